From an optimization exercise on the open Yosys and OpenROAD flow, aimed at small area, a short achievable clock period and few clock cycles; shortcuts taken in it are not production practice. Where RTL was checked, it was by simulation tests only, not by an equivalence proof against the original. Runs are listed by start time; runs that overlapped did not see each other's results, and the first one shown may already differ from the original design. The series may have gaps, and a smaller design here may also do less where the tests do not look. Function not checked in runs 3 to 10, 19, 20 and 27: the RTL went through the layout flow alone.

## flow/config.mk

```make
export PLATFORM = sky130hd
export DESIGN_NAME = life_top
export DESIGN_NICKNAME = life_top
export VERILOG_FILES = /design/flow/design.v
export SDC_FILE = /design/flow/constraint.sdc
export NUM_CORES = 4
export LEC_CHECK = 0
export CAP_MARGIN = 20
export CORE_MARGIN = 2
export CORE_UTILIZATION = 40
export SLEW_MARGIN = 20
```

## flow/constraint.sdc

```tcl
create_clock -name core_clock -period 7.0 [get_ports {clk}]
set_input_delay 1.4000 -clock core_clock [delete_from_list [all_inputs] [get_ports {clk}]]
set_output_delay 1.4000 -clock core_clock [all_outputs]
set_load 0.01 [all_outputs]
```

## flow/design.v

```verilog
`timescale 1ns/1ps
module row_ram (
    input  logic                   clk,
    input  logic [5-1:0] addr,
    input  logic [40-1:0]  wdata,
    input  logic                   wen,
    output logic [40-1:0]  rdata    
);
    logic [40-1:0] cells [30];
    always_ff @(posedge clk) begin
        if (wen) begin
            cells[addr] <= wdata;
        end
    end
    always_ff @(posedge clk) begin
        rdata <= cells[addr];
    end
endmodule
`timescale 1ns/1ps
module cmd_front (
    input  logic                   clk,
    input  logic                   reset_n,
    input  logic                   preset_load,
    input  logic                   toggle,
    input  logic                   step,
    input  logic                   rd_en,
    input  logic [2:0]             preset_sel,
    input  logic [6-1:0] cell_x,
    input  logic [5-1:0] cell_y,
    input  logic [5-1:0] rd_row,
    input  logic                   busy,
    output logic                   cmd_valid,
    output logic [1:0]             cmd,
    output logic [2:0]             preset,
    output logic [6-1:0] col,
    output logic [5-1:0] row
);
    logic accept;
    logic any_strobe;
    assign any_strobe = preset_load | toggle | step | rd_en;
    assign accept     = any_strobe && !busy && !cmd_valid;  
    always_ff @(posedge clk or negedge reset_n) begin
        if (!reset_n) begin
            cmd_valid <= 1'b0;
        end else begin
            cmd_valid <= accept;
        end
    end
    always_ff @(posedge clk) begin
        if (accept) begin
            preset <= preset_sel;
            col    <= cell_x;
            if (preset_load) begin
                cmd <= 2'd0;
            end else if (toggle) begin
                cmd <= 2'd1;
                row <= cell_y;
            end else if (step) begin
                cmd <= 2'd2;
            end else begin
                cmd <= 2'd3;
                row <= rd_row;
            end
        end
    end
endmodule
`timescale 1ns/1ps
module preset_rom (
    input  logic [2:0]             preset,
    input  logic [5-1:0] row,
    output logic [40-1:0]  pattern
);
    always_comb begin
        pattern = '0;
        case (preset)
            3'd1: begin
                case (row)
                    5'd0:    pattern = (40'(7'b1) << (40 - (1) - (1)));
                    5'd1:    pattern = (40'(7'b11) << (40 - (2) - (2)));
                    5'd2:    pattern = (40'(7'b11) << (40 - (1) - (2)));
                    default: pattern = '0;
                endcase
            end
            3'd2: begin
                case (row)
                    5'd13, 5'd17:        pattern = (40'(7'b10101) << (40 - (17) - (5)));
                    5'd14, 5'd15, 5'd16: pattern = (40'(7'b10001) << (40 - (17) - (5)));
                    default:             pattern = '0;
                endcase
            end
            3'd3: begin
                case (row)
                    5'd13, 5'd14: pattern = (40'(7'b11011) << (40 - (17) - (5)));
                    5'd15:        pattern = (40'(7'b01010) << (40 - (17) - (5)));
                    5'd16, 5'd17: pattern = (40'(7'b1010101) << (40 - (16) - (7)));
                    5'd18:        pattern = (40'(7'b1100011) << (40 - (16) - (7)));
                    default:      pattern = '0;
                endcase
            end
            default: pattern = '0;    
        endcase
    end
endmodule
`timescale 1ns/1ps
module life_row_rule (
    input  logic [40-1:0] above,
    input  logic [40-1:0] middle,
    input  logic [40-1:0] below,
    output logic [40-1:0] next
);
    logic [40+1:0] a_pad;
    logic [40+1:0] m_pad;
    logic [40+1:0] b_pad;
    assign a_pad = {1'b0, above, 1'b0};
    assign m_pad = {1'b0, middle, 1'b0};
    assign b_pad = {1'b0, below, 1'b0};
    for (genvar i = 0; i < 40; i++) begin : g_cell
        logic [3:0] nbr;
        assign nbr = 4'(a_pad[i]) + 4'(a_pad[i+1]) + 4'(a_pad[i+2])
                   + 4'(m_pad[i])                  + 4'(m_pad[i+2])
                   + 4'(b_pad[i]) + 4'(b_pad[i+1]) + 4'(b_pad[i+2]);
        assign next[i] = (nbr == 4'd3) || (middle[i] && nbr == 4'd2);
    end
endmodule
`timescale 1ns/1ps
module life_engine (
    input  logic                   clk,
    input  logic                   reset_n,
    input  logic                   cmd_valid,
    input  logic [1:0]             cmd,
    input  logic [2:0]             preset,
    input  logic [6-1:0] col,
    input  logic [5-1:0] row,
    output logic                   busy,
    output logic                   rd_valid,
    output logic [40-1:0]  rd_data,
    output logic [5-1:0] cur_addr,
    output logic [40-1:0]  cur_wdata,
    output logic                   cur_wen,
    input  logic [40-1:0]  cur_rdata,
    output logic [5-1:0] nxt_addr,
    output logic [40-1:0]  nxt_wdata,
    output logic                   nxt_wen,
    input  logic [40-1:0]  nxt_rdata
);
    localparam logic [5-1:0] LAST_ROW = 5'(30 - 1);
    localparam logic [5-1:0] ROW_END  = 5'(30);
    localparam logic [3:0] S_IDLE       = 4'd0;
    localparam logic [3:0] S_PRESET     = 4'd1;
    localparam logic [3:0] S_TGL_RD     = 4'd2;
    localparam logic [3:0] S_TGL_WAIT   = 4'd3;
    localparam logic [3:0] S_TGL_WR     = 4'd4;
    localparam logic [3:0] S_STEP_FETCH = 4'd5;
    localparam logic [3:0] S_STEP_WRITE = 4'd6;
    localparam logic [3:0] S_COPY       = 4'd7;
    localparam logic [3:0] S_READ       = 4'd8;
    logic [3:0]             state;
    logic [5-1:0] cnt;      
    logic [1:0]             phase;    
    logic [40-1:0]  win_above;
    logic [40-1:0]  win_mid;
    logic [40-1:0]  win_below;
    logic [40-1:0]  rom_word;
    logic [40-1:0]  rule_word;
    logic [40-1:0]  toggle_mask;
    preset_rom u_preset_rom (
        .preset  (preset),
        .row     (cnt),
        .pattern (rom_word)
    );
    life_row_rule u_row_rule (
        .above  (win_above),
        .middle (win_mid),
        .below  (win_below),
        .next   (rule_word)
    );
    assign toggle_mask = 40'(1) << (40 - 1 - col);
    assign busy        = cmd_valid || (state != S_IDLE) || rd_valid;
    always_comb begin
        cur_addr  = row;           
        cur_wdata = cur_rdata ^ toggle_mask;
        cur_wen   = 1'b0;
        nxt_addr  = cnt;
        nxt_wdata = rule_word;
        nxt_wen   = 1'b0;
        case (state)
            S_PRESET: begin
                cur_addr  = cnt;
                cur_wdata = rom_word;
                cur_wen   = 1'b1;
            end
            S_TGL_WR: cur_wen = 1'b1;
            S_STEP_FETCH: begin
                case (phase)
                    2'd0:    cur_addr = (cnt == '0) ? cnt : cnt - 1'b1;
                    2'd1:    cur_addr = cnt;
                    default: cur_addr = (cnt == LAST_ROW) ? cnt : cnt + 1'b1;
                endcase
            end
            S_STEP_WRITE: nxt_wen = 1'b1;
            S_COPY: begin
                nxt_addr  = (cnt == ROW_END) ? LAST_ROW : cnt;
                cur_addr  = cnt - 1'b1;
                cur_wdata = nxt_rdata;
                cur_wen   = (cnt != '0);
            end
            default: ;
        endcase
    end
    always_ff @(posedge clk) begin
        if (state == S_STEP_FETCH) begin
            case (phase)
                2'd1:    win_above <= (cnt == '0) ? '0 : cur_rdata;
                2'd2:    win_mid   <= cur_rdata;
                2'd3:    win_below <= (cnt == LAST_ROW) ? '0 : cur_rdata;
                default: ;
            endcase
        end
    end
    always_ff @(posedge clk or negedge reset_n) begin
        if (!reset_n) begin
            state    <= S_IDLE;
            cnt      <= '0;
            phase    <= '0;
            rd_valid <= 1'b0;
            rd_data  <= '0;
        end else begin
            rd_valid <= 1'b0;
            case (state)
                S_IDLE: begin
                    if (cmd_valid) begin
                        cnt   <= '0;
                        phase <= '0;
                        case (cmd)
                            2'd0: state <= S_PRESET;
                            2'd1: state <= S_TGL_RD;
                            2'd2:   state <= S_STEP_FETCH;
                            default:     state <= S_READ;
                        endcase
                    end
                end
                S_PRESET: begin
                    cnt <= cnt + 1'b1;
                    if (cnt == LAST_ROW) state <= S_IDLE;
                end
                S_TGL_RD:   state <= S_TGL_WAIT;
                S_TGL_WAIT: state <= S_TGL_WR;
                S_TGL_WR:   state <= S_IDLE;
                S_STEP_FETCH: begin
                    phase <= phase + 1'b1;
                    if (phase == 2'd3) state <= S_STEP_WRITE;
                end
                S_STEP_WRITE: begin
                    if (cnt == LAST_ROW) begin
                        cnt   <= '0;
                        state <= S_COPY;
                    end else begin
                        cnt   <= cnt + 1'b1;
                        state <= S_STEP_FETCH;
                    end
                end
                S_COPY: begin
                    cnt <= cnt + 1'b1;
                    if (cnt == ROW_END) state <= S_IDLE;
                end
                S_READ: begin
                    rd_valid <= 1'b1;
                    rd_data  <= cur_rdata;
                    state    <= S_IDLE;
                end
                default: state <= S_IDLE;
            endcase
        end
    end
endmodule
`timescale 1ns/1ps
module life_top (
    input  logic                   clk,
    input  logic                   reset_n,
    input  logic                   preset_load,
    input  logic [2:0]             preset_sel,
    input  logic                   toggle,
    input  logic [6-1:0] cell_x,
    input  logic [5-1:0] cell_y,
    input  logic                   step,
    input  logic                   rd_en,
    input  logic [5-1:0] rd_row,
    output logic                   busy,
    output logic                   rd_valid,
    output logic [40-1:0]  rd_data
);
    logic                   cmd_valid;
    logic [1:0]             cmd;
    logic [2:0]             preset;
    logic [6-1:0] col;
    logic [5-1:0] row;
    logic [5-1:0] cur_addr;
    logic [40-1:0]  cur_wdata;
    logic                   cur_wen;
    logic [40-1:0]  cur_rdata;
    logic [5-1:0] nxt_addr;
    logic [40-1:0]  nxt_wdata;
    logic                   nxt_wen;
    logic [40-1:0]  nxt_rdata;
    cmd_front u_cmd_front (
        .clk         (clk),
        .reset_n     (reset_n),
        .preset_load (preset_load),
        .toggle      (toggle),
        .step        (step),
        .rd_en       (rd_en),
        .preset_sel  (preset_sel),
        .cell_x      (cell_x),
        .cell_y      (cell_y),
        .rd_row      (rd_row),
        .busy        (busy),
        .cmd_valid   (cmd_valid),
        .cmd         (cmd),
        .preset      (preset),
        .col         (col),
        .row         (row)
    );
    life_engine u_life_engine (
        .clk       (clk),
        .reset_n   (reset_n),
        .cmd_valid (cmd_valid),
        .cmd       (cmd),
        .preset    (preset),
        .col       (col),
        .row       (row),
        .busy      (busy),
        .rd_valid  (rd_valid),
        .rd_data   (rd_data),
        .cur_addr  (cur_addr),
        .cur_wdata (cur_wdata),
        .cur_wen   (cur_wen),
        .cur_rdata (cur_rdata),
        .nxt_addr  (nxt_addr),
        .nxt_wdata (nxt_wdata),
        .nxt_wen   (nxt_wen),
        .nxt_rdata (nxt_rdata)
    );
    row_ram u_cur_ram (
        .clk   (clk),
        .addr  (cur_addr),
        .wdata (cur_wdata),
        .wen   (cur_wen),
        .rdata (cur_rdata)
    );
    row_ram u_nxt_ram (
        .clk   (clk),
        .addr  (nxt_addr),
        .wdata (nxt_wdata),
        .wen   (nxt_wen),
        .rdata (nxt_rdata)
    );
endmodule
```

## flow/run.sh

```bash
#!/bin/bash
# synth_recipe.tcl (not shown) runs the flow's synth.tcl, then flattens the netlist and writes it again
# the make line also repeats each setting of config.mk as NAME=value (left out here)
make -C /OpenROAD-flow-scripts/flow DESIGN_CONFIG=/design/flow/config.mk WORK_HOME=/design/flow/orfs CLKGATE_MAP_FILE= SYNTH_SCRIPT=/design/flow/synth_recipe.tcl finish
```

==> flow_metrics.env, run 1 <==
export IMPL_outcome="finished clean"
export IMPL_netlist_area_um2=108000
export IMPL_portBuffers=66
export IMPL_antenna_found_initial=12
export IMPL_drc=0
export IMPL_dp_final_hpwl_um=173000
export IMPL_synth_ff_type="edfxtp_1"
export IMPL_regArea_um2=79100
export IMPL_htree_levels=5
export IMPL_path_common_cell="buf_4"
export IMPL_postSynthCellCount=7577
export IMPL_final_layout_size_suffix_gt1_share_pct=10.0
export IMPL_drv_cap=0
export IMPL_synthXorXnorAreaFrac_pct=0.350
export IMPL_cp_end_kind="flop"
export IMPL_r2r_start="u_life_engine.cnt[1]$_DFFE_PN0P_"
export IMPL_slowest_delay_ns=1.03
export IMPL_cts_sinks=2669
export IMPL_cp_start_kind="flop"
export IMPL_ys_warn_count=4
export IMPL_synth_comb_area_leader="simple AND/OR/NAND/NOR gates"
export IMPL_crit_end="u_cur_ram.cells[3][3]$_DFFE_PP_"
export IMPL_final_hold_viol_count=0
export IMPL_synth_fa_ha_area_share_pct=4.39
export IMPL_setup_viol=0
export IMPL_skew_ns=0.0435
export IMPL_async_flop_share_pct=1.99
export IMPL_syn_nets=7886
export IMPL_yosys_area_share_simple_pct=11.0
export IMPL_ant_nets=0
export IMPL_vias_per_cell=5.74
export IMPL_clkLatencyLatePin_ns=0.86
export IMPL_gp_congestion=0.863
export IMPL_cts_buffers=273
export IMPL_fin_crit_sh_pct=81.6
export IMPL_path_clk_slew_ns=0.06
export IMPL_fmax_mhz=175
export IMPL_fin_hold_ws_ns=0.510
export IMPL_max_clock_path_buffers=4
export IMPL_fin_util_pct=45.5
export IMPL_pin_count=67
export IMPL_cts_setup_buffers=0
export IMPL_dp_cells=10900
export IMPL_core_area_um2=268000
export IMPL_fp_dieW_um=523
export IMPL_overflow=0
export IMPL_synthMuxAreaShare_pct=0.806
export IMPL_synth_compound_area_share_pct=7.09
export IMPL_drtIter0Drc=9051
export IMPL_grt_first_pass_wirelength_um=446000
export IMPL_cp_depth=10
export IMPL_startpoint="u_life_engine.cnt[1]$_DFFE_PN0P_"
export IMPL_worstPathMaxFanout=45
export IMPL_rr_worst_depth=10
export IMPL_r2r_slack_ns=1.29
export IMPL_crit_required_ns=7.50
export IMPL_firstDrtPassIters=13
export IMPL_tightest_slew_ns=1.16
export IMPL_synth_seq_cells=2669
export IMPL_dieArea_um2=273000
export IMPL_syn_area_per_cell_um2=14.2
export IMPL_cts_root_buf="clkbuf_16"
export IMPL_worstHoldPathType="flop to flop"
export IMPL_finalCriticalPeriod_ns=5.71
export IMPL_synth_seq_area_share_pct=73.4
export IMPL_postCtsHoldBufs=0
export IMPL_slew_headroom_pct=22.4
export IMPL_r2r_end="u_cur_ram.cells[3][3]$_DFFE_PP_"
export IMPL_track_usage_pct=22.2
export IMPL_slew_viol_final=0
export IMPL_grt_start_max_net_pins=189
export IMPL_cpLargestDelayFamily="simple AND/OR/NAND/NOR gates"
export IMPL_nFillCells=23200
export IMPL_crit_path_cell_trace="clkinv_1 > ha_1 > nand4_4 > buf_4 > mux2i_1 > o211ai_1 > or2_4 > nand2_1 > nor2_4 > buf_4"
export IMPL_tns_ns=0
export IMPL_die_h_um=523
export IMPL_cpMaxStageDelayCell="nor2_4"
export IMPL_finalWirelength_um=311000
export IMPL_path_buf_inv=3
export IMPL_instances_no_fill=11400
export IMPL_wire_per_inst_um=27.2
export IMPL_start_util_pct=40.2
export IMPL_rsz0062_at_grt="no"
export IMPL_synth_distinct_cells=84
export IMPL_cp_arrival_ns=6.21
export IMPL_multi_input_area_um2=26300
export IMPL_syn_to_final_growth_pct=13.1
export IMPL_cts_tree="built"
export IMPL_num_vias=65600
export IMPL_crit_type="flop to flop"
export IMPL_row_count=190
export IMPL_cts_resized=0
export IMPL_synth_edf_count=2536
export IMPL_grt_pass1_vias=64500
export IMPL_layout_nets=7980
==> metal layers <==
metal | part of all wire, % | global-route usage [%] | vias to the layer above
met5 | 0.010 | 0 | -
met2 | 48 | 36.8 | 3155
met4 | 4.1 | 8.57 | 6
met1 | 39 | 29.7 | 33300
li1 | - | - | 28500
met3 | 8.3 | 3.16 | 615
==> cells in the mapped netlist (5+ instances only) <==
library cell | count | area share (%)
edfxtp_1 | 2536 | 71
nand2_1 | 1655 | 5.8
nand3_1 | 507 | 2.4
a21oi_1 | 407 | 1.9
inv_1 | 287 | 1.0
a222oi_1 | 280 | 2.6
buf_2 | 203 | 0.94
clkbuf_1 | 194 | 0.68
fa_1 | 156 | 2.9
ha_1 | 128 | 1.5
nor2_1 | 112 | 0.39
o21ai_0 | 110 | 0.51
a31oi_1 | 108 | 0.63
and3_1 | 97 | 0.56
and2_1 | 89 | 0.52
nor4_1 | 82 | 0.48
dfxtp_1 | 80 | 1.5
dfrtp_1 | 53 | 1.2
mux2_2 | 46 | 0.48
nand4_1 | 45 | 0.26
o211a_1 | 37 | 0.34
a211oi_1 | 36 | 0.25
mux2i_1 | 35 | 0.33
a22oi_1 | 31 | 0.22
xnor2_1 | 24 | 0.20
a32oi_1 | 22 | 0.18
buf_1 | 20 | 0.070
xor2_1 | 19 | 0.15
buf_4 | 16 | 0.11
nor3_1 | 15 | 0.070
nand2b_1 | 14 | 0.081
and4_1 | 13 | 0.11
nor2b_1 | 9 | 0.052
a311oi_1 | 8 | 0.065
buf_6 | 8 | 0.084
o211ai_1 | 8 | 0.056
or3_1 | 7 | 0.041
nor3b_1 | 5 | 0.035
==> per-stage QoR <==
step                instance area, µm²  setup WS (ns)
floorplan                       108000           1.80
global placement                113000           1.53
detailed placement              113000           1.44
CTS                             122000           1.41
global route                    122000           1.07
finish                          122000           1.29
==> cell type report <==
type | instances | area share (%)
flip-flops and latches | 2669 | 64.9
multi-input cells | 4178 | 21.6
clock buffers | 350 | 6.11
well taps | 3552 | 3.65
repair buffers | 260 | 2.03
inverters | 289 | 0.892
clock inverters | 125 | 0.800
diodes | 3 | 0.00616
==> worst min path at each step <==
stage | startpoint | endpoint | slack [ns] | depth (start not counted)
after floorplan | u_cur_ram.rdata[37]$_DFF_P_ | u_life_engine.win_mid[37]$_DFFE_PP_ | 0.46 | 0
after global placement | u_life_engine.rd_data[13]$_DFFE_PN0P_ | u_life_engine.rd_data[13]$_DFFE_PN0P_ | 0.50 | 1
after detailed placement | u_life_engine.rd_data[19]$_DFFE_PN0P_ | u_life_engine.rd_data[19]$_DFFE_PN0P_ | 0.50 | 1
after CTS | u_life_engine.rd_data[19]$_DFFE_PN0P_ | u_life_engine.rd_data[19]$_DFFE_PN0P_ | 0.51 | 1
after global routing | u_life_engine.rd_data[39]$_DFFE_PN0P_ | u_life_engine.rd_data[39]$_DFFE_PN0P_ | 0.53 | 1
final | u_life_engine.rd_data[17]$_DFFE_PN0P_ | u_life_engine.rd_data[17]$_DFFE_PN0P_ | 0.51 | 1
==> state kept, by name (all words and copies together) (netlist names) <==
signal / count
u_cmd_front.cmd: 2
u_cmd_front.cmd_valid: 1
u_cmd_front.col: 6
u_cmd_front.preset: 3
u_cmd_front.row: 5
u_cur_ram.cells: 1200
u_cur_ram.rdata: 40
u_life_engine.cnt: 5
u_life_engine.phase: 2
u_life_engine.rd_data: 40
u_life_engine.rd_valid: 1
u_life_engine.state: 4
u_life_engine.win_above: 40
u_life_engine.win_below: 40
u_life_engine.win_mid: 40
u_nxt_ram.cells: 1200
u_nxt_ram.rdata: 40
==> cells by family after synthesis <==
logic type	after synthesis
XOR/XNOR	43
adder cells (fa/ha/maj)	284
multiplexers	81
AO/OA/AOI/OAI	1083
flip-flops	2669
buffers and inverters	730
AND/OR/NAND/NOR	2687
==> layout by cell type (no fill, tap or decap), types with 27 or more instances in the layout <==
cell / n
edfxtp_1: 2536
nand2_1: 1650
nand3_1: 504
a21oi_1: 405
inv_1: 287
a222oi_1: 280
clkbuf_16: 279
buf_4: 166
fa_1: 156
ha_1: 128
a31oi_1: 108
and3_1: 97
and2_1: 86
nor4_1: 82
dfxtp_1: 80
o21ai_0: 77
nor2_4: 65
clkdlybuf4s50_1: 65
dfrtp_1: 53
clkbuf_1: 52
nor2_1: 49
clkinv_2: 48
mux2_2: 46
nand4_1: 45
clkinv_1: 39
a211oi_1: 36
mux2i_1: 35
o211a_1: 33
a22oi_1: 31
buf_12: 27
Testbench counts, summed over its fixed seeds: cycles 64,256.
Power of run 1 is not shown: the default activity estimate is doubtful for this run.
==> inputs of run 2 (changes only) <==
==> flow/design.v (replaced) <==
`timescale 1ns/1ps
module preset_rom (
    input  logic [2:0]             preset,
    input  logic [5-1:0] row,
    output logic [40-1:0]  pattern
);
    always_comb begin
        pattern = '0;
        case (preset)
            3'd1: begin
                case (row)
                    5'd0:    pattern = (40'(7'b1) << (40 - (1) - (1)));
                    5'd1:    pattern = (40'(7'b11) << (40 - (2) - (2)));
                    5'd2:    pattern = (40'(7'b11) << (40 - (1) - (2)));
                    default: pattern = '0;
                endcase
            end
            3'd2: begin
                case (row)
                    5'd13, 5'd17:        pattern = (40'(7'b10101) << (40 - (17) - (5)));
                    5'd14, 5'd15, 5'd16: pattern = (40'(7'b10001) << (40 - (17) - (5)));
                    default:             pattern = '0;
                endcase
            end
            3'd3: begin
                case (row)
                    5'd13, 5'd14: pattern = (40'(7'b11011) << (40 - (17) - (5)));
                    5'd15:        pattern = (40'(7'b01010) << (40 - (17) - (5)));
                    5'd16, 5'd17: pattern = (40'(7'b1010101) << (40 - (16) - (7)));
                    5'd18:        pattern = (40'(7'b1100011) << (40 - (16) - (7)));
                    default:      pattern = '0;
                endcase
            end
            default: pattern = '0;    
        endcase
    end
endmodule
`timescale 1ns/1ps
module life_row_rule (
    input  logic [40-1:0] above,
    input  logic [40-1:0] middle,
    input  logic [40-1:0] below,
    output logic [40-1:0] next
);
    logic [1:0] vsum [0:40+1];
    assign vsum[0]            = 2'd0;
    assign vsum[40+1] = 2'd0;
    for (genvar i = 0; i < 40; i++) begin : g_col
        assign vsum[i+1] = 2'(above[i]) + 2'(middle[i]) + 2'(below[i]);
    end
    for (genvar i = 0; i < 40; i++) begin : g_cell
        logic [3:0] s;
        assign s       = 4'(vsum[i]) + 4'(vsum[i+1]) + 4'(vsum[i+2]);
        assign next[i] = (s == 4'd3) || (middle[i] && s == 4'd4);
    end
endmodule
`timescale 1ns/1ps
module life_engine (
    input  logic                   clk,
    input  logic                   reset_n,
    input  logic                   preset_load,
    input  logic [2:0]             preset_sel,
    input  logic                   toggle,
    input  logic [6-1:0] cell_x,
    input  logic [5-1:0] cell_y,
    input  logic                   step,
    input  logic                   rd_en,
    input  logic [5-1:0] rd_row,
    output logic                   busy,
    output logic                   rd_valid,
    output logic [40-1:0]  rd_data
);
    localparam int C  = 40;
    localparam int R  = 30;
    localparam int K  = 6;       
    localparam int G  = R / K;                
    localparam int PW = (G > 4) ? 3 : (G > 2) ? 2 : 1;
    logic                   busy_q;
    logic                   op_pre, op_tgl, op_stp, op_rd;
    logic [PW-1:0]          cnt;               
    logic [PW-1:0]          ptr;               
    logic [2:0]             sel_q;
    logic [6-1:0] x_q;
    logic [5-1:0] y_q;               
    logic                   accept;
    assign accept = !busy_q && (preset_load || toggle || step || rd_en);
    assign busy   = busy_q;
    always_ff @(posedge clk) begin
        if (!busy_q) begin
            sel_q <= preset_sel;
            x_q   <= cell_x;
            y_q   <= toggle ? cell_y : rd_row;
        end
    end
    logic [PW-1:0] y_grp;
    always_comb begin
        y_grp = '0;
        for (int g = 0; g < G; g++)
            if (y_q >= 5'(g * K)) y_grp = PW'(g);
    end
    logic [PW-1:0] ptr_nx;
    assign ptr_nx = (ptr == PW'(G - 1)) ? '0 : ptr + 1'b1;
    logic grp_last;       
    logic tgl_here;       
    assign grp_last = (cnt == PW'(G - 1));
    assign tgl_here = (ptr == y_grp);
    always_ff @(posedge clk or negedge reset_n) begin
        if (!reset_n) begin
            busy_q   <= 1'b0;
            op_pre   <= 1'b0;
            op_tgl   <= 1'b0;
            op_stp   <= 1'b0;
            op_rd    <= 1'b0;
            cnt      <= '0;
            ptr      <= '0;
            rd_valid <= 1'b0;
        end else begin
            ptr      <= ptr_nx;
            rd_valid <= op_rd;
            if (accept) begin
                op_pre <= preset_load;
                op_tgl <= !preset_load && toggle;
                op_stp <= !preset_load && !toggle && step;
                op_rd  <= !preset_load && !toggle && !step && rd_en;
                cnt    <= '0;
                busy_q <= 1'b1;
            end else begin
                if (grp_last) begin
                    op_pre <= 1'b0;
                    op_stp <= 1'b0;
                end
                if (tgl_here) op_tgl <= 1'b0;
                op_rd  <= 1'b0;
                cnt    <= cnt + 1'b1;
                busy_q <= ((op_pre || op_stp) && (32'(cnt) + 2 < G)) ||
                          (op_tgl && !tgl_here && (ptr_nx != y_grp));
            end
        end
    end
    logic [R*C-1:0] grid;
    logic [C-1:0]   prev;      
    logic [C-1:0]   first;     
    logic [C-1:0] head [0:K-1];
    for (genvar j = 0; j < K; j++) begin : g_head
        assign head[j] = grid[j*C +: C];
    end
    logic [C-1:0] above, below;
    assign above = (ptr == '0) ? '0 : prev;
    assign below = (ptr == PW'(G - 1)) ? '0 :
                   (op_stp && grp_last) ? first : grid[K*C +: C];
    logic [C-1:0] col_hit;
    assign col_hit = C'(1) << (C - 1 - 32'(x_q));
    logic [K*C-1:0] eng_out;
    logic [C-1:0]   pass_last;
    for (genvar j = 0; j < K; j++) begin : g_row
        logic [C-1:0] up, dn, nxt, pat, pass, keep;
        logic         row_hit;
        assign up = (j == 0)     ? above : head[(j == 0) ? 0 : j - 1];
        assign dn = (j == K - 1) ? below : head[(j == K - 1) ? 0 : j + 1];
        life_row_rule u_rule (
            .above  (up),
            .middle (head[j]),
            .below  (dn),
            .next   (nxt)
        );
        preset_rom u_rom (
            .preset  (sel_q),
            .row     (5'(32'(ptr) * K + j)),
            .pattern (pat)
        );
        assign row_hit = op_tgl && (y_q == 5'(32'(ptr) * K + j));
        assign pass    = head[j] ^ (row_hit ? col_hit : '0);
        assign keep = op_pre ? pat : pass;
        assign eng_out[j*C +: C] = op_stp ? nxt : keep;
        if (j == K - 1) begin : g_last
            assign pass_last = (op_stp && !grp_last) ? head[j] : eng_out[j*C +: C];
        end
    end
    always_ff @(posedge clk) begin
        grid[(G-1)*K*C +: K*C] <= eng_out;
        for (int p = 0; p < G - 1; p++)
            grid[p*K*C +: K*C] <= grid[(p+1)*K*C +: K*C];
        prev <= pass_last;
        if (op_stp && cnt == '0) first <= head[0];
    end
    logic [R-1:0] rd_sel;
    logic [C-1:0] rd_word;
    always_comb begin
        for (int p = 0; p < G; p++)
            for (int j = 0; j < K; j++)
                rd_sel[p*K + j] = (y_q == 5'(((32'(ptr) + p) % G) * K + j));
    end
    always_comb begin
        rd_word = '0;
        for (int q = 0; q < R; q++)
            rd_word = rd_word | (grid[q*C +: C] & {C{rd_sel[q]}});
    end
    always_ff @(posedge clk) begin
        rd_data <= rd_word;
    end
endmodule
`timescale 1ns/1ps
module life_top (
    input  logic                   clk,
    input  logic                   reset_n,
    input  logic                   preset_load,
    input  logic [2:0]             preset_sel,
    input  logic                   toggle,
    input  logic [6-1:0] cell_x,
    input  logic [5-1:0] cell_y,
    input  logic                   step,
    input  logic                   rd_en,
    input  logic [5-1:0] rd_row,
    output logic                   busy,
    output logic                   rd_valid,
    output logic [40-1:0]  rd_data
);
    life_engine u_life_engine (
        .clk         (clk),
        .reset_n     (reset_n),
        .preset_load (preset_load),
        .preset_sel  (preset_sel),
        .toggle      (toggle),
        .cell_x      (cell_x),
        .cell_y      (cell_y),
        .step        (step),
        .rd_en       (rd_en),
        .rd_row      (rd_row),
        .busy        (busy),
        .rd_valid    (rd_valid),
        .rd_data     (rd_data)
    );
endmodule
==> run 2 against run 1 <==
Non-clock buffer count shrank 64. First-iteration DRC count shrank 24%. Clock-buffer cell count shrank 138. Critical path type unchanged. Highest routed layer unchanged.
==> flow_metrics.env, run 2 <==
export IMPL_outcome="finished clean"
export IMPL_skew_ns=0.0254
export IMPL_syn_to_final_growth_pct=12.1
export IMPL_cp_end_kind="flop"
export IMPL_dieArea_um2=187000
export IMPL_finalCriticalPeriod_ns=6.66
export IMPL_postSynthCellCount=6875
export IMPL_dp_slack_ns=0.103
export IMPL_start_util_pct=40.1
export IMPL_final_cell_mix="1,280 x dfxtp_1, 708 x fa_1, 683 x inv_1"
export IMPL_cts_sinks=1346
export IMPL_tns_ns=0
export IMPL_rsz0062_at_grt="no"
export IMPL_wire_per_inst_um=28.9
export IMPL_synth_top_cell_area_share_pct=34.9
export IMPL_num_vias=55600
export IMPL_gp_congestion=0.968
export IMPL_multi_input_area_um2=42200
export IMPL_crit_required_ns=7.65
export IMPL_cts_tree="built"
export IMPL_fin_ws_ns=0.345
export IMPL_path_clk_slew_ns=0.06
export IMPL_setup_viol=0
export IMPL_nFillCells=16900
export IMPL_finalWirelength_um=272000
export IMPL_yosys_top_cells_count="1,280 x dfxtp_1, 708 x fa_1, 685 x inv_1"
export IMPL_cp_depth=21
export IMPL_cts_root_buf="clkbuf_16"
export IMPL_grt_first_pass_wirelength_um=393000
export IMPL_synth_distinct_cells=96
export IMPL_vias_per_cell=5.89
export IMPL_startpoint="u_life_engine.ptr[0]$_DFF_PN0_"
export IMPL_r2r_end="u_life_engine.rd_data[26]$_DFF_P_"
export IMPL_row_count=157
export IMPL_cts_buffers=147
export IMPL_top_register="u_life_engine.grid"
export IMPL_worstPathMaxFanout=11
export IMPL_slew_viol_final=0
export IMPL_r2r_start="u_life_engine.ptr[0]$_DFF_PN0_"
export IMPL_firstDrtPassIters=8
export IMPL_drc=0
export IMPL_ys_warn_count=6
export IMPL_synth_seq_cells=1346
export IMPL_max_clock_path_buffers=3
export IMPL_syn_nets=8121
export IMPL_fmax_mhz=150
export IMPL_crit_end="u_life_engine.rd_data[26]$_DFF_P_"
export IMPL_cpLargestDelayFamily="adder cells"
export IMPL_regArea_um2=27600
export IMPL_drv_cap=0
export IMPL_portBuffers=66
export IMPL_fin_hold_ws_ns=0.331
export IMPL_largest_register_ffs=1200
export IMPL_netlist_area_um2=73300
export IMPL_slew_headroom_pct=16.1
export IMPL_crit_type="flop to flop"
export IMPL_fin_crit_sh_pct=95.1
export IMPL_synth_ff_type="dfxtp_1"
export IMPL_die_h_um=432
export IMPL_final_common_cell="dfxtp_1"
export IMPL_worstHoldPathType="flop to flop"
export IMPL_fin_util_pct=45.0
export IMPL_ant_nets=0
export IMPL_core_area_um2=183000
export IMPL_cp_start_kind="flop"
export IMPL_slowest_delay_ns=0.54
export IMPL_final_hold_viol_count=0
export IMPL_synth_seq_area_share_pct=37.6
export IMPL_synthTopCellsByArea="dfxtp_1 35%, fa_1 19%, ha_1 8.8%"
export IMPL_async_flop_share_pct=0.892
export IMPL_syn_area_per_cell_um2=10.7
export IMPL_path_common_cell="ha_1"
export IMPL_pin_count=67
export IMPL_dp_final_hpwl_um=207000
export IMPL_rr_worst_depth=21
export IMPL_clkLatencyLatePin_ns=0.79
export IMPL_r2r_slack_ns=0.34
export IMPL_synth_edf_count=54
export IMPL_cpMaxStageDelayCell="or4_1"
export IMPL_track_usage_pct=29.1
export IMPL_fp_dieW_um=432
export IMPL_crit_path_cell_trace="clkinv_1 > ha_1 > ha_2 > inv_1 > ha_1 > nand3_1 > a2111oi_0 > o21a_1 > o21ai_0 > xnor2_2 > ha_1 > fa_1 > ha_1 > nor4_1 > a211oi_1 > buf_4 > nor2_2 > a2bb2oi_4 > buf_4 > o211ai_1 > or4_1"
export IMPL_htree_levels=4
export IMPL_grt_start_max_net_pins=154
export IMPL_layout_nets=8174
export IMPL_synth_most_common_cell="dfxtp_1"
export IMPL_final_layout_size_suffix_gt1_share_pct=7.83
export IMPL_cp_arrival_ns=7.30
export IMPL_yosys_area_top_type="dfxtp_1"
export IMPL_path_buf_inv=4
export IMPL_tightest_slew_ns=1.23
export IMPL_overflow=0
export IMPL_grt_pass1_vias=55800
export IMPL_drtIter0Drc=6878
export IMPL_holdCritStartpoint="u_life_engine.grid[548]$_DFF_P_"
export IMPL_antenna_found_initial=18
[run 2: cell count changes after synthesis, sizes merged, moves of 385 or more]
cell and change:
nand3 -402, inv +399, dfxtp +1200, edfxtp -2482, nand2 -1135, ha +385, fa +552
[run 2: layout make-up]
cell class              instances  area share (%)
clock buffers                 212            5.26
clock inverters                57           0.876
inverters                     688            3.16
well taps                    2385            3.63
multi-input cells            4549            51.3
repair buffers                196            2.19
flip-flops and latches       1346            33.5
diodes                          4          0.0122
[run 2: repair_timing]
action | 4_1_cts | 5_1_grt
hold buffers | 0 | 0
setup endpoints to repair | 0 | 27
gates resized for setup | 0 | 3
setup buffers | 0 | 0
[run 2: routing by layer]
layer	routed length (µm)	GRT usage (%)	up-vias
met5	34	0	-
met1	111000	38.9	28100
li1	-	-	24000
met2	120000	44.4	2825
met4	16800	16.0	6
met3	24300	5.24	622
[run 2: metrics by stage]
stage	cells	area, µm²
after floorplan	6875	73300
after global placement	9163	77100
after detailed placement	9164	77100
after CTS	9433	82100
after global routing	9433	82200
final	9437	82200
[run 2: worst min path at each step]
stage                                           end  cells after the start
finish              u_life_engine.grid[308]$_DFF_P_                      0
floorplan           u_life_engine.grid[223]$_DFF_P_                      0
global placement     u_life_engine.grid[50]$_DFF_P_                      0
CTS                 u_life_engine.grid[308]$_DFF_P_                      0
global route        u_life_engine.grid[308]$_DFF_P_                      0
detailed placement  u_life_engine.grid[209]$_DFF_P_                      0
[run 2: worst register-to-register path, delay by kind of cell, from the launching register on]
family,cells,cell delay (ns)
xor+xnor,1,0.41
simple gates,4,1.37
compound gates,6,1.39
buf+inv,4,0.93
flops,1,0.34
fa+ha+maj,6,2.07
[run 2: kinds of logic after synthesis]
| group | after synthesis | synth area share, % |
|---|---|---|
| AOI/OAI and AO/OA | 1259 | 12.0 |
| buffers and inverters | 980 | 5.19 |
| xor gates and xnor gates | 306 | 3.80 |
| DFF | 1346 | 37.6 |
| adders and majority gates | 1222 | 28.1 |
| and+or+nand+nor | 1464 | 9.08 |
| muxes | 298 | 4.27 |
Testbench counts for the RTL of run 2, summed over its fixed seeds: cycles 4,551.
Power of run 2 is not shown: the default activity estimate is doubtful for this run.
==> inputs of run 3 (changes only) <==
--- a/flow/design.v
+++ b/flow/design.v
@@ -44,12 +44,15 @@
 );
-    logic [1:0] vsum [0:40+1];
-    assign vsum[0]            = 2'd0;
-    assign vsum[40+1] = 2'd0;
+    logic [40+1:0] l, h;
+    assign l[0] = 1'b0; assign h[0] = 1'b0;
+    assign l[40+1] = 1'b0; assign h[40+1] = 1'b0;
     for (genvar i = 0; i < 40; i++) begin : g_col
-        assign vsum[i+1] = 2'(above[i]) + 2'(middle[i]) + 2'(below[i]);
+        assign {h[i+1], l[i+1]} = 2'(above[i]) + 2'(middle[i]) + 2'(below[i]);
     end
     for (genvar i = 0; i < 40; i++) begin : g_cell
-        logic [3:0] s;
-        assign s       = 4'(vsum[i]) + 4'(vsum[i+1]) + 4'(vsum[i+2]);
-        assign next[i] = (s == 4'd3) || (middle[i] && s == 4'd4);
+        logic s1, c1, n0, c2, one;
+        assign {c1, s1} = 2'(l[i]) + 2'(l[i+2]) + 2'(above[i]);
+        assign n0  = s1 ^ below[i];
+        assign c2  = s1 & below[i];
+        assign one = ((h[i] ^ h[i+2]) & ~(c1 | c2)) | ((c1 ^ c2) & ~(h[i] | h[i+2]));
+        assign next[i] = one & (n0 | middle[i]);
     end
@@ -76,3 +79,3 @@
     localparam int G  = R / K;                
-    localparam int PW = (G > 4) ? 3 : (G > 2) ? 2 : 1;
+    localparam int PW = (G > 8) ? 4 : (G > 4) ? 3 : (G > 2) ? 2 : 1;
     logic                   busy_q;
@@ -80,3 +83,3 @@
     logic [PW-1:0]          cnt;               
-    logic [PW-1:0]          ptr;               
+    logic [G-1:0]           ptr;               
     logic [2:0]             sel_q;
@@ -94,10 +97,16 @@
     end
-    logic [PW-1:0] y_grp;
+    logic [G-1:0] y_grp;
+    logic [K-1:0] y_off;
     always_comb begin
         y_grp = '0;
+        y_off = '0;
         for (int g = 0; g < G; g++)
-            if (y_q >= 5'(g * K)) y_grp = PW'(g);
-    end
-    logic [PW-1:0] ptr_nx;
-    assign ptr_nx = (ptr == PW'(G - 1)) ? '0 : ptr + 1'b1;
+            for (int j = 0; j < K; j++)
+                if (y_q == 5'(g * K + j)) begin
+                    y_grp[g] = 1'b1;
+                    y_off[j] = 1'b1;
+                end
+    end
+    logic [G-1:0] ptr_nx;
+    assign ptr_nx = {ptr[G-2:0], ptr[G-1]};
     logic grp_last;       
@@ -105,3 +114,3 @@
     assign grp_last = (cnt == PW'(G - 1));
-    assign tgl_here = (ptr == y_grp);
+    assign tgl_here = |(ptr & y_grp);
     always_ff @(posedge clk or negedge reset_n) begin
@@ -114,3 +123,3 @@
             cnt      <= '0;
-            ptr      <= '0;
+            ptr      <= G'(1);
             rd_valid <= 1'b0;
@@ -135,3 +144,3 @@
                 busy_q <= ((op_pre || op_stp) && (32'(cnt) + 2 < G)) ||
-                          (op_tgl && !tgl_here && (ptr_nx != y_grp));
+                          (op_tgl && !tgl_here && !(|(ptr_nx & y_grp)));
             end
@@ -147,4 +156,4 @@
     logic [C-1:0] above, below;
-    assign above = (ptr == '0) ? '0 : prev;
-    assign below = (ptr == PW'(G - 1)) ? '0 :
+    assign above = ptr[0] ? '0 : prev;
+    assign below = ptr[G-1] ? '0 :
                    (op_stp && grp_last) ? first : grid[K*C +: C];
@@ -165,8 +174,16 @@
         );
-        preset_rom u_rom (
-            .preset  (sel_q),
-            .row     (5'(32'(ptr) * K + j)),
-            .pattern (pat)
-        );
-        assign row_hit = op_tgl && (y_q == 5'(32'(ptr) * K + j));
+        logic [C-1:0] pat_g [0:G-1];
+        for (genvar g = 0; g < G; g++) begin : g_rom
+            preset_rom u_rom (
+                .preset  (sel_q),
+                .row     (5'(g * K + j)),
+                .pattern (pat_g[g])
+            );
+        end
+        always_comb begin
+            pat = '0;
+            for (int g = 0; g < G; g++)
+                pat = pat | (pat_g[g] & {C{ptr[g]}});
+        end
+        assign row_hit = op_tgl && tgl_here && y_off[j];
         assign pass    = head[j] ^ (row_hit ? col_hit : '0);
@@ -187,6 +204,11 @@
     logic [C-1:0] rd_word;
-    always_comb begin
+    logic [G-1:0] rd_pos;      
+    always_comb begin
+        rd_pos = '0;
+        for (int p = 0; p < G; p++)
+            for (int v = 0; v < G; v++)
+                if (ptr[v] && y_grp[(v + p) % G]) rd_pos[p] = 1'b1;
         for (int p = 0; p < G; p++)
             for (int j = 0; j < K; j++)
-                rd_sel[p*K + j] = (y_q == 5'(((32'(ptr) + p) % G) * K + j));
+                rd_sel[p*K + j] = rd_pos[p] && y_off[j];
     end
--- a/flow/config.mk
+++ b/flow/config.mk
@@ -7,2 +7,3 @@
 export LEC_CHECK = 0
+export ABC_CLOCK_PERIOD_IN_PS = 2500
 export CAP_MARGIN = 20
==> run 3 against run 2 <==
Register-to-register slack gained 1.5 ns. Cell count shrank 7.8%. Sequential share of layout area is 2.4 points higher. Design area decreased by 6.4%. Critical endpoint is now u_life_engine.grid[1045]$_DFF_P_. Highest routed layer unchanged.
==> flow_metrics.env, run 3 <==
export IMPL_cts_buffers=142
export IMPL_row_count=151
export IMPL_portBuffers=66
export IMPL_r2r_end="u_life_engine.grid[1045]$_DFF_P_"
export IMPL_tightest_slew_ns=1.20
export IMPL_drtIter0Drc=6933
export IMPL_slew_viol_final=0
export IMPL_crit_path_cell_trace="nor2b_1 > o21ai_1 > and3_2 > nor3_2 > buf_4 > nand2_1 > or4_1 > nand3_1"
export IMPL_track_usage_pct=29.8
export IMPL_synthTopCellsByArea="dfxtp_1 37%, fa_1 14%, ha_1 13%"
export IMPL_die_h_um=418
export IMPL_synth_seq_area_share_pct=40.2
export IMPL_synth_ff_type="dfxtp_1"
export IMPL_final_layout_size_suffix_gt1_share_pct=6.73
export IMPL_cp_arrival_ns=5.88
export IMPL_dp_final_hpwl_um=188000
export IMPL_final_hold_viol_count=0
export IMPL_async_flop_share_pct=1.04
export IMPL_finalWirelength_um=264000
export IMPL_final_common_cell="dfxtp_1"
export IMPL_slew_headroom_pct=19.9
export IMPL_cts_resized=0
export IMPL_tns_ns=0
export IMPL_yosys_area_top_type="dfxtp_1"
export IMPL_worstHoldPathType="flop to flop"
export IMPL_path_clk_slew_ns=0.07
export IMPL_syn_to_final_growth_pct=12.1
export IMPL_synth_seq_cells=1348
export IMPL_setup_viol=0
export IMPL_grt_start_max_net_pins=145
export IMPL_netlist_area_um2=68600
export IMPL_core_area_um2=170000
export IMPL_grt_first_pass_wirelength_um=375000
export IMPL_synth_most_common_cell="dfxtp_1"
export IMPL_grt_pass1_vias=52100
export IMPL_holdCritStartpoint="u_life_engine.grid[600]$_DFF_P_"
export IMPL_min_to="u_life_engine.grid[360]$_DFF_P_"
export IMPL_fp_dieW_um=418
export IMPL_min_path_cells=0
export IMPL_worstPathMaxFanout=37
export IMPL_num_vias=52800
export IMPL_crit_required_ns=7.73
export IMPL_drv_cap=0
export IMPL_synth_distinct_cells=86
export IMPL_wire_per_inst_um=30.3
export IMPL_skew_ns=0.0338
export IMPL_fmax_mhz=194
export IMPL_r2r_start="u_life_engine.y_q[3]$_DFFE_PN_"
export IMPL_htree_levels=4
export IMPL_startpoint="u_life_engine.y_q[3]$_DFFE_PN_"
export IMPL_cp_start_kind="flop"
export IMPL_cpMaxStageDelayCell="edfxtp_1"
export IMPL_cts_root_buf="clkbuf_16"
export IMPL_gp_congestion=0.944
export IMPL_yosys_top_cells_count="1,280 x dfxtp_1, 759 x inv_1, 689 x ha_1"
export IMPL_antenna_found_initial=16
export IMPL_postSynthCellCount=6346
export IMPL_layout_nets=7552
export IMPL_firstDrtPassIters=6
export IMPL_vias_per_cell=6.07
export IMPL_r2r_slack_ns=1.85
export IMPL_start_util_pct=40.4
export IMPL_final_cell_mix="1,280 x dfxtp_1, 759 x inv_1, 689 x ha_1"
export IMPL_cts_sinks=1348
export IMPL_syn_nets=7540
export IMPL_cts_setup_buffers=0
export IMPL_rsz0062_at_grt="no"
export IMPL_clkLatencyLatePin_ns=0.81
export IMPL_finalCriticalPeriod_ns=5.15
export IMPL_syn_area_per_cell_um2=10.8
export IMPL_fin_crit_sh_pct=73.6
export IMPL_dieArea_um2=175000
export IMPL_max_clock_path_buffers=3
export IMPL_pin_count=67
export IMPL_cts_tree="built"
export IMPL_rr_worst_depth=8
export IMPL_slowest_delay_ns=0.82
export IMPL_largest_register_ffs=1200
export IMPL_synth_top_cell_area_share_pct=37.4
export IMPL_drc=0
export IMPL_outcome="finished clean"
export IMPL_ant_nets=0
export IMPL_postCtsHoldBufs=0
export IMPL_overflow=0
export IMPL_cp_end_kind="flop"
export IMPL_ys_warn_count=10
export IMPL_synth_edf_count=54
export IMPL_crit_type="flop to flop"
export IMPL_top_register="u_life_engine.grid"
-- run 3: metal layers --
metal / share of wire, % / vias up / GRT usage (%) / wire length, µm
li1: - / 22600 / - / -
met1: 40 / 26500 / 39.3 / 106000
met2: 44 / 2994 / 46.0 / 117000
met3: 9.5 / 700 / 5.83 / 25000
met4: 5.9 / 12 / 15.7 / 15700
met5: 0.035 / - / 0 / 91
-- run 3: area by class of cell --
| type | count | area (µm²) |
|---|---|---|
| repair buffers | 166 | 1450 |
| flip-flops and latches | 1348 | 27600 |
| clock buffers | 194 | 4020 |
| clock inverters | 68 | 975 |
| multi-input cells | 3941 | 37200 |
| inverters | 759 | 2850 |
| fillers | 15500 | 93000 |
| well taps | 2218 | 2780 |
| diodes | 4 | 10.0 |
-- run 3: kinds of logic (layout without fill, tap and decap cells) --
group                      Yosys count  after routing  synth area share [%]
buffers and inverters             1057           1187                  6.01
DFF                               1348           1348                  40.2
xor gates and xnor gates           179            179                  2.31
muxes                              128            128                  1.91
adders and majority gates         1169           1169                  26.6
and+or+nand+nor                    956            956                  6.97
AOI/OAI and AO/OA                 1509           1509                  16.0
other                                0              4                     0
-- run 3: worst max-delay path, delay by kind of cell, from the launching register on --
family	cells	cell delay [ns]
and+or+nand+nor	6	3.41
DFF	1	0.82
AOI/OAI and AO/OA	1	0.51
buffers and inverters	1	0.31
-- run 3: worst max-delay path by stage --
stage,end,slack [ns],depth (start not counted)
final,u_life_engine.grid[1045]$_DFF_P_,1.85,8
after global routing,u_life_engine.grid[1047]$_DFF_P_,1.66,8
after CTS,u_life_engine.grid[1048]$_DFF_P_,2.06,8
after detailed placement,u_life_engine.prev[10]$_DFF_P_,2.09,14
after global placement,u_life_engine.rd_data[23]$_DFF_P_,2.23,8
after floorplan,u_life_engine.grid[1198]$_DFF_P_,3.13,17
-- run 3: through the flow --
step	cells	setup slack, ns	utilization, %	hold WS, ns	cell area (µm²)
final	8698	1.85	45.3	0.334	76900
after detailed placement	8432	2.09	42.3	0.331	71900
after CTS	8694	2.06	45.3	0.331	76900
after floorplan	6346	3.13	-	0.323	68600
after global routing	8695	1.66	45.3	0.344	76900
after global placement	8432	2.23	42.3	0.326	71900
Power of run 3 is not shown: the default activity estimate is doubtful for this run.
==> inputs of run 4 (changes only) <==
--- a/flow/config.mk
+++ b/flow/config.mk
@@ -7,3 +7,2 @@
 export LEC_CHECK = 0
-export ABC_CLOCK_PERIOD_IN_PS = 2500
 export CAP_MARGIN = 20
==> run 4 against run 3 <==
Still clean. First-iteration DRC count did not move. Via count did not move. Wire length did not move. Critical path depth did not move. Synthesized area did not move. Cell count did not move. Sequential cell count did not move. Sequential share of layout area did not move.
==> flow_metrics.env, run 4 <==
export IMPL_crit_path_cell_trace="nor2b_1 > o21ai_1 > and3_2 > nor3_2 > buf_4 > nand2_1 > or4_1 > nand3_1"
export IMPL_final_layout_size_suffix_gt1_share_pct=6.73
export IMPL_synth_edf_count=54
export IMPL_drv_cap=0
export IMPL_stdcell_area_um2=76900
export IMPL_cts_buffers=142
export IMPL_cts_resized=0
export IMPL_cpMaxStageDelayCell="edfxtp_1"
export IMPL_crit_type="flop to flop"
export IMPL_cp_arrival_ns=5.88
export IMPL_cts_root_buf="clkbuf_16"
export IMPL_finalWirelength_um=264000
export IMPL_drc=0
export IMPL_vias_per_cell=6.07
export IMPL_start_util_pct=40.4
export IMPL_worstHoldPathType="flop to flop"
export IMPL_max_clock_path_buffers=3
export IMPL_synth_most_common_cell="dfxtp_1"
export IMPL_antenna_found_initial=16
export IMPL_grt_first_pass_wirelength_um=375000
export IMPL_layout_nets=7552
export IMPL_slew_headroom_pct=19.9
export IMPL_worstPathMaxFanout=37
export IMPL_synth_distinct_cells=86
export IMPL_grt_start_max_net_pins=145
export IMPL_regArea_um2=27600
export IMPL_path_buf_inv=1
export IMPL_final_common_cell="dfxtp_1"
export IMPL_post_dp_cell_area_um2=71900
export IMPL_crit_required_ns=7.73
export IMPL_cts_setup_buffers=0
export IMPL_syn_nets=7540
export IMPL_num_vias=52800
export IMPL_cpLargestDelayFamily="simple AND/OR/NAND/NOR gates"
export IMPL_syn_area_per_cell_um2=10.8
export IMPL_largest_register_ffs=1200
export IMPL_outcome="finished clean"
export IMPL_async_flop_share_pct=1.04
export IMPL_yosys_area_top_type="dfxtp_1"
export IMPL_wire_per_inst_um=30.3
export IMPL_setup_viol=0
export IMPL_gp_congestion=0.944
export IMPL_ant_nets=0
export IMPL_syn_to_final_growth_pct=12.1
export IMPL_firstDrtPassIters=6
export IMPL_dp_final_hpwl_um=188000
export IMPL_finalCriticalPeriod_ns=5.15
export IMPL_row_count=151
export IMPL_skew_ns=0.0338
export IMPL_synth_ff_type="dfxtp_1"
export IMPL_fmax_mhz=194
export IMPL_die_h_um=418
export IMPL_core_area_um2=170000
export IMPL_rsz0062_at_grt="no"
export IMPL_top_register="u_life_engine.grid"
export IMPL_synth_seq_cells=1348
export IMPL_cts_sinks=1348
export IMPL_cts_tree="built"
export IMPL_track_usage_pct=29.8
export IMPL_tns_ns=0
export IMPL_cp_end_kind="flop"
export IMPL_slowest_delay_ns=0.82
export IMPL_fp_dieW_um=418
export IMPL_cp_start_kind="flop"
export IMPL_final_cell_mix="1,280 x dfxtp_1, 759 x inv_1, 689 x ha_1"
export IMPL_synthTopCellsByArea="dfxtp_1 37%, fa_1 14%, ha_1 13%"
export IMPL_drtIter0Drc=6933
export IMPL_ys_warn_count=10
export IMPL_final_hold_viol_count=0
export IMPL_slew_viol_final=0
export IMPL_htree_levels=4
export IMPL_synth_seq_area_share_pct=40.2
export IMPL_pin_count=67
export IMPL_dieArea_um2=175000
export IMPL_synth_top_cell_area_share_pct=37.4
export IMPL_path_clk_slew_ns=0.07
export IMPL_tightest_slew_ns=1.20
export IMPL_overflow=0
export IMPL_yosys_top_cells_count="1,280 x dfxtp_1, 759 x inv_1, 689 x ha_1"
export IMPL_clkLatencyLatePin_ns=0.81
export IMPL_netlist_area_um2=68600
export IMPL_postCtsHoldBufs=0
export IMPL_portBuffers=66
export IMPL_postSynthCellCount=6346
export IMPL_nFillCells=15500
export IMPL_multi_input_area_um2=37200
export IMPL_grt_pass1_vias=52100
export IMPL_fin_crit_sh_pct=73.6
## run 4: cell counts in the layout (fill, tap and decap cells not counted)
Identical to the previous run, type by type.
## run 4: cell type report
class,count,area share [%]
tap,2218,3.61
antenna,4,0.0130
multi-input combinational,3941,48.4
inverter,759,3.71
sequential,1348,35.9
clock inverter,68,1.27
clock buffer,194,5.23
timing repair buffer,166,1.88
## run 4: cell families (layout without fill, tap and decap cells)
group | count (synthesis) | after routing | share of synthesized area [%]
mux | 128 | 128 | 1.91
buf+inv | 1057 | 1187 | 6.01
flops | 1348 | 1348 | 40.2
simple gates | 956 | 956 | 6.97
fa+ha+maj | 1169 | 1169 | 26.6
other cells | 0 | 4 | 0
xor+xnor | 179 | 179 | 2.31
compound gates | 1509 | 1509 | 16.0
## run 4: path summary, 6_finish.rpt
kind	slack (ns)	cells after the start	endpoint	from
setup reg to reg	1.85	8	u_life_engine.grid[1045]$_DFF_P_	u_life_engine.y_q[3]$_DFFE_PN_
hold reg to reg	0.33	0	u_life_engine.grid[360]$_DFF_P_	u_life_engine.grid[600]$_DFF_P_
setup / recovery	1.85	8	u_life_engine.grid[1045]$_DFF_P_	u_life_engine.y_q[3]$_DFFE_PN_
max in group asynchronous	5.33	1	u_life_engine.op_stp$_DFFE_PN0P_	reset_n
hold / removal	0.33	0	u_life_engine.grid[360]$_DFF_P_	u_life_engine.grid[600]$_DFF_P_
min in group asynchronous	1.07	1	u_life_engine.busy_q$_DFF_PN0_	reset_n
## run 4: metrics by stage
stage	setup WS, ns	cells	hold WS, ns	utilization (%)
after floorplan	3.13	6346	0.323	-
after global placement	2.23	8432	0.326	42.3
after detailed placement	2.09	8432	0.331	42.3
after CTS	2.06	8694	0.331	45.3
after global routing	1.66	8695	0.344	45.3
final	1.85	8698	0.334	45.3
## run 4: metal layers
layer	part of all wire (%)	routed length (µm)	GRT usage [%]	vias up
met5	0.035	91	0	-
met1	40	106000	39.3	26500
met3	9.5	25000	5.83	700
met2	44	117000	46.0	2994
li1	-	-	-	22600
met4	5.9	15700	15.7	12
Power of run 4 is not shown: the default activity estimate is doubtful for this run.
==> inputs of run 5 (changes only) <==
--- a/flow/design.v
+++ b/flow/design.v
@@ -85,4 +85,6 @@
     logic [2:0]             sel_q;
-    logic [6-1:0] x_q;
-    logic [5-1:0] y_q;               
+    logic [4:0]             xh_q;              
+    logic [7:0]             xl_q;              
+    logic [G-1:0]           y_grp;             
+    logic [K-1:0]           y_off;             
     logic                   accept;
@@ -90,2 +92,24 @@
     assign busy   = busy_q;
+    logic [5-1:0] y_in;
+    logic [G-1:0]           y_grp_d;
+    logic [K-1:0]           y_off_d;
+    logic [4:0]             xh_d;
+    logic [7:0]             xl_d;
+    assign y_in = toggle ? cell_y : rd_row;
+    always_comb begin
+        y_grp_d = '0;
+        y_off_d = '0;
+        for (int g = 0; g < G; g++)
+            for (int j = 0; j < K; j++)
+                if (y_in == 5'(g * K + j)) begin
+                    y_grp_d[g] = 1'b1;
+                    y_off_d[j] = 1'b1;
+                end
+        xh_d = '0;
+        xl_d = '0;
+        for (int h = 0; h < 5; h++)
+            if (cell_x[5:3] == 3'(h)) xh_d[h] = 1'b1;
+        for (int l = 0; l < 8; l++)
+            if (cell_x[2:0] == 3'(l)) xl_d[l] = 1'b1;
+    end
     always_ff @(posedge clk) begin
@@ -93,17 +117,7 @@
             sel_q <= preset_sel;
-            x_q   <= cell_x;
-            y_q   <= toggle ? cell_y : rd_row;
-        end
-    end
-    logic [G-1:0] y_grp;
-    logic [K-1:0] y_off;
-    always_comb begin
-        y_grp = '0;
-        y_off = '0;
-        for (int g = 0; g < G; g++)
-            for (int j = 0; j < K; j++)
-                if (y_q == 5'(g * K + j)) begin
-                    y_grp[g] = 1'b1;
-                    y_off[j] = 1'b1;
-                end
+            xh_q  <= xh_d;
+            xl_q  <= xl_d;
+            y_grp <= y_grp_d;
+            y_off <= y_off_d;
+        end
     end
@@ -160,3 +174,5 @@
     logic [C-1:0] col_hit;
-    assign col_hit = C'(1) << (C - 1 - 32'(x_q));
+    for (genvar b = 0; b < C; b++) begin : g_colhit
+        assign col_hit[b] = xh_q[(C - 1 - b) / 8] && xl_q[(C - 1 - b) % 8];
+    end
     logic [K*C-1:0] eng_out;
--- a/flow/config.mk
+++ b/flow/config.mk
@@ -10,2 +10,3 @@
 export CORE_UTILIZATION = 40
+export SETUP_SLACK_MARGIN = 3.5
 export SLEW_MARGIN = 20
==> run 5 against run 4 <==
Die area fell by 2.5%. Wire length fell by 8.1%. Maximum frequency rose by 44%. Largest cell class unchanged. Sequential cell count rose by 13. Design area rose by 0.16%. Sequential share of layout area rose by 0.46 points. First-iteration DRC count fell by 15%. Utilization rose by 0.94 points. Critical path type unchanged. Critical endpoint is now u_life_engine.prev[20]$_DFF_P_.
==> flow_metrics.env, run 5 <==
export IMPL_pin_count=67
export IMPL_cts_buffers=144
export IMPL_grt_pass1_vias=49900
export IMPL_tns_ns=0
export IMPL_worstPathMaxFanout=8
export IMPL_yosys_top_cells_count="1,280 x dfxtp_1, 761 x inv_1, 688 x ha_1"
export IMPL_syn_area_per_cell_um2=11.0
export IMPL_ys_warn_count=10
export IMPL_met2_length_um=107000
export IMPL_row_count=150
export IMPL_final_common_cell="dfxtp_1"
export IMPL_top_layer="met5"
export IMPL_nFillCells=15100
export IMPL_netlist_area_um2=66900
export IMPL_num_vias=50800
export IMPL_crit_required_ns=7.65
export IMPL_path_clk_slew_ns=0.06
export IMPL_largest_register_ffs=1200
export IMPL_wire_per_inst_um=28.6
export IMPL_fp_dieW_um=413
export IMPL_syn_nets=7262
export IMPL_firstDrtPassIters=8
export IMPL_wl_met3_um=25200
export IMPL_postSynthCellCount=6069
export IMPL_fin_ws_ns=3.41
export IMPL_stdcell_area_um2=77000
export IMPL_syn_to_final_growth_pct=15.2
export IMPL_tightest_slew_ns=1.25
export IMPL_grt_first_pass_wirelength_um=347000
export IMPL_slew_viol_final=0
export IMPL_layout_nets=7336
export IMPL_top_register="u_life_engine.grid"
export IMPL_final_cell_mix="1,280 x dfxtp_1, 743 x inv_1, 648 x ha_1"
export IMPL_cp_arrival_ns=4.23
export IMPL_ant_nets=0
export IMPL_async_flop_share_pct=1.03
export IMPL_setup_viol=0
export IMPL_regArea_um2=28000
export IMPL_finalWirelength_um=242000
export IMPL_cts_root_buf="clkbuf_16"
export IMPL_synth_edf_count=67
export IMPL_dp_slack_ns=2.61
export IMPL_grt_start_max_net_pins=147
export IMPL_dieArea_um2=170000
export IMPL_final_hold_viol_count=0
export IMPL_htree_levels=4
export IMPL_crit_type="flop to flop"
export IMPL_drv_cap=0
export IMPL_worstHoldPathType="flop to flop"
export IMPL_max_clock_path_buffers=3
export IMPL_clkLatencyLatePin_ns=0.82
export IMPL_wl_met1_um=98300
export IMPL_slew_headroom_pct=16.4
export IMPL_final_layout_size_suffix_gt1_share_pct=9.99
export IMPL_synth_most_common_cell="dfxtp_1"
export IMPL_drc=0
export IMPL_start_util_pct=40.1
export IMPL_track_usage_pct=28.0
export IMPL_synthTopCellsByArea="dfxtp_1 38%, fa_1 14%, ha_1 13%"
export IMPL_gp_congestion=0.917
export IMPL_die_h_um=413
export IMPL_cp_end_kind="flop"
export IMPL_yosys_area_top_type="dfxtp_1"
export IMPL_post_dp_cell_area_um2=70200
export IMPL_skew_ns=0.0488
export IMPL_outcome="finished clean"
export IMPL_fmax_mhz=279
export IMPL_dp_final_hpwl_um=162000
export IMPL_synth_ff_type="dfxtp_1"
export IMPL_synth_seq_cells=1361
export IMPL_postCtsHoldBufs=0
export IMPL_portBuffers=66
export IMPL_fin_crit_sh_pct=51.3
export IMPL_overflow=0
export IMPL_core_area_um2=167000
export IMPL_synth_distinct_cells=60
export IMPL_finalCriticalPeriod_ns=3.59
export IMPL_cts_sinks=1361
export IMPL_multi_input_area_um2=36200
export IMPL_synth_top_cell_area_share_pct=38.3
export IMPL_cp_start_kind="flop"
export IMPL_rsz0062_at_grt="yes"
export IMPL_vias_per_cell=6.00
export IMPL_synth_seq_area_share_pct=41.9
export IMPL_cts_tree="built"
export IMPL_fin_hold_ws_ns=0.338
export IMPL_drtIter0Drc=5885
export IMPL_antenna_found_initial=10
==> run 5: path summary, 6_finish.rpt <==
check,startpoint,endpoint,slack (ns),cells past startpoint
worst max-delay path,u_life_engine.cnt[0]$_DFF_PN0_,u_life_engine.prev[20]$_DFF_P_,3.41,16
worst min-delay path,u_life_engine.grid[397]$_DFF_P_,u_life_engine.grid[157]$_DFF_P_,0.34,0
worst max register to register,u_life_engine.cnt[0]$_DFF_PN0_,u_life_engine.prev[20]$_DFF_P_,3.41,16
worst min register to register,u_life_engine.grid[397]$_DFF_P_,u_life_engine.grid[157]$_DFF_P_,0.34,0
max in group asynchronous,reset_n,u_life_engine.ptr[4]$_DFF_PN0_,5.22,1
min in group asynchronous,reset_n,u_life_engine.rd_valid$_DFF_PN0_,1.10,1
==> run 5: through the flow <==
step / instances / utilization (%)
floorplan: 6069 / -
global placement: 8123 / 42.1
detailed placement: 8123 / 42.1
CTS: 8422 / 45.5
global route: 8460 / 46.2
finish: 8471 / 46.2
==> run 5: what timing repair did <==
item | in CTS | in global routing
gates cloned | 8 | 2
gates resized for setup | 61 | 210
setup buffers | 32 | 34
endpoints found under the setup margin | 192 | 80
pin swaps | 27 | 125
==> run 5: area by class of cell <==
type / count / area share, %
multi-input combinational: 3662 / 47.1
sequential: 1361 / 36.4
clock buffer: 195 / 5.51
inverter: 763 / 3.72
tap: 2204 / 3.58
timing repair buffer: 211 / 2.71
clock inverter: 64 / 1.02
antenna: 11 / 0.0357
==> run 5: critical path, cell delays in order (launching register included) <==
cell	delay, ns
dfrtp_1	0.39
inv_2	0.09
ha_4	0.23
and3_4	0.24
buf_12	0.17
buf_4	0.13
nand2_4	0.05
a21oi_4	0.16
fa_2	0.49
fa_1	0.54
ha_2	0.18
inv_2	0.05
ha_4	0.23
a22oi_2	0.13
o21ai_1	0.09
mux2i_1	0.16
o21ai_1	0.10
==> run 5: cell families after synthesis <==
family                   count (synthesis)  share of synthesized area (%)
AND/OR/NAND/NOR                        671                           4.78
buffers and inverters                 1054                           5.94
AO/OA/AOI/OAI                         1599                           17.3
multiplexers                            16                          0.241
XOR/XNOR                               200                           2.62
adder cells (fa/ha/maj)               1168                           27.2
flip-flops                            1361                           41.9
==> run 5: per-layer routing <==
layer / vias to the layer above / global-route usage (%)
li1: 21900 / -
met1: 25500 / 37.1
met2: 2765 / 42.6
met3: 601 / 7.09
met4: 8 / 13.2
met5: - / 0
Power of run 5 is not shown: the default activity estimate is doubtful for this run.
==> inputs of run 6 (changes only) <==
--- a/flow/config.mk
+++ b/flow/config.mk
@@ -10,3 +10,3 @@
 export CORE_UTILIZATION = 40
-export SETUP_SLACK_MARGIN = 3.5
+export SETUP_SLACK_MARGIN = 4.2
 export SLEW_MARGIN = 20
==> run 6 against run 5 <==
Clock-buffer cell count increased by 16. Maximum frequency decreased by 1.6%. Sequential share of layout area decreased by 2.6 points. Global-route usage increased by 2.2 points. Critical endpoint is now u_life_engine.prev[21]$_DFF_P_. Highest routed layer unchanged. Still clean. Design area increased by 8.9%. Synthesized cell count unchanged. Non-clock buffer count increased by 353. Critical path type unchanged.
==> flow_metrics.env, run 6 <==
export IMPL_vias_per_cell=6.12
export IMPL_overflow=0
export IMPL_synth_distinct_cells=60
export IMPL_synth_seq_cells=1361
export IMPL_firstDrtPassIters=9
export IMPL_final_hold_viol_count=0
export IMPL_synth_seq_area_share_pct=41.9
export IMPL_post_dp_cell_area_um2=70400
export IMPL_finalWirelength_um=266000
export IMPL_synth_most_common_cell="dfxtp_1"
export IMPL_multi_input_area_um2=38600
export IMPL_fmax_mhz=274
export IMPL_gp_congestion=0.922
export IMPL_htree_levels=4
export IMPL_netlist_area_um2=66900
export IMPL_outcome="finished clean"
export IMPL_cp_arrival_ns=4.28
export IMPL_syn_area_per_cell_um2=11.0
export IMPL_die_h_um=413
export IMPL_final_layout_size_suffix_gt1_share_pct=24.0
export IMPL_row_count=150
export IMPL_postSynthCellCount=6069
export IMPL_postCtsHoldBufs=0
export IMPL_synth_top_cell_area_share_pct=38.3
export IMPL_max_clock_path_buffers=3
export IMPL_dieArea_um2=170000
export IMPL_finalCriticalPeriod_ns=3.65
export IMPL_grt_start_max_net_pins=107
export IMPL_antenna_found_initial=17
export IMPL_grt_first_pass_wirelength_um=372000
export IMPL_drv_cap=0
export IMPL_tns_ns=0
export IMPL_syn_to_final_growth_pct=25.4
export IMPL_worstHoldPathType="flop to flop"
export IMPL_final_common_cell="dfxtp_1"
export IMPL_nFillCells=14200
export IMPL_cts_buffers=145
export IMPL_regArea_um2=28300
export IMPL_rsz0062_at_grt="yes"
export IMPL_fin_hold_ws_ns=0.333
export IMPL_yosys_top_cells_count="1,280 x dfxtp_1, 761 x inv_1, 688 x ha_1"
export IMPL_path_clk_slew_ns=0.07
export IMPL_pin_count=67
export IMPL_top_register="u_life_engine.grid"
export IMPL_slew_headroom_pct=26.1
export IMPL_fp_dieW_um=413
export IMPL_async_flop_share_pct=1.03
export IMPL_cts_tree="built"
export IMPL_tightest_slew_ns=1.11
export IMPL_crit_required_ns=7.64
export IMPL_synth_edf_count=67
export IMPL_skew_ns=0.0351
export IMPL_track_usage_pct=30.2
export IMPL_grt_pass1_vias=53200
export IMPL_final_cell_mix="1,090 x dfxtp_1, 683 x inv_1, 553 x ha_1"
export IMPL_start_util_pct=40.1
export IMPL_synthTopCellsByArea="dfxtp_1 38%, fa_1 14%, ha_1 13%"
export IMPL_num_vias=54100
export IMPL_synth_ff_type="dfxtp_1"
export IMPL_slew_viol_final=0
export IMPL_cts_sinks=1361
export IMPL_fin_crit_sh_pct=52.1
export IMPL_wire_per_inst_um=30.2
export IMPL_crit_type="flop to flop"
export IMPL_portBuffers=66
export IMPL_stdcell_area_um2=83800
export IMPL_largest_register_ffs=1200
export IMPL_fin_ws_ns=3.35
export IMPL_layout_nets=7699
export IMPL_ys_warn_count=10
export IMPL_cp_end_kind="flop"
export IMPL_dp_slack_ns=2.62
export IMPL_drtIter0Drc=6930
export IMPL_cts_root_buf="clkbuf_16"
export IMPL_cp_start_kind="flop"
export IMPL_ant_nets=0
export IMPL_clkLatencyLatePin_ns=0.83
export IMPL_core_area_um2=167000
export IMPL_yosys_area_top_type="dfxtp_1"
export IMPL_syn_nets=7262
export IMPL_drc=0
export IMPL_setup_viol=0
export IMPL_dp_final_hpwl_um=162000
export IMPL_worstPathMaxFanout=9
-- run 6: cell types whose count changed in the layout (fill, tap and decap cells not counted), sizes merged, moves of 4 or more --
cell and delta:
buf +370, clkdlybuf4s50 -43, clkdlybuf4s15 +24, clkbuf +15, clkinv -10, a211o +4
diode -4, inv +4
-- run 6: cells by family (layout without fill, tap and decap cells) --
| family | count (synthesis) | in the layout | share of synthesized area (%) |
|---|---|---|---|
| xor gates and xnor gates | 200 | 200 | 2.62 |
| buffers and inverters | 1054 | 1594 | 5.94 |
| other | 0 | 7 | 0 |
| and+or+nand+nor | 671 | 684 | 4.78 |
| adders and majority gates | 1168 | 1168 | 27.2 |
| DFF | 1361 | 1361 | 41.9 |
| muxes | 16 | 16 | 0.241 |
| AOI/OAI and AO/OA | 1599 | 1603 | 17.3 |
-- run 6: layout make-up --
class	count	area share [%]
tap	2204	3.29
timing repair buffer	564	7.42
clock inverter	56	0.781
inverter	763	3.42
clock buffer	211	5.25
sequential	1361	33.8
multi-input combinational	3671	46.0
antenna	7	0.0209
-- run 6: path summary, 6_finish.rpt --
path | end | cells past startpoint | slack (ns) | from
worst min-delay path | u_life_engine.grid[105]$_DFF_P_ | 0 | 0.33 | u_life_engine.grid[345]$_DFF_P_
worst max register to register | u_life_engine.prev[21]$_DFF_P_ | 16 | 3.35 | u_life_engine.cnt[0]$_DFF_PN0_
max in group asynchronous | u_life_engine.op_stp$_DFFE_PN0P_ | 1 | 5.16 | reset_n
min in group asynchronous | u_life_engine.rd_valid$_DFF_PN0_ | 1 | 1.13 | reset_n
worst max-delay path | u_life_engine.prev[21]$_DFF_P_ | 16 | 3.35 | u_life_engine.cnt[0]$_DFF_PN0_
worst min register to register | u_life_engine.grid[105]$_DFF_P_ | 0 | 0.33 | u_life_engine.grid[345]$_DFF_P_
-- run 6: repair_timing --
action                                  in CTS  in global routing
gates resized for setup                    755                484
endpoints found under the setup margin     370                277
pin swaps                                  287                274
setup buffers                              277                136
gates cloned                                23                  3
-- run 6: worst max-delay path: stages, from the launching register on --
cell and delay (ns):
dfrtp_1 0.38, inv_2 0.07, ha_4 0.18, buf_12 0.14, buf_6 0.11, nand3_4 0.10
buf_12 0.18, nand2_1 0.09, a21oi_2 0.21, fa_2 0.51, fa_1 0.57, ha_1 0.16
inv_1 0.07, ha_1 0.29, a22oi_1 0.15, o21a_1 0.16, o221ai_1 0.10
-- run 6: layer usage --
layer	up-vias	global-route usage [%]	share of wire [%]
met5	-	0	0.052
met4	20	18.0	6.8
met3	888	8.20	12
met2	3536	45.9	44
met1	27000	38.3	38
li1	22600	-	-
-- run 6: stage by stage --
stage,util [%],std cells
2_1_floorplan,-,6069
3_3_place_gp,42.2,8123
3_5_place_dp,42.2,8124
4_1_cts,48.4,8691
5_1_grt,50.3,8831
6_report,50.3,8837
Power of run 6 is not shown: the default activity estimate is doubtful for this run.
==> inputs of run 7 (changes only) <==
--- a/flow/design.v
+++ b/flow/design.v
@@ -79,6 +79,6 @@
     localparam int G  = R / K;                
-    localparam int PW = (G > 8) ? 4 : (G > 4) ? 3 : (G > 2) ? 2 : 1;
     logic                   busy_q;
     logic                   op_pre, op_tgl, op_stp, op_rd;
-    logic [PW-1:0]          cnt;               
+    logic [G-1:0]           stg;               
+    logic                   use_first;         
     logic [G-1:0]           ptr;               
@@ -127,3 +127,3 @@
     logic tgl_here;       
-    assign grp_last = (cnt == PW'(G - 1));
+    assign grp_last = stg[G-1];
     assign tgl_here = |(ptr & y_grp);
@@ -132,2 +132,3 @@
             busy_q   <= 1'b0;
+            use_first <= 1'b0;
             op_pre   <= 1'b0;
@@ -136,3 +137,3 @@
             op_rd    <= 1'b0;
-            cnt      <= '0;
+            stg      <= '0;
             ptr      <= G'(1);
@@ -147,4 +148,5 @@
                 op_rd  <= !preset_load && !toggle && !step && rd_en;
-                cnt    <= '0;
-                busy_q <= 1'b1;
+                stg       <= G'(1);
+                use_first <= 1'b0;
+                busy_q    <= 1'b1;
             end else begin
@@ -156,4 +158,5 @@
                 op_rd  <= 1'b0;
-                cnt    <= cnt + 1'b1;
-                busy_q <= ((op_pre || op_stp) && (32'(cnt) + 2 < G)) ||
+                stg       <= {stg[G-2:0], 1'b0};
+                use_first <= op_stp && stg[G-2];
+                busy_q <= ((op_pre || op_stp) && !stg[G-1] && !stg[G-2]) ||
                           (op_tgl && !tgl_here && !(|(ptr_nx & y_grp)));
@@ -172,3 +175,3 @@
     assign below = ptr[G-1] ? '0 :
-                   (op_stp && grp_last) ? first : grid[K*C +: C];
+                   use_first ? first : grid[K*C +: C];
     logic [C-1:0] col_hit;
@@ -216,3 +219,3 @@
         prev <= pass_last;
-        if (op_stp && cnt == '0) first <= head[0];
+        if (op_stp && stg[0]) first <= head[0];
     end
--- a/flow/config.mk
+++ b/flow/config.mk
@@ -10,3 +10,3 @@
 export CORE_UTILIZATION = 40
-export SETUP_SLACK_MARGIN = 4.2
+export SETUP_SLACK_MARGIN = 4.0
 export SLEW_MARGIN = 20
==> run 7 against run 6 <==
Non-clock buffer count down 187. Largest cell class unchanged. Register-to-register slack gained 0.18 ns. Design area decreased by 4.1%. Still clean. Synthesized cell count down 1.6%. Clock-buffer cell count fell by 19. Utilization fell by 1.7 points. Clock skew up 0.010 ns.
==> flow_metrics.env, run 7 <==
export IMPL_gp_congestion=0.907
export IMPL_grt_start_max_net_pins=120
export IMPL_final_hold_viol_count=0
export IMPL_yosys_area_top_type="dfxtp_1"
export IMPL_cts_tree="built"
export IMPL_drtIter0Drc=6564
export IMPL_dieArea_um2=170000
export IMPL_grt_first_pass_wirelength_um=360000
export IMPL_finalCriticalPeriod_ns=3.46
export IMPL_rsz0062_at_grt="yes"
export IMPL_antenna_found_initial=18
export IMPL_vias_per_cell=6.07
export IMPL_layout_nets=7409
export IMPL_cpMaxStageDelayCell="dfrtp_4"
export IMPL_slowest_delay_ns=0.55
export IMPL_clkLatencyLatePin_ns=0.82
export IMPL_ys_warn_count=10
export IMPL_worstPathMaxFanout=5
export IMPL_pin_count=67
export IMPL_dp_cells=8023
export IMPL_cp_end_kind="flop"
export IMPL_grt_pass1_vias=51300
export IMPL_postSynthCellCount=5970
export IMPL_syn_to_final_growth_pct=20.4
export IMPL_async_flop_share_pct=1.25
export IMPL_cts_sinks=1364
export IMPL_stdcell_area_um2=80400
export IMPL_top_register="u_life_engine.grid"
export IMPL_wire_per_inst_um=29.7
export IMPL_skew_ns=0.0451
export IMPL_syn_area_per_cell_um2=11.2
export IMPL_finalWirelength_um=254000
export IMPL_fp_dieW_um=413
export IMPL_synth_seq_cells=1364
export IMPL_final_common_cell="dfxtp_1"
export IMPL_crit_type="flop to flop"
export IMPL_post_dp_cell_area_um2=70100
export IMPL_fmax_mhz=289
export IMPL_overflow=0
export IMPL_syn_nets=7159
export IMPL_cts_root_buf="clkbuf_16"
export IMPL_path_buf_inv=4
export IMPL_synth_most_common_cell="dfxtp_1"
export IMPL_drv_cap=0
export IMPL_cts_buffers=146
export IMPL_tns_ns=0
export IMPL_largest_register_ffs=1200
export IMPL_slew_viol_final=0
export IMPL_crit_path_cell_trace="buf_12 > buf_16 > mux2i_4 > nor2_4 > fa_2 > buf_6 > fa_1 > ha_2 > inv_2 > ha_4 > a22o_1 > o211ai_1 > o221ai_1"
export IMPL_synth_edf_count=67
export IMPL_synth_seq_area_share_pct=42.0
export IMPL_htree_levels=4
export IMPL_die_h_um=413
export IMPL_synth_top_cell_area_share_pct=38.4
export IMPL_synth_ff_type="dfxtp_1"
export IMPL_final_layout_size_suffix_gt1_share_pct=18.0
export IMPL_cp_start_kind="flop"
export IMPL_netlist_area_um2=66800
export IMPL_crit_required_ns=7.63
export IMPL_cp_arrival_ns=4.10
export IMPL_r2r_start="u_life_engine.use_first$_DFF_PN0_"
export IMPL_cpLargestDelayFamily="adder cells"
export IMPL_row_count=149
export IMPL_firstDrtPassIters=9
export IMPL_path_clk_slew_ns=0.07
export IMPL_outcome="finished clean"
export IMPL_slew_headroom_pct=21.6
export IMPL_ant_nets=0
export IMPL_final_cell_mix="1,190 x dfxtp_1, 698 x inv_1, 563 x ha_1"
export IMPL_portBuffers=66
export IMPL_worstHoldPathType="flop to flop"
export IMPL_synth_distinct_cells=62
export IMPL_start_util_pct=40.4
export IMPL_num_vias=51800
export IMPL_tightest_slew_ns=1.18
export IMPL_dp_final_hpwl_um=166000
export IMPL_yosys_top_cells_count="1,280 x dfxtp_1, 763 x inv_1, 684 x ha_1"
export IMPL_max_clock_path_buffers=3
export IMPL_startpoint="u_life_engine.use_first$_DFF_PN0_"
export IMPL_holdCritStartpoint="u_life_engine.grid[408]$_DFF_P_"
export IMPL_track_usage_pct=29.1
export IMPL_core_area_um2=165000
export IMPL_setup_viol=0
export IMPL_synthTopCellsByArea="dfxtp_1 38%, fa_1 14%, ha_1 13%"
export IMPL_fin_crit_sh_pct=49.5
export IMPL_instances_no_fill=8534
export IMPL_drc=0
[run 7: path summary, 6_finish.rpt]
| check | slack [ns] | cells after the start | endpoint |
|---|---|---|---|
| max | 3.54 | 13 | u_life_engine.prev[28]$_DFF_P_ |
| min | 0.31 | 0 | u_life_engine.grid[168]$_DFF_P_ |
| max reg2reg | 3.54 | 13 | u_life_engine.prev[28]$_DFF_P_ |
| min reg2reg | 0.31 | 0 | u_life_engine.grid[168]$_DFF_P_ |
| max in group asynchronous | 5.98 | 1 | u_life_engine.ptr[4]$_DFF_PN0_ |
| min in group asynchronous | 0.57 | 1 | u_life_engine.stg[4]$_DFF_PN0_ |
[run 7: cells by family after synthesis]
family / after synthesis / synth area share, %
AO/OA/AOI/OAI: 1578 / 17.6
XOR/XNOR: 199 / 2.61
adder cells (fa/ha/maj): 1164 / 27.2
buffers and inverters: 1047 / 5.90
flip-flops: 1364 / 42.0
multiplexers: 52 / 0.781
AND/OR/NAND/NOR: 566 / 3.87
[run 7: area by class of cell]
cell class              count  area (µm²)
flip-flops and latches   1364       28200
well taps                2189        2740
fillers                 14400       84900
diodes                      3        7.51
clock buffers             192        4250
clock inverters            78        1080
multi-input cells        3564       37200
inverters                 767        2880
repair buffers            377        4020
[run 7: metal layers]
layer	GRT usage, %	vias to the layer above	wire [µm]
met1	38.4	26000	98900
met2	44.5	3101	111000
li1	-	22000	-
met5	0	-	76
met3	6.41	736	28400
met4	15.5	12	15600
[run 7: what timing repair did]
| item | in CTS | in global routing |
|---|---|---|
| gates resized for setup | 383 | 415 |
| setup buffers | 94 | 134 |
| cloned | 5 | 5 |
| hold buffers | 0 | 0 |
| setup endpoints to repair | 332 | 225 |
| pin swaps | 131 | 198 |
[run 7: stage by stage]
step           setup slack (ns)  hold WS (ns)  util, %
2_1_floorplan              3.93         0.327        -
3_3_place_gp               2.82         0.333     42.4
3_5_place_dp               2.69         0.336     42.4
4_1_cts                    3.65         0.319     46.9
5_1_grt                    3.48         0.333     48.6
6_report                   3.54         0.308     48.6
Power of run 7 is not shown: the default activity estimate is doubtful for this run.
==> inputs of run 8 (changes only) <==
--- a/flow/config.mk
+++ b/flow/config.mk
@@ -10,3 +10,3 @@
 export CORE_UTILIZATION = 40
-export SETUP_SLACK_MARGIN = 4.0
+export SETUP_SLACK_MARGIN = 4.3
 export SLEW_MARGIN = 20
==> run 8 against run 7 <==
Cell count rose by 2.3%. Non-clock buffer count rose by 184. Die area did not move. Utilization rose by 2.3 points. Clock skew rose by 0.021 ns. Critical endpoint is now u_life_engine.prev[32]$_DFF_P_. Still clean. Critical path depth fell by 1. Via count rose by 4.0%. Design area rose by 4.8%.
==> flow_metrics.env, run 8 <==
export IMPL_post_dp_cell_area_um2=70500
export IMPL_top_register="u_life_engine.grid"
export IMPL_cts_root_buf="clkbuf_16"
export IMPL_firstDrtPassIters=7
export IMPL_dp_final_hpwl_um=168000
export IMPL_htree_levels=4
export IMPL_row_count=149
export IMPL_grt_first_pass_wirelength_um=374000
export IMPL_setup_viol=0
export IMPL_cp_end_kind="flop"
export IMPL_synthTopCellsByArea="dfxtp_1 38%, fa_1 14%, ha_1 13%"
export IMPL_portBuffers=66
export IMPL_slew_headroom_pct=21.3
export IMPL_yosys_area_top_type="dfxtp_1"
export IMPL_syn_area_per_cell_um2=11.2
export IMPL_layout_nets=7600
export IMPL_drc=0
export IMPL_path_clk_slew_ns=0.06
export IMPL_largest_register_ffs=1200
export IMPL_synth_seq_area_share_pct=42.0
export IMPL_grt_start_max_net_pins=120
export IMPL_outcome="finished clean"
export IMPL_gp_congestion=0.918
export IMPL_skew_ns=0.0660
export IMPL_worstPathMaxFanout=4
export IMPL_cts_buffers=146
export IMPL_max_clock_path_buffers=3
export IMPL_stdcell_area_um2=84300
export IMPL_worstHoldPathType="flop to flop"
export IMPL_yosys_top_cells_count="1,280 x dfxtp_1, 763 x inv_1, 684 x ha_1"
export IMPL_ant_nets=0
export IMPL_fin_crit_sh_pct=48.3
export IMPL_core_area_um2=165000
export IMPL_crit_path_cell_trace="buf_4 > buf_8 > mux2i_1 > nor2_2 > fa_2 > fa_1 > ha_1 > inv_1 > ha_1 > a22o_1 > o211ai_1 > o221ai_1"
export IMPL_synth_edf_count=67
export IMPL_r2r_slack_ns=3.62
export IMPL_final_hold_viol_count=0
export IMPL_syn_to_final_growth_pct=26.2
export IMPL_fin_util_pct=51.0
export IMPL_postSynthCellCount=5970
export IMPL_finalCriticalPeriod_ns=3.38
export IMPL_clkLatencyLatePin_ns=0.84
export IMPL_synth_seq_cells=1364
export IMPL_synth_top_cell_area_share_pct=38.4
export IMPL_start_util_pct=40.4
export IMPL_overflow=0
export IMPL_slew_viol_final=0
export IMPL_crit_type="flop to flop"
export IMPL_final_cell_mix="1,071 x dfxtp_1, 716 x inv_1, 597 x ha_1"
export IMPL_final_layout_size_suffix_gt1_share_pct=25.5
export IMPL_track_usage_pct=30.5
export IMPL_finalWirelength_um=274000
export IMPL_cpMaxStageDelayCell="fa_2"
export IMPL_cp_start_kind="flop"
export IMPL_rsz0062_at_grt="yes"
export IMPL_slowest_delay_ns=0.65
export IMPL_pin_count=67
export IMPL_tightest_slew_ns=1.18
export IMPL_synth_distinct_cells=62
export IMPL_synth_ff_type="dfxtp_1"
export IMPL_cpLargestDelayFamily="adder cells"
export IMPL_ys_warn_count=10
export IMPL_cp_arrival_ns=4.04
export IMPL_fin_hold_ws_ns=0.303
export IMPL_num_vias=53900
export IMPL_fp_dieW_um=413
export IMPL_path_common_cell="ha_1"
export IMPL_synth_most_common_cell="dfxtp_1"
export IMPL_path_buf_inv=3
export IMPL_postCtsHoldBufs=0
export IMPL_nFillCells=14000
export IMPL_wire_per_inst_um=31.3
export IMPL_crit_required_ns=7.66
export IMPL_die_h_um=413
export IMPL_final_common_cell="dfxtp_1"
export IMPL_vias_per_cell=6.17
export IMPL_cts_sinks=1364
export IMPL_dieArea_um2=170000
export IMPL_cts_tree="built"
export IMPL_async_flop_share_pct=1.25
export IMPL_netlist_area_um2=66800
export IMPL_syn_nets=7159
export IMPL_drv_cap=0
export IMPL_grt_pass1_vias=52400
export IMPL_antenna_found_initial=19
export IMPL_drtIter0Drc=7660
export IMPL_tns_ns=0
export IMPL_fmax_mhz=296
-- run 8: worst register-to-register path, cell delays in order, from the launching register on --
cell,delay [ns]
dfrtp_4,0.55
buf_4,0.17
buf_8,0.13
mux2i_1,0.19
nor2_2,0.08
fa_2,0.65
fa_1,0.47
ha_1,0.20
inv_1,0.06
ha_1,0.22
a22o_1,0.18
o211ai_1,0.15
o221ai_1,0.16
-- run 8: cell families after synthesis --
| group | count (synthesis) | synth area share, % |
|---|---|---|
| flops | 1364 | 42.0 |
| fa+ha+maj | 1164 | 27.2 |
| mux | 52 | 0.781 |
| simple gates | 566 | 3.87 |
| buf+inv | 1047 | 5.90 |
| xor+xnor | 199 | 2.61 |
| compound gates | 1578 | 17.6 |
-- run 8: metal layers --
| layer | up-vias | track usage (%) | share of wire (%) |
|---|---|---|---|
| li1 | 22400 | - | - |
| met1 | 26900 | 39.8 | 38 |
| met2 | 3695 | 44.9 | 42 |
| met3 | 888 | 9.73 | 13 |
| met4 | 22 | 16.3 | 6.5 |
| met5 | - | 0 | 0.048 |
-- run 8: what timing repair did --
item | CTS | global route
setup buffers | 203 | 179
setup endpoints to repair | 402 | 334
cloned | 18 | 19
pin swaps | 158 | 296
resized for setup | 803 | 637
-- run 8: path summary, 6_finish.rpt --
path | cells past startpoint | to | start
max | 12 | u_life_engine.prev[32]$_DFF_P_ | u_life_engine.use_first$_DFF_PN0_
min | 0 | u_life_engine.grid[131]$_DFF_P_ | u_life_engine.grid[371]$_DFF_P_
max reg2reg | 12 | u_life_engine.prev[32]$_DFF_P_ | u_life_engine.use_first$_DFF_PN0_
min reg2reg | 0 | u_life_engine.grid[131]$_DFF_P_ | u_life_engine.grid[371]$_DFF_P_
max in group asynchronous | 1 | u_life_engine.rd_valid$_DFF_PN0_ | reset_n
min in group asynchronous | 1 | u_life_engine.ptr[4]$_DFF_PN0_ | reset_n
-- run 8: metrics by stage --
| stage | worst slack (ns) | instances |
|---|---|---|
| 6_report | 3.62 | 8731 |
| 5_1_grt | 3.57 | 8723 |
| 4_1_cts | 3.73 | 8523 |
| 3_5_place_dp | 2.82 | 8033 |
| 3_3_place_gp | 2.81 | 8033 |
| 2_1_floorplan | 3.94 | 5970 |
-- run 8: cell type report --
cell class	instances	area, µm²	area share [%]
well taps	2189	2740	3.25
multi-input cells	3571	38500	45.7
inverters	767	2890	3.42
clock buffers	198	4220	5.01
flip-flops and latches	1364	28600	33.9
clock inverters	71	905	1.07
diodes	10	25.0	0.0297
repair buffers	561	6420	7.61
Power of run 8 is not shown: the default activity estimate is doubtful for this run.
==> inputs of run 9 (changes only) <==
--- a/flow/design.v
+++ b/flow/design.v
@@ -83,2 +83,3 @@
     logic                   use_first;         
+    logic                   first_cyc;         
     logic [G-1:0]           ptr;               
@@ -133,2 +134,3 @@
             use_first <= 1'b0;
+            first_cyc <= 1'b0;
             op_pre   <= 1'b0;
@@ -150,2 +152,3 @@
                 use_first <= 1'b0;
+                first_cyc <= !preset_load && !toggle && step;
                 busy_q    <= 1'b1;
@@ -160,2 +163,3 @@
                 use_first <= op_stp && stg[G-2];
+                first_cyc <= 1'b0;
                 busy_q <= ((op_pre || op_stp) && !stg[G-1] && !stg[G-2]) ||
@@ -173,3 +177,4 @@
     logic [C-1:0] above, below;
-    assign above = ptr[0] ? '0 : prev;
+    assign above = ptr[0] ? '0 :
+                   first_cyc ? grid[((G-1)*K + K-1)*C +: C] : prev;
     assign below = ptr[G-1] ? '0 :
@@ -181,3 +186,2 @@
     logic [K*C-1:0] eng_out;
-    logic [C-1:0]   pass_last;
     for (genvar j = 0; j < K; j++) begin : g_row
@@ -210,5 +214,2 @@
         assign eng_out[j*C +: C] = op_stp ? nxt : keep;
-        if (j == K - 1) begin : g_last
-            assign pass_last = (op_stp && !grp_last) ? head[j] : eng_out[j*C +: C];
-        end
     end
@@ -218,3 +219,3 @@
             grid[p*K*C +: K*C] <= grid[(p+1)*K*C +: K*C];
-        prev <= pass_last;
+        prev <= head[K-1];
         if (op_stp && stg[0]) first <= head[0];
--- a/flow/config.mk
+++ b/flow/config.mk
@@ -10,3 +10,3 @@
 export CORE_UTILIZATION = 40
-export SETUP_SLACK_MARGIN = 4.3
+export SETUP_SLACK_MARGIN = 4.0
 export SLEW_MARGIN = 20
==> run 9 against run 8 <==
Wire length decreased by 14%. Synthesized area down 0.48%. Utilization down 3.3 points. Critical path type unchanged. Largest cell class unchanged. Highest routed layer unchanged.
==> flow_metrics.env, run 9 <==
export IMPL_drc=0
export IMPL_portBuffers=66
export IMPL_async_flop_share_pct=1.32
export IMPL_syn_nets=7176
export IMPL_final_layout_size_suffix_gt1_share_pct=16.0
export IMPL_antenna_found_initial=17
export IMPL_path_clk_slew_ns=0.06
export IMPL_synth_most_common_cell="dfxtp_1"
export IMPL_synth_distinct_cells=55
export IMPL_ant_nets=0
export IMPL_rr_worst_depth=14
export IMPL_cpLargestDelayFamily="adder cells"
export IMPL_gp_congestion=0.906
export IMPL_r2r_slack_ns=3.69
export IMPL_grt_start_max_net_pins=137
export IMPL_tns_ns=0
export IMPL_fin_crit_sh_pct=47.3
export IMPL_slowest_delay_ns=0.50
export IMPL_core_area_um2=165000
export IMPL_final_hold_viol_count=0
export IMPL_min_to="u_life_engine.grid[149]$_DFF_P_"
export IMPL_finalWirelength_um=236000
export IMPL_grt_pass1_vias=50400
export IMPL_syn_area_per_cell_um2=11.1
export IMPL_r2r_end="u_life_engine.grid[969]$_DFF_P_"
export IMPL_final_common_cell="dfxtp_1"
export IMPL_dp_final_hpwl_um=157000
export IMPL_r2r_start="u_life_engine.first_cyc$_DFF_PN0_"
export IMPL_die_h_um=412
export IMPL_cts_root_buf="clkbuf_16"
export IMPL_tightest_slew_ns=1.19
export IMPL_start_util_pct=40.3
export IMPL_min_path_cells=0
export IMPL_synth_top_cell_area_share_pct=38.6
export IMPL_slew_headroom_pct=20.3
export IMPL_fmax_mhz=302
export IMPL_worstPathMaxFanout=6
export IMPL_dieArea_um2=169000
export IMPL_top_usage_layer="met2"
export IMPL_path_buf_inv=5
export IMPL_firstDrtPassIters=9
export IMPL_num_vias=50100
export IMPL_htree_levels=4
export IMPL_slew_viol_final=0
export IMPL_netlist_area_um2=66500
export IMPL_final_cell_mix="1,249 x dfxtp_1, 694 x inv_1, 569 x ha_1"
export IMPL_layout_nets=7345
export IMPL_overflow=0
export IMPL_grt_use_met3_pct=5.88
export IMPL_clkLatencyLatePin_ns=0.81
export IMPL_drtIter0Drc=6020
export IMPL_holdCritStartpoint="u_life_engine.grid[389]$_DFF_P_"
export IMPL_pin_count=67
export IMPL_yosys_top_cells_count="1,280 x dfxtp_1, 757 x inv_1, 684 x ha_1"
export IMPL_cp_end_kind="flop"
export IMPL_synth_seq_cells=1365
export IMPL_largest_register_ffs=1200
export IMPL_wire_per_inst_um=27.9
export IMPL_setup_viol=0
export IMPL_crit_type="flop to flop"
export IMPL_worstHoldPathType="flop to flop"
export IMPL_top_register="u_life_engine.grid"
export IMPL_cts_buffers=144
export IMPL_use_met1_pct=37.3
export IMPL_vias_per_cell=5.91
export IMPL_cts_sinks=1365
export IMPL_track_usage_pct=27.4
export IMPL_synth_ff_type="dfxtp_1"
export IMPL_ys_warn_count=10
export IMPL_skew_ns=0.0645
export IMPL_max_clock_path_buffers=3
export IMPL_cpMaxStageDelayCell="fa_1"
export IMPL_grt_first_pass_wirelength_um=342000
export IMPL_synth_edf_count=67
export IMPL_yosys_area_top_type="dfxtp_1"
export IMPL_cp_start_kind="flop"
export IMPL_cts_tree="built"
export IMPL_syn_to_final_growth_pct=18.3
export IMPL_postSynthCellCount=5987
export IMPL_row_count=149
export IMPL_synthTopCellsByArea="dfxtp_1 39%, fa_1 14%, ha_1 13%"
export IMPL_finalCriticalPeriod_ns=3.31
export IMPL_outcome="finished clean"
export IMPL_synth_seq_area_share_pct=42.3
export IMPL_rsz0062_at_grt="yes"
export IMPL_fp_dieW_um=412
export IMPL_crit_required_ns=7.67
export IMPL_crit_path_cell_trace="buf_12 > buf_12 > buf_8 > mux2i_1 > nor2_2 > fa_1 > buf_4 > fa_1 > ha_2 > inv_2 > ha_4 > a22o_1 > o211ai_1 > nand3_1"
export IMPL_use_met2_pct=41.6
export IMPL_cp_arrival_ns=3.98
export IMPL_drv_cap=0
## run 9: area by class of cell
| class | count | area (µm²) |
|---|---|---|
| fill | 14800 | 86400 |
| multi-input combinational | 3595 | 36800 |
| sequential | 1365 | 28200 |
| clock buffer | 197 | 4190 |
| timing repair buffer | 293 | 2980 |
| inverter | 757 | 2840 |
| tap | 2189 | 2740 |
| clock inverter | 70 | 902 |
| antenna | 4 | 10.0 |
## run 9: metrics by stage
| stage | std cells | area (µm²) | utilization (%) | hold WS [ns] | setup slack [ns] |
|---|---|---|---|---|---|
| after CTS | 8411 | 77100 | 46.7 | 0.320 | 3.76 |
| final | 8470 | 78600 | 47.7 | 0.316 | 3.69 |
| after detailed placement | 8041 | 69600 | 42.2 | 0.330 | 3.02 |
| after floorplan | 5987 | 66600 | - | 0.323 | 3.98 |
| after global placement | 8041 | 69600 | 42.2 | 0.327 | 3.10 |
| after global routing | 8466 | 78600 | 47.6 | 0.328 | 3.61 |
## run 9: cell families (layout without fill, tap and decap cells)
family | after synthesis | in the layout | synth area share, %
other cells | 0 | 4 | 0
xor+xnor | 189 | 189 | 2.49
mux | 92 | 92 | 1.39
compound gates | 1565 | 1567 | 16.7
simple gates | 582 | 583 | 3.97
buf+inv | 1030 | 1317 | 5.84
fa+ha+maj | 1164 | 1164 | 27.3
flops | 1365 | 1365 | 42.3
## run 9: layer usage
layer	vias to the layer above	wire [µm]
met5	-	105
met4	14	12100
met3	575	23300
met2	2608	103000
met1	25200	97600
li1	21700	-
## run 9: worst max path at each step
| stage | slack [ns] | start | endpoint | depth (start not counted) |
|---|---|---|---|---|
| floorplan | 3.98 | u_life_engine.ptr[0]$_DFF_PN1_ | u_life_engine.grid[997]$_DFF_P_ | 13 |
| global placement | 3.10 | u_life_engine.ptr[0]$_DFF_PN1_ | u_life_engine.grid[998]$_DFF_P_ | 12 |
| detailed placement | 3.02 | u_life_engine.ptr[0]$_DFF_PN1_ | u_life_engine.grid[998]$_DFF_P_ | 12 |
| CTS | 3.76 | u_life_engine.first_cyc$_DFF_PN0_ | u_life_engine.grid[967]$_DFF_P_ | 13 |
| global route | 3.61 | u_life_engine.first_cyc$_DFF_PN0_ | u_life_engine.grid[969]$_DFF_P_ | 14 |
| finish | 3.69 | u_life_engine.first_cyc$_DFF_PN0_ | u_life_engine.grid[969]$_DFF_P_ | 14 |
## run 9: what timing repair did
item / 4_1_cts / 5_1_grt
hold buffers: 0 / 0
pin swaps: 267 / 276
gates resized for setup: 423 / 233
endpoints found under the hold margin: 0 / 0
setup buffers: 93 / 53
cloned: 10 / 2
setup endpoints to repair: 259 / 116
Power of run 9 is not shown: the default activity estimate is doubtful for this run.
==> inputs of run 10 (changes only) <==
--- a/flow/config.mk
+++ b/flow/config.mk
@@ -10,2 +10,3 @@
 export CORE_UTILIZATION = 40
+export CTS_BUF_LIST = sky130_fd_sc_hd__clkbuf_4 sky130_fd_sc_hd__clkbuf_8
 export SETUP_SLACK_MARGIN = 4.0
==> run 10 against run 9 <==
Still clean. First-iteration DRC count fell by 0.73%. Design area fell by 0.45%. Register-to-register slack barely moved. Synthesized cell count did not move. Via count rose by 1.2%. Utilization fell by 0.22 points. Sequential share of layout area rose by 0.22 points. Wire length rose by 0.31%. Critical path depth fell by 2. Sequential cell count did not move. Clock skew rose by 0.0048 ns. Global-route usage rose by 0.11 points.
==> flow_metrics.env, run 10 <==
export IMPL_outcome="finished clean"
export IMPL_drtIter0Drc=5976
export IMPL_portBuffers=66
export IMPL_synth_compound_area_share_pct=16.7
export IMPL_crit_required_ns=7.77
export IMPL_gp_congestion=0.906
export IMPL_synth_top_cell_area_share_pct=38.6
export IMPL_core_area_um2=165000
export IMPL_cp_end_kind="flop"
export IMPL_yosys_area_top_type="dfxtp_1"
export IMPL_cts_buffers=222
export IMPL_synthXorXnorAreaFrac_pct=2.49
export IMPL_fp_dieW_um=412
export IMPL_path_clk_slew_ns=0.07
export IMPL_slew_viol_final=0
export IMPL_synthMuxAreaShare_pct=1.39
export IMPL_drv_cap=0
export IMPL_largest_register_ffs=1200
export IMPL_clkLatencyLatePin_ns=0.98
export IMPL_tightest_slew_ns=1.21
export IMPL_antenna_found_initial=16
export IMPL_synth_seq_cells=1365
export IMPL_overflow=0
export IMPL_skew_ns=0.0694
export IMPL_pin_count=67
export IMPL_rsz0062_at_grt="yes"
export IMPL_synthTopCellsByArea="dfxtp_1 39%, fa_1 14%, ha_1 13%"
export IMPL_ant_nets=0
export IMPL_worstPathMaxFanout=6
export IMPL_finalWirelength_um=237000
export IMPL_num_vias=50600
export IMPL_cts_root_buf="clkbuf_8"
export IMPL_crit_type="flop to flop"
export IMPL_fmax_mhz=302
export IMPL_final_hold_viol_count=0
export IMPL_final_common_cell="dfxtp_1"
export IMPL_track_usage_pct=27.5
export IMPL_cp_arrival_ns=4.09
export IMPL_syn_area_per_cell_um2=11.1
export IMPL_grt_pass1_vias=51200
export IMPL_slew_headroom_pct=19.4
export IMPL_async_flop_share_pct=1.32
export IMPL_synth_seq_area_share_pct=42.3
export IMPL_drc=0
export IMPL_cts_sinks=1365
export IMPL_syn_nets=7176
export IMPL_layout_nets=7420
export IMPL_wire_per_inst_um=27.5
export IMPL_yosys_area_share_simple_pct=3.97
export IMPL_yosys_top_cells_count="1,280 x dfxtp_1, 757 x inv_1, 684 x ha_1"
export IMPL_synth_ff_type="dfxtp_1"
export IMPL_syn_to_final_growth_pct=17.8
export IMPL_start_util_pct=40.3
export IMPL_cp_start_kind="flop"
export IMPL_worstHoldPathType="flop to flop"
export IMPL_cts_tree="built"
export IMPL_postSynthCellCount=5987
export IMPL_firstDrtPassIters=8
export IMPL_max_clock_path_buffers=3
export IMPL_final_layout_size_suffix_gt1_share_pct=18.3
export IMPL_vias_per_cell=5.88
export IMPL_htree_levels=4
export IMPL_synth_distinct_cells=55
export IMPL_synth_most_common_cell="dfxtp_1"
export IMPL_netlist_area_um2=66500
export IMPL_synth_fa_ha_area_share_pct=27.3
export IMPL_tns_ns=0
export IMPL_final_cell_mix="1,237 x dfxtp_1, 696 x inv_1, 577 x ha_1"
export IMPL_grt_start_max_net_pins=137
export IMPL_top_register="u_life_engine.grid"
export IMPL_row_count=149
export IMPL_synth_comb_area_leader="adder cells"
export IMPL_synth_edf_count=67
export IMPL_dp_final_hpwl_um=157000
export IMPL_setup_viol=0
export IMPL_finalCriticalPeriod_ns=3.32
export IMPL_grt_first_pass_wirelength_um=344000
export IMPL_dieArea_um2=169000
export IMPL_ys_warn_count=10
export IMPL_die_h_um=412
export IMPL_fin_crit_sh_pct=47.4
[run 10: timing repair]
item | 4_1_cts | 5_1_grt
hold buffers | 0 | 0
setup buffers | 97 | 50
pin swaps | 285 | 247
resized for setup | 561 | 195
setup endpoints to repair | 254 | 106
cloned | 6 | 2
[run 10: cells by family (layout without fill, tap and decap cells)]
group | after synthesis | in the layout
buffers and inverters | 1030 | 1457
adder cells (fa/ha/maj) | 1164 | 1164
multiplexers | 92 | 92
AND/OR/NAND/NOR | 582 | 583
AO/OA/AOI/OAI | 1565 | 1567
flip-flops | 1365 | 1365
XOR/XNOR | 189 | 189
other | 0 | 8
[run 10: per-stage QoR]
stage               hold slack [ns]  util, %  setup slack, ns  std cells  cell area, µm²
floorplan                     0.323        -             3.98       5987           66600
finish                        0.332     47.4             3.68       8614           78300
global placement              0.327     42.2             3.10       8041           69600
detailed placement            0.330     42.2             3.02       8041           69600
CTS                           0.326     46.7             3.74       8554           77000
global route                  0.333     47.4             3.61       8607           78200
[run 10: final timing paths]
path,startpoint,endpoint,slack [ns],cells after the start
max in group asynchronous,reset_n,u_life_engine.ptr[4]$_DFF_PN0_,6.19,1
min,u_life_engine.grid[283]$_DFF_P_,u_life_engine.grid[43]$_DFF_P_,0.33,0
min reg2reg,u_life_engine.grid[283]$_DFF_P_,u_life_engine.grid[43]$_DFF_P_,0.33,0
max reg2reg,u_life_engine.first_cyc$_DFF_PN0_,u_life_engine.grid[989]$_DFF_P_,3.68,12
min in group asynchronous,reset_n,u_life_engine.busy_q$_DFF_PN0_,0.39,1
max,u_life_engine.first_cyc$_DFF_PN0_,u_life_engine.grid[989]$_DFF_P_,3.68,12
[run 10: critical path, stage by stage, from the launching register on]
cell and delay, ns:
dfrtp_4 0.59, buf_12 0.18, buf_16 0.14, buf_4 0.13, mux2i_4 0.23, nor2_4 0.06
fa_2 0.62, fa_1 0.43, ha_2 0.20, inv_2 0.07, ha_4 0.20, a22oi_2 0.14
o22ai_1 0.09
[run 10: per-layer routing]
metal,wire [µm],track usage (%),vias up,share of wire [%]
li1,-,-,21900,-
met1,97600,37.2,25500,41
met2,103000,41.7,2726,44
met3,23700,6.11,579,10
met4,11800,13.2,6,5.0
met5,41,0,-,0.017
[run 10: cell type report]
cell class | count | area, µm²
Fill cell | 14900 | 86700
Multi-Input combinational cell | 3595 | 36600
Sequential cell | 1365 | 28200
Clock buffer | 343 | 4290
Inverter | 757 | 2840
Timing Repair Buffer | 290 | 2840
Tap cell | 2189 | 2740
Clock inverter | 67 | 763
Antenna cell | 8 | 20.0
Power of run 10 is not shown: the default activity estimate is doubtful for this run.
==> inputs of run 11 (changes only) <==
--- a/flow/design.v
+++ b/flow/design.v
@@ -44,16 +44,30 @@
 );
-    logic [40+1:0] l, h;
-    assign l[0] = 1'b0; assign h[0] = 1'b0;
-    assign l[40+1] = 1'b0; assign h[40+1] = 1'b0;
-    for (genvar i = 0; i < 40; i++) begin : g_col
+    localparam int C = 40;
+    logic [C+1:0] l, h;
+    assign l[0] = 1'b0;
+    assign h[0] = 1'b0;
+    assign l[C+1] = 1'b0;
+    assign h[C+1] = 1'b0;
+    for (genvar i = 0; i < C; i++) begin : g_col
         assign {h[i+1], l[i+1]} = 2'(above[i]) + 2'(middle[i]) + 2'(below[i]);
     end
-    for (genvar i = 0; i < 40; i++) begin : g_cell
-        logic s1, c1, n0, c2, one;
-        assign {c1, s1} = 2'(l[i]) + 2'(l[i+2]) + 2'(above[i]);
-        assign n0  = s1 ^ below[i];
-        assign c2  = s1 & below[i];
-        assign one = ((h[i] ^ h[i+2]) & ~(c1 | c2)) | ((c1 ^ c2) & ~(h[i] | h[i+2]));
-        assign next[i] = one & (n0 | middle[i]);
-    end
+    for (genvar i = 0; i < C; i += 2) begin : g_pair
+        logic [1:0] ph;
+        logic       p0, k, z0, z1, z2;
+        assign {k, p0} = 2'(l[i+1]) + 2'(l[i+2]);
+        assign ph      = 2'(h[i+1]) + 2'(h[i+2]) + 2'(k);
+        assign z0      = (ph == 2'd0);
+        assign z1      = (ph == 2'd1);
+        assign z2      = (ph == 2'd2);
+        assign next[i]   = rule(z0, z1, z2, h[i],   l[i],   p0, middle[i]);
+        assign next[i+1] = rule(z0, z1, z2, h[i+3], l[i+3], p0, middle[i+1]);
+    end
+    function automatic logic rule(input logic z0, input logic z1, input logic z2,
+                                  input logic v1, input logic v0, input logic p0,
+                                  input logic m);
+        logic w1, w2;
+        w1   = v1 ? z0 : z1;
+        w2   = v1 ? z1 : z2;
+        rule = (w1 && ((p0 ^ v0) || (m && p0 && v0))) || (w2 && m && !p0 && !v0);
+    endfunction
 endmodule
@@ -75,18 +89,16 @@
 );
-    localparam int C  = 40;
-    localparam int R  = 30;
-    localparam int K  = 6;       
-    localparam int G  = R / K;                
-    logic                   busy_q;
-    logic                   op_pre, op_tgl, op_stp, op_rd;
-    logic [G-1:0]           stg;               
-    logic                   use_first;         
-    logic                   first_cyc;         
-    logic [G-1:0]           ptr;               
-    logic [2:0]             sel_q;
-    logic [4:0]             xh_q;              
-    logic [7:0]             xl_q;              
-    logic [G-1:0]           y_grp;             
-    logic [K-1:0]           y_off;             
-    logic                   accept;
+    localparam int C = 40;
+    localparam int R = 30;
+    localparam int K = 6;       
+    localparam int G = R / K;                
+    logic         busy_q;
+    logic         op_pre, op_tgl, op_stp, op_rd;    
+    logic         run_pre, run_stp;   
+    logic [G-1:0] ptr;                
+    logic [2:0]   sel_q;
+    logic [4:0]   xh_q;               
+    logic [7:0]   xl_q;               
+    logic [G-1:0] y_grp;              
+    logic [K-1:0] y_off;              
+    logic         accept;
     assign accept = !busy_q && (preset_load || toggle || step || rd_en);
@@ -126,6 +138,14 @@
     assign ptr_nx = {ptr[G-2:0], ptr[G-1]};
-    logic grp_last;       
     logic tgl_here;       
-    assign grp_last = stg[G-1];
+    logic tgl_next;       
+    logic turn_end;       
     assign tgl_here = |(ptr & y_grp);
+    assign tgl_next = |(ptr_nx & y_grp);
+    assign turn_end = (run_pre || run_stp) && ptr[G-1];
+    logic pre_nx, stp_nx, tgl_nx, run_pre_nx, run_stp_nx;
+    assign pre_nx     = op_pre && !turn_end;
+    assign stp_nx     = op_stp && !turn_end;
+    assign tgl_nx     = op_tgl && !tgl_here;
+    assign run_pre_nx = pre_nx && (run_pre || ptr_nx[0]);
+    assign run_stp_nx = stp_nx && (run_stp || ptr_nx[0]);
     always_ff @(posedge clk or negedge reset_n) begin
@@ -133,4 +153,2 @@
             busy_q   <= 1'b0;
-            use_first <= 1'b0;
-            first_cyc <= 1'b0;
             op_pre   <= 1'b0;
@@ -139,3 +157,2 @@
             op_rd    <= 1'b0;
-            stg      <= '0;
             ptr      <= G'(1);
@@ -150,19 +167,20 @@
                 op_rd  <= !preset_load && !toggle && !step && rd_en;
-                stg       <= G'(1);
-                use_first <= 1'b0;
-                first_cyc <= !preset_load && !toggle && step;
-                busy_q    <= 1'b1;
+                busy_q <= 1'b1;
             end else begin
-                if (grp_last) begin
-                    op_pre <= 1'b0;
-                    op_stp <= 1'b0;
-                end
-                if (tgl_here) op_tgl <= 1'b0;
+                op_pre <= pre_nx;
+                op_tgl <= tgl_nx;
+                op_stp <= stp_nx;
                 op_rd  <= 1'b0;
-                stg       <= {stg[G-2:0], 1'b0};
-                use_first <= op_stp && stg[G-2];
-                first_cyc <= 1'b0;
-                busy_q <= ((op_pre || op_stp) && !stg[G-1] && !stg[G-2]) ||
-                          (op_tgl && !tgl_here && !(|(ptr_nx & y_grp)));
-            end
+                busy_q <= ((pre_nx || stp_nx) && !((run_pre_nx || run_stp_nx) && ptr_nx[G-1])) ||
+                          (tgl_nx && !tgl_next);
+            end
+        end
+    end
+    always_ff @(posedge clk) begin
+        if (accept) begin
+            run_pre <= preset_load && ptr_nx[0];
+            run_stp <= !preset_load && !toggle && step && ptr_nx[0];
+        end else begin
+            run_pre <= run_pre_nx;
+            run_stp <= run_stp_nx;
         end
@@ -171,3 +189,2 @@
     logic [C-1:0]   prev;      
-    logic [C-1:0]   first;     
     logic [C-1:0] head [0:K-1];
@@ -177,6 +194,4 @@
     logic [C-1:0] above, below;
-    assign above = ptr[0] ? '0 :
-                   first_cyc ? grid[((G-1)*K + K-1)*C +: C] : prev;
-    assign below = ptr[G-1] ? '0 :
-                   use_first ? first : grid[K*C +: C];
+    assign above = ptr[0]   ? '0 : prev;
+    assign below = ptr[G-1] ? '0 : grid[K*C +: C];
     logic [C-1:0] col_hit;
@@ -212,4 +227,4 @@
         assign pass    = head[j] ^ (row_hit ? col_hit : '0);
-        assign keep = op_pre ? pat : pass;
-        assign eng_out[j*C +: C] = op_stp ? nxt : keep;
+        assign keep = run_pre ? pat : pass;
+        assign eng_out[j*C +: C] = run_stp ? nxt : keep;
     end
@@ -220,3 +235,2 @@
         prev <= head[K-1];
-        if (op_stp && stg[0]) first <= head[0];
     end
==> run 11 against run 10 <==
Register-to-register slack improved by 0.04 ns. Cell count down 1.5%. Worst hold slack got worse by 0.0037 ns. Die area is 6.3% lower. Worst setup slack gained 0.039 ns. Wire length grew 3.6%. Critical endpoint is now u_life_engine.rd_data[8]$_DFF_P_. Via count increased by 6.5%.
==> flow_metrics.env, run 11 <==
export IMPL_slew_viol_final=0
export IMPL_slew_headroom_pct=28.8
export IMPL_setup_viol=0
export IMPL_final_hold_viol_count=0
export IMPL_postSynthCellCount=5909
export IMPL_clkLatencyLatePin_ns=0.98
export IMPL_synth_most_common_cell="dfxtp_1"
export IMPL_row_count=144
export IMPL_core_area_um2=154000
export IMPL_multi_input_area_um2=36400
export IMPL_fmax_mhz=305
export IMPL_netlist_area_um2=62200
export IMPL_yosys_top_cells_count="1,282 x dfxtp_1, 417 x nor2_1, 393 x o21ai_0"
export IMPL_tns_ns=0
export IMPL_nFillCells=13900
export IMPL_htree_levels=4
export IMPL_syn_to_final_growth_pct=20.3
export IMPL_max_clock_path_buffers=3
export IMPL_synth_edf_count=27
export IMPL_synth_distinct_cells=70
export IMPL_fp_dieW_um=398
export IMPL_syn_nets=6414
export IMPL_cts_sinks=1320
export IMPL_postCtsHoldBufs=0
export IMPL_gp_congestion=0.927
export IMPL_firstDrtPassIters=10
export IMPL_async_flop_share_pct=0.833
export IMPL_rsz0062_at_grt="yes"
export IMPL_outcome="finished clean"
export IMPL_synthTopCellsByArea="dfxtp_1 41%, fa_1 12%, a22oi_1 3.4%"
export IMPL_portBuffers=66
export IMPL_worstHoldPathType="flop to flop"
export IMPL_path_clk_slew_ns=0.08
export IMPL_largest_register_ffs=1200
export IMPL_synth_seq_cells=1320
export IMPL_ys_warn_count=11
export IMPL_cp_end_kind="flop"
export IMPL_drv_cap=0
export IMPL_dp_final_hpwl_um=158000
export IMPL_cts_buffers=201
export IMPL_finalCriticalPeriod_ns=3.28
export IMPL_cts_tree="built"
export IMPL_grt_first_pass_wirelength_um=346000
export IMPL_track_usage_pct=29.5
export IMPL_yosys_area_top_type="dfxtp_1"
export IMPL_top_register="u_life_engine.grid"
export IMPL_num_vias=53900
export IMPL_final_cell_mix="1,073 x dfxtp_1, 409 x nor2_1, 289 x o21ai_0"
export IMPL_overflow=0
export IMPL_cts_root_buf="clkbuf_8"
export IMPL_vias_per_cell=6.35
export IMPL_grt_pass1_vias=51600
export IMPL_cp_start_kind="flop"
export IMPL_dieArea_um2=159000
export IMPL_grt_start_max_net_pins=139
export IMPL_finalWirelength_um=245000
export IMPL_wire_per_inst_um=28.9
export IMPL_crit_required_ns=7.82
export IMPL_syn_area_per_cell_um2=10.5
export IMPL_regArea_um2=27200
export IMPL_layout_nets=6777
export IMPL_worstPathMaxFanout=7
export IMPL_die_h_um=398
export IMPL_antenna_found_initial=12
export IMPL_reg_top3="u_life_engine.grid (1200), u_life_engine.prev (40), u_life_engine.rd_data (40)"
export IMPL_skew_ns=0.0618
export IMPL_pin_count=67
export IMPL_final_common_cell="dfxtp_1"
export IMPL_final_layout_size_suffix_gt1_share_pct=21.5
export IMPL_start_util_pct=40.3
export IMPL_crit_type="flop to flop"
export IMPL_drc=0
export IMPL_synth_seq_area_share_pct=43.0
export IMPL_fin_crit_sh_pct=46.8
export IMPL_synth_ff_type="dfxtp_1"
export IMPL_tightest_slew_ns=1.07
export IMPL_cp_arrival_ns=4.10
export IMPL_ant_nets=0
export IMPL_synth_top_cell_area_share_pct=41.2
export IMPL_drtIter0Drc=6891
-- run 11: kinds of logic after synthesis --
family	count (synthesis)	share of synthesized area (%)
fa+ha+maj	480	14.0
flops	1320	43.0
xor+xnor	451	6.35
compound gates	1711	18.5
buf+inv	290	1.79
mux	18	0.304
simple gates	1639	16.0
-- run 11: critical path: stages (launching register included) --
cell       delay [ns]
dfrtp_4          0.59
buf_12           0.17
clkbuf_16        0.20
a222oi_1         0.27
buf_4            0.24
buf_4            0.14
buf_12           0.10
a21oi_4          0.07
buf_6            0.18
a22o_1           0.18
or4_1            0.52
or4_1            0.43
-- run 11: routing by layer --
| layer | vias to the layer above | GRT usage [%] | share of wire, % |
|---|---|---|---|
| met5 | - | 0.0605 | 0.023 |
| met2 | 3319 | 45.4 | 44 |
| met1 | 26900 | 38.8 | 40 |
| li1 | 23000 | - | - |
| met3 | 689 | 6.58 | 10 |
| met4 | 8 | 15.3 | 5.6 |
-- run 11: path summary, 6_finish.rpt --
| check | from | endpoint | slack [ns] | depth (start not counted) |
|---|---|---|---|---|
| min reg2reg | u_life_engine.grid[480]$_DFF_P_ | u_life_engine.grid[240]$_DFF_P_ | 0.33 | 0 |
| max reg2reg | u_life_engine.ptr[4]$_DFF_PN0_ | u_life_engine.rd_data[8]$_DFF_P_ | 3.72 | 11 |
| max | u_life_engine.ptr[4]$_DFF_PN0_ | u_life_engine.rd_data[8]$_DFF_P_ | 3.72 | 11 |
| min | u_life_engine.grid[480]$_DFF_P_ | u_life_engine.grid[240]$_DFF_P_ | 0.33 | 0 |
| max in group asynchronous | reset_n | u_life_engine.ptr[4]$_DFF_PN0_ | 5.50 | 1 |
| min in group asynchronous | reset_n | u_life_engine.ptr[1]$_DFF_PN0_ | 0.90 | 1 |
-- run 11: repair_timing --
item,in CTS,in global routing
setup buffers,135,121
pin swaps,126,218
gates resized for setup,582,457
endpoints found under the setup margin,328,263
cloned,10,5
-- run 11: layout make-up --
class,count,area share [%]
timing repair buffer,401,5.31
clock buffer,297,4.99
sequential,1320,36.4
multi-input combinational,4304,48.7
tap,2044,3.42
clock inverter,67,0.913
inverter,44,0.222
antenna,12,0.0401
-- run 11: metrics by stage --
step           area, µm²  worst slack, ns  cells  util (%)  hold WS (ns)
2_1_floorplan      62500             3.92   5909         -         0.327
3_3_place_gp       65500             2.74   7842      42.4         0.332
3_5_place_dp       65500             2.63   7842      42.4         0.336
4_1_cts            72200             3.77   8351      46.8         0.329
5_1_grt            74800             3.72   8479      48.5         0.340
6_report           74800             3.72   8489      48.5         0.328
Testbench counts for the RTL of run 11, summed over its fixed seeds: cycles 4,592.
Power of run 11 is not shown: the default activity estimate is doubtful for this run.
==> inputs of run 12 (changes only) <==
--- a/flow/config.mk
+++ b/flow/config.mk
@@ -11,3 +11,3 @@
 export CTS_BUF_LIST = sky130_fd_sc_hd__clkbuf_4 sky130_fd_sc_hd__clkbuf_8
-export SETUP_SLACK_MARGIN = 4.0
+export SETUP_SLACK_MARGIN = 4.3
 export SLEW_MARGIN = 20
==> run 12 against run 11 <==
Still clean on timing, DRC and antenna. Non-clock buffer count rose by 370. Worst setup slack lost 0.059 ns. Utilization increased by 5.5 points. Register-to-register slack got worse by 0.06 ns. Worst hold slack lost 0.013 ns. Sequential cell count stayed put. Largest cell class unchanged.
==> flow_metrics.env, run 12 <==
export IMPL_path_buf_inv=4
export IMPL_skew_ns=0.0760
export IMPL_synth_most_common_cell="dfxtp_1"
export IMPL_antenna_found_initial=12
export IMPL_synth_top_cell_area_share_pct=41.2
export IMPL_dieArea_um2=159000
export IMPL_drtIter0Drc=8005
export IMPL_setup_viol=0
export IMPL_start_util_pct=40.3
export IMPL_pin_count=67
export IMPL_track_usage_pct=31.1
export IMPL_cp_arrival_ns=4.22
export IMPL_syn_nets=6414
export IMPL_synthXorXnorAreaFrac_pct=6.35
export IMPL_final_cell_mix="1,011 x dfxtp_1, 459 x buf_4, 320 x nor2_1"
export IMPL_synthTopCellsByArea="dfxtp_1 41%, fa_1 12%, a22oi_1 3.4%"
export IMPL_cp_end_kind="flop"
export IMPL_synth_comb_area_leader="compound AO/OA/AOI/OAI gates"
export IMPL_ant_nets=0
export IMPL_outcome="finished clean"
export IMPL_synth_compound_area_share_pct=18.5
export IMPL_wire_per_inst_um=30.1
export IMPL_synth_seq_area_share_pct=43.0
export IMPL_layout_nets=7167
export IMPL_postCtsHoldBufs=0
export IMPL_ys_warn_count=11
export IMPL_nFillCells=12900
export IMPL_fin_crit_sh_pct=47.6
export IMPL_die_h_um=398
export IMPL_worstPathMaxFanout=5
export IMPL_syn_to_final_growth_pct=33.9
export IMPL_synth_fa_ha_area_share_pct=14.0
export IMPL_finalWirelength_um=268000
export IMPL_dp_final_hpwl_um=159000
export IMPL_crit_path_cell_trace="buf_12 > buf_12 > clkbuf_16 > buf_4 > nor2b_4 > fa_2 > ha_2 > fa_2 > nor2_1 > nand2_1 > nor4b_2 > o21ai_1 > o21ai_1"
export IMPL_yosys_area_top_type="dfxtp_1"
export IMPL_cts_tree="built"
export IMPL_final_layout_size_suffix_gt1_share_pct=34.4
export IMPL_wl_met3_um=31900
export IMPL_grt_pass1_vias=53900
export IMPL_largest_register_ffs=1200
export IMPL_cts_root_buf="clkbuf_8"
export IMPL_postSynthCellCount=5909
export IMPL_cpLargestDelayFamily="adder cells"
export IMPL_synth_seq_cells=1320
export IMPL_final_hold_viol_count=0
export IMPL_reg_top3="u_life_engine.grid (1200), u_life_engine.prev (40), u_life_engine.rd_data (40)"
export IMPL_htree_levels=4
export IMPL_path_clk_slew_ns=0.07
export IMPL_yosys_top_cells_count="1,282 x dfxtp_1, 417 x nor2_1, 393 x o21ai_0"
export IMPL_rsz0062_at_grt="yes"
export IMPL_slowest_delay_ns=0.68
export IMPL_crit_required_ns=7.88
export IMPL_row_count=144
export IMPL_clkLatencyLatePin_ns=1.00
export IMPL_synth_distinct_cells=70
export IMPL_fp_dieW_um=398
export IMPL_syn_area_per_cell_um2=10.5
export IMPL_yosys_area_share_simple_pct=16.0
export IMPL_async_flop_share_pct=0.833
export IMPL_synth_edf_count=27
export IMPL_cpMaxStageDelayCell="dfstp_4"
export IMPL_finalCriticalPeriod_ns=3.33
export IMPL_met2_length_um=114000
export IMPL_cp_start_kind="flop"
export IMPL_fmax_mhz=300
export IMPL_num_vias=57100
export IMPL_tightest_slew_ns=1.20
export IMPL_core_area_um2=154000
export IMPL_drc=0
export IMPL_cts_buffers=218
export IMPL_tns_ns=0
export IMPL_slew_viol_final=0
export IMPL_overflow=0
export IMPL_vias_per_cell=6.41
export IMPL_drv_cap=0
export IMPL_worstHoldPathType="flop to flop"
export IMPL_netlist_area_um2=62200
export IMPL_final_common_cell="dfxtp_1"
export IMPL_max_clock_path_buffers=3
export IMPL_portBuffers=66
export IMPL_wl_met1_um=103000
export IMPL_crit_type="flop to flop"
export IMPL_slew_headroom_pct=20.2
export IMPL_synth_ff_type="dfxtp_1"
export IMPL_top_layer="met5"
export IMPL_top_register="u_life_engine.grid"
export IMPL_synthMuxAreaShare_pct=0.304
export IMPL_grt_start_max_net_pins=123
export IMPL_grt_first_pass_wirelength_um=364000
export IMPL_firstDrtPassIters=10
export IMPL_gp_congestion=0.922
export IMPL_cts_sinks=1320
-- run 12: cell type report --
cell class                      instances  area [µm²]  share of cell area, %
Tap cell                             2044        2560                   3.07
Clock inverter                         72         933                   1.12
Inverter                               44         176                  0.212
Multi-Input combinational cell       4307       39500                   47.4
Sequential cell                      1320       27600                   33.1
Antenna cell                           17        42.5                 0.0511
Timing Repair Buffer                  771        8370                   10.1
Clock buffer                          330        4150                   4.98
-- run 12: per-stage QoR --
step	utilization (%)	hold slack, ns	instances	area, µm²	setup WS, ns
2_1_floorplan	-	0.326	5909	63100	3.92
3_3_place_gp	42.8	0.333	7850	66100	2.93
3_5_place_dp	42.8	0.335	7850	66100	2.87
4_1_cts	50.2	0.295	8635	77400	3.83
5_1_grt	54.0	0.299	8889	83300	3.64
6_report	54.0	0.315	8905	83300	3.67
-- run 12: cells by family after synthesis --
group,Yosys count
flops,1320
mux,18
simple gates,1639
buf+inv,290
fa+ha+maj,480
compound gates,1711
xor+xnor,451
-- run 12: worst paths after layout --
check | from | end | slack [ns] | cells after the start
setup / recovery | u_life_engine.ptr[0]$_DFF_PN1_ | u_life_engine.grid[996]$_DFF_P_ | 3.67 | 13
hold / removal | u_life_engine.grid[441]$_DFF_P_ | u_life_engine.grid[201]$_DFF_P_ | 0.31 | 0
setup reg to reg | u_life_engine.ptr[0]$_DFF_PN1_ | u_life_engine.grid[996]$_DFF_P_ | 3.67 | 13
hold reg to reg | u_life_engine.grid[441]$_DFF_P_ | u_life_engine.grid[201]$_DFF_P_ | 0.31 | 0
max in group asynchronous | reset_n | u_life_engine.ptr[4]$_DFF_PN0_ | 5.27 | 1
min in group asynchronous | reset_n | u_life_engine.ptr[3]$_DFF_PN0_ | 0.96 | 1
-- run 12: repair_timing --
action	CTS	global route
gates cloned	14	14
gates resized for setup	1192	893
endpoints found under the setup margin	327	333
hold endpoints to repair	0	0
setup buffers	369	239
pin swaps	254	470
-- run 12: metal layers --
layer  vias to the layer above  GRT usage [%]
li1                      23900              -
met1                     28300           40.6
met2                      3859           46.4
met3                      1013           8.61
met4                         2           17.4
met5                         -              0
Power of run 12 is not shown: the default activity estimate is doubtful for this run.
==> inputs of run 13 (changes only) <==
--- a/flow/design.v
+++ b/flow/design.v
@@ -102,2 +102,3 @@
     logic [K-1:0] y_off;              
+    logic [K-1:0] row_hit;            
     logic         accept;
@@ -105,3 +106,2 @@
     assign busy   = busy_q;
-    logic [5-1:0] y_in;
     logic [G-1:0]           y_grp_d;
@@ -110,3 +110,2 @@
     logic [7:0]             xl_d;
-    assign y_in = toggle ? cell_y : rd_row;
     always_comb begin
@@ -116,3 +115,3 @@
             for (int j = 0; j < K; j++)
-                if (y_in == 5'(g * K + j)) begin
+                if (cell_y == 5'(g * K + j)) begin
                     y_grp_d[g] = 1'b1;
@@ -182,2 +181,3 @@
             run_stp <= !preset_load && !toggle && step && ptr_nx[0];
+            row_hit <= (!preset_load && toggle && |(ptr_nx & y_grp_d)) ? y_off_d : '0;
         end else begin
@@ -185,2 +185,3 @@
             run_stp <= run_stp_nx;
+            row_hit <= (tgl_nx && tgl_next) ? y_off : '0;
         end
@@ -194,4 +195,12 @@
     logic [C-1:0] above, below;
-    assign above = ptr[0]   ? '0 : prev;
-    assign below = ptr[G-1] ? '0 : grid[K*C +: C];
+    assign above = prev;
+    if (G > 2) begin : g_below
+        logic [C-1:0] below_q;
+        always_ff @(posedge clk) begin
+            below_q <= ptr[G-2] ? '0 : grid[2*K*C +: C];
+        end
+        assign below = below_q;
+    end else begin : g_below
+        assign below = ptr[G-1] ? '0 : grid[K*C +: C];
+    end
     logic [C-1:0] col_hit;
@@ -203,3 +212,2 @@
         logic [C-1:0] up, dn, nxt, pat, pass, keep;
-        logic         row_hit;
         assign up = (j == 0)     ? above : head[(j == 0) ? 0 : j - 1];
@@ -225,4 +233,3 @@
         end
-        assign row_hit = op_tgl && tgl_here && y_off[j];
-        assign pass    = head[j] ^ (row_hit ? col_hit : '0);
+        assign pass = head[j] ^ (row_hit[j] ? col_hit : '0);
         assign keep = run_pre ? pat : pass;
@@ -234,15 +241,16 @@
             grid[p*K*C +: K*C] <= grid[(p+1)*K*C +: K*C];
-        prev <= head[K-1];
-    end
-    logic [R-1:0] rd_sel;
+        prev <= ptr[G-1] ? '0 : head[K-1];
+    end
+    logic [R-1:0] rd_sel, rd_sel_d;
     logic [C-1:0] rd_word;
-    logic [G-1:0] rd_pos;      
-    always_comb begin
-        rd_pos = '0;
-        for (int p = 0; p < G; p++)
-            for (int v = 0; v < G; v++)
-                if (ptr[v] && y_grp[(v + p) % G]) rd_pos[p] = 1'b1;
+    always_comb begin
+        rd_sel_d = '0;
         for (int p = 0; p < G; p++)
             for (int j = 0; j < K; j++)
-                rd_sel[p*K + j] = rd_pos[p] && y_off[j];
+                for (int v = 0; v < G; v++)
+                    if (ptr_nx[v] && rd_row == 5'(((v + p) % G) * K + j))
+                        rd_sel_d[p*K + j] = 1'b1;
+    end
+    always_ff @(posedge clk) begin
+        rd_sel <= rd_sel_d;
     end
--- a/flow/config.mk
+++ b/flow/config.mk
@@ -10,4 +10,3 @@
 export CORE_UTILIZATION = 40
-export CTS_BUF_LIST = sky130_fd_sc_hd__clkbuf_4 sky130_fd_sc_hd__clkbuf_8
-export SETUP_SLACK_MARGIN = 4.3
+export SETUP_SLACK_MARGIN = 4.1
 export SLEW_MARGIN = 20
==> run 13 against run 12 <==
Utilization shrank 8.4 points. Worst hold slack gained 0.0025 ns. Wire length shrank 6.0%. Critical endpoint is now u_life_engine.grid[1163]$_DFF_P_. Largest cell class unchanged. Design area shrank 12%. Sequential share of layout area grew 6.3 points. Maximum frequency grew 13%. Critical path type unchanged. First-iteration DRC count shrank 14%. Highest routed layer unchanged.
==> flow_metrics.env, run 13 <==
export IMPL_outcome="finished clean"
export IMPL_synthTopCellsByArea="dfxtp_1 42%, fa_1 11%, a22oi_1 6.9%"
export IMPL_synth_seq_area_share_pct=43.7
export IMPL_pin_count=67
export IMPL_final_common_cell="dfxtp_1"
export IMPL_grt_pass1_vias=53200
export IMPL_drv_cap=0
export IMPL_cts_tree="built"
export IMPL_fin_crit_sh_pct=42.1
export IMPL_fin_util_pct=45.6
export IMPL_final_hold_viol_count=0
export IMPL_vias_per_cell=6.45
export IMPL_synth_distinct_cells=80
export IMPL_portBuffers=66
export IMPL_clkLatencyLatePin_ns=0.81
export IMPL_num_vias=55800
export IMPL_antenna_found_initial=12
export IMPL_synth_seq_cells=1396
export IMPL_async_flop_share_pct=0.788
export IMPL_grt_start_max_net_pins=67
export IMPL_tightest_slew_ns=1.21
export IMPL_finalWirelength_um=252000
export IMPL_rsz0062_at_grt="yes"
export IMPL_cts_root_buf="clkbuf_16"
export IMPL_gp_congestion=0.912
export IMPL_cts_sinks=1396
export IMPL_skew_ns=0.0336
export IMPL_netlist_area_um2=64700
export IMPL_ys_warn_count=11
export IMPL_start_util_pct=40.3
export IMPL_multi_input_area_um2=35000
export IMPL_setup_viol=0
export IMPL_fp_dieW_um=406
export IMPL_final_cell_mix="1,113 x dfxtp_1, 594 x a22oi_1, 455 x nand2_1"
export IMPL_regArea_um2=28800
export IMPL_overflow=0
export IMPL_syn_area_per_cell_um2=10.1
export IMPL_max_clock_path_buffers=3
export IMPL_top_register="u_life_engine.grid"
export IMPL_synth_ff_type="dfxtp_1"
export IMPL_syn_to_final_growth_pct=13.1
export IMPL_final_layout_size_suffix_gt1_share_pct=10.8
export IMPL_yosys_area_top_type="dfxtp_1"
export IMPL_dp_final_hpwl_um=162000
export IMPL_drc=0
export IMPL_tns_ns=0
export IMPL_grt_first_pass_wirelength_um=361000
export IMPL_slew_viol_final=0
export IMPL_drtIter0Drc=6856
export IMPL_core_area_um2=161000
export IMPL_fmax_mhz=340
export IMPL_finalCriticalPeriod_ns=2.94
export IMPL_largest_register_ffs=1200
export IMPL_wire_per_inst_um=29.1
export IMPL_firstDrtPassIters=9
export IMPL_yosys_top_cells_count="1,358 x dfxtp_1, 594 x a22oi_1, 455 x nand2_1"
export IMPL_worstHoldPathType="flop to flop"
export IMPL_cp_end_kind="flop"
export IMPL_synth_top_cell_area_share_pct=42.0
export IMPL_synth_edf_count=27
export IMPL_ant_nets=0
export IMPL_dieArea_um2=165000
export IMPL_die_h_um=406
export IMPL_postCtsHoldBufs=0
export IMPL_cts_buffers=145
export IMPL_cp_arrival_ns=3.56
export IMPL_worstPathMaxFanout=7
export IMPL_layout_nets=6880
export IMPL_track_usage_pct=29.8
export IMPL_htree_levels=4
export IMPL_syn_nets=6915
export IMPL_postSynthCellCount=6410
export IMPL_synth_most_common_cell="dfxtp_1"
export IMPL_crit_required_ns=7.61
export IMPL_nFillCells=14900
export IMPL_slew_headroom_pct=19.1
export IMPL_path_clk_slew_ns=0.07
export IMPL_cp_start_kind="flop"
export IMPL_crit_type="flop to flop"
export IMPL_row_count=147
-- run 13: changes by cell type after synthesis, moves of 78 or more --
cell	previous run	this run
nand3b_1	198	20
a22oi_1	282	594
nor3_1	17	107
o211ai_1	205	92
inv_1	40	118
nand4_1	40	137
nand3_1	24	241
nand4b_1	177	13
o22ai_1	138	43
nand2_1	234	455
nor4b_1	190	75
a21oi_1	279	161
-- run 13: path summary, 6_finish.rpt --
kind	start	to	slack [ns]	cells after the start
setup / recovery	u_life_engine.grid[203]$_DFF_P_	u_life_engine.grid[1163]$_DFF_P_	4.06	6
hold / removal	u_life_engine.grid[402]$_DFF_P_	u_life_engine.grid[162]$_DFF_P_	0.32	0
setup reg to reg	u_life_engine.grid[203]$_DFF_P_	u_life_engine.grid[1163]$_DFF_P_	4.06	6
hold reg to reg	u_life_engine.grid[402]$_DFF_P_	u_life_engine.grid[162]$_DFF_P_	0.32	0
max in group asynchronous	reset_n	u_life_engine.ptr[4]$_DFF_PN0_	5.68	1
min in group asynchronous	reset_n	u_life_engine.op_rd$_DFF_PN0_	0.95	1
-- run 13: cells by family after synthesis --
family                   count (synthesis)  synth area share [%]
flip-flops                            1396                  43.7
AO/OA/AOI/OAI                         1933                  21.2
AND/OR/NAND/NOR                       1779                  14.0
buffers and inverters                  454                  2.75
adder cells (fa/ha/maj)                480                  13.5
XOR/XNOR                               364                  4.92
multiplexers                             4                0.0618
-- run 13: per-layer routing --
| layer | vias up | global-route usage, % | part of all wire, % |
|---|---|---|---|
| met5 | - | 0 | 0.028 |
| met4 | 10 | 13.5 | 5.1 |
| met3 | 762 | 7.68 | 11 |
| met2 | 3406 | 45.4 | 43 |
| met1 | 27700 | 39.6 | 40 |
| li1 | 24000 | - | - |
-- run 13: final cells by class --
class                           instances  share of cell area (%)
Clock inverter                         69                    1.08
Clock buffer                          189                    5.64
Tap cell                             2160                    3.69
Multi-Input combinational cell       4561                    47.8
Antenna cell                            6                  0.0205
Inverter                              119                   0.620
Timing Repair Buffer                  152                    1.78
Sequential cell                      1396                    39.4
-- run 13: through the flow --
| stage | instances | hold slack, ns | worst slack, ns | area [µm²] |
|---|---|---|---|---|
| 6_report | 8652 | 0.317 | 4.06 | 73200 |
| 5_1_grt | 8646 | 0.333 | 3.98 | 73200 |
| 4_1_cts | 8630 | 0.325 | 4.10 | 72600 |
| 3_5_place_dp | 8369 | 0.336 | 3.67 | 67400 |
| 3_3_place_gp | 8369 | 0.332 | 3.68 | 67400 |
| 2_1_floorplan | 6410 | 0.331 | 4.16 | 64700 |
-- run 13: what timing repair did --
action	in CTS	in global routing
resized for setup	202	219
endpoints found under the setup margin	149	150
setup buffers	2	16
pin swaps	1	16
cloned	1	0
-- run 13: worst max-delay path, stage by stage (launching register included) --
cell,delay [ns]
dfxtp_4,0.39
fa_1,0.61
ha_1,0.26
fa_1,0.55
nor4b_1,0.55
a32oi_1,0.16
o21ai_0,0.24
Testbench counts for the RTL of run 13, summed over its fixed seeds: cycles 4,592.
Power of run 13 is not shown: the default activity estimate is doubtful for this run.
==> inputs of run 14 (changes only) <==
--- a/flow/config.mk
+++ b/flow/config.mk
@@ -10,2 +10,3 @@
 export CORE_UTILIZATION = 40
+export CTS_BUF_LIST = sky130_fd_sc_hd__clkbuf_4 sky130_fd_sc_hd__clkbuf_8
 export SETUP_SLACK_MARGIN = 4.1
==> run 14 against run 13 <==
Synthesized area unchanged. Clock-buffer cell count is 137 higher. Worst hold slack worse by 0.012 ns. Critical path depth fell by 5. Sequential share of layout area shrank 0.22 points. Via count grew 0.59%. First-iteration DRC count is 2.2% higher. Register-to-register slack improved by 0.06 ns. Non-clock buffer count rose by 2. Critical endpoint is now busy.
==> flow_metrics.env, run 14 <==
export IMPL_outcome="finished clean"
export IMPL_stdcell_area_um2=73700
export IMPL_wire_per_inst_um=28.6
export IMPL_regArea_um2=28900
export IMPL_synth_compound_area_share_pct=21.2
export IMPL_slew_viol_final=0
export IMPL_largest_register_ffs=1200
export IMPL_final_layout_size_suffix_gt1_share_pct=14.0
export IMPL_num_vias=56200
export IMPL_grt_start_max_net_pins=67
export IMPL_clkLatencyLatePin_ns=1.01
export IMPL_dieArea_um2=165000
export IMPL_yosys_top_cells_count="1,358 x dfxtp_1, 594 x a22oi_1, 455 x nand2_1"
export IMPL_fp_dieW_um=406
export IMPL_top_register="u_life_engine.grid"
export IMPL_r2r_end="u_life_engine.grid[1163]$_DFF_P_"
export IMPL_fin_util_pct=45.9
export IMPL_crit_required_ns=5.60
export IMPL_dp_slack_ns=3.67
export IMPL_synth_seq_cells=1396
export IMPL_synth_top_cell_area_share_pct=42.0
export IMPL_cts_sinks=1396
export IMPL_ys_warn_count=11
export IMPL_nFillCells=14900
export IMPL_gp_congestion=0.912
export IMPL_grt_first_pass_wirelength_um=363000
export IMPL_layout_nets=6957
export IMPL_setup_viol=0
export IMPL_cpMaxStageDelayCell="dfrtp_2"
export IMPL_firstDrtPassIters=6
export IMPL_overflow=0
export IMPL_crit_type="flop to output pin"
export IMPL_r2r_slack_ns=4.12
export IMPL_path_buf_inv=1
export IMPL_synthXorXnorAreaFrac_pct=4.92
export IMPL_row_count=147
export IMPL_cp_start_kind="flop"
export IMPL_synthMuxAreaShare_pct=0.0618
export IMPL_final_hold_viol_count=0
export IMPL_netlist_area_um2=64700
export IMPL_holdCritStartpoint="u_life_engine.grid[314]$_DFF_P_"
export IMPL_worstHoldPathType="flop to flop"
export IMPL_r2r_start="u_life_engine.grid[203]$_DFF_P_"
export IMPL_synth_edf_count=27
export IMPL_track_usage_pct=29.9
export IMPL_final_cell_mix="1,105 x dfxtp_1, 594 x a22oi_1, 455 x nand2_1"
export IMPL_start_util_pct=40.3
export IMPL_syn_to_final_growth_pct=13.8
export IMPL_yosys_area_top_type="dfxtp_1"
export IMPL_max_clock_path_buffers=3
export IMPL_drtIter0Drc=7008
export IMPL_path_clk_slew_ns=0.07
export IMPL_fin_crit_sh_pct=41.7
export IMPL_tns_ns=0
export IMPL_synth_seq_area_share_pct=43.7
export IMPL_dp_final_hpwl_um=162000
export IMPL_core_area_um2=161000
export IMPL_min_to="u_life_engine.grid[74]$_DFF_P_"
export IMPL_synth_comb_area_leader="compound AO/OA/AOI/OAI gates"
export IMPL_skew_ns=0.0490
export IMPL_ant_nets=0
export IMPL_rsz0062_at_grt="yes"
export IMPL_yosys_area_share_simple_pct=14.0
export IMPL_multi_input_area_um2=35000
export IMPL_final_common_cell="dfxtp_1"
export IMPL_cts_buffers=220
export IMPL_synth_most_common_cell="dfxtp_1"
export IMPL_drc=0
export IMPL_postSynthCellCount=6410
export IMPL_rr_worst_depth=6
export IMPL_synth_distinct_cells=80
export IMPL_tightest_slew_ns=1.23
export IMPL_htree_levels=4
export IMPL_cp_arrival_ns=1.52
export IMPL_min_path_cells=0
export IMPL_antenna_found_initial=16
export IMPL_cp_end_kind="output pin"
export IMPL_async_flop_share_pct=0.788
export IMPL_slowest_delay_ns=0.43
export IMPL_fin_ws_ns=4.08
export IMPL_portBuffers=66
export IMPL_worstPathMaxFanout=2
export IMPL_post_dp_cell_area_um2=67400
export IMPL_slew_headroom_pct=17.6
export IMPL_cts_tree="built"
export IMPL_fmax_mhz=342
export IMPL_syn_nets=6915
export IMPL_vias_per_cell=6.37
export IMPL_crit_path_cell_trace="buf_6"
export IMPL_synthTopCellsByArea="dfxtp_1 42%, fa_1 11%, a22oi_1 6.9%"
export IMPL_die_h_um=406
export IMPL_syn_area_per_cell_um2=10.1
export IMPL_synth_fa_ha_area_share_pct=13.5
export IMPL_cpLargestDelayFamily="flip-flops"
export IMPL_finalWirelength_um=252000
export IMPL_grt_pass1_vias=53800
export IMPL_cts_root_buf="clkbuf_8"
export IMPL_synth_ff_type="dfxtp_1"
export IMPL_drv_cap=0
export IMPL_finalCriticalPeriod_ns=2.92
export IMPL_cp_depth=1
export IMPL_pin_count=67
[run 14: cell counts after synthesis]
No cell type changed its count.
[run 14: cell type report]
class / count / area share, %
Clock inverter: 89 / 1.59
Antenna cell: 13 / 0.0441
Clock buffer: 326 / 5.73
Inverter: 119 / 0.616
Multi-Input combinational cell: 4561 / 47.5
Sequential cell: 1396 / 39.2
Timing Repair Buffer: 154 / 1.70
Tap cell: 2160 / 3.67
[run 14: how the worst max path moves through the flow]
stage,from,endpoint,slack [ns]
floorplan,u_life_engine.grid[171]$_DFF_P_,u_life_engine.grid[1170]$_DFF_P_,4.16
global placement,cell_y[1],u_life_engine.row_hit[2]$_DFF_P_,3.68
detailed placement,cell_y[2],u_life_engine.row_hit[3]$_DFF_P_,3.67
CTS,u_life_engine.busy_q$_DFF_PN0_,busy,4.02
global route,u_life_engine.busy_q$_DFF_PN0_,busy,4.03
finish,u_life_engine.busy_q$_DFF_PN0_,busy,4.08
[run 14: cells by family after synthesis]
| family | after synthesis |
|---|---|
| AO/OA/AOI/OAI | 1933 |
| AND/OR/NAND/NOR | 1779 |
| flip-flops | 1396 |
| adder cells (fa/ha/maj) | 480 |
| buffers and inverters | 454 |
| XOR/XNOR | 364 |
| multiplexers | 4 |
[run 14: layer usage]
metal | GRT usage [%] | vias to the layer above | routed length (µm)
li1 | - | 24200 | -
met1 | 39.6 | 27900 | 103000
met2 | 45.1 | 3337 | 110000
met3 | 7.71 | 729 | 26500
met4 | 14.7 | 8 | 12300
met5 | 0 | - | 54
[run 14: repair_timing]
action	4_1_cts	5_1_grt
hold endpoints to repair	0	0
endpoints found under the setup margin	144	155
hold buffers	0	0
resized for setup	357	227
cloned	1	0
pin swaps	1	18
setup buffers	2	18
[run 14: per-stage QoR]
| stage | hold WS (ns) | std cells |
|---|---|---|
| 2_1_floorplan | 0.331 | 6410 |
| 3_3_place_gp | 0.332 | 8369 |
| 3_5_place_dp | 0.336 | 8369 |
| 4_1_cts | 0.323 | 8787 |
| 5_1_grt | 0.336 | 8810 |
| 6_report | 0.306 | 8818 |
Power of run 14 is not shown: the default activity estimate is doubtful for this run.
==> inputs of run 15 (changes only) <==
--- a/flow/design.v
+++ b/flow/design.v
@@ -103,2 +103,3 @@
     logic [K-1:0] row_hit;            
+    logic [K-1:0] row_hit2;           
     logic         accept;
@@ -138,6 +139,14 @@
     logic tgl_here;       
+    logic tgl_here2;      
     logic tgl_next;       
+    localparam int Q2 = (G > 3) ? G - 2 : 0;
+    logic [G-1:0] ptr_q2, ptr_nx_q2;     
+    for (genvar g = 0; g < G; g++) begin : g_ptrq2
+        assign ptr_q2[g]    = ptr[(g + G - Q2) % G];
+        assign ptr_nx_q2[g] = ptr_nx[(g + G - Q2) % G];
+    end
     logic turn_end;       
     assign tgl_here = |(ptr & y_grp);
-    assign tgl_next = |(ptr_nx & y_grp);
+    assign tgl_here2 = (Q2 > 0) && |(ptr_q2 & y_grp);
+    assign tgl_next  = |(ptr_nx & y_grp) || ((Q2 > 0) && |(ptr_nx_q2 & y_grp));
     assign turn_end = (run_pre || run_stp) && ptr[G-1];
@@ -146,3 +155,3 @@
     assign stp_nx     = op_stp && !turn_end;
-    assign tgl_nx     = op_tgl && !tgl_here;
+    assign tgl_nx     = op_tgl && !tgl_here && !tgl_here2;
     assign run_pre_nx = pre_nx && (run_pre || ptr_nx[0]);
@@ -182,2 +191,3 @@
             row_hit <= (!preset_load && toggle && |(ptr_nx & y_grp_d)) ? y_off_d : '0;
+            row_hit2 <= (Q2 > 0 && !preset_load && toggle && |(ptr_nx_q2 & y_grp_d)) ? y_off_d : '0;
         end else begin
@@ -185,3 +195,4 @@
             run_stp <= run_stp_nx;
-            row_hit <= (tgl_nx && tgl_next) ? y_off : '0;
+            row_hit <= (tgl_nx && |(ptr_nx & y_grp)) ? y_off : '0;
+            row_hit2 <= (Q2 > 0 && tgl_nx && |(ptr_nx_q2 & y_grp)) ? y_off : '0;
         end
@@ -210,2 +221,6 @@
     logic [K*C-1:0] eng_out;
+    logic [K*C-1:0] tgl_mask2;     
+    for (genvar j = 0; j < K; j++) begin : g_mask2
+        assign tgl_mask2[j*C +: C] = row_hit2[j] ? col_hit : '0;
+    end
     for (genvar j = 0; j < K; j++) begin : g_row
@@ -240,3 +255,6 @@
         for (int p = 0; p < G - 1; p++)
-            grid[p*K*C +: K*C] <= grid[(p+1)*K*C +: K*C];
+            if (Q2 > 0 && p == Q2 - 1)
+                grid[p*K*C +: K*C] <= grid[(p+1)*K*C +: K*C] ^ tgl_mask2;
+            else
+                grid[p*K*C +: K*C] <= grid[(p+1)*K*C +: K*C];
         prev <= ptr[G-1] ? '0 : head[K-1];
==> run 15 against run 14 <==
Still clean. Clock skew grew 0.023 ns. Cell count grew 6.8%. Maximum frequency shrank 0.50%. Worst hold slack lost 0.014 ns. First-iteration DRC count grew 1.5%. Die area grew 5.0%. Critical path depth is the same. Critical endpoint is now rd_data[1].
==> flow_metrics.env, run 15 <==
export IMPL_cpMaxStageDelayCell="dfxtp_4"
export IMPL_top_register="u_life_engine.grid"
export IMPL_slew_headroom_pct=16.2
export IMPL_syn_area_per_cell_um2=9.77
export IMPL_portBuffers=66
export IMPL_htree_levels=4
export IMPL_synth_top_cell_area_share_pct=40.2
export IMPL_row_count=151
export IMPL_cpLargestDelayFamily="flip-flops"
export IMPL_crit_required_ns=5.60
export IMPL_ant_nets=0
export IMPL_stdcell_area_um2=77100
export IMPL_grt_first_pass_wirelength_um=383000
export IMPL_synth_compound_area_share_pct=19.5
export IMPL_syn_to_final_growth_pct=13.4
export IMPL_yosys_top_cells_count="1,364 x dfxtp_1, 816 x nand2_1, 623 x a22oi_1"
export IMPL_crit_path_cell_trace="buf_6"
export IMPL_cp_start_kind="flop"
export IMPL_postSynthCellCount=6961
export IMPL_clkLatencyLatePin_ns=1.03
export IMPL_synth_seq_area_share_pct=41.8
export IMPL_grt_pass1_vias=57500
export IMPL_outcome="finished clean"
export IMPL_fp_dieW_um=416
export IMPL_setup_viol=0
export IMPL_synth_most_common_cell="dfxtp_1"
export IMPL_max_clock_path_buffers=3
export IMPL_final_common_cell="dfxtp_1"
export IMPL_rsz0062_at_grt="yes"
export IMPL_synth_fa_ha_area_share_pct=12.8
export IMPL_crit_type="flop to output pin"
export IMPL_num_vias=59300
export IMPL_largest_register_ffs=1200
export IMPL_synth_seq_cells=1402
export IMPL_fin_hold_ws_ns=0.292
export IMPL_overflow=0
export IMPL_synth_edf_count=27
export IMPL_netlist_area_um2=68000
export IMPL_synthMuxAreaShare_pct=0.0607
export IMPL_cts_sinks=1402
export IMPL_slew_viol_final=0
export IMPL_fmax_mhz=341
export IMPL_yosys_area_top_type="dfxtp_1"
export IMPL_r2r_slack_ns=4.08
export IMPL_fin_crit_sh_pct=41.9
export IMPL_cts_root_buf="clkbuf_8"
export IMPL_vias_per_cell=6.29
export IMPL_startpoint="u_life_engine.rd_data[1]$_DFF_P_"
export IMPL_layout_nets=7493
export IMPL_skew_ns=0.0720
export IMPL_worstPathMaxFanout=1
export IMPL_r2r_start="u_life_engine.run_pre$_DFF_P_"
export IMPL_drv_cap=0
export IMPL_track_usage_pct=29.6
export IMPL_tightest_slew_ns=1.26
export IMPL_pin_count=67
export IMPL_dieArea_um2=173000
export IMPL_synth_comb_area_leader="compound AO/OA/AOI/OAI gates"
export IMPL_antenna_found_initial=6
export IMPL_cp_arrival_ns=1.54
export IMPL_nFillCells=15700
export IMPL_path_buf_inv=1
export IMPL_final_hold_viol_count=0
export IMPL_dp_final_hpwl_um=168000
export IMPL_finalCriticalPeriod_ns=2.94
export IMPL_worstHoldPathType="flop to flop"
export IMPL_finalWirelength_um=265000
export IMPL_synth_ff_type="dfxtp_1"
export IMPL_post_dp_cell_area_um2=70700
export IMPL_path_clk_slew_ns=0.06
export IMPL_holdCritStartpoint="u_life_engine.grid[536]$_DFF_P_"
export IMPL_start_util_pct=40.2
export IMPL_gp_congestion=0.897
export IMPL_postCtsHoldBufs=0
export IMPL_tns_ns=0
export IMPL_wire_per_inst_um=28.1
export IMPL_grt_start_max_net_pins=119
export IMPL_drtIter0Drc=7111
export IMPL_die_h_um=416
export IMPL_yosys_area_share_simple_pct=15.1
export IMPL_final_cell_mix="1,083 x dfxtp_1, 815 x nand2_1, 623 x a22oi_1"
export IMPL_cts_tree="built"
export IMPL_synth_distinct_cells=76
export IMPL_ys_warn_count=11
export IMPL_drc=0
export IMPL_syn_nets=7466
export IMPL_firstDrtPassIters=8
export IMPL_slowest_delay_ns=0.44
export IMPL_final_layout_size_suffix_gt1_share_pct=13.6
export IMPL_core_area_um2=169000
export IMPL_async_flop_share_pct=0.785
export IMPL_cts_buffers=235
export IMPL_synthXorXnorAreaFrac_pct=8.10
export IMPL_cp_end_kind="output pin"
export IMPL_synthTopCellsByArea="dfxtp_1 40%, fa_1 11%, a22oi_1 6.9%"
## run 15: cell types whose count changed after synthesis, moves of 16 or more
cell	delta
nor4_1	+22
xor2_1	+32
a22o_1	-18
o2111ai_1	+19
nand2_1	+361
o211ai_1	-20
o21ai_0	-21
xnor2_1	+233
and2_1	+28
a22oi_1	+29
a221oi_1	-22
clkbuf_1	+16
a31oi_1	-18
nand3_1	-72
## run 15: path summary, 6_finish.rpt
| path | to | cells after the start |
|---|---|---|
| setup / recovery | rd_data[1] | 1 |
| hold / removal | u_life_engine.grid[296]$_DFF_P_ | 0 |
| setup reg to reg | u_life_engine.grid[1037]$_DFF_P_ | 6 |
| hold reg to reg | u_life_engine.grid[296]$_DFF_P_ | 0 |
| max in group asynchronous | u_life_engine.ptr[3]$_DFF_PN0_ | 1 |
| min in group asynchronous | u_life_engine.ptr[2]$_DFF_PN0_ | 1 |
## run 15: metrics by stage
step                worst slack [ns]  cells  util [%]
floorplan                       4.16   6961         -
finish                          4.06   9416      45.6
global placement                3.45   8947      41.8
global route                    4.00   9405      45.6
detailed placement              3.51   8947      41.8
CTS                             3.98   9383      45.2
## run 15: cell type report
class | instances | area, µm² | area share, %
multi-input combinational | 5092 | 38200 | 49.5
sequential | 1402 | 29000 | 37.7
clock buffer | 363 | 4630 | 6.00
tap | 2218 | 2780 | 3.60
timing repair buffer | 142 | 1250 | 1.62
clock inverter | 71 | 795 | 1.03
inverter | 115 | 437 | 0.566
antenna | 13 | 32.5 | 0.0422
## run 15: metal layers
layer / share of wire (%) / up-vias / track usage, %
li1: - / 25600 / -
met1: 39 / 29200 / 38.1
met2: 45 / 3483 / 46.7
met3: 9.3 / 927 / 5.46
met4: 6.4 / 0 / 16.6
met5: 0 / - / 0
## run 15: cell families after synthesis
| kind of cell | Yosys count |
|---|---|
| xor gates and xnor gates | 629 |
| adders and majority gates | 480 |
| and+or+nand+nor | 2112 |
| buffers and inverters | 468 |
| DFF | 1402 |
| muxes | 4 |
| AOI/OAI and AO/OA | 1866 |
## run 15: repair_timing
item	in CTS	in global routing
setup buffers	1	20
gates cloned	1	0
pin swaps	0	16
resized for setup	391	241
setup endpoints to repair	158	154
Testbench counts for the RTL of run 15, summed over its fixed seeds: cycles 4,317.
Power of run 15 is not shown: the default activity estimate is doubtful for this run.
==> inputs of run 16 (changes only) <==
--- a/flow/design.v
+++ b/flow/design.v
@@ -103,3 +103,2 @@
     logic [K-1:0] row_hit;            
-    logic [K-1:0] row_hit2;           
     logic         accept;
@@ -139,14 +138,6 @@
     logic tgl_here;       
-    logic tgl_here2;      
     logic tgl_next;       
-    localparam int Q2 = (G > 3) ? G - 2 : 0;
-    logic [G-1:0] ptr_q2, ptr_nx_q2;     
-    for (genvar g = 0; g < G; g++) begin : g_ptrq2
-        assign ptr_q2[g]    = ptr[(g + G - Q2) % G];
-        assign ptr_nx_q2[g] = ptr_nx[(g + G - Q2) % G];
-    end
     logic turn_end;       
     assign tgl_here = |(ptr & y_grp);
-    assign tgl_here2 = (Q2 > 0) && |(ptr_q2 & y_grp);
-    assign tgl_next  = |(ptr_nx & y_grp) || ((Q2 > 0) && |(ptr_nx_q2 & y_grp));
+    assign tgl_next = |(ptr_nx & y_grp);
     assign turn_end = (run_pre || run_stp) && ptr[G-1];
@@ -155,3 +146,3 @@
     assign stp_nx     = op_stp && !turn_end;
-    assign tgl_nx     = op_tgl && !tgl_here && !tgl_here2;
+    assign tgl_nx     = op_tgl && !tgl_here;
     assign run_pre_nx = pre_nx && (run_pre || ptr_nx[0]);
@@ -191,3 +182,2 @@
             row_hit <= (!preset_load && toggle && |(ptr_nx & y_grp_d)) ? y_off_d : '0;
-            row_hit2 <= (Q2 > 0 && !preset_load && toggle && |(ptr_nx_q2 & y_grp_d)) ? y_off_d : '0;
         end else begin
@@ -195,4 +185,3 @@
             run_stp <= run_stp_nx;
-            row_hit <= (tgl_nx && |(ptr_nx & y_grp)) ? y_off : '0;
-            row_hit2 <= (Q2 > 0 && tgl_nx && |(ptr_nx_q2 & y_grp)) ? y_off : '0;
+            row_hit <= (tgl_nx && tgl_next) ? y_off : '0;
         end
@@ -221,6 +210,2 @@
     logic [K*C-1:0] eng_out;
-    logic [K*C-1:0] tgl_mask2;     
-    for (genvar j = 0; j < K; j++) begin : g_mask2
-        assign tgl_mask2[j*C +: C] = row_hit2[j] ? col_hit : '0;
-    end
     for (genvar j = 0; j < K; j++) begin : g_row
@@ -255,6 +240,3 @@
         for (int p = 0; p < G - 1; p++)
-            if (Q2 > 0 && p == Q2 - 1)
-                grid[p*K*C +: K*C] <= grid[(p+1)*K*C +: K*C] ^ tgl_mask2;
-            else
-                grid[p*K*C +: K*C] <= grid[(p+1)*K*C +: K*C];
+            grid[p*K*C +: K*C] <= grid[(p+1)*K*C +: K*C];
         prev <= ptr[G-1] ? '0 : head[K-1];
--- a/flow/config.mk
+++ b/flow/config.mk
@@ -10,3 +10,5 @@
 export CORE_UTILIZATION = 40
-export CTS_BUF_LIST = sky130_fd_sc_hd__clkbuf_4 sky130_fd_sc_hd__clkbuf_8
+export CTS_BUF_LIST = sky130_fd_sc_hd__clkbuf_8 sky130_fd_sc_hd__clkbuf_16
+export CTS_CLUSTER_DIAMETER = 80
+export CTS_CLUSTER_SIZE = 24
 export SETUP_SLACK_MARGIN = 4.1
==> run 16 against run 15 <==
Clock-buffer cell count fell by 278. Maximum frequency decreased by 4.8%. Global-route usage decreased by 0.063 points. Cell count is 9.5% lower. Synthesized area fell by 4.8%. Worst setup slack got worse by 0.15 ns. Clock skew fell by 0.039 ns. Non-clock buffer count up 25. Sequential cell count shrank 6. Highest routed layer is now met5. Still clean. Via count is 6.8% lower. Worst hold slack improved by 0.044 ns. Die area is 4.7% lower.
==> flow_metrics.env, run 16 <==
export IMPL_outcome="finished clean"
export IMPL_die_h_um=406
export IMPL_synth_comb_area_leader="compound AO/OA/AOI/OAI gates"
export IMPL_path_clk_slew_ns=0.10
export IMPL_start_util_pct=40.3
export IMPL_track_usage_pct=29.5
export IMPL_cts_tree="built"
export IMPL_dieArea_um2=165000
export IMPL_vias_per_cell=6.48
export IMPL_synthXorXnorAreaFrac_pct=4.92
export IMPL_grt_first_pass_wirelength_um=359000
export IMPL_synth_fa_ha_area_share_pct=13.5
export IMPL_fmax_mhz=324
export IMPL_ant_nets=0
export IMPL_largest_register_ffs=1200
export IMPL_htree_levels=3
export IMPL_synth_distinct_cells=80
export IMPL_antenna_found_initial=15
export IMPL_wl_met3_um=26800
export IMPL_yosys_area_share_simple_pct=14.0
export IMPL_dp_final_hpwl_um=162000
export IMPL_wl_met1_um=102000
export IMPL_row_count=147
export IMPL_synth_top_cell_area_share_pct=42.0
export IMPL_synth_seq_cells=1396
export IMPL_clkLatencyLatePin_ns=0.75
export IMPL_crit_path_cell_trace="buf_4 > nor2_4 > nand2_1 > o21ai_0 > a21o_1"
export IMPL_crit_type="flop to flop"
export IMPL_wire_per_inst_um=29.3
export IMPL_stdcell_area_um2=70900
export IMPL_portBuffers=66
export IMPL_drv_cap=0
export IMPL_syn_area_per_cell_um2=10.1
export IMPL_postSynthCellCount=6410
export IMPL_ys_warn_count=11
export IMPL_synthTopCellsByArea="dfxtp_1 42%, fa_1 11%, a22oi_1 6.9%"
export IMPL_postCtsHoldBufs=0
export IMPL_cp_end_kind="flop"
export IMPL_cp_arrival_ns=3.76
export IMPL_final_common_cell="dfxtp_1"
export IMPL_slew_viol_final=0
export IMPL_skew_ns=0.0327
export IMPL_core_area_um2=161000
export IMPL_finalWirelength_um=250000
export IMPL_path_buf_inv=1
export IMPL_cpMaxStageDelayCell="nor2_4"
export IMPL_top_register="u_life_engine.grid"
export IMPL_synth_most_common_cell="dfxtp_1"
export IMPL_netlist_area_um2=64700
export IMPL_syn_to_final_growth_pct=9.55
export IMPL_synthMuxAreaShare_pct=0.0618
export IMPL_post_dp_cell_area_um2=67400
export IMPL_setup_viol=0
export IMPL_met2_length_um=109000
export IMPL_synth_edf_count=27
export IMPL_final_cell_mix="1,109 x dfxtp_1, 594 x a22oi_1, 455 x nand2_1"
export IMPL_synth_ff_type="dfxtp_1"
export IMPL_crit_required_ns=7.68
export IMPL_max_clock_path_buffers=3
export IMPL_rsz0062_at_grt="yes"
export IMPL_final_layout_size_suffix_gt1_share_pct=9.24
export IMPL_tns_ns=0
export IMPL_nFillCells=15100
export IMPL_cts_root_buf="clkbuf_16"
export IMPL_yosys_area_top_type="dfxtp_1"
export IMPL_pin_count=67
export IMPL_cts_buffers=78
export IMPL_syn_nets=6915
export IMPL_top_layer="met5"
export IMPL_layout_nets=6827
export IMPL_finalCriticalPeriod_ns=3.08
export IMPL_fp_dieW_um=406
export IMPL_drc=0
export IMPL_fin_hold_ws_ns=0.336
export IMPL_num_vias=55200
export IMPL_async_flop_share_pct=0.788
export IMPL_gp_congestion=0.912
export IMPL_synth_seq_area_share_pct=43.7
export IMPL_grt_pass1_vias=52400
export IMPL_worstHoldPathType="flop to flop"
export IMPL_firstDrtPassIters=6
export IMPL_fin_crit_sh_pct=44.0
export IMPL_tightest_slew_ns=1.22
export IMPL_final_hold_viol_count=0
export IMPL_slowest_delay_ns=0.82
export IMPL_slew_headroom_pct=18.1
export IMPL_yosys_top_cells_count="1,358 x dfxtp_1, 594 x a22oi_1, 455 x nand2_1"
export IMPL_synth_compound_area_share_pct=21.2
export IMPL_cts_sinks=1396
export IMPL_cpLargestDelayFamily="simple AND/OR/NAND/NOR gates"
export IMPL_overflow=0
export IMPL_r2r_slack_ns=3.92
export IMPL_cp_start_kind="flop"
export IMPL_drtIter0Drc=6779
export IMPL_grt_start_max_net_pins=67
export IMPL_worstPathMaxFanout=26
[run 16: changes by cell type in the layout (fill, tap and decap cells not counted), moves of 26 or more]
cell           before   now
nand2_1           815   455
clkbuf_8          304     2
xnor2_1           398   165
clkbuf_16           0    83
nand3_1           169   241
clkbuf_4           59     0
dlygate4sd2_1       0    41
clkinv_2           37     3
xor2_1            231   199
dfxtp_2           165   134
a22oi_1           623   594
and2_1             42    14
dfxtp_1          1083  1109
[run 16: final timing paths]
path / endpoint / from / cells after the start
max in group asynchronous: u_life_engine.ptr[4]$_DFF_PN0_ / reset_n / 1
setup / recovery: u_life_engine.grid[1144]$_DFF_P_ / u_life_engine.run_pre$_DFF_P_ / 5
hold / removal: u_life_engine.grid[136]$_DFF_P_ / u_life_engine.grid[376]$_DFF_P_ / 0
hold reg to reg: u_life_engine.grid[136]$_DFF_P_ / u_life_engine.grid[376]$_DFF_P_ / 0
setup reg to reg: u_life_engine.grid[1144]$_DFF_P_ / u_life_engine.run_pre$_DFF_P_ / 5
min in group asynchronous: u_life_engine.op_rd$_DFF_PN0_ / reset_n / 1
[run 16: metal layers]
layer	vias up	global-route usage [%]
met2	3255	45.0
met4	14	13.1
met5	-	0
met3	719	7.10
met1	27400	39.6
li1	23800	-
[run 16: final cells by class]
cell class | instances | area (µm²) | share of cell area [%]
timing repair buffer | 167 | 1420 | 2.00
sequential | 1396 | 28900 | 40.7
clock buffer | 85 | 2100 | 2.97
antenna | 4 | 10.0 | 0.0141
inverter | 119 | 452 | 0.637
multi-input combinational | 4560 | 35000 | 49.3
clock inverter | 35 | 388 | 0.547
tap | 2160 | 2700 | 3.81
[run 16: metrics by stage]
step | std cells | setup WS (ns) | utilization (%)
2_1_floorplan | 6410 | 4.16 | -
3_3_place_gp | 8369 | 3.68 | 42.0
3_5_place_dp | 8369 | 3.67 | 42.0
4_1_cts | 8493 | 3.95 | 43.7
5_1_grt | 8522 | 3.95 | 44.2
6_report | 8526 | 3.92 | 44.2
[run 16: cell families after synthesis]
logic type,after synthesis
flops,1396
fa+ha+maj,480
xor+xnor,364
compound gates,1933
simple gates,1779
mux,4
buf+inv,454
[run 16: timing repair]
action                                  in CTS  in global routing
hold endpoints to repair                     0                  0
resized for setup                          210                227
setup buffers                                4                 29
endpoints found under the setup margin     156                151
pin swaps                                    2                 17
Testbench counts for the RTL of run 16, summed over its fixed seeds: cycles 4,592.
Power of run 16 is not shown: the default activity estimate is doubtful for this run.
==> inputs of run 17 (changes only) <==
--- a/flow/config.mk
+++ b/flow/config.mk
@@ -10,5 +10,4 @@
 export CORE_UTILIZATION = 40
-export CTS_BUF_LIST = sky130_fd_sc_hd__clkbuf_8 sky130_fd_sc_hd__clkbuf_16
-export CTS_CLUSTER_DIAMETER = 80
-export CTS_CLUSTER_SIZE = 24
+export CTS_CLUSTER_DIAMETER = 100
+export CTS_CLUSTER_SIZE = 30
 export SETUP_SLACK_MARGIN = 4.1
==> run 17 against run 16 <==
Synthesized area unchanged. Register-to-register slack better by 0.15 ns. Maximum frequency up 5.2%. Utilization down 0.48 points. Die area unchanged. Still clean. First-iteration DRC count down 1.9%. Synthesized cell count unchanged. Cell count down 0.50%. Clock-buffer cell count down 19. Critical path depth up 2. Clock skew about the same. Critical endpoint is now u_life_engine.grid[1074]$_DFF_P_. Via count down 0.59%.
==> flow_metrics.env, run 17 <==
export IMPL_track_usage_pct=29.3
export IMPL_yosys_top_cells_count="1,358 x dfxtp_1, 594 x a22oi_1, 455 x nand2_1"
export IMPL_grt_first_pass_wirelength_um=357000
export IMPL_crit_required_ns=7.61
export IMPL_die_h_um=406
export IMPL_final_layout_size_suffix_gt1_share_pct=8.77
export IMPL_final_common_cell="dfxtp_1"
export IMPL_worstPathMaxFanout=66
export IMPL_synth_top_cell_area_share_pct=42.0
export IMPL_synth_edf_count=27
export IMPL_portBuffers=66
export IMPL_synth_seq_area_share_pct=43.7
export IMPL_finalCriticalPeriod_ns=2.93
export IMPL_overflow=0
export IMPL_fmax_mhz=341
export IMPL_max_clock_path_buffers=3
export IMPL_num_vias=54900
export IMPL_drtIter0Drc=6652
export IMPL_start_util_pct=40.3
export IMPL_cp_start_kind="flop"
export IMPL_final_hold_viol_count=0
export IMPL_synth_most_common_cell="dfxtp_1"
export IMPL_largest_register_ffs=1200
export IMPL_setup_viol=0
export IMPL_grt_pass1_vias=52100
export IMPL_layout_nets=6800
export IMPL_synth_distinct_cells=80
export IMPL_wire_per_inst_um=29.3
export IMPL_slew_headroom_pct=17.7
export IMPL_regArea_um2=28900
export IMPL_syn_area_per_cell_um2=10.1
export IMPL_postSynthCellCount=6410
export IMPL_antenna_found_initial=15
export IMPL_vias_per_cell=6.47
export IMPL_cts_tree="built"
export IMPL_crit_type="flop to flop"
export IMPL_fin_hold_ws_ns=0.334
export IMPL_gp_congestion=0.912
export IMPL_clkLatencyLatePin_ns=0.73
export IMPL_htree_levels=2
export IMPL_syn_nets=6915
export IMPL_drc=0
export IMPL_grt_start_max_net_pins=67
export IMPL_cp_end_kind="flop"
export IMPL_synth_ff_type="dfxtp_1"
export IMPL_async_flop_share_pct=0.788
export IMPL_fin_crit_sh_pct=41.9
export IMPL_multi_input_area_um2=35000
export IMPL_dieArea_um2=165000
export IMPL_dp_final_hpwl_um=162000
export IMPL_row_count=147
export IMPL_tns_ns=0
export IMPL_path_clk_slew_ns=0.12
export IMPL_syn_to_final_growth_pct=8.36
export IMPL_netlist_area_um2=64700
export IMPL_skew_ns=0.0322
export IMPL_final_cell_mix="1,105 x dfxtp_1, 594 x a22oi_1, 455 x nand2_1"
export IMPL_finalWirelength_um=249000
export IMPL_cts_buffers=57
export IMPL_cts_root_buf="clkbuf_16"
export IMPL_rsz0062_at_grt="yes"
export IMPL_fin_util_pct=43.7
export IMPL_core_area_um2=161000
export IMPL_firstDrtPassIters=6
export IMPL_slew_viol_final=0
export IMPL_drv_cap=0
export IMPL_cts_sinks=1396
export IMPL_cp_arrival_ns=3.54
export IMPL_ys_warn_count=11
export IMPL_postCtsHoldBufs=0
export IMPL_pin_count=67
export IMPL_synthTopCellsByArea="dfxtp_1 42%, fa_1 11%, a22oi_1 6.9%"
export IMPL_nFillCells=15200
export IMPL_fp_dieW_um=406
export IMPL_worstHoldPathType="flop to flop"
export IMPL_tightest_slew_ns=1.23
export IMPL_top_register="u_life_engine.grid"
export IMPL_outcome="finished clean"
export IMPL_ant_nets=0
export IMPL_synth_seq_cells=1396
export IMPL_yosys_area_top_type="dfxtp_1"
## run 17: changes by cell type in the layout (fill, tap and decap cells not counted), moves of 3 or more
cell / previous run / this run
clkbuf_16: 83 / 61
buf_4: 94 / 86
inv_1: 124 / 117
dfxtp_2: 134 / 139
dfxtp_1: 1109 / 1105
inv_12: 5 / 1
clkbuf_1: 0 / 3
clkinv_8: 6 / 3
inv_6: 7 / 4
## run 17: timing repair
item                                    CTS  global route
gates cloned                              0             1
pin swaps                                 2            19
resized for setup                       215           226
setup buffers                             4            22
endpoints found under the setup margin  158           148
## run 17: area by class of cell
type / instances / area share, %
multi-input combinational: 4561 / 49.9
sequential: 1396 / 41.2
tap: 2160 / 3.85
clock buffer: 66 / 2.22
timing repair buffer: 160 / 1.95
inverter: 119 / 0.644
clock inverter: 16 / 0.276
antenna: 5 / 0.0178
## run 17: metal layers
| metal | GRT usage, % | vias up | share of wire (%) |
|---|---|---|---|
| met4 | 12.9 | 10 | 4.8 |
| met5 | 0 | - | 0.027 |
| met2 | 44.9 | 3224 | 44 |
| met3 | 6.27 | 640 | 10 |
| li1 | - | 23700 | - |
| met1 | 39.7 | 27300 | 41 |
## run 17: logic make-up after synthesis
group / after synthesis / share of synthesized area (%)
AND/OR/NAND/NOR: 1779 / 14.0
AO/OA/AOI/OAI: 1933 / 21.2
buffers and inverters: 454 / 2.75
XOR/XNOR: 364 / 4.92
flip-flops: 1396 / 43.7
adder cells (fa/ha/maj): 480 / 13.5
multiplexers: 4 / 0.0618
## run 17: stage by stage
stage	cell area (µm²)	worst slack [ns]	cells
floorplan	64700	4.16	6410
global placement	67400	3.68	8369
detailed placement	67400	3.67	8369
CTS	69500	3.96	8455
global route	70100	3.96	8478
finish	70200	4.07	8483
## run 17: worst paths after layout
kind	cells after the start	slack (ns)	start	endpoint
setup / recovery	7	4.07	u_life_engine.run_stp$_DFF_P_	u_life_engine.grid[1074]$_DFF_P_
hold / removal	0	0.33	u_life_engine.grid[479]$_DFF_P_	u_life_engine.grid[239]$_DFF_P_
setup reg to reg	7	4.07	u_life_engine.run_stp$_DFF_P_	u_life_engine.grid[1074]$_DFF_P_
hold reg to reg	0	0.33	u_life_engine.grid[479]$_DFF_P_	u_life_engine.grid[239]$_DFF_P_
max in group asynchronous	1	5.64	reset_n	u_life_engine.ptr[4]$_DFF_PN0_
min in group asynchronous	1	0.99	reset_n	u_life_engine.op_rd$_DFF_PN0_
## run 17: critical path: stages (launching register included)
cell     delay, ns
dfxtp_4       0.62
buf_6         0.33
inv_6         0.31
buf_6         0.38
or4b_1        0.63
nor4b_2       0.24
a21oi_1       0.06
o41ai_1       0.10
Power of run 17 is not shown: the default activity estimate is doubtful for this run.
==> inputs of run 18 (changes only) <==
--- a/flow/config.mk
+++ b/flow/config.mk
@@ -10,4 +10,4 @@
 export CORE_UTILIZATION = 40
-export CTS_CLUSTER_DIAMETER = 100
-export CTS_CLUSTER_SIZE = 30
+export CTS_CLUSTER_DIAMETER = 80
+export CTS_CLUSTER_SIZE = 20
 export SETUP_SLACK_MARGIN = 4.1
==> run 18 against run 17 <==
Register-to-register slack about the same. Clock skew increased by 0.0020 ns. Sequential share of layout area down 0.48 points. Worst setup slack gained 0.011 ns. Synthesized area unchanged. Design area increased by 1.1%. First-iteration DRC count is 2.0% higher. Clock-buffer cell count rose by 36. Via count rose by 0.97%. Synthesized cell count unchanged. Critical path type unchanged.
==> flow_metrics.env, run 18 <==
export IMPL_synth_seq_cells=1396
export IMPL_fin_crit_sh_pct=41.7
export IMPL_slowest_delay_ns=0.63
export IMPL_drc=0
export IMPL_num_vias=55400
export IMPL_crit_type="flop to flop"
export IMPL_cp_arrival_ns=3.54
export IMPL_final_layout_size_suffix_gt1_share_pct=9.00
export IMPL_regArea_um2=28900
export IMPL_worstHoldPathType="flop to flop"
export IMPL_synth_ff_type="dfxtp_1"
export IMPL_gp_congestion=0.912
export IMPL_final_cell_mix="1,111 x dfxtp_1, 594 x a22oi_1, 455 x nand2_1"
export IMPL_synthTopCellsByArea="dfxtp_1 42%, fa_1 11%, a22oi_1 6.9%"
export IMPL_rsz0062_at_grt="yes"
export IMPL_nFillCells=15100
export IMPL_slew_headroom_pct=21.1
export IMPL_cp_start_kind="flop"
export IMPL_vias_per_cell=6.50
export IMPL_netlist_area_um2=64700
export IMPL_fmax_mhz=343
export IMPL_drtIter0Drc=6782
export IMPL_tns_ns=0
export IMPL_r2r_slack_ns=4.08
export IMPL_final_common_cell="dfxtp_1"
export IMPL_pin_count=67
export IMPL_firstDrtPassIters=7
export IMPL_antenna_found_initial=14
export IMPL_grt_start_max_net_pins=67
export IMPL_dieArea_um2=165000
export IMPL_finalCriticalPeriod_ns=2.92
export IMPL_crit_required_ns=7.62
export IMPL_multi_input_area_um2=34900
export IMPL_fin_hold_ws_ns=0.335
export IMPL_synth_top_cell_area_share_pct=42.0
export IMPL_fp_dieW_um=406
export IMPL_core_area_um2=161000
export IMPL_async_flop_share_pct=0.788
export IMPL_max_clock_path_buffers=3
export IMPL_ant_nets=0
export IMPL_fin_util_pct=44.2
export IMPL_start_util_pct=40.3
export IMPL_final_hold_viol_count=0
export IMPL_yosys_top_cells_count="1,358 x dfxtp_1, 594 x a22oi_1, 455 x nand2_1"
export IMPL_synth_seq_area_share_pct=43.7
export IMPL_syn_to_final_growth_pct=9.50
export IMPL_cts_tree="built"
export IMPL_synth_distinct_cells=80
export IMPL_clkLatencyLatePin_ns=0.73
export IMPL_htree_levels=3
export IMPL_synth_edf_count=27
export IMPL_row_count=147
export IMPL_grt_first_pass_wirelength_um=359000
export IMPL_synth_most_common_cell="dfxtp_1"
export IMPL_grt_pass1_vias=52600
export IMPL_cts_root_buf="clkbuf_16"
export IMPL_dp_final_hpwl_um=162000
export IMPL_rr_worst_depth=7
export IMPL_finalWirelength_um=250000
export IMPL_portBuffers=66
export IMPL_ys_warn_count=11
export IMPL_die_h_um=406
export IMPL_tightest_slew_ns=1.18
export IMPL_drv_cap=0
export IMPL_syn_area_per_cell_um2=10.1
export IMPL_track_usage_pct=29.5
export IMPL_slew_viol_final=0
export IMPL_layout_nets=6828
export IMPL_path_common_cell="buf_6"
export IMPL_skew_ns=0.0342
export IMPL_largest_register_ffs=1200
export IMPL_worstPathMaxFanout=66
export IMPL_postCtsHoldBufs=0
export IMPL_cp_end_kind="flop"
export IMPL_yosys_area_top_type="dfxtp_1"
export IMPL_setup_viol=0
export IMPL_path_clk_slew_ns=0.09
export IMPL_wire_per_inst_um=29.3
export IMPL_cpMaxStageDelayCell="or4b_1"
export IMPL_min_path_cells=0
export IMPL_overflow=0
export IMPL_crit_path_cell_trace="buf_6 > inv_6 > buf_6 > or4b_1 > nor4b_2 > a21oi_1 > o41ai_1"
export IMPL_cts_buffers=87
export IMPL_syn_nets=6915
export IMPL_cts_sinks=1396
export IMPL_postSynthCellCount=6410
export IMPL_outcome="finished clean"
export IMPL_top_register="u_life_engine.grid"
==> run 18: cells by family (layout without fill, tap and decap cells) <==
group,Yosys count,count (layout),share of synthesized area (%)
muxes,4,4,0.0618
buffers and inverters,454,401,2.75
xor gates and xnor gates,364,364,4.92
and+or+nand+nor,1779,1780,14.0
AOI/OAI and AO/OA,1933,1933,21.2
DFF,1396,1396,43.7
adders and majority gates,480,480,13.5
other,0,6,0
==> run 18: layer usage <==
metal / GRT usage, % / part of all wire, % / up-vias
met5: 0 / 0.022 / -
met4: 13.1 / 4.9 / 8
met3: 7.26 / 11 / 692
met2: 45.0 / 44 / 3380
met1: 39.6 / 41 / 27600
li1: - / - / 23800
==> run 18: metrics by stage <==
step | cells | cell area [µm²] | setup slack (ns)
finish | 8524 | 70900 | 4.08
global route | 8518 | 70900 | 3.96
CTS | 8496 | 70300 | 3.95
detailed placement | 8369 | 67400 | 3.67
global placement | 8369 | 67400 | 3.68
floorplan | 6410 | 64700 | 4.16
==> run 18: repair_timing <==
item | 4_1_cts | 5_1_grt
setup endpoints to repair | 154 | 153
gates cloned | 0 | 1
pin swaps | 2 | 14
setup buffers | 3 | 21
resized for setup | 196 | 215
==> run 18: worst paths after layout <==
check | startpoint | end
worst max-delay path | u_life_engine.run_stp$_DFF_P_ | u_life_engine.grid[1074]$_DFF_P_
worst min-delay path | u_life_engine.grid[434]$_DFF_P_ | u_life_engine.grid[194]$_DFF_P_
worst max register to register | u_life_engine.run_stp$_DFF_P_ | u_life_engine.grid[1074]$_DFF_P_
worst min register to register | u_life_engine.grid[434]$_DFF_P_ | u_life_engine.grid[194]$_DFF_P_
max in group asynchronous | reset_n | u_life_engine.ptr[4]$_DFF_PN0_
min in group asynchronous | reset_n | u_life_engine.op_rd$_DFF_PN0_
==> run 18: final cells by class <==
cell class | instances | area share, %
Inverter | 119 | 0.637
Antenna cell | 6 | 0.0212
Timing Repair Buffer | 158 | 1.90
Sequential cell | 1396 | 40.7
Multi-Input combinational cell | 4561 | 49.3
Clock inverter | 22 | 0.325
Tap cell | 2160 | 3.81
Clock buffer | 102 | 3.31
==> run 18: critical path: cells and delay by family, from the launching register on <==
kind                   cells  cell delay (ns)
AOI/OAI and AO/OA          2             0.16
and+or+nand+nor            2             0.87
DFF                        1             0.61
buffers and inverters      3             1.02
Power of run 18 is not shown: the default activity estimate is doubtful for this run.
==> inputs of run 19 (changes only) <==
--- a/flow/design.v
+++ b/flow/design.v
@@ -96,2 +96,3 @@
     logic         run_pre, run_stp;   
+    logic [K-1:0] run_pre_r, run_stp_r;    
     logic [G-1:0] ptr;                
@@ -149,2 +150,4 @@
     assign run_stp_nx = stp_nx && (run_stp || ptr_nx[0]);
+    assign run_pre    = run_pre_r[0];
+    assign run_stp    = run_stp_r[0];
     always_ff @(posedge clk or negedge reset_n) begin
@@ -178,9 +181,16 @@
     always_ff @(posedge clk) begin
+        for (int j = 0; j < K; j++) begin
+            if (accept) begin
+                run_pre_r[j] <= preset_load && ptr_nx[0];
+                run_stp_r[j] <= !preset_load && !toggle && step && ptr_nx[0];
+            end else begin
+                run_pre_r[j] <= pre_nx && (run_pre_r[j] || ptr_nx[0]);
+                run_stp_r[j] <= stp_nx && (run_stp_r[j] || ptr_nx[0]);
+            end
+        end
+    end
+    always_ff @(posedge clk) begin
         if (accept) begin
-            run_pre <= preset_load && ptr_nx[0];
-            run_stp <= !preset_load && !toggle && step && ptr_nx[0];
             row_hit <= (!preset_load && toggle && |(ptr_nx & y_grp_d)) ? y_off_d : '0;
         end else begin
-            run_pre <= run_pre_nx;
-            run_stp <= run_stp_nx;
             row_hit <= (tgl_nx && tgl_next) ? y_off : '0;
@@ -234,4 +244,4 @@
         assign pass = head[j] ^ (row_hit[j] ? col_hit : '0);
-        assign keep = run_pre ? pat : pass;
-        assign eng_out[j*C +: C] = run_stp ? nxt : keep;
+        assign keep = run_pre_r[j] ? pat : pass;
+        assign eng_out[j*C +: C] = run_stp_r[j] ? nxt : keep;
     end
--- a/flow/config.mk
+++ b/flow/config.mk
@@ -10,5 +10,5 @@
 export CORE_UTILIZATION = 40
-export CTS_CLUSTER_DIAMETER = 80
+export CTS_CLUSTER_DIAMETER = 100
 export CTS_CLUSTER_SIZE = 20
-export SETUP_SLACK_MARGIN = 4.1
+export SETUP_SLACK_MARGIN = 4.25
 export SLEW_MARGIN = 20
==> run 19 against run 18 <==
Critical path type unchanged. Highest routed layer unchanged. Critical endpoint is now u_life_engine.grid[1144]$_DFF_P_. Clock skew increased by 0.012 ns. Still clean. Wire length rose by 0.68%. Worst hold slack gained 0.00085 ns.
==> flow_metrics.env, run 19 <==
export IMPL_instances_no_fill=8749
export IMPL_yosys_area_top_type="dfxtp_1"
export IMPL_synth_seq_area_share_pct=43.4
export IMPL_firstDrtPassIters=7
export IMPL_pin_count=67
export IMPL_portBuffers=66
export IMPL_htree_levels=3
export IMPL_dp_cells=8499
export IMPL_grt_pass1_vias=53500
export IMPL_core_area_um2=163000
export IMPL_track_usage_pct=29.0
export IMPL_ant_nets=0
export IMPL_max_clock_path_buffers=3
export IMPL_layout_nets=7050
export IMPL_path_clk_slew_ns=0.09
export IMPL_largest_register_ffs=1200
export IMPL_dp_final_hpwl_um=167000
export IMPL_rsz0062_at_grt="yes"
export IMPL_nFillCells=15200
export IMPL_grt_start_max_net_pins=55
export IMPL_die_h_um=409
export IMPL_final_layout_size_suffix_gt1_share_pct=14.5
export IMPL_skew_ns=0.0464
export IMPL_ys_warn_count=11
export IMPL_yosys_top_cells_count="1,368 x dfxtp_1, 614 x a22oi_1, 487 x nand2_1"
export IMPL_clkLatencyLatePin_ns=0.74
export IMPL_cp_end_kind="flop"
export IMPL_crit_type="flop to flop"
export IMPL_fp_dieW_um=409
export IMPL_overflow=0
export IMPL_cts_root_buf="clkbuf_16"
export IMPL_async_flop_share_pct=0.782
export IMPL_cts_tree="built"
export IMPL_slew_headroom_pct=15.3
export IMPL_final_common_cell="dfxtp_1"
export IMPL_drc=0
export IMPL_final_cell_mix="1,090 x dfxtp_1, 613 x a22oi_1, 486 x nand2_1"
export IMPL_antenna_found_initial=19
export IMPL_tightest_slew_ns=1.27
export IMPL_vias_per_cell=6.36
export IMPL_synth_top_cell_area_share_pct=41.8
export IMPL_fmax_mhz=361
export IMPL_postSynthCellCount=6502
export IMPL_synthTopCellsByArea="dfxtp_1 42%, fa_1 11%, a22oi_1 7.0%"
export IMPL_outcome="finished clean"
export IMPL_finalWirelength_um=251000
export IMPL_synth_most_common_cell="dfxtp_1"
export IMPL_setup_viol=0
export IMPL_cts_buffers=84
export IMPL_dieArea_um2=167000
export IMPL_fin_crit_sh_pct=39.6
export IMPL_worstPathMaxFanout=3
export IMPL_synth_ff_type="dfxtp_1"
export IMPL_slew_viol_final=0
export IMPL_crit_required_ns=7.62
export IMPL_wire_per_inst_um=28.7
export IMPL_cts_sinks=1406
export IMPL_fin_hold_ws_ns=0.336
export IMPL_cp_start_kind="flop"
export IMPL_gp_congestion=0.937
export IMPL_rr_worst_depth=9
export IMPL_synth_seq_cells=1406
export IMPL_finalCriticalPeriod_ns=2.77
export IMPL_row_count=148
export IMPL_syn_to_final_growth_pct=12.1
export IMPL_grt_first_pass_wirelength_um=360000
export IMPL_tns_ns=0
export IMPL_syn_nets=7007
export IMPL_syn_area_per_cell_um2=10.1
export IMPL_synth_distinct_cells=85
export IMPL_min_path_cells=0
export IMPL_top_register="u_life_engine.grid"
export IMPL_netlist_area_um2=65500
export IMPL_worstHoldPathType="flop to flop"
export IMPL_synth_edf_count=27
export IMPL_cp_arrival_ns=3.39
export IMPL_drtIter0Drc=7026
export IMPL_drv_cap=0
export IMPL_num_vias=55700
export IMPL_final_hold_viol_count=0
export IMPL_start_util_pct=40.3
==> run 19: path summary, 6_finish.rpt <==
check                                                     start                               end  slack, ns
worst max-delay path            u_life_engine.grid[185]$_DFF_P_  u_life_engine.grid[1144]$_DFF_P_       4.23
worst min-delay path            u_life_engine.grid[380]$_DFF_P_   u_life_engine.grid[140]$_DFF_P_       0.34
worst max register to register  u_life_engine.grid[185]$_DFF_P_  u_life_engine.grid[1144]$_DFF_P_       4.23
worst min register to register  u_life_engine.grid[380]$_DFF_P_   u_life_engine.grid[140]$_DFF_P_       0.34
max in group asynchronous                               reset_n    u_life_engine.ptr[4]$_DFF_PN0_       5.59
min in group asynchronous                               reset_n    u_life_engine.ptr[2]$_DFF_PN0_       1.00
==> run 19: through the flow <==
stage / util, % / cell area (µm²) / setup WS, ns
2_1_floorplan: - / 65500 / 4.25
3_3_place_gp: 42.0 / 68400 / 3.67
3_5_place_dp: 42.0 / 68400 / 3.62
4_1_cts: 44.1 / 71700 / 4.05
5_1_grt: 45.1 / 73400 / 4.14
6_report: 45.1 / 73500 / 4.23
==> run 19: final cells by class <==
class / instances / area, µm² / area share, %
Timing Repair Buffer: 277 / 2230 / 3.04
Tap cell: 2175 / 2720 / 3.70
Sequential cell: 1406 / 29300 / 39.9
Multi-Input combinational cell: 4665 / 36400 / 49.6
Clock inverter: 13 / 168 / 0.228
Antenna cell: 7 / 17.5 / 0.0238
Inverter: 111 / 417 / 0.567
Clock buffer: 95 / 2190 / 2.98
==> run 19: what timing repair did <==
item	4_1_cts	5_1_grt
setup endpoints to repair	198	155
hold buffers	0	0
setup buffers	37	98
pin swaps	44	102
gates resized for setup	481	343
==> run 19: logic make-up after synthesis <==
family / after synthesis / synth area share (%)
AND/OR/NAND/NOR: 1923 / 15.5
AO/OA/AOI/OAI: 1834 / 19.5
flip-flops: 1406 / 43.4
adder cells (fa/ha/maj): 480 / 13.3
buffers and inverters: 431 / 2.52
XOR/XNOR: 423 / 5.65
multiplexers: 5 / 0.0802
==> run 19: per-layer routing <==
metal	wire length (µm)	GRT usage (%)
met4	12400	12.9
met5	85	0
met2	110000	44.6
met3	26200	6.42
met1	102000	38.9
==> run 19: critical path: stages (launching register included) <==
cell	delay, ns
dfxtp_4	0.35
buf_6	0.11
fa_2	0.61
ha_4	0.14
fa_2	0.45
and3b_1	0.20
or4_4	0.47
nand4_1	0.08
o21ai_1	0.07
a21o_1	0.17
Power of run 19 is not shown: the default activity estimate is doubtful for this run.
==> inputs of run 20 (changes only) <==
--- a/flow/config.mk
+++ b/flow/config.mk
@@ -12,3 +12,3 @@
 export CTS_CLUSTER_SIZE = 20
-export SETUP_SLACK_MARGIN = 4.25
+export SETUP_SLACK_MARGIN = 4.4
 export SLEW_MARGIN = 20
==> run 20 against run 19 <==
Synthesized cell count stayed put. Utilization is 2.4 points higher. Worst hold slack worse by 0.0052 ns. Die area stayed put. Critical path depth is 8 lower. Highest routed layer unchanged.
==> flow_metrics.env, run 20 <==
export IMPL_outcome="finished clean"
export IMPL_slowest_delay_ns=0.39
export IMPL_largest_register_ffs=1200
export IMPL_drtIter0Drc=6590
export IMPL_die_h_um=409
export IMPL_cp_arrival_ns=1.25
export IMPL_yosys_top_cells_count="1,368 x dfxtp_1, 614 x a22oi_1, 487 x nand2_1"
export IMPL_rsz0062_at_grt="yes"
export IMPL_cts_buffers=84
export IMPL_synthXorXnorAreaFrac_pct=5.65
export IMPL_final_layout_size_suffix_gt1_share_pct=22.9
export IMPL_final_cell_mix="1,068 x dfxtp_1, 611 x a22oi_1, 479 x nand2_1"
export IMPL_synth_ff_type="dfxtp_1"
export IMPL_fmax_mhz=377
export IMPL_dieArea_um2=167000
export IMPL_final_hold_viol_count=0
export IMPL_worstPathMaxFanout=2
export IMPL_synth_top_cell_area_share_pct=41.8
export IMPL_syn_to_final_growth_pct=18.2
export IMPL_syn_nets=7007
export IMPL_cpLargestDelayFamily="flip-flops"
export IMPL_ys_warn_count=11
export IMPL_synth_compound_area_share_pct=19.5
export IMPL_portBuffers=66
export IMPL_top_register="u_life_engine.grid"
export IMPL_overflow=0
export IMPL_pin_count=67
export IMPL_crit_type="flop to output pin"
export IMPL_crit_path_cell_trace="buf_2"
export IMPL_antenna_found_initial=11
export IMPL_synth_edf_count=27
export IMPL_postSynthCellCount=6502
export IMPL_cpMaxStageDelayCell="dfrtp_1"
export IMPL_slew_viol_final=0
export IMPL_final_common_cell="dfxtp_1"
export IMPL_cp_start_kind="flop"
export IMPL_synth_most_common_cell="dfxtp_1"
export IMPL_path_buf_inv=1
export IMPL_drc=0
export IMPL_syn_area_per_cell_um2=10.1
export IMPL_synth_seq_cells=1406
export IMPL_cts_root_buf="clkbuf_16"
export IMPL_track_usage_pct=29.1
export IMPL_synth_seq_area_share_pct=43.4
export IMPL_regArea_um2=29400
export IMPL_grt_first_pass_wirelength_um=364000
export IMPL_cts_sinks=1406
export IMPL_synthMuxAreaShare_pct=0.0802
export IMPL_num_vias=57300
export IMPL_finalCriticalPeriod_ns=2.65
export IMPL_setup_viol=0
export IMPL_cts_tree="built"
export IMPL_slew_headroom_pct=15.1
export IMPL_synthTopCellsByArea="dfxtp_1 42%, fa_1 11%, a22oi_1 7.0%"
export IMPL_wire_per_inst_um=28.3
export IMPL_cp_end_kind="output pin"
export IMPL_multi_input_area_um2=38000
export IMPL_tightest_slew_ns=1.27
export IMPL_grt_start_max_net_pins=63
export IMPL_skew_ns=0.0403
export IMPL_drv_cap=0
export IMPL_layout_nets=7336
export IMPL_yosys_area_top_type="dfxtp_1"
export IMPL_start_util_pct=40.3
export IMPL_firstDrtPassIters=8
export IMPL_synth_comb_area_leader="compound AO/OA/AOI/OAI gates"
export IMPL_gp_congestion=0.911
export IMPL_worstHoldPathType="flop to flop"
export IMPL_postCtsHoldBufs=0
export IMPL_yosys_area_share_simple_pct=15.5
export IMPL_core_area_um2=163000
export IMPL_dp_final_hpwl_um=167000
export IMPL_fin_crit_sh_pct=37.9
export IMPL_async_flop_share_pct=0.782
export IMPL_clkLatencyLatePin_ns=0.73
export IMPL_fp_dieW_um=409
export IMPL_vias_per_cell=6.34
export IMPL_synth_distinct_cells=85
export IMPL_grt_pass1_vias=54300
export IMPL_tns_ns=0
export IMPL_ant_nets=0
export IMPL_max_clock_path_buffers=3
export IMPL_row_count=148
export IMPL_htree_levels=3
export IMPL_synth_fa_ha_area_share_pct=13.3
export IMPL_finalWirelength_um=256000
export IMPL_crit_required_ns=5.60
export IMPL_path_clk_slew_ns=0.09
export IMPL_nFillCells=14900
export IMPL_netlist_area_um2=65500
## run 20: cell counts after synthesis
Identical to the previous run, type by type.
## run 20: final timing paths
check	cells after the start	endpoint	slack, ns	startpoint
setup / recovery	1	busy	4.35	u_life_engine.busy_q$_DFF_PN0_
hold / removal	0	u_life_engine.grid[349]$_DFF_P_	0.33	u_life_engine.grid[589]$_DFF_P_
setup reg to reg	8	u_life_engine.grid[1004]$_DFF_P_	4.35	u_life_engine.grid[85]$_DFF_P_
hold reg to reg	0	u_life_engine.grid[349]$_DFF_P_	0.33	u_life_engine.grid[589]$_DFF_P_
max in group asynchronous	1	u_life_engine.ptr[3]$_DFF_PN0_	5.50	reset_n
min in group asynchronous	1	u_life_engine.op_pre$_DFF_PN0_	1.04	reset_n
## run 20: final cells by class
type                            instances  area share [%]
Timing Repair Buffer                  563            5.68
Inverter                              111           0.541
Clock inverter                         10           0.208
Antenna cell                            4          0.0129
Tap cell                             2175            3.51
Sequential cell                      1406            38.0
Clock buffer                          106            2.98
Multi-Input combinational cell       4665            49.0
## run 20: what timing repair did
action	CTS	global route
cloned	0	0
gates resized for setup	796	500
pin swaps	151	352
setup buffers	179	244
setup endpoints to repair	251	220
## run 20: through the flow
stage | worst slack [ns] | cells | util (%) | area, µm² | hold WS (ns)
after floorplan | 4.40 | 6502 | - | 65800 | 0.328
after global placement | 3.69 | 8497 | 42.1 | 68600 | 0.331
after detailed placement | 3.64 | 8497 | 42.1 | 68600 | 0.334
after CTS | 4.30 | 8792 | 45.3 | 73700 | 0.326
after global routing | 4.26 | 9036 | 47.6 | 77400 | 0.335
final | 4.35 | 9040 | 47.6 | 77400 | 0.331
## run 20: kinds of logic (layout without fill, tap and decap cells)
family / after synthesis / count (layout)
adders and majority gates: 480 / 480
DFF: 1406 / 1406
xor gates and xnor gates: 423 / 423
muxes: 5 / 5
and+or+nand+nor: 1923 / 1923
other: 0 / 4
AOI/OAI and AO/OA: 1834 / 1834
buffers and inverters: 431 / 790
## run 20: layer usage
layer	part of all wire, %	global-route usage [%]	vias up	wire length [µm]
li1	-	-	24700	-
met1	40	38.2	28600	102000
met2	44	45.2	3267	113000
met3	10	6.52	765	26100
met4	5.9	14.2	10	15000
met5	0.025	0	-	65
Power of run 20 is not shown: the default activity estimate is doubtful for this run.
==> inputs of run 21 (changes only) <==
--- a/flow/design.v
+++ b/flow/design.v
@@ -96,3 +96,2 @@
     logic         run_pre, run_stp;   
-    logic [K-1:0] run_pre_r, run_stp_r;    
     logic [G-1:0] ptr;                
@@ -150,4 +149,2 @@
     assign run_stp_nx = stp_nx && (run_stp || ptr_nx[0]);
-    assign run_pre    = run_pre_r[0];
-    assign run_stp    = run_stp_r[0];
     always_ff @(posedge clk or negedge reset_n) begin
@@ -181,16 +178,9 @@
     always_ff @(posedge clk) begin
-        for (int j = 0; j < K; j++) begin
-            if (accept) begin
-                run_pre_r[j] <= preset_load && ptr_nx[0];
-                run_stp_r[j] <= !preset_load && !toggle && step && ptr_nx[0];
-            end else begin
-                run_pre_r[j] <= pre_nx && (run_pre_r[j] || ptr_nx[0]);
-                run_stp_r[j] <= stp_nx && (run_stp_r[j] || ptr_nx[0]);
-            end
-        end
-    end
-    always_ff @(posedge clk) begin
         if (accept) begin
+            run_pre <= preset_load && ptr_nx[0];
+            run_stp <= !preset_load && !toggle && step && ptr_nx[0];
             row_hit <= (!preset_load && toggle && |(ptr_nx & y_grp_d)) ? y_off_d : '0;
         end else begin
+            run_pre <= run_pre_nx;
+            run_stp <= run_stp_nx;
             row_hit <= (tgl_nx && tgl_next) ? y_off : '0;
@@ -244,4 +234,4 @@
         assign pass = head[j] ^ (row_hit[j] ? col_hit : '0);
-        assign keep = run_pre_r[j] ? pat : pass;
-        assign eng_out[j*C +: C] = run_stp_r[j] ? nxt : keep;
+        assign keep = run_pre ? pat : pass;
+        assign eng_out[j*C +: C] = run_stp ? nxt : keep;
     end
--- a/flow/config.mk
+++ b/flow/config.mk
@@ -12,3 +12,3 @@
 export CTS_CLUSTER_SIZE = 20
-export SETUP_SLACK_MARGIN = 4.4
+export SETUP_SLACK_MARGIN = 4.25
 export SLEW_MARGIN = 20
==> run 21 against run 20 <==
Sequential share of layout area increased by 2.1 points. Sequential cell count is 10 lower. Still clean on timing, DRC and antenna. Via count is 2.5% lower. Die area is 1.2% lower. Critical path depth grew 5. Worst setup slack worse by 0.13 ns. Worst hold slack improved by 0.0012 ns. Global-route usage up 0.52 points.
==> flow_metrics.env, run 21 <==
export IMPL_outcome="finished clean"
export IMPL_startpoint="u_life_engine.run_stp$_DFF_P_"
export IMPL_drtIter0Drc=6391
export IMPL_synth_distinct_cells=80
export IMPL_r2r_start="u_life_engine.run_stp$_DFF_P_"
export IMPL_fmax_mhz=359
export IMPL_tightest_slew_ns=1.24
export IMPL_slew_headroom_pct=17.6
export IMPL_htree_levels=3
export IMPL_setup_viol=0
export IMPL_overflow=0
export IMPL_synth_ff_type="dfxtp_1"
export IMPL_worstPathMaxFanout=95
export IMPL_syn_nets=6915
export IMPL_portBuffers=66
export IMPL_crit_required_ns=7.63
export IMPL_ant_nets=0
export IMPL_async_flop_share_pct=0.788
export IMPL_gp_congestion=0.914
export IMPL_grt_pass1_vias=53000
export IMPL_cts_buffers=81
export IMPL_postSynthCellCount=6410
export IMPL_top_register="u_life_engine.grid"
export IMPL_grt_first_pass_wirelength_um=360000
export IMPL_num_vias=55900
export IMPL_max_clock_path_buffers=3
export IMPL_netlist_area_um2=64700
export IMPL_wire_per_inst_um=29.3
export IMPL_start_util_pct=40.3
export IMPL_synth_most_common_cell="dfxtp_1"
export IMPL_dieArea_um2=165000
export IMPL_fin_crit_sh_pct=39.8
export IMPL_ys_warn_count=11
export IMPL_cp_start_kind="flop"
export IMPL_row_count=147
export IMPL_syn_area_per_cell_um2=10.1
export IMPL_synthTopCellsByArea="dfxtp_1 42%, fa_1 11%, a22oi_1 6.9%"
export IMPL_finalCriticalPeriod_ns=2.79
export IMPL_use_met1_pct=39.3
export IMPL_cp_arrival_ns=3.42
export IMPL_drv_cap=0
export IMPL_synth_seq_area_share_pct=43.7
export IMPL_fp_dieW_um=406
export IMPL_vias_per_cell=6.47
export IMPL_firstDrtPassIters=6
export IMPL_pin_count=67
export IMPL_slew_viol_final=0
export IMPL_rsz0062_at_grt="yes"
export IMPL_multi_input_area_um2=35600
export IMPL_worstHoldPathType="flop to flop"
export IMPL_clkLatencyLatePin_ns=0.74
export IMPL_die_h_um=406
export IMPL_cp_end_kind="flop"
export IMPL_grt_use_met3_pct=7.32
export IMPL_final_hold_viol_count=0
export IMPL_track_usage_pct=29.6
export IMPL_rr_worst_depth=6
export IMPL_antenna_found_initial=16
export IMPL_syn_to_final_growth_pct=12.1
export IMPL_fin_util_pct=45.2
export IMPL_finalWirelength_um=253000
export IMPL_regArea_um2=29100
export IMPL_yosys_area_top_type="dfxtp_1"
export IMPL_synth_edf_count=27
export IMPL_largest_register_ffs=1200
export IMPL_path_clk_slew_ns=0.09
export IMPL_drc=0
export IMPL_synth_top_cell_area_share_pct=42.0
export IMPL_yosys_top_cells_count="1,358 x dfxtp_1, 594 x a22oi_1, 455 x nand2_1"
export IMPL_use_met2_pct=45.2
export IMPL_synth_seq_cells=1396
export IMPL_skew_ns=0.0279
export IMPL_postCtsHoldBufs=0
export IMPL_top_usage_layer="met2"
export IMPL_final_cell_mix="1,077 x dfxtp_1, 593 x a22oi_1, 455 x nand2_1"
export IMPL_core_area_um2=161000
export IMPL_crit_end="u_life_engine.grid[1074]$_DFF_P_"
export IMPL_tns_ns=0
export IMPL_cts_root_buf="clkbuf_16"
export IMPL_cts_tree="built"
export IMPL_r2r_slack_ns=4.21
export IMPL_dp_final_hpwl_um=162000
export IMPL_crit_type="flop to flop"
export IMPL_cts_sinks=1396
export IMPL_final_layout_size_suffix_gt1_share_pct=14.2
export IMPL_r2r_end="u_life_engine.grid[1074]$_DFF_P_"
export IMPL_final_common_cell="dfxtp_1"
export IMPL_layout_nets=6953
export IMPL_grt_start_max_net_pins=125
export IMPL_nFillCells=15000
## run 21: cell types whose count changed after synthesis, moves of 27 or more
cell | previous run | this run
a32oi_1 | 12 | 44
nor2b_1 | 140 | 96
xnor2_1 | 227 | 165
nor2_1 | 347 | 392
nand3_1 | 206 | 241
buf_2 | 15 | 42
nand3b_1 | 76 | 20
a31oi_1 | 37 | 77
nand2_1 | 487 | 455
clkbuf_1 | 270 | 233
o21ai_0 | 379 | 351
nor4b_1 | 45 | 75
## run 21: worst min-delay path by stage
stage	startpoint	to	slack [ns]	cells after the start
after floorplan	u_life_engine.grid[330]$_DFF_P_	u_life_engine.grid[90]$_DFF_P_	0.33	0
after global placement	u_life_engine.grid[802]$_DFF_P_	u_life_engine.grid[562]$_DFF_P_	0.33	0
after detailed placement	u_life_engine.grid[411]$_DFF_P_	u_life_engine.grid[171]$_DFF_P_	0.34	0
after CTS	u_life_engine.grid[1077]$_DFF_P_	u_life_engine.grid[837]$_DFF_P_	0.33	0
after global routing	u_life_engine.grid[434]$_DFF_P_	u_life_engine.grid[194]$_DFF_P_	0.34	0
final	u_life_engine.grid[240]$_DFF_P_	u_life_engine.grid[0]$_DFF_P_	0.33	0
## run 21: cell type report
| type | count | area share, % |
|---|---|---|
| antenna | 4 | 0.0138 |
| timing repair buffer | 288 | 3.32 |
| inverter | 119 | 0.622 |
| multi-input combinational | 4562 | 49.1 |
| clock buffer | 94 | 3.00 |
| sequential | 1396 | 40.1 |
| clock inverter | 7 | 0.126 |
| tap | 2160 | 3.72 |
## run 21: kinds of logic after synthesis
logic type	Yosys count	share of synthesized area, %
compound gates	1933	21.2
simple gates	1779	14.0
flops	1396	43.7
fa+ha+maj	480	13.5
buf+inv	454	2.75
xor+xnor	364	4.92
mux	4	0.0618
## run 21: timing repair
action	in CTS	in global routing
endpoints found under the setup margin	229	177
gates resized for setup	505	317
pin swaps	22	71
setup buffers	37	119
cloned	1	1
## run 21: worst max-delay path, cell delays in order, from the launching register on
cell,delay [ns]
dfxtp_4,0.69
inv_6,0.43
buf_12,0.43
or4b_4,0.65
nor4b_4,0.22
a21oi_1,0.08
o41ai_2,0.10
## run 21: stage by stage
step                cell area (µm²)  std cells  hold WS (ns)  setup slack, ns
CTS                           70800       8505         0.329             4.13
detailed placement            67500       8366         0.336             3.61
global route                  72600       8628         0.338             4.14
finish                        72600       8630         0.332             4.21
global placement              67500       8366         0.332             3.66
floorplan                     64800       6410         0.331             4.25
## run 21: metal layers
layer / routed length, µm / vias to the layer above
met3: 27600 / 781
met5: 12 / -
li1: - / 24000
met2: 109000 / 3377
met4: 14200 / 2
met1: 101000 / 27700
Testbench counts for the RTL of run 21, summed over its fixed seeds: cycles 4,592.
Power of run 21 is not shown: the default activity estimate is doubtful for this run.
==> inputs of run 22 (changes only) <==
--- a/flow/config.mk
+++ b/flow/config.mk
@@ -9,3 +9,3 @@
 export CORE_MARGIN = 2
-export CORE_UTILIZATION = 40
+export CORE_UTILIZATION = 65
 export CTS_CLUSTER_DIAMETER = 100
==> run 22 against run 21 <==
Maximum frequency fell by 3.2%. First-iteration DRC count rose by 28%. Design area fell by 2.2%. Global-route usage rose by 15 points. Synthesized cell count did not move. Non-clock buffer count fell by 29. Wire length fell by 7.0%. Synthesized area did not move.
==> flow_metrics.env, run 22 <==
export IMPL_cts_tree="built"
export IMPL_min_path_cells=0
export IMPL_row_count=115
export IMPL_netlist_area_um2=64700
export IMPL_firstDrtPassIters=10
export IMPL_cp_start_kind="flop"
export IMPL_antenna_found_initial=7
export IMPL_core_area_um2=98600
export IMPL_syn_to_final_growth_pct=9.66
export IMPL_max_clock_path_buffers=3
export IMPL_synth_most_common_cell="dfxtp_1"
export IMPL_skew_ns=0.0467
export IMPL_drv_cap=0
export IMPL_holdCritStartpoint="u_life_engine.grid[311]$_DFF_P_"
export IMPL_crit_type="flop to flop"
export IMPL_synthTopCellsByArea="dfxtp_1 42%, fa_1 11%, a22oi_1 6.9%"
export IMPL_htree_levels=3
export IMPL_die_h_um=320
export IMPL_layout_nets=6921
export IMPL_dp_slack_ns=3.66
export IMPL_start_util_pct=65.7
export IMPL_async_flop_share_pct=0.788
export IMPL_final_cell_mix="1,086 x dfxtp_1, 593 x a22oi_1, 453 x nand2_1"
export IMPL_final_common_cell="dfxtp_1"
export IMPL_wire_per_inst_um=30.5
export IMPL_fin_ws_ns=4.12
export IMPL_overflow=0
export IMPL_cts_buffers=79
export IMPL_synth_seq_cells=1396
export IMPL_yosys_top_cells_count="1,358 x dfxtp_1, 594 x a22oi_1, 455 x nand2_1"
export IMPL_final_layout_size_suffix_gt1_share_pct=13.3
export IMPL_tns_ns=0
export IMPL_fp_dieW_um=320
export IMPL_setup_viol=0
export IMPL_worstPathMaxFanout=23
export IMPL_postCtsHoldBufs=0
export IMPL_synth_ff_type="dfxtp_1"
export IMPL_cp_arrival_ns=3.40
export IMPL_largest_register_ffs=1200
export IMPL_drc=0
export IMPL_worstHoldPathType="flop to flop"
export IMPL_synth_top_cell_area_share_pct=42.0
export IMPL_pin_count=67
export IMPL_cts_sinks=1396
export IMPL_tightest_slew_ns=1.15
export IMPL_r2r_start="u_life_engine.row_hit[4]$_DFF_P_"
export IMPL_top_register="u_life_engine.grid"
export IMPL_syn_area_per_cell_um2=10.1
export IMPL_finalCriticalPeriod_ns=2.88
export IMPL_drtIter0Drc=8207
export IMPL_synth_distinct_cells=80
export IMPL_outcome="finished clean"
export IMPL_synth_seq_area_share_pct=43.7
export IMPL_dieArea_um2=102000
export IMPL_slew_headroom_pct=23.0
export IMPL_ys_warn_count=11
export IMPL_portBuffers=66
export IMPL_vias_per_cell=7.28
export IMPL_fin_crit_sh_pct=41.1
export IMPL_slew_viol_final=0
export IMPL_final_hold_viol_count=0
export IMPL_postSynthCellCount=6410
export IMPL_path_clk_slew_ns=0.08
export IMPL_crit_required_ns=7.52
export IMPL_cts_root_buf="clkbuf_16"
export IMPL_syn_nets=6915
export IMPL_yosys_area_top_type="dfxtp_1"
export IMPL_grt_start_max_net_pins=93
export IMPL_gp_congestion=0.963
export IMPL_grt_pass1_vias=53500
export IMPL_synth_edf_count=27
export IMPL_fmax_mhz=348
export IMPL_dp_final_hpwl_um=151000
export IMPL_startpoint="u_life_engine.row_hit[4]$_DFF_P_"
export IMPL_clkLatencyLatePin_ns=0.71
export IMPL_track_usage_pct=44.7
export IMPL_grt_first_pass_wirelength_um=341000
export IMPL_finalWirelength_um=235000
export IMPL_rsz0062_at_grt="yes"
export IMPL_rr_worst_depth=2
export IMPL_cp_end_kind="flop"
export IMPL_ant_nets=0
export IMPL_num_vias=56200
export IMPL_nFillCells=7254
## run 22: cell count changes in the layout (fill, tap and decap cells not counted), moves of 8 or more
cell	previous run	this run
buf_4	214	187
clkdlybuf4s15_1	13	5
clkdlybuf4s15_2	18	0
dfxtp_1	1077	1086
dfxtp_2	84	116
dfxtp_4	197	156
dlygate4sd2_1	2	35
fa_1	191	199
fa_2	169	161
## run 22: final cells by class
cell class | instances | area [µm²] | area share, %
Multi-Input combinational cell | 4561 | 35700 | 50.3
Sequential cell | 1396 | 29000 | 40.9
Timing Repair Buffer | 259 | 2120 | 2.99
Clock buffer | 91 | 2070 | 2.92
Tap cell | 1287 | 1610 | 2.27
Inverter | 119 | 452 | 0.636
Antenna cell | 7 | 17.5 | 0.0247
## run 22: worst paths after layout
check,end,slack (ns)
worst max-delay path,u_life_engine.grid[1134]$_DFF_P_,4.12
worst min-delay path,u_life_engine.grid[71]$_DFF_P_,0.33
worst max register to register,u_life_engine.grid[1134]$_DFF_P_,4.12
worst min register to register,u_life_engine.grid[71]$_DFF_P_,0.33
max in group asynchronous,u_life_engine.ptr[3]$_DFF_PN0_,5.58
min in group asynchronous,u_life_engine.busy_q$_DFF_PN0_,1.04
## run 22: worst max-delay path: stages, from the launching register on
cell and delay (ns):
dfxtp_2 1.06, nand2_1 0.86, o311ai_0 0.72
## run 22: layer usage
metal  vias up  share of wire, %  global-route usage (%)  wire [µm]
li1      23900                 -                       -          -
met1     27000                37                    59.0      86800
met2      4294                42                    64.7      98200
met3       975                15                    14.4      34600
met4         4               6.6                    26.0      15500
met5         -             0.020                       0         46
## run 22: what timing repair did
item	in CTS	in global routing
pin swaps	21	90
endpoints found under the setup margin	197	179
setup buffers	18	104
endpoints found under the hold margin	0	0
resized for setup	406	346
cloned	1	0
## run 22: logic make-up (layout without fill, tap and decap cells)
kind of cell / Yosys count / in the layout / synth area share [%]
mux: 4 / 4 / 0.0618
buf+inv: 454 / 469 / 2.75
other cells: 0 / 7 / 0
simple gates: 1779 / 1780 / 14.0
flops: 1396 / 1396 / 43.7
compound gates: 1933 / 1933 / 21.2
xor+xnor: 364 / 364 / 4.92
fa+ha+maj: 480 / 480 / 13.5
## run 22: stage by stage
stage | cells | area [µm²] | hold slack (ns) | utilization [%]
floorplan | 6410 | 64800 | 0.331 | -
global placement | 7499 | 66300 | 0.333 | 67.3
detailed placement | 7499 | 66300 | 0.336 | 67.3
CTS | 7609 | 69200 | 0.326 | 70.2
global route | 7713 | 71000 | 0.334 | 72.0
finish | 7720 | 71000 | 0.327 | 72.0
Power of run 22 is not shown: the default activity estimate is doubtful for this run.
==> inputs of run 23 (changes only) <==
--- a/flow/config.mk
+++ b/flow/config.mk
@@ -9,6 +9,6 @@
 export CORE_MARGIN = 2
-export CORE_UTILIZATION = 65
+export CORE_UTILIZATION = 55
 export CTS_CLUSTER_DIAMETER = 100
 export CTS_CLUSTER_SIZE = 20
-export SETUP_SLACK_MARGIN = 4.25
+export SETUP_SLACK_MARGIN = 4.35
 export SLEW_MARGIN = 20
==> run 23 against run 22 <==
Non-clock buffer count rose by 167. Sequential cell count did not move. Worst hold slack got worse by 0.0034 ns. Largest cell class unchanged. Critical path depth rose by 4. Still clean. Wire length rose by 7.1%. Register-to-register slack improved by 0.17 ns. First-iteration DRC count fell by 8.4%. Critical path type unchanged. Global-route usage fell by 4.5 points. Synthesized area did not move. Clock skew fell by 0.0094 ns. Cell count rose by 5.3%.
==> flow_metrics.env, run 23 <==
export IMPL_outcome="finished clean"
export IMPL_path_clk_slew_ns=0.08
export IMPL_syn_area_per_cell_um2=10.1
export IMPL_slew_viol_final=0
export IMPL_drc=0
export IMPL_fmax_mhz=369
export IMPL_cts_buffers=80
export IMPL_cts_sinks=1396
export IMPL_synth_distinct_cells=80
export IMPL_vias_per_cell=6.97
export IMPL_min_to="u_life_engine.grid[142]$_DFF_P_"
export IMPL_ant_nets=0
export IMPL_yosys_top_cells_count="1,358 x dfxtp_1, 594 x a22oi_1, 455 x nand2_1"
export IMPL_cts_tree="built"
export IMPL_num_vias=56700
export IMPL_pin_count=67
export IMPL_drv_cap=0
export IMPL_grt_pass1_vias=52400
export IMPL_skew_ns=0.0372
export IMPL_fp_dieW_um=347
export IMPL_final_common_cell="dfxtp_1"
export IMPL_syn_to_final_growth_pct=14.1
export IMPL_tns_ns=0
export IMPL_post_dp_cell_area_um2=66800
export IMPL_synth_ff_type="dfxtp_1"
export IMPL_antenna_found_initial=13
export IMPL_cp_end_kind="flop"
export IMPL_r2r_start="u_life_engine.grid[115]$_DFF_P_"
export IMPL_ys_warn_count=11
export IMPL_layout_nets=7090
export IMPL_crit_required_ns=7.58
export IMPL_final_layout_size_suffix_gt1_share_pct=18.9
export IMPL_finalWirelength_um=252000
export IMPL_synth_seq_area_share_pct=43.7
export IMPL_core_area_um2=117000
export IMPL_min_path_cells=0
export IMPL_largest_register_ffs=1200
export IMPL_slew_headroom_pct=25.4
export IMPL_grt_first_pass_wirelength_um=358000
export IMPL_synth_top_cell_area_share_pct=42.0
export IMPL_tightest_slew_ns=1.12
export IMPL_async_flop_share_pct=0.788
export IMPL_top_register="u_life_engine.grid"
export IMPL_yosys_area_top_type="dfxtp_1"
export IMPL_row_count=125
export IMPL_final_hold_viol_count=0
export IMPL_instances_no_fill=8130
export IMPL_r2r_end="u_life_engine.grid[1075]$_DFF_P_"
export IMPL_stdcell_area_um2=73900
export IMPL_crit_type="flop to flop"
export IMPL_postCtsHoldBufs=0
export IMPL_cp_arrival_ns=3.29
export IMPL_die_h_um=347
export IMPL_dieArea_um2=120000
export IMPL_r2r_slack_ns=4.29
export IMPL_track_usage_pct=40.3
export IMPL_setup_viol=0
export IMPL_cts_root_buf="clkbuf_16"
export IMPL_dp_final_hpwl_um=158000
export IMPL_gp_congestion=0.939
export IMPL_worstPathMaxFanout=4
export IMPL_firstDrtPassIters=9
export IMPL_netlist_area_um2=64700
export IMPL_wire_per_inst_um=31.0
export IMPL_grt_start_max_net_pins=80
export IMPL_finalCriticalPeriod_ns=2.71
export IMPL_synth_seq_cells=1396
export IMPL_postSynthCellCount=6410
export IMPL_htree_levels=3
export IMPL_cp_start_kind="flop"
export IMPL_max_clock_path_buffers=3
export IMPL_worstHoldPathType="flop to flop"
export IMPL_synth_most_common_cell="dfxtp_1"
export IMPL_clkLatencyLatePin_ns=0.71
export IMPL_overflow=0
export IMPL_syn_nets=6915
export IMPL_synth_edf_count=27
export IMPL_fin_crit_sh_pct=38.7
export IMPL_portBuffers=66
export IMPL_final_cell_mix="1,079 x dfxtp_1, 590 x a22oi_1, 452 x nand2_1"
export IMPL_rr_worst_depth=6
export IMPL_drtIter0Drc=7521
export IMPL_rsz0062_at_grt="yes"
export IMPL_start_util_pct=55.6
export IMPL_holdCritStartpoint="u_life_engine.grid[382]$_DFF_P_"
export IMPL_dp_cells=7740
export IMPL_synthTopCellsByArea="dfxtp_1 42%, fa_1 11%, a22oi_1 6.9%"
==> run 23: how the worst max path moves through the flow <==
| stage | depth (start not counted) | to | start |
|---|---|---|---|
| floorplan | 8 | u_life_engine.grid[1070]$_DFF_P_ | u_life_engine.grid[70]$_DFF_P_ |
| global placement | 7 | u_life_engine.grid[1103]$_DFF_P_ | u_life_engine.run_stp$_DFF_P_ |
| detailed placement | 7 | u_life_engine.grid[1025]$_DFF_P_ | u_life_engine.run_stp$_DFF_P_ |
| CTS | 7 | u_life_engine.grid[1025]$_DFF_P_ | u_life_engine.grid[24]$_DFF_P_ |
| global route | 8 | u_life_engine.grid[1107]$_DFF_P_ | u_life_engine.grid[107]$_DFF_P_ |
| finish | 6 | u_life_engine.grid[1075]$_DFF_P_ | u_life_engine.grid[115]$_DFF_P_ |
==> run 23: worst max-delay path, stage by stage, from the launching register on <==
cell      delay [ns]
dfxtp_4         0.37
fa_2            0.62
ha_4            0.15
fa_2            0.45
or4b_4          0.56
buf_6           0.14
o311ai_4        0.32
==> run 23: stage by stage <==
stage / hold WS (ns) / util (%) / setup WS, ns
detailed placement: 0.335 / 57.3 / 3.57
global route: 0.328 / 63.4 / 4.22
floorplan: 0.330 / - / 4.35
finish: 0.324 / 63.4 / 4.29
global placement: 0.332 / 57.3 / 3.62
CTS: 0.316 / 61.0 / 4.25
==> run 23: layout make-up <==
cell class	instances	area, µm²
Antenna cell	1	2.50
Timing Repair Buffer	426	3490
Fill cell	9440	42700
Inverter	119	454
Tap cell	1524	1910
Multi-Input combinational cell	4562	36600
Clock buffer	95	2160
Clock inverter	7	73.8
Sequential cell	1396	29200
==> run 23: logic make-up after synthesis <==
kind of cell	synth area share (%)
AO/OA/AOI/OAI	21.2
AND/OR/NAND/NOR	14.0
flip-flops	43.7
adder cells (fa/ha/maj)	13.5
buffers and inverters	2.75
XOR/XNOR	4.92
multiplexers	0.0618
==> run 23: timing repair <==
| action | in CTS | in global routing |
|---|---|---|
| pin swaps | 78 | 208 |
| setup buffers | 117 | 167 |
| setup endpoints to repair | 265 | 215 |
| resized for setup | 700 | 434 |
| cloned | 3 | 0 |
==> run 23: per-layer routing <==
layer	vias to the layer above	global-route usage (%)	part of all wire (%)
met1	27900	54.5	39
met2	3692	59.4	42
met5	-	0.560	0.050
met3	753	11.1	12
met4	10	19.6	5.7
li1	24300	-	-
Power of run 23 is not shown: the default activity estimate is doubtful for this run.
==> inputs of run 24 (changes only) <==
--- a/flow/config.mk
+++ b/flow/config.mk
@@ -12,3 +12,3 @@
 export CTS_CLUSTER_SIZE = 20
-export SETUP_SLACK_MARGIN = 4.35
+export SETUP_SLACK_MARGIN = 4.25
 export SLEW_MARGIN = 20
==> run 24 against run 23 <==
Critical path depth up 3. Global-route usage down 0.50 points. Sequential cell count did not move. Synthesized area did not move. Register-to-register slack worse by 0.07 ns. Die area unchanged. Utilization down 2.1 points. Clock skew shrank 0.0082 ns. Maximum frequency down 2.7%. Sequential share of layout area rose by 1.2 points. Non-clock buffer count shrank 167.
==> flow_metrics.env, run 24 <==
export IMPL_outcome="finished clean"
export IMPL_slew_viol_final=0
export IMPL_dp_cells=7739
export IMPL_fmax_mhz=359
export IMPL_async_flop_share_pct=0.788
export IMPL_crit_path_cell_trace="buf_4 > fa_1 > ha_1 > fa_1 > nand2_1 > o21ai_0 > nand2_1 > o21ai_0 > o41ai_1"
export IMPL_cp_start_kind="flop"
export IMPL_cts_sinks=1396
export IMPL_fp_dieW_um=347
export IMPL_synth_top_cell_area_share_pct=42.0
export IMPL_finalWirelength_um=247000
export IMPL_grt_use_met3_pct=11.0
export IMPL_ys_warn_count=11
export IMPL_instances_no_fill=7960
export IMPL_htree_levels=3
export IMPL_tns_ns=0
export IMPL_use_met2_pct=59.5
export IMPL_final_layout_size_suffix_gt1_share_pct=13.2
export IMPL_largest_register_ffs=1200
export IMPL_vias_per_cell=6.93
export IMPL_pin_count=67
export IMPL_yosys_top_cells_count="1,358 x dfxtp_1, 594 x a22oi_1, 455 x nand2_1"
export IMPL_gp_congestion=0.920
export IMPL_overflow=0
export IMPL_num_vias=55200
export IMPL_core_area_um2=117000
export IMPL_netlist_area_um2=64700
export IMPL_cpLargestDelayFamily="adder cells"
export IMPL_synth_most_common_cell="dfxtp_1"
export IMPL_row_count=125
export IMPL_drc=0
export IMPL_synthTopCellsByArea="dfxtp_1 42%, fa_1 11%, a22oi_1 6.9%"
export IMPL_grt_start_max_net_pins=106
export IMPL_fin_hold_ws_ns=0.340
export IMPL_finalCriticalPeriod_ns=2.79
export IMPL_final_cell_mix="1,088 x dfxtp_1, 593 x a22oi_1, 454 x nand2_1"
export IMPL_crit_type="flop to flop"
export IMPL_syn_area_per_cell_um2=10.1
export IMPL_ant_nets=0
export IMPL_cts_buffers=80
export IMPL_crit_required_ns=7.55
export IMPL_path_clk_slew_ns=0.09
export IMPL_worstHoldPathType="flop to flop"
export IMPL_final_common_cell="dfxtp_1"
export IMPL_synth_edf_count=27
export IMPL_final_hold_viol_count=0
export IMPL_syn_nets=6915
export IMPL_postCtsHoldBufs=0
export IMPL_synth_ff_type="dfxtp_1"
export IMPL_clkLatencyLatePin_ns=0.72
export IMPL_tightest_slew_ns=1.08
export IMPL_track_usage_pct=39.8
export IMPL_grt_pass1_vias=52100
export IMPL_cp_arrival_ns=3.33
export IMPL_antenna_found_initial=15
export IMPL_drtIter0Drc=6948
export IMPL_cpMaxStageDelayCell="fa_1"
export IMPL_skew_ns=0.0290
export IMPL_r2r_slack_ns=4.21
export IMPL_top_usage_layer="met2"
export IMPL_firstDrtPassIters=6
export IMPL_dieArea_um2=120000
export IMPL_synth_seq_area_share_pct=43.7
export IMPL_cp_end_kind="flop"
export IMPL_worstPathMaxFanout=5
export IMPL_syn_to_final_growth_pct=10.4
export IMPL_cts_tree="built"
export IMPL_use_met1_pct=53.2
export IMPL_dp_final_hpwl_um=157000
export IMPL_grt_first_pass_wirelength_um=353000
export IMPL_setup_viol=0
export IMPL_synth_distinct_cells=80
export IMPL_start_util_pct=55.6
export IMPL_max_clock_path_buffers=3
export IMPL_top_register="u_life_engine.grid"
export IMPL_fin_crit_sh_pct=39.8
export IMPL_cts_root_buf="clkbuf_16"
export IMPL_drv_cap=0
export IMPL_path_buf_inv=1
export IMPL_synth_seq_cells=1396
export IMPL_wire_per_inst_um=31.0
export IMPL_layout_nets=6922
export IMPL_yosys_area_top_type="dfxtp_1"
export IMPL_slew_headroom_pct=27.8
export IMPL_portBuffers=66
export IMPL_postSynthCellCount=6410
export IMPL_rsz0062_at_grt="yes"
export IMPL_slowest_delay_ns=0.53
export IMPL_die_h_um=347
## run 24: per-stage QoR
| step | setup slack, ns | utilization, % | instance area (µm²) |
|---|---|---|---|
| floorplan | 4.25 | - | 64800 |
| global placement | 3.66 | 57.3 | 66700 |
| detailed placement | 3.65 | 57.3 | 66700 |
| CTS | 4.18 | 60.0 | 69900 |
| global route | 4.15 | 61.3 | 71400 |
| finish | 4.21 | 61.3 | 71500 |
## run 24: path summary, 6_finish.rpt
| check | startpoint | end | cells past startpoint |
|---|---|---|---|
| setup / recovery | u_life_engine.grid[147]$_DFF_P_ | u_life_engine.grid[1146]$_DFF_P_ | 9 |
| hold / removal | u_life_engine.grid[405]$_DFF_P_ | u_life_engine.grid[165]$_DFF_P_ | 0 |
| setup reg to reg | u_life_engine.grid[147]$_DFF_P_ | u_life_engine.grid[1146]$_DFF_P_ | 9 |
| hold reg to reg | u_life_engine.grid[405]$_DFF_P_ | u_life_engine.grid[165]$_DFF_P_ | 0 |
| max in group asynchronous | reset_n | u_life_engine.ptr[4]$_DFF_PN0_ | 1 |
| min in group asynchronous | reset_n | u_life_engine.busy_q$_DFF_PN0_ | 1 |
## run 24: worst register-to-register path, stage by stage (launching register included)
cell     delay, ns
dfxtp_4       0.38
buf_4         0.16
fa_1          0.53
ha_1          0.25
fa_1          0.52
nand2_1       0.11
o21ai_0       0.08
nand2_1       0.06
o21ai_0       0.08
o41ai_1       0.44
## run 24: layer usage
layer | vias up | part of all wire [%]
met2 | 3418 | 43
met3 | 693 | 12
li1 | 23900 | -
met1 | 27100 | 40
met4 | 14 | 5.5
met5 | - | 0.060
## run 24: area by class of cell
cell class,count,area (µm²)
tap,1524,1910
fill,9695,45100
multi-input combinational,4561,35600
timing repair buffer,259,2130
antenna,2,5.00
clock inverter,6,72.6
inverter,119,454
clock buffer,93,2170
sequential,1396,29100
## run 24: kinds of logic after synthesis
group | count (synthesis) | share of synthesized area (%)
AOI/OAI and AO/OA | 1933 | 21.2
and+or+nand+nor | 1779 | 14.0
DFF | 1396 | 43.7
adders and majority gates | 480 | 13.5
buffers and inverters | 454 | 2.75
xor gates and xnor gates | 364 | 4.92
muxes | 4 | 0.0618
## run 24: what timing repair did
action                                  in CTS  in global routing
setup buffers                               25                 94
endpoints found under the setup margin     225                173
pin swaps                                   22                 78
gates cloned                                 1                  0
resized for setup                          456                306
Power of run 24 is not shown: the default activity estimate is doubtful for this run.
==> inputs of run 25 (changes only) <==
--- a/flow/design.v
+++ b/flow/design.v
@@ -103,2 +103,3 @@
     logic [K-1:0] row_hit;            
+    logic [K-1:0] row_hit2;           
     logic         accept;
@@ -138,6 +139,14 @@
     logic tgl_here;       
+    logic tgl_here2;      
     logic tgl_next;       
+    localparam int Q2 = (G > 3) ? G - 2 : 0;
+    logic [G-1:0] ptr_q2, ptr_nx_q2;     
+    for (genvar g = 0; g < G; g++) begin : g_ptrq2
+        assign ptr_q2[g]    = ptr[(g + G - Q2) % G];
+        assign ptr_nx_q2[g] = ptr_nx[(g + G - Q2) % G];
+    end
     logic turn_end;       
     assign tgl_here = |(ptr & y_grp);
-    assign tgl_next = |(ptr_nx & y_grp);
+    assign tgl_here2 = (Q2 > 0) && |(ptr_q2 & y_grp);
+    assign tgl_next  = |(ptr_nx & y_grp) || ((Q2 > 0) && |(ptr_nx_q2 & y_grp));
     assign turn_end = (run_pre || run_stp) && ptr[G-1];
@@ -146,3 +155,3 @@
     assign stp_nx     = op_stp && !turn_end;
-    assign tgl_nx     = op_tgl && !tgl_here;
+    assign tgl_nx     = op_tgl && !tgl_here && !tgl_here2;
     assign run_pre_nx = pre_nx && (run_pre || ptr_nx[0]);
@@ -182,2 +191,3 @@
             row_hit <= (!preset_load && toggle && |(ptr_nx & y_grp_d)) ? y_off_d : '0;
+            row_hit2 <= (Q2 > 0 && !preset_load && toggle && |(ptr_nx_q2 & y_grp_d)) ? y_off_d : '0;
         end else begin
@@ -185,3 +195,4 @@
             run_stp <= run_stp_nx;
-            row_hit <= (tgl_nx && tgl_next) ? y_off : '0;
+            row_hit <= (tgl_nx && |(ptr_nx & y_grp)) ? y_off : '0;
+            row_hit2 <= (Q2 > 0 && tgl_nx && |(ptr_nx_q2 & y_grp)) ? y_off : '0;
         end
@@ -210,2 +221,6 @@
     logic [K*C-1:0] eng_out;
+    logic [K*C-1:0] tgl_mask2;     
+    for (genvar j = 0; j < K; j++) begin : g_mask2
+        assign tgl_mask2[j*C +: C] = row_hit2[j] ? col_hit : '0;
+    end
     for (genvar j = 0; j < K; j++) begin : g_row
@@ -240,3 +255,6 @@
         for (int p = 0; p < G - 1; p++)
-            grid[p*K*C +: K*C] <= grid[(p+1)*K*C +: K*C];
+            if (Q2 > 0 && p == Q2 - 1)
+                grid[p*K*C +: K*C] <= grid[(p+1)*K*C +: K*C] ^ tgl_mask2;
+            else
+                grid[p*K*C +: K*C] <= grid[(p+1)*K*C +: K*C];
         prev <= ptr[G-1] ? '0 : head[K-1];
==> run 25 against run 24 <==
Critical path depth is 1 lower. Cell count up 8.3%. First-iteration DRC count is 5.1% higher. Clock skew grew 0.0062 ns. Maximum frequency grew 0.72%. Sequential cell count is 6 higher. Clock-buffer cell count is 4 higher. Worst hold slack worse by 0.0066 ns. Utilization shrank 0.52 points. Design area increased by 4.8%. Global-route usage increased by 0.91 points. Critical path type unchanged. Largest cell class unchanged. Highest routed layer unchanged.
==> flow_metrics.env, run 25 <==
export IMPL_yosys_area_share_simple_pct=15.1
export IMPL_synthMuxAreaShare_pct=0.0607
export IMPL_yosys_area_top_type="dfxtp_1"
export IMPL_netlist_area_um2=68000
export IMPL_cp_depth=8
export IMPL_num_vias=58900
export IMPL_r2r_slack_ns=4.23
export IMPL_antenna_found_initial=13
export IMPL_portBuffers=66
export IMPL_fin_util_pct=60.8
export IMPL_largest_register_ffs=1200
export IMPL_r2r_end="u_life_engine.grid[1017]$_DFF_P_"
export IMPL_grt_first_pass_wirelength_um=378000
export IMPL_cts_sinks=1402
export IMPL_finalWirelength_um=265000
export IMPL_drc=0
export IMPL_ys_warn_count=11
export IMPL_synth_seq_area_share_pct=41.8
export IMPL_use_met1_pct=53.7
export IMPL_synth_most_common_cell="dfxtp_1"
export IMPL_synth_distinct_cells=76
export IMPL_dp_final_hpwl_um=168000
export IMPL_outcome="finished clean"
export IMPL_drtIter0Drc=7299
export IMPL_finalCriticalPeriod_ns=2.77
export IMPL_synth_comb_area_leader="compound AO/OA/AOI/OAI gates"
export IMPL_crit_type="flop to flop"
export IMPL_dieArea_um2=126000
export IMPL_pin_count=67
export IMPL_grt_start_max_net_pins=102
export IMPL_final_common_cell="dfxtp_1"
export IMPL_synthTopCellsByArea="dfxtp_1 40%, fa_1 11%, a22oi_1 6.9%"
export IMPL_vias_per_cell=6.83
export IMPL_cp_start_kind="flop"
export IMPL_path_buf_inv=0
export IMPL_worstPathMaxFanout=7
export IMPL_synth_seq_cells=1402
export IMPL_synth_fa_ha_area_share_pct=12.8
export IMPL_slowest_delay_ns=0.68
export IMPL_synth_compound_area_share_pct=19.5
export IMPL_path_common_cell="fa_2"
export IMPL_wire_per_inst_um=30.7
export IMPL_syn_nets=7466
export IMPL_core_area_um2=123000
export IMPL_cpMaxStageDelayCell="fa_2"
export IMPL_worstHoldPathType="flop to flop"
export IMPL_r2r_start="u_life_engine.grid[16]$_DFF_P_"
export IMPL_synth_ff_type="dfxtp_1"
export IMPL_htree_levels=3
export IMPL_postSynthCellCount=6961
export IMPL_synth_top_cell_area_share_pct=40.2
export IMPL_top_register="u_life_engine.grid"
export IMPL_use_met2_pct=62.1
export IMPL_fp_dieW_um=356
export IMPL_final_hold_viol_count=0
export IMPL_syn_area_per_cell_um2=9.77
export IMPL_path_clk_slew_ns=0.09
export IMPL_firstDrtPassIters=6
export IMPL_row_count=129
export IMPL_grt_use_met3_pct=7.96
export IMPL_cts_root_buf="clkbuf_16"
export IMPL_fmax_mhz=362
export IMPL_final_layout_size_suffix_gt1_share_pct=12.6
export IMPL_cts_tree="built"
export IMPL_rr_worst_depth=8
export IMPL_cts_buffers=80
export IMPL_top_usage_layer="met2"
export IMPL_track_usage_pct=40.7
export IMPL_cpLargestDelayFamily="adder cells"
export IMPL_grt_pass1_vias=55400
export IMPL_startpoint="u_life_engine.grid[16]$_DFF_P_"
export IMPL_cp_arrival_ns=3.36
export IMPL_skew_ns=0.0353
export IMPL_fin_crit_sh_pct=39.5
export IMPL_tightest_slew_ns=1.17
export IMPL_drv_cap=0
export IMPL_slew_viol_final=0
export IMPL_crit_required_ns=7.60
export IMPL_overflow=0
export IMPL_final_cell_mix="1,078 x dfxtp_1, 815 x nand2_1, 622 x a22oi_1"
export IMPL_async_flop_share_pct=0.785
export IMPL_rsz0062_at_grt="yes"
export IMPL_clkLatencyLatePin_ns=0.72
export IMPL_syn_to_final_growth_pct=10.1
export IMPL_synth_edf_count=27
export IMPL_max_clock_path_buffers=3
export IMPL_layout_nets=7469
export IMPL_setup_viol=0
export IMPL_synthXorXnorAreaFrac_pct=8.10
export IMPL_die_h_um=356
export IMPL_cp_end_kind="flop"
export IMPL_gp_congestion=0.920
export IMPL_yosys_top_cells_count="1,364 x dfxtp_1, 816 x nand2_1, 623 x a22oi_1"
export IMPL_tns_ns=0
export IMPL_crit_end="u_life_engine.grid[1017]$_DFF_P_"
export IMPL_slew_headroom_pct=22.0
export IMPL_crit_path_cell_trace="fa_2 > ha_1 > fa_2 > nand2_1 > o21ai_0 > a221oi_2 > o211ai_1 > o311ai_2"
export IMPL_start_util_pct=55.2
export IMPL_ant_nets=0
[run 25: cell count changes after synthesis, sizes merged, moves of 29 or more]
cell / before / now
xnor2: 165 / 398
a22oi: 594 / 623
nand2: 455 / 816
nand3: 241 / 169
xor2: 199 / 231
[run 25: kinds of logic (layout without fill, tap and decap cells)]
| kind of cell | count (synthesis) | count (layout) |
|---|---|---|
| AOI/OAI and AO/OA | 1866 | 1866 |
| xor gates and xnor gates | 629 | 629 |
| adders and majority gates | 480 | 480 |
| buffers and inverters | 468 | 490 |
| DFF | 1402 | 1402 |
| muxes | 4 | 4 |
| other | 0 | 4 |
| and+or+nand+nor | 2112 | 2112 |
[run 25: cell type report]
class / instances / area, µm²
inverter: 115 / 437
antenna: 4 / 10.0
timing repair buffer: 274 / 2280
tap: 1637 / 2050
clock buffer: 97 / 2190
fill: 10400 / 48300
sequential: 1402 / 29200
multi-input combinational: 5091 / 38700
clock inverter: 4 / 33.8
[run 25: metal layers]
layer / vias to the layer above / wire length, µm
li1: 25400 / -
met1: 29000 / 102000
met2: 3663 / 116000
met3: 875 / 28900
met4: 6 / 18000
met5: - / 40
[run 25: worst min-delay path by stage]
stage / from / to / cells past startpoint
2_1_floorplan: u_life_engine.grid[411]$_DFF_P_ / u_life_engine.grid[171]$_DFF_P_ / 0
3_3_place_gp: u_life_engine.grid[565]$_DFF_P_ / u_life_engine.grid[325]$_DFF_P_ / 0
3_5_place_dp: u_life_engine.grid[685]$_DFF_P_ / u_life_engine.grid[445]$_DFF_P_ / 0
4_1_cts: u_life_engine.grid[683]$_DFF_P_ / u_life_engine.grid[443]$_DFF_P_ / 0
5_1_grt: u_life_engine.grid[453]$_DFF_P_ / u_life_engine.grid[213]$_DFF_P_ / 0
6_report: u_life_engine.grid[291]$_DFF_P_ / u_life_engine.grid[51]$_DFF_P_ / 0
[run 25: repair_timing]
action | 4_1_cts | 5_1_grt
resized for setup | 468 | 297
hold buffers | 0 | 0
pin swaps | 31 | 79
setup buffers | 52 | 94
gates cloned | 0 | 0
setup endpoints to repair | 261 | 193
[run 25: through the flow]
stage / instances / hold slack, ns / cell area, µm² / worst slack, ns
3_3_place_gp: 8373 / 0.333 / 70000 / 3.51
3_5_place_dp: 8373 / 0.336 / 70000 / 3.52
4_1_cts: 8526 / 0.333 / 73400 / 4.18
5_1_grt: 8621 / 0.340 / 74900 / 4.12
2_1_floorplan: 6961 / 0.331 / 68000 / 4.26
6_report: 8624 / 0.333 / 74900 / 4.23
Testbench counts for the RTL of run 25, summed over its fixed seeds: cycles 4,317.
Power of run 25 is not shown: the default activity estimate is doubtful for this run.
==> inputs of run 26 (changes only) <==
--- a/flow/config.mk
+++ b/flow/config.mk
@@ -12,3 +12,3 @@
 export CTS_CLUSTER_SIZE = 20
-export SETUP_SLACK_MARGIN = 4.25
+export SETUP_SLACK_MARGIN = 4.35
 export SLEW_MARGIN = 20
==> run 26 against run 25 <==
Still clean. Non-clock buffer count rose by 126. Utilization rose by 1.8 points. Die area did not move.
==> flow_metrics.env, run 26 <==
export IMPL_synth_seq_cells=1402
export IMPL_syn_area_per_cell_um2=9.77
export IMPL_slowest_delay_ns=0.59
export IMPL_layout_nets=7598
export IMPL_firstDrtPassIters=6
export IMPL_synth_edf_count=27
export IMPL_final_layout_size_suffix_gt1_share_pct=17.7
export IMPL_skew_ns=0.0372
export IMPL_gp_congestion=0.924
export IMPL_htree_levels=3
export IMPL_cpMaxStageDelayCell="nor2_4"
export IMPL_path_common_cell="buf_6"
export IMPL_largest_register_ffs=1200
export IMPL_cts_tree="built"
export IMPL_syn_nets=7466
export IMPL_crit_required_ns=7.59
export IMPL_yosys_area_top_type="dfxtp_1"
export IMPL_dp_final_hpwl_um=165000
export IMPL_netlist_area_um2=68000
export IMPL_drv_cap=0
export IMPL_nFillCells=10200
export IMPL_wire_per_inst_um=29.7
export IMPL_rsz0062_at_grt="yes"
export IMPL_cp_arrival_ns=3.28
export IMPL_path_buf_inv=3
export IMPL_final_hold_viol_count=0
export IMPL_tns_ns=0
export IMPL_synth_distinct_cells=76
export IMPL_cp_start_kind="flop"
export IMPL_drc=0
export IMPL_slew_headroom_pct=16.9
export IMPL_postSynthCellCount=6961
export IMPL_antenna_found_initial=8
export IMPL_row_count=129
export IMPL_postCtsHoldBufs=0
export IMPL_finalWirelength_um=260000
export IMPL_vias_per_cell=6.73
export IMPL_ys_warn_count=11
export IMPL_crit_path_cell_trace="buf_4 > nor2_4 > buf_6 > buf_6 > a32oi_1 > o21ai_1"
export IMPL_syn_to_final_growth_pct=13.3
export IMPL_worstHoldPathType="flop to flop"
export IMPL_setup_viol=0
export IMPL_instances_no_fill=8758
export IMPL_slew_viol_final=0
export IMPL_outcome="finished clean"
export IMPL_async_flop_share_pct=0.785
export IMPL_synth_ff_type="dfxtp_1"
export IMPL_cts_buffers=82
export IMPL_final_common_cell="dfxtp_1"
export IMPL_worstPathMaxFanout=46
export IMPL_finalCriticalPeriod_ns=2.69
export IMPL_overflow=0
export IMPL_synth_most_common_cell="dfxtp_1"
export IMPL_clkLatencyLatePin_ns=0.72
export IMPL_ant_nets=0
export IMPL_grt_pass1_vias=55600
export IMPL_fmax_mhz=371
export IMPL_core_area_um2=123000
export IMPL_portBuffers=66
export IMPL_grt_first_pass_wirelength_um=372000
export IMPL_drtIter0Drc=7199
export IMPL_tightest_slew_ns=1.25
export IMPL_num_vias=58900
export IMPL_synthTopCellsByArea="dfxtp_1 40%, fa_1 11%, a22oi_1 6.9%"
export IMPL_crit_type="flop to flop"
export IMPL_fin_hold_ws_ns=0.335
export IMPL_fin_crit_sh_pct=38.5
export IMPL_cts_sinks=1402
export IMPL_synth_top_cell_area_share_pct=40.2
export IMPL_top_register="u_life_engine.grid"
export IMPL_dieArea_um2=126000
export IMPL_final_cell_mix="1,075 x dfxtp_1, 811 x nand2_1, 621 x a22oi_1"
export IMPL_cp_end_kind="flop"
export IMPL_yosys_top_cells_count="1,364 x dfxtp_1, 816 x nand2_1, 623 x a22oi_1"
export IMPL_cpLargestDelayFamily="buffers and inverters"
export IMPL_fp_dieW_um=356
export IMPL_track_usage_pct=39.7
export IMPL_dp_cells=8370
export IMPL_die_h_um=356
export IMPL_cts_root_buf="clkbuf_16"
export IMPL_max_clock_path_buffers=3
export IMPL_path_clk_slew_ns=0.09
export IMPL_grt_start_max_net_pins=95
export IMPL_pin_count=67
export IMPL_synth_seq_area_share_pct=41.8
export IMPL_start_util_pct=55.2
## run 26: changes by cell type in the layout (fill, tap and decap cells not counted), moves of 35 or more
| cell | delta |
|---|---|
| buf_2 | +35 |
| fa_2 | +99 |
| buf_4 | +118 |
| dfxtp_4 | +46 |
| fa_1 | -99 |
| dfxtp_2 | -43 |
## run 26: path summary, 6_finish.rpt
kind,from,to,slack [ns],depth (start not counted)
max,u_life_engine.run_pre$_DFF_P_,u_life_engine.grid[1163]$_DFF_P_,4.31,6
min,u_life_engine.grid[299]$_DFF_P_,u_life_engine.grid[59]$_DFF_P_,0.34,0
max reg2reg,u_life_engine.run_pre$_DFF_P_,u_life_engine.grid[1163]$_DFF_P_,4.31,6
min reg2reg,u_life_engine.grid[299]$_DFF_P_,u_life_engine.grid[59]$_DFF_P_,0.34,0
max in group asynchronous,reset_n,u_life_engine.ptr[4]$_DFF_PN0_,5.59,1
min in group asynchronous,reset_n,u_life_engine.ptr[1]$_DFF_PN0_,1.03,1
## run 26: cell families (layout without fill, tap and decap cells)
logic type               after synthesis  after routing  share of synthesized area (%)
AO/OA/AOI/OAI                       1866           1866                           19.5
XOR/XNOR                             629            629                           8.10
adder cells (fa/ha/maj)              480            480                           12.8
buffers and inverters                468            619                           2.67
flip-flops                          1402           1402                           41.8
multiplexers                           4              4                         0.0607
other                                  0              8                              0
AND/OR/NAND/NOR                     2112           2113                           15.1
## run 26: timing repair
item                                    in CTS  in global routing
gates cloned                                 1                  1
pin swaps                                   99                222
setup buffers                              132                142
endpoints found under the setup margin     294                218
gates resized for setup                    770                420
## run 26: area by class of cell
type | instances | area [µm²] | share of cell area, %
multi-input cells | 5092 | 39800 | 51.6
flip-flops and latches | 1402 | 29300 | 38.1
repair buffers | 400 | 3100 | 4.03
clock buffers | 93 | 2140 | 2.77
well taps | 1637 | 2050 | 2.66
inverters | 115 | 444 | 0.577
clock inverters | 11 | 161 | 0.210
diodes | 8 | 20.0 | 0.0260
## run 26: per-stage QoR
stage                     cell area, µm²  worst slack (ns)  utilization [%]
after floorplan                    68100              4.35                -
after global placement             70000              3.55             56.8
after detailed placement           70000              3.53             56.8
after CTS                          74500              4.21             60.5
after global routing               77000              4.21             62.5
final                              77000              4.31             62.6
## run 26: routing by layer
layer	track usage (%)	share of wire, %
met5	0	0.020
met2	60.3	44
met1	52.2	39
met3	9.30	11
met4	22.1	6.4
Power of run 26 is not shown: the default activity estimate is doubtful for this run.
==> inputs of run 27 (changes only) <==
--- a/flow/design.v
+++ b/flow/design.v
@@ -96,2 +96,3 @@
     logic         run_pre, run_stp;   
+    logic [K-1:0] run_pre_r, run_stp_r;    
     logic [G-1:0] ptr;                
@@ -158,2 +159,4 @@
     assign run_stp_nx = stp_nx && (run_stp || ptr_nx[0]);
+    assign run_pre    = run_pre_r[0];
+    assign run_stp    = run_stp_r[0];
     always_ff @(posedge clk or negedge reset_n) begin
@@ -187,5 +190,14 @@
     always_ff @(posedge clk) begin
+        for (int j = 0; j < K; j++) begin
+            if (accept) begin
+                run_pre_r[j] <= preset_load && ptr_nx[0];
+                run_stp_r[j] <= !preset_load && !toggle && step && ptr_nx[0];
+            end else begin
+                run_pre_r[j] <= pre_nx && (run_pre_r[j] || ptr_nx[0]);
+                run_stp_r[j] <= stp_nx && (run_stp_r[j] || ptr_nx[0]);
+            end
+        end
+    end
+    always_ff @(posedge clk) begin
         if (accept) begin
-            run_pre <= preset_load && ptr_nx[0];
-            run_stp <= !preset_load && !toggle && step && ptr_nx[0];
             row_hit <= (!preset_load && toggle && |(ptr_nx & y_grp_d)) ? y_off_d : '0;
@@ -193,4 +205,2 @@
         end else begin
-            run_pre <= run_pre_nx;
-            run_stp <= run_stp_nx;
             row_hit <= (tgl_nx && |(ptr_nx & y_grp)) ? y_off : '0;
@@ -249,4 +259,4 @@
         assign pass = head[j] ^ (row_hit[j] ? col_hit : '0);
-        assign keep = run_pre ? pat : pass;
-        assign eng_out[j*C +: C] = run_stp ? nxt : keep;
+        assign keep = run_pre_r[j] ? pat : pass;
+        assign eng_out[j*C +: C] = run_stp_r[j] ? nxt : keep;
     end
--- a/flow/config.mk
+++ b/flow/config.mk
@@ -12,3 +12,3 @@
 export CTS_CLUSTER_SIZE = 20
-export SETUP_SLACK_MARGIN = 4.35
+export SETUP_SLACK_MARGIN = 4.25
 export SLEW_MARGIN = 20
==> run 27 against run 26 <==
Worst hold slack worse by 0.0050 ns. Synthesized cell count up 0.85%. Worst setup slack worse by 0.090 ns. Wire length up 3.3%. Critical path depth up 2. Largest cell class unchanged.
==> flow_metrics.env, run 27 <==
export IMPL_outcome="finished clean"
export IMPL_crit_type="flop to flop"
export IMPL_grt_start_max_net_pins=51
export IMPL_synth_edf_count=27
export IMPL_fin_crit_sh_pct=39.8
export IMPL_finalWirelength_um=269000
export IMPL_cpLargestDelayFamily="adder cells"
export IMPL_overflow=0
export IMPL_path_clk_slew_ns=0.10
export IMPL_startpoint="u_life_engine.grid[181]$_DFF_P_"
export IMPL_grt_pass1_vias=55800
export IMPL_syn_to_final_growth_pct=10.2
export IMPL_drv_cap=0
export IMPL_crit_required_ns=7.61
export IMPL_cts_sinks=1412
export IMPL_tns_ns=0
export IMPL_cp_start_kind="flop"
export IMPL_worstPathMaxFanout=8
export IMPL_instances_no_fill=8706
export IMPL_stdcell_area_um2=75900
export IMPL_largest_register_ffs=1200
export IMPL_clkLatencyLatePin_ns=0.71
export IMPL_grt_first_pass_wirelength_um=383000
export IMPL_syn_area_per_cell_um2=9.81
export IMPL_skew_ns=0.0412
export IMPL_slowest_delay_ns=0.62
export IMPL_core_area_um2=124000
export IMPL_fin_hold_ws_ns=0.330
export IMPL_vias_per_cell=6.75
export IMPL_yosys_area_top_type="dfxtp_1"
export IMPL_final_common_cell="dfxtp_1"
export IMPL_max_clock_path_buffers=3
export IMPL_cts_root_buf="clkbuf_16"
export IMPL_num_vias=58800
export IMPL_yosys_top_cells_count="1,374 x dfxtp_1, 801 x nand2_1, 596 x a22oi_1"
export IMPL_r2r_start="u_life_engine.grid[181]$_DFF_P_"
export IMPL_slew_headroom_pct=17.1
export IMPL_firstDrtPassIters=6
export IMPL_synth_distinct_cells=86
export IMPL_setup_viol=0
export IMPL_fp_dieW_um=358
export IMPL_final_cell_mix="1,085 x dfxtp_1, 801 x nand2_1, 596 x a22oi_1"
export IMPL_fmax_mhz=359
export IMPL_antenna_found_initial=12
export IMPL_synth_seq_cells=1412
export IMPL_postCtsHoldBufs=0
export IMPL_tightest_slew_ns=1.24
export IMPL_pin_count=67
export IMPL_netlist_area_um2=68900
export IMPL_synth_ff_type="dfxtp_1"
export IMPL_slew_viol_final=0
export IMPL_postSynthCellCount=7020
export IMPL_synth_seq_area_share_pct=41.5
export IMPL_holdCritStartpoint="u_life_engine.grid[391]$_DFF_P_"
export IMPL_path_buf_inv=0
export IMPL_top_register="u_life_engine.grid"
export IMPL_dp_cells=8438
export IMPL_htree_levels=3
export IMPL_dp_final_hpwl_um=178000
export IMPL_async_flop_share_pct=0.779
export IMPL_syn_nets=7525
export IMPL_crit_path_cell_trace="fa_2 > ha_1 > fa_2 > o22ai_1 > a221o_1 > a21oi_1 > o21ai_0 > o21ai_0"
export IMPL_drc=0
export IMPL_gp_congestion=0.955
export IMPL_die_h_um=358
export IMPL_synth_top_cell_area_share_pct=39.9
export IMPL_final_hold_viol_count=0
export IMPL_rsz0062_at_grt="yes"
export IMPL_dieArea_um2=128000
export IMPL_track_usage_pct=41.0
export IMPL_wire_per_inst_um=30.9
export IMPL_cts_tree="built"
export IMPL_worstHoldPathType="flop to flop"
export IMPL_row_count=129
export IMPL_ys_warn_count=11
export IMPL_finalCriticalPeriod_ns=2.78
export IMPL_final_layout_size_suffix_gt1_share_pct=13.5
export IMPL_ant_nets=0
export IMPL_start_util_pct=55.5
export IMPL_portBuffers=66
export IMPL_synth_most_common_cell="dfxtp_1"
export IMPL_drtIter0Drc=7045
export IMPL_cpMaxStageDelayCell="fa_2"
export IMPL_cp_arrival_ns=3.40
export IMPL_layout_nets=7546
export IMPL_cts_buffers=81
export IMPL_synthTopCellsByArea="dfxtp_1 40%, fa_1 10%, a22oi_1 6.5%"
export IMPL_cp_end_kind="flop"
export IMPL_post_dp_cell_area_um2=70800
-- run 27: changes by cell type in the layout (fill, tap and decap cells not counted), moves of 31 or more --
cell      before  now
o21ai_0      259  359
buf_4        316  218
xnor2_1      392  474
nor2_1       404  341
fa_1          99  150
fa_2         261  210
nor2b_1       84  135
nand3_1      169  121
nand3b_1      12   54
a32oi_1       47   12
buf_2         37    2
nand4_1      139  170
xor2_1       230  199
-- run 27: final cells by class --
cell class | instances | area, µm²
Fill cell | 10500 | 48100
Multi-Input combinational cell | 5152 | 39400
Sequential cell | 1412 | 29500
Timing Repair Buffer | 291 | 2370
Clock buffer | 96 | 2170
Tap cell | 1637 | 2050
Inverter | 103 | 387
Clock inverter | 5 | 55.1
Antenna cell | 10 | 25.0
-- run 27: routing by layer --
| metal | routed length, µm | track usage, % | up-vias | share of wire, % |
|---|---|---|---|---|
| met5 | 62 | 0 | - | 0.023 |
| met4 | 18300 | 23.5 | 10 | 6.8 |
| met3 | 28600 | 9.01 | 906 | 11 |
| met2 | 119000 | 63.8 | 3459 | 44 |
| met1 | 103000 | 52.8 | 28900 | 38 |
| li1 | - | - | 25500 | - |
-- run 27: cell families after synthesis --
logic type      share of synthesized area (%)
simple gates                             15.9
compound gates                           18.5
flops                                    41.5
xor+xnor                                 8.62
fa+ha+maj                                12.6
buf+inv                                  2.70
mux                                    0.0672
-- run 27: worst paths after layout --
kind	endpoint	slack, ns	depth (start not counted)
min reg2reg	u_life_engine.grid[151]$_DFF_P_	0.33	0
max reg2reg	u_life_engine.grid[1141]$_DFF_P_	4.22	8
max	u_life_engine.grid[1141]$_DFF_P_	4.22	8
min	u_life_engine.grid[151]$_DFF_P_	0.33	0
max in group asynchronous	u_life_engine.ptr[3]$_DFF_PN0_	5.50	1
min in group asynchronous	u_life_engine.op_pre$_DFF_PN0_	1.07	1
-- run 27: what timing repair did --
item | in CTS | in global routing
pin swaps | 41 | 90
setup endpoints to repair | 191 | 166
setup buffers | 67 | 90
resized for setup | 438 | 356
-- run 27: through the flow --
| stage | setup slack (ns) | utilization, % |
|---|---|---|
| finish | 4.22 | 61.2 |
| global route | 4.15 | 61.2 |
| CTS | 4.20 | 59.9 |
| detailed placement | 3.67 | 57.1 |
| global placement | 3.72 | 57.1 |
| floorplan | 4.23 | - |
Power of run 27 is not shown: the default activity estimate is doubtful for this run.
==> inputs of run 28 (changes only) <==
--- a/flow/design.v
+++ b/flow/design.v
@@ -96,3 +96,2 @@
     logic         run_pre, run_stp;   
-    logic [K-1:0] run_pre_r, run_stp_r;    
     logic [G-1:0] ptr;                
@@ -159,4 +158,2 @@
     assign run_stp_nx = stp_nx && (run_stp || ptr_nx[0]);
-    assign run_pre    = run_pre_r[0];
-    assign run_stp    = run_stp_r[0];
     always_ff @(posedge clk or negedge reset_n) begin
@@ -190,14 +187,5 @@
     always_ff @(posedge clk) begin
-        for (int j = 0; j < K; j++) begin
-            if (accept) begin
-                run_pre_r[j] <= preset_load && ptr_nx[0];
-                run_stp_r[j] <= !preset_load && !toggle && step && ptr_nx[0];
-            end else begin
-                run_pre_r[j] <= pre_nx && (run_pre_r[j] || ptr_nx[0]);
-                run_stp_r[j] <= stp_nx && (run_stp_r[j] || ptr_nx[0]);
-            end
-        end
-    end
-    always_ff @(posedge clk) begin
         if (accept) begin
+            run_pre <= preset_load && ptr_nx[0];
+            run_stp <= !preset_load && !toggle && step && ptr_nx[0];
             row_hit <= (!preset_load && toggle && |(ptr_nx & y_grp_d)) ? y_off_d : '0;
@@ -205,2 +193,4 @@
         end else begin
+            run_pre <= run_pre_nx;
+            run_stp <= run_stp_nx;
             row_hit <= (tgl_nx && |(ptr_nx & y_grp)) ? y_off : '0;
@@ -259,4 +249,4 @@
         assign pass = head[j] ^ (row_hit[j] ? col_hit : '0);
-        assign keep = run_pre_r[j] ? pat : pass;
-        assign eng_out[j*C +: C] = run_stp_r[j] ? nxt : keep;
+        assign keep = run_pre ? pat : pass;
+        assign eng_out[j*C +: C] = run_stp ? nxt : keep;
     end
--- a/flow/config.mk
+++ b/flow/config.mk
@@ -12,3 +12,3 @@
 export CTS_CLUSTER_SIZE = 20
-export SETUP_SLACK_MARGIN = 4.25
+export SETUP_SLACK_MARGIN = 4.15
 export SLEW_MARGIN = 20
==> run 28 against run 27 <==
Still clean on timing, DRC and antenna. Worst hold slack gained 0.0016 ns. Synthesized area shrank 1.2%. Non-clock buffer count shrank 106.
==> flow_metrics.env, run 28 <==
export IMPL_top_usage_layer="met2"
export IMPL_slowest_delay_ns=0.42
export IMPL_skew_ns=0.0384
export IMPL_synth_seq_cells=1402
export IMPL_r2r_end="u_life_engine.grid[1124]$_DFF_P_"
export IMPL_synth_edf_count=27
export IMPL_clkLatencyLatePin_ns=0.71
export IMPL_cp_arrival_ns=1.43
export IMPL_crit_required_ns=5.60
export IMPL_layout_nets=7380
export IMPL_dp_cells=8369
export IMPL_synth_distinct_cells=76
export IMPL_fin_crit_sh_pct=40.4
export IMPL_crit_path_cell_trace="dlygate4sd2_1"
export IMPL_row_count=129
export IMPL_synth_most_common_cell="dfxtp_1"
export IMPL_synthTopCellsByArea="dfxtp_1 40%, fa_1 11%, a22oi_1 6.9%"
export IMPL_outcome="finished clean"
export IMPL_num_vias=58500
export IMPL_r2r_slack_ns=4.21
export IMPL_max_clock_path_buffers=3
export IMPL_cts_buffers=80
export IMPL_stdcell_area_um2=73600
export IMPL_async_flop_share_pct=0.785
export IMPL_crit_type="flop to output pin"
export IMPL_use_met1_pct=53.7
export IMPL_nFillCells=10500
export IMPL_cts_root_buf="clkbuf_16"
export IMPL_portBuffers=66
export IMPL_netlist_area_um2=68000
export IMPL_path_clk_slew_ns=0.09
export IMPL_gp_congestion=0.922
export IMPL_postSynthCellCount=6961
export IMPL_drv_cap=0
export IMPL_start_util_pct=55.2
export IMPL_synth_ff_type="dfxtp_1"
export IMPL_ant_nets=0
export IMPL_fin_hold_ws_ns=0.332
export IMPL_final_common_cell="dfxtp_1"
export IMPL_syn_to_final_growth_pct=8.27
export IMPL_grt_pass1_vias=55100
export IMPL_largest_register_ffs=1200
export IMPL_final_layout_size_suffix_gt1_share_pct=9.47
export IMPL_dp_final_hpwl_um=168000
export IMPL_postCtsHoldBufs=0
export IMPL_yosys_top_cells_count="1,364 x dfxtp_1, 816 x nand2_1, 623 x a22oi_1"
export IMPL_syn_nets=7466
export IMPL_cts_sinks=1402
export IMPL_slew_headroom_pct=15.8
export IMPL_dieArea_um2=126000
export IMPL_cts_tree="built"
export IMPL_post_dp_cell_area_um2=70000
export IMPL_path_buf_inv=1
export IMPL_slew_viol_final=0
export IMPL_track_usage_pct=40.8
export IMPL_overflow=0
export IMPL_final_cell_mix="1,091 x dfxtp_1, 815 x nand2_1, 623 x a22oi_1"
export IMPL_yosys_area_top_type="dfxtp_1"
export IMPL_pin_count=67
export IMPL_vias_per_cell=6.85
export IMPL_syn_area_per_cell_um2=9.77
export IMPL_crit_end="rd_data[6]"
export IMPL_cpLargestDelayFamily="flip-flops"
export IMPL_ys_warn_count=11
export IMPL_cp_start_kind="flop"
export IMPL_rsz0062_at_grt="yes"
export IMPL_die_h_um=356
export IMPL_grt_first_pass_wirelength_um=380000
export IMPL_wire_per_inst_um=31.0
export IMPL_instances_no_fill=8545
export IMPL_cpMaxStageDelayCell="dfxtp_1"
export IMPL_tns_ns=0
export IMPL_worstHoldPathType="flop to flop"
export IMPL_use_met2_pct=62.9
export IMPL_synth_top_cell_area_share_pct=40.2
export IMPL_grt_start_max_net_pins=121
export IMPL_r2r_start="u_life_engine.grid[205]$_DFF_P_"
export IMPL_finalWirelength_um=264000
export IMPL_antenna_found_initial=17
export IMPL_grt_use_met3_pct=8.74
export IMPL_startpoint="u_life_engine.rd_data[6]$_DFF_P_"
export IMPL_drc=0
export IMPL_finalCriticalPeriod_ns=2.83
export IMPL_worstPathMaxFanout=2
export IMPL_fp_dieW_um=356
export IMPL_setup_viol=0
export IMPL_top_register="u_life_engine.grid"
export IMPL_cp_end_kind="output pin"
export IMPL_cp_depth=1
export IMPL_htree_levels=3
export IMPL_tightest_slew_ns=1.26
export IMPL_drtIter0Drc=7628
export IMPL_final_hold_viol_count=0
export IMPL_fmax_mhz=354
export IMPL_core_area_um2=123000
export IMPL_synth_seq_area_share_pct=41.8
export IMPL_firstDrtPassIters=6
export IMPL_rr_worst_depth=8
[run 28: layout make-up]
type | instances | area (µm²) | share of cell area (%)
clock inverter | 7 | 98.8 | 0.134
timing repair buffer | 185 | 1520 | 2.07
sequential | 1402 | 29100 | 39.5
inverter | 115 | 437 | 0.593
antenna | 14 | 35.0 | 0.0476
clock buffer | 94 | 2110 | 2.86
tap | 1637 | 2050 | 2.78
multi-input combinational | 5091 | 38300 | 52.0
[run 28: per-stage QoR]
step	util, %	setup WS (ns)
after floorplan	-	4.16
after global placement	56.8	3.55
after detailed placement	56.8	3.50
after CTS	58.9	4.08
after global routing	59.8	4.10
final	59.8	4.17
[run 28: kinds of logic (layout without fill, tap and decap cells)]
| group | Yosys count | count (layout) | share of synthesized area, % |
|---|---|---|---|
| other | 0 | 14 | 0 |
| AOI/OAI and AO/OA | 1866 | 1866 | 19.5 |
| and+or+nand+nor | 2112 | 2112 | 15.1 |
| DFF | 1402 | 1402 | 41.8 |
| muxes | 4 | 4 | 0.0607 |
| xor gates and xnor gates | 629 | 629 | 8.10 |
| buffers and inverters | 468 | 401 | 2.67 |
| adders and majority gates | 480 | 480 | 12.8 |
[run 28: what timing repair did]
action	4_1_cts	5_1_grt
endpoints found under the setup margin	200	181
setup buffers	1	60
gates resized for setup	260	275
pin swaps	1	39
[run 28: worst min path at each step]
stage	from	endpoint	cells past startpoint
2_1_floorplan	u_life_engine.grid[1176]$_DFF_P_	u_life_engine.grid[936]$_DFF_P_	0
3_3_place_gp	u_life_engine.grid[624]$_DFF_P_	u_life_engine.grid[384]$_DFF_P_	0
3_5_place_dp	u_life_engine.op_rd$_DFF_PN0_	u_life_engine.rd_valid$_DFF_PN0_	0
4_1_cts	u_life_engine.grid[380]$_DFF_P_	u_life_engine.grid[140]$_DFF_P_	0
5_1_grt	u_life_engine.grid[268]$_DFF_P_	u_life_engine.grid[28]$_DFF_P_	0
6_report	u_life_engine.grid[380]$_DFF_P_	u_life_engine.grid[140]$_DFF_P_	0
[run 28: metal layers]
metal | vias up | wire length [µm] | share of wire [%]
li1 | 25300 | - | -
met1 | 28700 | 103000 | 39
met4 | 14 | 15800 | 6.0
met3 | 849 | 28500 | 11
met2 | 3690 | 117000 | 44
met5 | - | 98 | 0.037
Testbench counts for the RTL of run 28, summed over its fixed seeds: cycles 4,317.
Power of run 28 is not shown: the default activity estimate is doubtful for this run.
==> inputs of run 29 (changes only) <==
--- a/flow/config.mk
+++ b/flow/config.mk
@@ -12,3 +12,3 @@
 export CTS_CLUSTER_SIZE = 20
-export SETUP_SLACK_MARGIN = 4.15
+export SETUP_SLACK_MARGIN = 4.0
 export SLEW_MARGIN = 20
==> run 29 against run 28 <==
Still clean. Die area is the same. Register-to-register slack got worse by 0.19 ns. Synthesized area did not move. Clock skew down 0.012 ns. Non-clock buffer count is 61 lower. Largest cell class unchanged.
==> flow_metrics.env, run 29 <==
export IMPL_wire_per_inst_um=31.1
export IMPL_cp_arrival_ns=3.57
export IMPL_final_layout_size_suffix_gt1_share_pct=6.42
export IMPL_fin_util_pct=58.9
export IMPL_yosys_area_top_type="dfxtp_1"
export IMPL_slew_headroom_pct=13.6
export IMPL_cts_root_buf="clkbuf_16"
export IMPL_tns_ns=0
export IMPL_crit_type="flop to flop"
export IMPL_cts_tree="built"
export IMPL_portBuffers=66
export IMPL_final_common_cell="dfxtp_1"
export IMPL_outcome="finished clean"
export IMPL_crit_path_cell_trace="inv_1 > buf_4 > nand2_8 > buf_6 > o22ai_1 > a311o_1"
export IMPL_final_cell_mix="1,154 x dfxtp_1, 815 x nand2_1, 623 x a22oi_1"
export IMPL_cpLargestDelayFamily="buffers and inverters"
export IMPL_yosys_top_cells_count="1,364 x dfxtp_1, 816 x nand2_1, 623 x a22oi_1"
export IMPL_layout_nets=7319
export IMPL_ant_nets=0
export IMPL_top_register="u_life_engine.grid"
export IMPL_antenna_found_initial=15
export IMPL_grt_first_pass_wirelength_um=380000
export IMPL_slowest_delay_ns=0.79
export IMPL_fmax_mhz=336
export IMPL_path_buf_inv=3
export IMPL_dp_final_hpwl_um=168000
export IMPL_vias_per_cell=6.86
export IMPL_syn_area_per_cell_um2=9.77
export IMPL_largest_register_ffs=1200
export IMPL_synthTopCellsByArea="dfxtp_1 40%, fa_1 11%, a22oi_1 6.9%"
export IMPL_track_usage_pct=40.8
export IMPL_dp_cells=8369
export IMPL_setup_viol=0
export IMPL_skew_ns=0.0265
export IMPL_use_met2_pct=63.0
export IMPL_slew_viol_final=0
export IMPL_synth_edf_count=27
export IMPL_dieArea_um2=126000
export IMPL_firstDrtPassIters=6
export IMPL_worstPathMaxFanout=58
export IMPL_syn_nets=7466
export IMPL_grt_start_max_net_pins=121
export IMPL_drv_cap=0
export IMPL_grt_use_met3_pct=8.66
export IMPL_row_count=129
export IMPL_start_util_pct=55.2
export IMPL_synth_most_common_cell="dfxtp_1"
export IMPL_fin_ws_ns=4.02
export IMPL_core_area_um2=123000
export IMPL_netlist_area_um2=68000
export IMPL_htree_levels=3
export IMPL_cts_setup_buffers=0
export IMPL_use_met1_pct=53.7
export IMPL_cts_sinks=1402
export IMPL_grt_pass1_vias=55100
export IMPL_cts_buffers=80
export IMPL_die_h_um=356
export IMPL_tightest_slew_ns=1.30
export IMPL_fin_crit_sh_pct=42.5
export IMPL_max_clock_path_buffers=3
export IMPL_cp_end_kind="flop"
export IMPL_postCtsHoldBufs=0
export IMPL_synth_distinct_cells=76
export IMPL_cts_resized=77
export IMPL_syn_to_final_growth_pct=6.66
export IMPL_fp_dieW_um=356
export IMPL_clkLatencyLatePin_ns=0.72
export IMPL_gp_congestion=0.922
export IMPL_finalCriticalPeriod_ns=2.98
export IMPL_num_vias=58200
export IMPL_crit_required_ns=7.59
export IMPL_synth_seq_area_share_pct=41.8
export IMPL_cp_start_kind="flop"
export IMPL_cpMaxStageDelayCell="dfxtp_1"
export IMPL_instances_no_fill=8477
export IMPL_worstHoldPathType="flop to flop"
export IMPL_path_clk_slew_ns=0.09
export IMPL_synth_ff_type="dfxtp_1"
export IMPL_synth_seq_cells=1402
export IMPL_drtIter0Drc=7421
export IMPL_pin_count=67
export IMPL_rsz0062_at_grt="yes"
export IMPL_overflow=0
export IMPL_finalWirelength_um=264000
export IMPL_final_hold_viol_count=0
export IMPL_top_usage_layer="met2"
export IMPL_drc=0
export IMPL_async_flop_share_pct=0.785
export IMPL_postSynthCellCount=6961
export IMPL_dp_slack_ns=3.50
export IMPL_ys_warn_count=11
export IMPL_synth_top_cell_area_share_pct=40.2
==> run 29: area by class of cell <==
type / instances / area [µm²]
diodes: 7 / 17.5
clock buffers: 94 / 2110
clock inverters: 7 / 98.8
fillers: 10600 / 50600
inverters: 115 / 437
multi-input cells: 5091 / 37900
flip-flops and latches: 1402 / 28800
well taps: 1637 / 2050
repair buffers: 124 / 1090
==> run 29: worst paths after layout <==
| path | from | end | slack (ns) | cells past startpoint |
|---|---|---|---|---|
| max reg2reg | u_life_engine.run_pre$_DFF_P_ | u_life_engine.grid[1037]$_DFF_P_ | 4.02 | 6 |
| max in group asynchronous | reset_n | u_life_engine.ptr[4]$_DFF_PN0_ | 5.49 | 1 |
| max | u_life_engine.run_pre$_DFF_P_ | u_life_engine.grid[1037]$_DFF_P_ | 4.02 | 6 |
| min in group asynchronous | reset_n | u_life_engine.ptr[1]$_DFF_PN0_ | 1.06 | 1 |
| min | u_life_engine.grid[380]$_DFF_P_ | u_life_engine.grid[140]$_DFF_P_ | 0.33 | 0 |
| min reg2reg | u_life_engine.grid[380]$_DFF_P_ | u_life_engine.grid[140]$_DFF_P_ | 0.33 | 0 |
==> run 29: per-layer routing <==
layer	up-vias	part of all wire, %
li1	25100	-
met1	28600	39
met2	3588	44
met3	845	11
met4	14	6.1
met5	-	0.038
==> run 29: per-stage QoR <==
| step | instance area, µm² | hold WS (ns) |
|---|---|---|
| after global placement | 70000 | 0.332 |
| after floorplan | 68000 | 0.331 |
| after global routing | 72500 | 0.338 |
| final | 72500 | 0.334 |
| after CTS | 72200 | 0.343 |
| after detailed placement | 70000 | 0.336 |
==> run 29: cell families (layout without fill, tap and decap cells) <==
logic type / after synthesis / in the layout / synth area share [%]
compound gates: 1866 / 1866 / 19.5
other cells: 0 / 7 / 0
buf+inv: 468 / 340 / 2.67
fa+ha+maj: 480 / 480 / 12.8
mux: 4 / 4 / 0.0607
flops: 1402 / 1402 / 41.8
xor+xnor: 629 / 629 / 8.10
simple gates: 2112 / 2112 / 15.1
Power of run 29 is not shown: the default activity estimate is doubtful for this run.
==> inputs of run 30 (changes only) <==
--- a/flow/config.mk
+++ b/flow/config.mk
@@ -9,6 +9,6 @@
 export CORE_MARGIN = 2
-export CORE_UTILIZATION = 55
+export CORE_UTILIZATION = 50
 export CTS_CLUSTER_DIAMETER = 100
 export CTS_CLUSTER_SIZE = 20
-export SETUP_SLACK_MARGIN = 4.0
+export SETUP_SLACK_MARGIN = 4.1
 export SLEW_MARGIN = 20
==> run 30 against run 29 <==
Still clean. Register-to-register slack improved by 0.07 ns. Sequential cell count did not move. Utilization fell by 4.7 points. Non-clock buffer count rose by 38. Clock skew rose by 0.013 ns. Critical endpoint unchanged.
==> flow_metrics.env, run 30 <==
export IMPL_outcome="finished clean"
export IMPL_worstPathMaxFanout=35
export IMPL_track_usage_pct=36.7
export IMPL_dieArea_um2=139000
export IMPL_vias_per_cell=6.67
export IMPL_fin_util_pct=54.2
export IMPL_grt_start_max_net_pins=63
export IMPL_max_clock_path_buffers=3
export IMPL_final_common_cell="dfxtp_1"
export IMPL_cp_arrival_ns=3.52
export IMPL_largest_register_ffs=1200
export IMPL_syn_area_per_cell_um2=9.77
export IMPL_grt_first_pass_wirelength_um=377000
export IMPL_yosys_area_top_type="dfxtp_1"
export IMPL_synthTopCellsByArea="dfxtp_1 40%, fa_1 11%, a22oi_1 6.9%"
export IMPL_wire_per_inst_um=30.3
export IMPL_async_flop_share_pct=0.785
export IMPL_cts_buffers=80
export IMPL_layout_nets=7357
export IMPL_drtIter0Drc=7242
export IMPL_crit_end="u_life_engine.grid[1037]$_DFF_P_"
export IMPL_slew_viol_final=0
export IMPL_multi_input_area_um2=38100
export IMPL_synth_ff_type="dfxtp_1"
export IMPL_finalWirelength_um=262000
export IMPL_cp_end_kind="flop"
export IMPL_synth_distinct_cells=76
export IMPL_postCtsHoldBufs=0
export IMPL_tns_ns=0
export IMPL_fp_dieW_um=373
export IMPL_slew_headroom_pct=17.0
export IMPL_synth_most_common_cell="dfxtp_1"
export IMPL_antenna_found_initial=14
export IMPL_synth_seq_cells=1402
export IMPL_synth_edf_count=27
export IMPL_clkLatencyLatePin_ns=0.74
export IMPL_final_hold_viol_count=0
export IMPL_tightest_slew_ns=1.24
export IMPL_cts_root_buf="clkbuf_16"
export IMPL_pin_count=67
export IMPL_netlist_area_um2=68000
export IMPL_finalCriticalPeriod_ns=2.90
export IMPL_die_h_um=373
export IMPL_synth_seq_area_share_pct=41.8
export IMPL_top_register="u_life_engine.grid"
export IMPL_core_area_um2=135000
export IMPL_final_layout_size_suffix_gt1_share_pct=8.16
export IMPL_cts_tree="built"
export IMPL_fin_crit_sh_pct=41.5
export IMPL_fmax_mhz=344
export IMPL_final_cell_mix="1,105 x dfxtp_1, 815 x nand2_1, 623 x a22oi_1"
export IMPL_startpoint="u_life_engine.run_pre$_DFF_P_"
export IMPL_setup_viol=0
export IMPL_overflow=0
export IMPL_fin_hold_ws_ns=0.322
export IMPL_drv_cap=0
export IMPL_crit_type="flop to flop"
export IMPL_drc=0
export IMPL_r2r_slack_ns=4.10
export IMPL_num_vias=57800
export IMPL_crit_required_ns=7.62
export IMPL_cp_start_kind="flop"
export IMPL_postSynthCellCount=6961
export IMPL_path_clk_slew_ns=0.10
export IMPL_gp_congestion=0.915
export IMPL_htree_levels=3
export IMPL_ant_nets=0
export IMPL_regArea_um2=29000
export IMPL_start_util_pct=50.3
export IMPL_synth_top_cell_area_share_pct=40.2
export IMPL_cts_sinks=1402
export IMPL_nFillCells=11900
export IMPL_grt_pass1_vias=55100
export IMPL_dp_final_hpwl_um=167000
export IMPL_syn_nets=7466
export IMPL_rr_worst_depth=6
export IMPL_r2r_end="u_life_engine.grid[1037]$_DFF_P_"
export IMPL_firstDrtPassIters=6
export IMPL_yosys_top_cells_count="1,364 x dfxtp_1, 816 x nand2_1, 623 x a22oi_1"
export IMPL_ys_warn_count=11
export IMPL_r2r_start="u_life_engine.run_pre$_DFF_P_"
export IMPL_row_count=135
export IMPL_syn_to_final_growth_pct=7.81
export IMPL_worstHoldPathType="flop to flop"
export IMPL_skew_ns=0.0399
export IMPL_portBuffers=66
export IMPL_rsz0062_at_grt="yes"
-- run 30: cell families (layout without fill, tap and decap cells) --
| kind of cell | after synthesis | count (layout) | synth area share (%) |
|---|---|---|---|
| AND/OR/NAND/NOR | 2112 | 2112 | 15.1 |
| AO/OA/AOI/OAI | 1866 | 1866 | 19.5 |
| flip-flops | 1402 | 1402 | 41.8 |
| XOR/XNOR | 629 | 629 | 8.10 |
| adder cells (fa/ha/maj) | 480 | 480 | 12.8 |
| buffers and inverters | 468 | 380 | 2.67 |
| multiplexers | 4 | 4 | 0.0607 |
| other | 0 | 13 | 0 |
-- run 30: routing by layer --
metal / track usage (%) / vias to the layer above / wire (µm)
met5: 0 / - / 43
met4: 21.0 / 6 / 17200
li1: - / 25200 / -
met1: 47.3 / 28400 / 102000
met2: 57.8 / 3314 / 118000
met3: 6.80 / 838 / 25200
-- run 30: per-stage QoR --
stage,worst slack (ns),area [µm²],instances
floorplan,4.16,68000,6961
CTS,4.10,72500,8620
global placement,3.50,70100,8511
detailed placement,3.46,70100,8511
finish,4.10,73300,8667
global route,4.02,73300,8659
-- run 30: worst min path at each step --
stage	startpoint	to	slack, ns	cells past startpoint
2_1_floorplan	u_life_engine.grid[1176]$_DFF_P_	u_life_engine.grid[936]$_DFF_P_	0.33	0
3_3_place_gp	u_life_engine.grid[566]$_DFF_P_	u_life_engine.grid[326]$_DFF_P_	0.33	0
3_5_place_dp	u_life_engine.grid[611]$_DFF_P_	u_life_engine.grid[371]$_DFF_P_	0.34	0
4_1_cts	u_life_engine.grid[277]$_DFF_P_	u_life_engine.grid[37]$_DFF_P_	0.33	0
5_1_grt	u_life_engine.grid[277]$_DFF_P_	u_life_engine.grid[37]$_DFF_P_	0.33	0
6_report	u_life_engine.grid[277]$_DFF_P_	u_life_engine.grid[37]$_DFF_P_	0.32	0
-- run 30: final cells by class --
type,instances,area share (%)
antenna,13,0.0444
clock buffer,97,2.92
clock inverter,6,0.0683
inverter,115,0.601
multi-input combinational,5091,51.9
sequential,1402,39.5
tap,1781,3.04
timing repair buffer,162,1.88
-- run 30: what timing repair did --
action / in CTS / in global routing
setup buffers: 6 / 34
gates resized for setup: 168 / 248
cloned: 0 / 0
setup endpoints to repair: 160 / 174
pin swaps: 0 / 22
-- run 30: critical path, stage by stage, from the launching register on --
cell and delay [ns]:
dfxtp_1 0.86, clkinvlp_4 0.22, buf_4 0.20, nand2_4 0.34, buf_4 0.61, o22ai_1 0.14, a311o_1 0.37
Power of run 30 is not shown: the default activity estimate is doubtful for this run.

[separate check: timing with driven ports]
In the flow no input, the clock included, has a driving cell. The finished layouts below were timed again as built, in two steps. Step 1: set_driving_cell puts a clkbuf_16 on clk and a buf_2 on each other input, an assumption about the parent block. Step 2 also shifts input and output timing later by t, the mid clock arrival at the registers, as if the neighbouring blocks saw the same clock. Three values: ideal ports, drivers, drivers and shift; two values: the first two.
run	t, ns	slack for setup (ns)	worst setup path at the end	pins driven straight from the clock port
run 1	0.925	1.291 / 1.291 / 1.291	register to register	1
run 2	0.872	0.345 / 0.345 / 0.345	register to register	1
run 3	0.871	1.846 / 1.846 / 1.846	register to register	1
run 4	0.871	1.846 / 1.846 / 1.846	register to register	1
run 5	0.877	3.412 / 3.412 / 3.125	input to register	1
run 6	0.899	3.353 / 3.353 / 3.353	register to register	1
run 7	0.881	3.538 / 3.538 / 3.259	input to register	1
run 8	0.890	3.619 / 3.619 / 3.482	input to register	1
run 9	0.865	3.688 / 3.688 / 3.419	input to register	1
run 10	1.040	3.684 / 3.684 / 3.220	input to register	1
run 11	1.020	3.724 / 3.724 / 3.501	input to register	1
run 12	1.038	3.665 / 3.665 / 3.229	input to register	1
run 13	0.862	4.056 / 4.056 / 3.652	input to register	1
run 14	1.063	4.079 / 3.997 / 3.648	input to register	1
run 15	1.077	4.065 / 3.977 / 3.432	input to register	1
run 16	0.811	3.917 / 3.917 / 3.659	input to register	1
run 17	0.808	4.070 / 4.070 / 3.667	input to register	1
run 18	0.799	4.081 / 4.069 / 3.651	input to register	1
run 19	0.799	4.227 / 4.188 / 3.628	input to register	1
run 20	0.790	4.347 / 4.270 / 3.782	input to register	1
run 21	0.803	4.215 / 4.212 / 3.686	input to register	1
run 22	0.763	4.123 / 4.123 / 3.704	input to register	1
run 23	0.770	4.289 / 4.264 / 3.783	input to register	1
run 24	0.788	4.214 / 4.195 / 3.705	input to register	1
run 25	0.786	4.234 / 4.178 / 3.788	input to register	1
run 26	0.786	4.307 / 4.265 / 3.777	input to register	1
run 27	0.767	4.217 / 4.182 / 3.704	input to register	1
run 28	0.782	4.174 / 4.090 / 3.541	input to register	1
run 29	0.782	4.022 / 3.945 / 3.477	input to register	1
run 30	0.797	4.095 / 4.074 / 3.560	input to register	1
After both steps every run listed still meets setup and hold.
